From an optimization exercise on the open Yosys and OpenROAD flow, aimed at small area, a short achievable clock period and few clock cycles per item; shortcuts taken in it are not production practice.
Only simulation tests tie the RTL to the original design; equivalence was not proved.
Runs are listed by start time; runs that overlapped did not see each other's results, and the first one shown may already differ from the original design.
The series may have gaps, and a smaller design here may also do less where the tests do not look.

===== flow/config.mk =====
export PLATFORM = sky130hd
export DESIGN_NAME = polygon_bounds_and_area
export DESIGN_NICKNAME = polygon_bounds_and_area
export VERILOG_FILES = /design/flow/design.v
export SDC_FILE = /design/flow/constraint.sdc
export NUM_CORES = 4
export LEC_CHECK = 0
export CAP_MARGIN = 20
export CORE_MARGIN = 2
export CORE_UTILIZATION = 40
export SLEW_MARGIN = 20

===== flow/constraint.sdc =====
create_clock -name core_clock -period 10.0 [get_ports {clk}]
set_input_delay 2.0000 -clock core_clock [delete_from_list [all_inputs] [get_ports {clk}]]
set_output_delay 2.0000 -clock core_clock [all_outputs]
set_load 0.01 [all_outputs]

===== flow/design.v =====
package pba_pkg;
    localparam int FIELD_W     = 24;
    localparam int COUNT_OUT_W = 13;
    localparam int AREA_W      = 64;
    localparam int MIN_POLY_VERTICES = 3;
    localparam int QUEUE_DEPTH = 4;
    localparam int QPTR_W      = $clog2(QUEUE_DEPTH);
    localparam int QCNT_W      = $clog2(QUEUE_DEPTH + 1);
    localparam logic signed [AREA_W-1:0] AREA_MAX = {1'b0, {(AREA_W-1){1'b1}}};
    localparam logic signed [AREA_W-1:0] AREA_MIN = {1'b1, {(AREA_W-1){1'b0}}};
    typedef struct packed {
        logic signed [FIELD_W-1:0] x;
        logic signed [FIELD_W-1:0] y;
        logic                      last;
    } in_item_t;
    typedef struct packed {
        logic signed [AREA_W-1:0]  twice_area;
        logic signed [FIELD_W-1:0] min_x;
        logic signed [FIELD_W-1:0] min_y;
        logic signed [FIELD_W-1:0] max_x;
        logic signed [FIELD_W-1:0] max_y;
        logic [COUNT_OUT_W-1:0]    vertex_count;
        logic                      area_overflow;
    } out_item_t;
    typedef struct packed {
        logic              full;
        logic              empty;
        logic [QCNT_W-1:0] count;
    } q_status_t;
endpackage
module pba_queue
#(
    parameter int WIDTH = 32
)
(
    input  logic             clk,
    input  logic             rst_n,
    input  logic             push,
    input  logic [WIDTH-1:0] push_data,
    input  logic             pop,
    output logic [WIDTH-1:0] pop_data,
    output pba_pkg::q_status_t        status
);
    logic [WIDTH-1:0]  mem [pba_pkg::QUEUE_DEPTH];
    logic [pba_pkg::QPTR_W-1:0] wr_ptr_reg;
    logic [pba_pkg::QPTR_W-1:0] wr_ptr_next;
    logic [pba_pkg::QPTR_W-1:0] rd_ptr_reg;
    logic [pba_pkg::QPTR_W-1:0] rd_ptr_next;
    logic [pba_pkg::QCNT_W-1:0] count_reg;
    logic [pba_pkg::QCNT_W-1:0] count_next;
    always_comb
    begin
        wr_ptr_next = push ? wr_ptr_reg + 1'b1 : wr_ptr_reg;
        rd_ptr_next = pop ? rd_ptr_reg + 1'b1 : rd_ptr_reg;
        count_next  = count_reg;
        if (push && !pop)
        begin
            count_next = count_reg + 1'b1;
        end
        else if (pop && !push)
        begin
            count_next = count_reg - 1'b1;
        end
    end
    always_ff @(posedge clk or negedge rst_n)
    begin
        if (!rst_n)
        begin
            wr_ptr_reg <= '0;
            rd_ptr_reg <= '0;
            count_reg  <= '0;
        end
        else
        begin
            wr_ptr_reg <= wr_ptr_next;
            rd_ptr_reg <= rd_ptr_next;
            count_reg  <= count_next;
        end
    end
    always_ff @(posedge clk)
    begin
        if (push)
        begin
            mem[wr_ptr_reg] <= push_data;
        end
    end
    assign pop_data     = mem[rd_ptr_reg];
    assign status.full  = (count_reg == pba_pkg::QCNT_W'(pba_pkg::QUEUE_DEPTH));
    assign status.empty = (count_reg == '0);
    assign status.count = count_reg;
endmodule
module pba_front
#(
    parameter int COORD_BITS   = 24,
    parameter int MAX_VERTICES = 4096,
    parameter int CNT_W        = 13,
    localparam int ENTRY_W     = 6 * COORD_BITS + CNT_W + 6
)
(
    input  logic               clk,
    input  logic               rst_n,
    input  pba_pkg::in_item_t           in_data,
    input  logic               in_valid,
    output logic               in_ready,
    input  pba_pkg::q_status_t          q_status,
    output logic               push,
    output logic [ENTRY_W-1:0] entry
);
    typedef struct packed {
        logic signed [COORD_BITS:0]   a1;
        logic signed [COORD_BITS:0]   b1;
        logic signed [COORD_BITS:0]   a2;
        logic signed [COORD_BITS:0]   b2;
        logic signed [COORD_BITS-1:0] x;
        logic signed [COORD_BITS-1:0] y;
        logic                         is_first;
        logic                         last;
        logic [CNT_W-1:0]             count;
    } entry_t;
    localparam logic [CNT_W-1:0] COUNT_MAX = CNT_W'(MAX_VERTICES);
    logic [CNT_W-1:0]             count_reg;
    logic [CNT_W-1:0]             count_next;
    logic signed [COORD_BITS-1:0] first_x_reg;
    logic signed [COORD_BITS-1:0] first_y_reg;
    logic signed [COORD_BITS-1:0] prev_x_reg;
    logic signed [COORD_BITS-1:0] prev_y_reg;
    logic [COORD_BITS+pba_pkg::FIELD_W-1:0] ext_x;
    logic [COORD_BITS+pba_pkg::FIELD_W-1:0] ext_y;
    logic signed [COORD_BITS-1:0]  cx;
    logic signed [COORD_BITS-1:0]  cy;
    logic signed [COORD_BITS-1:0]  fx;
    logic signed [COORD_BITS-1:0]  fy;
    logic [CNT_W-1:0]              count_inc;
    logic                          is_first;
    entry_t                        e;
    assign in_ready = !q_status.full;
    assign push     = in_valid && in_ready;
    always_comb
    begin
        ext_x     = {{COORD_BITS{1'b0}}, in_data.x};
        ext_y     = {{COORD_BITS{1'b0}}, in_data.y};
        cx        = signed'(ext_x[COORD_BITS-1:0]);
        cy        = signed'(ext_y[COORD_BITS-1:0]);
        is_first  = (count_reg == '0);
        fx        = is_first ? cx : first_x_reg;
        fy        = is_first ? cy : first_y_reg;
        count_inc = (count_reg == COUNT_MAX) ? count_reg : count_reg + 1'b1;
        e.a1       = is_first ? '0 : {cy[COORD_BITS-1], cy} + {prev_y_reg[COORD_BITS-1], prev_y_reg};
        e.b1       = is_first ? '0 : {cx[COORD_BITS-1], cx} - {prev_x_reg[COORD_BITS-1], prev_x_reg};
        e.a2       = {fy[COORD_BITS-1], fy} + {cy[COORD_BITS-1], cy};
        e.b2       = {fx[COORD_BITS-1], fx} - {cx[COORD_BITS-1], cx};
        e.x        = cx;
        e.y        = cy;
        e.is_first = is_first;
        e.last     = in_data.last;
        e.count    = count_inc;
        count_next = count_reg;
        if (push)
        begin
            count_next = in_data.last ? '0 : count_inc;
        end
    end
    assign entry = e;
    always_ff @(posedge clk or negedge rst_n)
    begin
        if (!rst_n)
        begin
            count_reg <= '0;
        end
        else
        begin
            count_reg <= count_next;
        end
    end
    always_ff @(posedge clk)
    begin
        if (push)
        begin
            prev_x_reg <= cx;
            prev_y_reg <= cy;
            if (is_first)
            begin
                first_x_reg <= cx;
                first_y_reg <= cy;
            end
        end
    end
endmodule
module pba_back
#(
    parameter int COORD_BITS = 24,
    parameter int CNT_W      = 13,
    localparam int ENTRY_W   = 6 * COORD_BITS + CNT_W + 6
)
(
    input  logic               clk,
    input  logic               rst_n,
    input  pba_pkg::q_status_t          q_status,
    input  logic [ENTRY_W-1:0] pop_data,
    output logic               pop,
    output pba_pkg::out_item_t          out_data,
    output logic               out_valid,
    input  logic               out_ready
);
    typedef struct packed {
        logic signed [COORD_BITS:0]   a1;
        logic signed [COORD_BITS:0]   b1;
        logic signed [COORD_BITS:0]   a2;
        logic signed [COORD_BITS:0]   b2;
        logic signed [COORD_BITS-1:0] x;
        logic signed [COORD_BITS-1:0] y;
        logic                         is_first;
        logic                         last;
        logic [CNT_W-1:0]             count;
    } entry_t;
    localparam int PW = 2 * COORD_BITS + 2;
    localparam logic [CNT_W-1:0] COUNT_ENOUGH = CNT_W'(pba_pkg::MIN_POLY_VERTICES);
    function automatic logic signed [pba_pkg::AREA_W-1:0] widen(input logic signed [PW-1:0] p);
        widen = {{(pba_pkg::AREA_W-PW){p[PW-1]}}, p};
    endfunction
    function automatic logic [pba_pkg::AREA_W:0] sat_add(input logic signed [pba_pkg::AREA_W-1:0] acc,
                                                 input logic                     ovf,
                                                 input logic signed [pba_pkg::AREA_W-1:0] term);
        logic signed [pba_pkg::AREA_W-1:0] s;
        logic [pba_pkg::AREA_W:0]          r;
        s = acc + term;
        if (ovf)
        begin
            r = {1'b1, acc};
        end
        else if ((acc[pba_pkg::AREA_W-1] == term[pba_pkg::AREA_W-1]) && (s[pba_pkg::AREA_W-1] != acc[pba_pkg::AREA_W-1]))
        begin
            r = {1'b1, acc[pba_pkg::AREA_W-1] ? pba_pkg::AREA_MIN : pba_pkg::AREA_MAX};
        end
        else
        begin
            r = {1'b0, s};
        end
        sat_add = r;
    endfunction
    function automatic logic signed [pba_pkg::FIELD_W-1:0] to_field(input logic signed [COORD_BITS-1:0] v);
        logic [COORD_BITS+pba_pkg::FIELD_W-1:0] t;
        t = {{pba_pkg::FIELD_W{v[COORD_BITS-1]}}, v};
        to_field = signed'(t[pba_pkg::FIELD_W-1:0]);
    endfunction
    entry_t e;
    assign e = pop_data;
    logic                         m_valid_reg;
    logic                         m_valid_next;
    logic signed [PW-1:0]         m_prod1_reg;
    logic signed [PW-1:0]         m_prod2_reg;
    logic signed [COORD_BITS-1:0] m_x_reg;
    logic signed [COORD_BITS-1:0] m_y_reg;
    logic                         m_first_reg;
    logic                         m_last_reg;
    logic [CNT_W-1:0]             m_count_reg;
    logic signed [pba_pkg::AREA_W-1:0]     acc_sum_reg;
    logic                         acc_ovf_reg;
    logic signed [COORD_BITS-1:0] box_min_x_reg;
    logic signed [COORD_BITS-1:0] box_min_y_reg;
    logic signed [COORD_BITS-1:0] box_max_x_reg;
    logic signed [COORD_BITS-1:0] box_max_y_reg;
    logic                         f_valid_reg;
    logic                         f_valid_next;
    logic signed [pba_pkg::AREA_W-1:0]     f_sum_reg;
    logic                         f_ovf_reg;
    logic signed [PW-1:0]         f_term_reg;
    logic signed [COORD_BITS-1:0] f_min_x_reg;
    logic signed [COORD_BITS-1:0] f_min_y_reg;
    logic signed [COORD_BITS-1:0] f_max_x_reg;
    logic signed [COORD_BITS-1:0] f_max_y_reg;
    logic [CNT_W-1:0]             f_count_reg;
    logic      o_valid_reg;
    logic      o_valid_next;
    pba_pkg::out_item_t o_data_reg;
    pba_pkg::out_item_t o_data_next;
    logic m_consume;
    logic m_ready;
    logic f_ready;
    logic f_fire;
    logic o_ready;
    logic signed [pba_pkg::AREA_W-1:0]     base_sum;
    logic                         base_ovf;
    logic [pba_pkg::AREA_W:0]              acc_res;
    logic signed [COORD_BITS-1:0] nmin_x;
    logic signed [COORD_BITS-1:0] nmin_y;
    logic signed [COORD_BITS-1:0] nmax_x;
    logic signed [COORD_BITS-1:0] nmax_y;
    logic [pba_pkg::AREA_W:0]              fin_res;
    logic                         enough;
    logic [CNT_W+pba_pkg::COUNT_OUT_W-1:0] count_ext;
    assign o_ready   = !o_valid_reg || out_ready;
    assign f_fire    = f_valid_reg && o_ready;
    assign f_ready   = !f_valid_reg || o_ready;
    assign m_consume = m_valid_reg && (!m_last_reg || f_ready);
    assign m_ready   = !m_valid_reg || m_consume;
    assign pop       = !q_status.empty && m_ready;
    always_comb
    begin
        base_sum = m_first_reg ? '0 : acc_sum_reg;
        base_ovf = m_first_reg ? 1'b0 : acc_ovf_reg;
        acc_res  = sat_add(base_sum, base_ovf, widen(m_prod1_reg));
        if (m_first_reg)
        begin
            nmin_x = m_x_reg;
            nmax_x = m_x_reg;
            nmin_y = m_y_reg;
            nmax_y = m_y_reg;
        end
        else
        begin
            nmin_x = (m_x_reg < box_min_x_reg) ? m_x_reg : box_min_x_reg;
            nmax_x = (m_x_reg > box_max_x_reg) ? m_x_reg : box_max_x_reg;
            nmin_y = (m_y_reg < box_min_y_reg) ? m_y_reg : box_min_y_reg;
            nmax_y = (m_y_reg > box_max_y_reg) ? m_y_reg : box_max_y_reg;
        end
        fin_res   = sat_add(f_sum_reg, f_ovf_reg, widen(f_term_reg));
        enough    = (f_count_reg >= COUNT_ENOUGH);
        count_ext = {{pba_pkg::COUNT_OUT_W{1'b0}}, f_count_reg};
        o_data_next.twice_area    = enough ? signed'(fin_res[pba_pkg::AREA_W-1:0]) : '0;
        o_data_next.area_overflow = enough && fin_res[pba_pkg::AREA_W];
        o_data_next.min_x         = to_field(f_min_x_reg);
        o_data_next.min_y         = to_field(f_min_y_reg);
        o_data_next.max_x         = to_field(f_max_x_reg);
        o_data_next.max_y         = to_field(f_max_y_reg);
        o_data_next.vertex_count  = count_ext[pba_pkg::COUNT_OUT_W-1:0];
        m_valid_next = pop ? 1'b1 : (m_consume ? 1'b0 : m_valid_reg);
        f_valid_next = (m_consume && m_last_reg) ? 1'b1 : (f_fire ? 1'b0 : f_valid_reg);
        o_valid_next = f_fire ? 1'b1 : (out_ready ? 1'b0 : o_valid_reg);
    end
    always_ff @(posedge clk or negedge rst_n)
    begin
        if (!rst_n)
        begin
            m_valid_reg <= 1'b0;
            f_valid_reg <= 1'b0;
            o_valid_reg <= 1'b0;
        end
        else
        begin
            m_valid_reg <= m_valid_next;
            f_valid_reg <= f_valid_next;
            o_valid_reg <= o_valid_next;
        end
    end
    always_ff @(posedge clk)
    begin
        if (pop)
        begin
            m_prod1_reg <= e.a1 * e.b1;
            m_prod2_reg <= e.a2 * e.b2;
            m_x_reg     <= e.x;
            m_y_reg     <= e.y;
            m_first_reg <= e.is_first;
            m_last_reg  <= e.last;
            m_count_reg <= e.count;
        end
        if (m_consume)
        begin
            acc_sum_reg   <= signed'(acc_res[pba_pkg::AREA_W-1:0]);
            acc_ovf_reg   <= acc_res[pba_pkg::AREA_W];
            box_min_x_reg <= nmin_x;
            box_min_y_reg <= nmin_y;
            box_max_x_reg <= nmax_x;
            box_max_y_reg <= nmax_y;
            if (m_last_reg)
            begin
                f_sum_reg   <= signed'(acc_res[pba_pkg::AREA_W-1:0]);
                f_ovf_reg   <= acc_res[pba_pkg::AREA_W];
                f_term_reg  <= m_prod2_reg;
                f_min_x_reg <= nmin_x;
                f_min_y_reg <= nmin_y;
                f_max_x_reg <= nmax_x;
                f_max_y_reg <= nmax_y;
                f_count_reg <= m_count_reg;
            end
        end
        if (f_fire)
        begin
            o_data_reg <= o_data_next;
        end
    end
    assign out_data  = o_data_reg;
    assign out_valid = o_valid_reg;
endmodule
module polygon_bounds_and_area
#(
    parameter int MAX_VERTICES = 4096,
    parameter int COORD_BITS   = 24
)
(
    input  logic      clk,
    input  logic      rst_n,
    input  logic [48:0]  in_data,
    input  logic         in_valid,
    output logic         in_ready,
    output logic [173:0] out_data,
    output logic         out_valid,
    input  logic         out_ready
);
    pba_pkg::in_item_t  in_item;
    pba_pkg::out_item_t out_item;
    assign in_item  = in_data;
    assign out_data = out_item;
    localparam int CNT_W   = $clog2(MAX_VERTICES + 1);
    localparam int ENTRY_W = 6 * COORD_BITS + CNT_W + 6;
    pba_pkg::q_status_t          q_status;
    logic               push;
    logic               pop;
    logic [ENTRY_W-1:0] push_data;
    logic [ENTRY_W-1:0] pop_data;
    pba_front #(
        .COORD_BITS   (COORD_BITS),
        .MAX_VERTICES (MAX_VERTICES),
        .CNT_W        (CNT_W)
    ) u_front (
        .clk      (clk),
        .rst_n    (rst_n),
        .in_data  (in_item),
        .in_valid (in_valid),
        .in_ready (in_ready),
        .q_status (q_status),
        .push     (push),
        .entry    (push_data)
    );
    pba_queue #(
        .WIDTH (ENTRY_W)
    ) u_queue (
        .clk       (clk),
        .rst_n     (rst_n),
        .push      (push),
        .push_data (push_data),
        .pop       (pop),
        .pop_data  (pop_data),
        .status    (q_status)
    );
    pba_back #(
        .COORD_BITS (COORD_BITS),
        .CNT_W      (CNT_W)
    ) u_back (
        .clk       (clk),
        .rst_n     (rst_n),
        .q_status  (q_status),
        .pop_data  (pop_data),
        .pop       (pop),
        .out_data  (out_item),
        .out_valid (out_valid),
        .out_ready (out_ready)
    );
endmodule

===== flow/run.sh =====
#!/bin/bash
# synth_recipe.tcl (not shown) runs the flow's synth.tcl, then flattens the netlist and writes it again
# the make line also repeats each setting of config.mk as NAME=value (left out here)
make -C /OpenROAD-flow-scripts/flow DESIGN_CONFIG=/design/flow/config.mk WORK_HOME=/design/flow/orfs CLKGATE_MAP_FILE= SYNTH_SCRIPT=/design/flow/synth_recipe.tcl finish

==> impl_metrics.tcl, run 1 <==
set metrics [dict create \
    status "complete, no violations" \
    design_area_um2 125000 \
    skew_ns 0.0906 \
    ios 229 \
    wl_per_cell_um 22.2 \
    rows 194 \
    tightest_slew_ns 1.19 \
    cp-startpoint "u_queue.rd_ptr_reg[1]" \
    dr.pass1.iters 6 \
    worstSkewPairLatency_ns 0.87 \
    dpl.cell_count 13346 \
    setup_violations 0 \
    finalNonFillerCells 13655 \
    via_count 71995 \
    synth_ff_type "edfxtp_1" \
    netlist_instances 9531 \
    slew_headroom_pct 20.3 \
    cts.sinks 1493 \
    ant_nets 0 \
    totalWireLength_mm 303 \
    initial_core_util_pct 40.1 \
    crit_path_end "u_back.m_prod2_reg[42]" \
    die_h_um 533 \
    synthToLayoutAreaGrowth_pct 11.7 \
    fmax_mhz 105 \
    final_nets 11773 \
    hp-class "reg2reg" \
    cts.clk_slew.worst_paths_ns 0.06 \
    cts_buffers 167 \
    rr_endpoint "u_back.m_prod2_reg[42]" \
    fin_crit_ns 9.48 \
    slowest_stage "o21ai_0" \
    r2r_start "u_queue.rd_ptr_reg[1]" \
    routabilityCongestion 0.945 \
    track_usage_pct 21.5 \
    final_max_slew_viol_count 0 \
    crit_fanout 15 \
    port-buffer-count 228 \
    required_ns 10.55 \
    arrival_ns 10.03 \
    cts_tree "built" \
    die-area_um2 284000 \
    num-fill-cells 25474 \
    synth_nets 11512 \
    yosysWarnings 3 \
    max_stage_delay_ns 0.75 \
    rrSetupSlack_ns 0.52 \
    cp-end-kind "flop" \
    cts-root-buf "clkbuf_16" \
    synth.area.top_cells "edfxtp_1, fa_1, ha_1" \
    crit_path_frequent_cell "fa_1" \
    synth_top_area_share_pct 39.4 \
    grt_pass1_vias 77370 \
    cap_violations 0 \
    reg2reg_depth 30 \
    crit_type "reg2reg" \
    drive_gt1_share_pct 8.81 \
    ys_ff_latch 1493 \
    h-tree-depth 4 \
    yosysMostFrequentCell "inv_1" \
    synth_top_cell_by_area "edfxtp_1" \
    grt_pass1_wl_mm 468 \
    vias_per_cell 5.27 \
    drt_iter0_markers 5535 \
    yosysSeqAreaShare_pct 39.9 \
    async_flop_share_pct 1.54 \
    antenna_found_initial 20 \
    holdWs_ns 0.410 \
    hpwlAfterDp_mm 230 \
    dpl_cell_area_um2 119000 \
    drc 0 \
    synth.distinct_cells 91 \
    synth_edf_count 1470 \
    grt_max_degree 128 \
    largest_register_ffs 652 \
    final-hold-violation-count 0 \
    synth.cell_area_um2 112000 \
    syn-mean-instance-area_um2 11.7 \
    synth_common_cells "inv_1, edfxtp_1, fa_1, nand2_1, nor2_1" \
    fp.dieW_um 533 \
    post-route-period-util_pct 94.8 \
    core_area_um2 279000 \
    final_core_util_pct 44.8 \
    overflow 0 \
    crit_path_start_kind "flop" \
    rsz0062_at_grt "no" \
    clk_path_buf_depth 4 \
    cts_hold_buf 0 \
]
## worst max-delay path: cells and delay by family (launching register included)
| kind | cells | cell delay, ns |
|---|---|---|
| adder cells (fa/ha/maj) | 8 | 3.73 |
| AO/OA/AOI/OAI | 12 | 3.31 |
| buffers and inverters | 6 | 0.70 |
| flip-flops | 1 | 0.60 |
| multiplexers | 1 | 0.39 |
| AND/OR/NAND/NOR | 2 | 0.36 |
| XOR/XNOR | 1 | 0.10 |
## layout by cell type, fill, tap and decap left out, drive strengths merged, types with 11 or more instances in the layout
cell           count
a31oi             33
o21a              96
o211ai            13
inv             1578
clkbuf           207
o21bai            39
nand2b            73
buf              216
a221o             11
a21o             170
a221oi            70
nor2             745
and2              85
or2               12
nand4             48
or3               14
o21ai            333
ha               605
a21boi            11
fa              1323
nor3              41
nand3             71
a21oi            350
dfrtp             23
clkdlybuf4s50    228
xor2             123
mux2i             79
and3              39
xnor2            194
bufinv            18
o31ai             17
mux2             220
clkinv            61
mux4              87
nor2b            147
a211oi            28
edfxtp          1470
nand2            917
## per-layer routing
layer  up-vias  GRT usage [%]  part of all wire, %
met5         -              0                0.026
met4        12           7.39                  3.7
met3       587           3.03                  5.9
met2      2271           36.2                   48
met1     36944           28.4                   42
li1      32181              -                    -
## kinds of logic after synthesis
group / count (synthesis) / synth area share (%)
AND/OR/NAND/NOR: 2215 / 8.61
adder cells (fa/ha/maj): 1928 / 30.4
buffers and inverters: 1923 / 6.55
flip-flops: 1493 / 39.9
AO/OA/AOI/OAI: 1269 / 7.33
multiplexers: 386 / 4.67
XOR/XNOR: 317 / 2.48
## layout make-up
cell class | count | area [µm²] | area share, %
timing repair buffer | 445 | 4080 | 3.27
antenna | 7 | 17.5 | 0.0140
sequential | 1493 | 44700 | 35.8
clock buffer | 206 | 4500 | 3.60
inverter | 1570 | 5900 | 4.72
tap | 3724 | 4660 | 3.73
clock inverter | 95 | 1040 | 0.833
multi-input combinational | 6115 | 60100 | 48.1
## worst min path at each step
| stage | slack (ns) | start | cells past startpoint | end |
|---|---|---|---|---|
| after floorplan | 0.40 | u_back.m_count_reg[0] | 0 | u_back.f_count_reg[0] |
| after global placement | 0.40 | u_back.m_prod2_reg[35] | 0 | u_back.f_term_reg[35] |
| after detailed placement | 0.40 | u_back.m_prod2_reg[3] | 0 | u_back.f_term_reg[3] |
| after CTS | 0.41 | u_back.m_prod2_reg[3] | 0 | u_back.f_term_reg[3] |
| after global routing | 0.41 | u_back.m_prod2_reg[3] | 0 | u_back.f_term_reg[3] |
| final | 0.41 | u_back.m_prod2_reg[3] | 0 | u_back.f_term_reg[3] |
## metrics by stage
step / setup slack (ns) / setup TNS [ns]
floorplan: -0.542 / -87.19
global placement: 0.597 / 0
detailed placement: 0.364 / 0
CTS: 0.290 / 0
global route: 0.00205 / 0
finish: 0.516 / 0
## what timing repair did
item / 4_1_cts / 5_1_grt
setup endpoints to repair: 0 / 3
gates resized for setup: 0 / 2
setup buffers: 0 / 0
Testbench counts, summed over its fixed seeds: cycles 24,102, vertices 24,070.
Power of run 1 is left out: the tool's default activity adds up to more than one toggle a clock period on the data nets, which glitch-free logic cannot reach.
==> inputs of run 2 (changes only) <==
==> flow/design.v (replaced) <==
package pba_pkg;
    localparam int FIELD_W     = 24;
    localparam int COUNT_OUT_W = 13;
    localparam int AREA_W      = 64;
endpackage
module pba_back
(
    input  logic signed [24:0] a,
    input  logic signed [24:0] b,
    input  logic signed [63:0] base,
    input  logic               base_ovf,
    output logic signed [63:0] sum,
    output logic               ovf
);
    logic signed [49:0] p;
    logic signed [64:0] s;
    always_comb
    begin
        p = a * b;
        s = {base[63], base} + {{15{p[49]}}, p};
        if (base_ovf)
        begin
            sum = base;
            ovf = 1'b1;
        end
        else if (s[64] != s[63])
        begin
            sum = s[64] ? {1'b1, 63'd0} : {1'b0, {63{1'b1}}};
            ovf = 1'b1;
        end
        else
        begin
            sum = s[63:0];
            ovf = 1'b0;
        end
    end
endmodule
module polygon_bounds_and_area
#(
    parameter int MAX_VERTICES = 4096,
    parameter int COORD_BITS   = 24
)
(
    input  logic         clk,
    input  logic         rst_n,
    input  logic [48:0]  in_data,
    input  logic         in_valid,
    output logic         in_ready,
    output logic [173:0] out_data,
    output logic         out_valid,
    input  logic         out_ready
);
    localparam int W = COORD_BITS;
    localparam logic [12:0] COUNT_MAX = 13'(MAX_VERTICES);
    logic signed [W-1:0] in_x;
    logic signed [W-1:0] in_y;
    logic                in_last;
    assign in_x    = in_data[48:25];
    assign in_y    = in_data[24:1];
    assign in_last = in_data[0];
    logic [1:0]          st_reg;         
    logic                pend_reg;       
    logic                pend_one_reg;   
    logic signed [W-1:0] first_x_reg;
    logic signed [W-1:0] first_y_reg;
    logic signed [W-1:0] prev_x_reg;
    logic signed [W-1:0] prev_y_reg;
    logic                m_valid_reg;
    logic                m_close_reg;    
    logic                m_fresh_reg;    
    logic signed [W:0]   m_a_reg;
    logic signed [W:0]   m_b_reg;
    logic signed [63:0]  acc_reg;
    logic                ovf_reg;
    logic signed [W-1:0] min_x_reg;
    logic signed [W-1:0] min_y_reg;
    logic signed [W-1:0] max_x_reg;
    logic signed [W-1:0] max_y_reg;
    logic [12:0]         cnt_reg;
    logic                out_valid_reg;
    logic                stall;
    logic                take;
    logic                issue_term;
    logic signed [W-1:0] op_x;
    logic signed [W-1:0] op_y;
    logic                proc;
    logic signed [63:0]  base;
    logic                base_ovf;
    logic signed [63:0]  acc_next;
    logic                ovf_next;
    logic signed [W-1:0] bx_lo;
    logic signed [W-1:0] bx_hi;
    logic signed [W-1:0] by_lo;
    logic signed [W-1:0] by_hi;
    assign stall    = out_valid_reg && !out_ready;
    assign in_ready = !stall && !(pend_reg && pend_one_reg);
    assign take     = in_valid && in_ready;
    assign issue_term = take && (st_reg != 2'd0);
    assign op_x       = pend_reg ? first_x_reg : in_x;
    assign op_y       = pend_reg ? first_y_reg : in_y;
    always_ff @(posedge clk or negedge rst_n)
    begin
        if (!rst_n)
        begin
            st_reg      <= 2'd0;
            pend_reg    <= 1'b0;
            m_valid_reg <= 1'b0;
        end
        else if (!stall)
        begin
            if (take)
            begin
                st_reg <= in_last ? 2'd0 : ((st_reg == 2'd0) ? 2'd1 : 2'd2);
            end
            pend_reg    <= (take && in_last) ? 1'b1 : 1'b0;
            m_valid_reg <= pend_reg || issue_term;
        end
    end
    always_ff @(posedge clk)
    begin
        if (!stall)
        begin
            m_a_reg     <= {op_y[W-1], op_y} + {prev_y_reg[W-1], prev_y_reg};
            m_b_reg     <= {op_x[W-1], op_x} - {prev_x_reg[W-1], prev_x_reg};
            m_close_reg <= pend_reg;
            m_fresh_reg <= pend_reg ? pend_one_reg : (st_reg == 2'd1);
        end
        if (take)
        begin
            prev_x_reg <= in_x;
            prev_y_reg <= in_y;
            if (in_last)
            begin
                pend_one_reg <= (st_reg == 2'd0);
            end
            if (st_reg == 2'd0)
            begin
                first_x_reg <= in_x;
                first_y_reg <= in_y;
            end
        end
    end
    assign proc     = m_valid_reg && !stall;
    assign base     = m_fresh_reg ? 64'sd0 : acc_reg;
    assign base_ovf = m_fresh_reg ? 1'b0 : ovf_reg;
    pba_back u_mac (
        .a        (m_a_reg),
        .b        (m_b_reg),
        .base     (base),
        .base_ovf (base_ovf),
        .sum      (acc_next),
        .ovf      (ovf_next)
    );
    always_comb
    begin
        bx_lo = m_fresh_reg ? first_x_reg : min_x_reg;
        bx_hi = m_fresh_reg ? first_x_reg : max_x_reg;
        by_lo = m_fresh_reg ? first_y_reg : min_y_reg;
        by_hi = m_fresh_reg ? first_y_reg : max_y_reg;
    end
    always_ff @(posedge clk or negedge rst_n)
    begin
        if (!rst_n)
        begin
            out_valid_reg <= 1'b0;
        end
        else
        begin
            out_valid_reg <= (proc && m_close_reg) || stall;
        end
    end
    always_ff @(posedge clk)
    begin
        if (proc)
        begin
            acc_reg <= acc_next;
            ovf_reg <= ovf_next;
            if (!m_close_reg || m_fresh_reg)
            begin
                min_x_reg <= (prev_x_reg < bx_lo) ? prev_x_reg : bx_lo;
                max_x_reg <= (prev_x_reg > bx_hi) ? prev_x_reg : bx_hi;
                min_y_reg <= (prev_y_reg < by_lo) ? prev_y_reg : by_lo;
                max_y_reg <= (prev_y_reg > by_hi) ? prev_y_reg : by_hi;
            end
            if (m_fresh_reg)
            begin
                cnt_reg <= m_close_reg ? 13'd1 : 13'd2;
            end
            else if (!m_close_reg && cnt_reg != COUNT_MAX)
            begin
                cnt_reg <= cnt_reg + 13'd1;
            end
        end
    end
    assign out_valid = out_valid_reg;
    assign out_data  = {acc_reg, min_x_reg, min_y_reg, max_x_reg, max_y_reg, cnt_reg, ovf_reg};
endmodule
==> run 2 against run 1 <==
Final area decreased by 58%. Global-route usage rose by 1.7 points. First-iteration DRC count shrank 59%. Core utilization rose by 0.55 points. Largest cell class unchanged.
==> impl_metrics.tcl, run 2 <==
set metrics [dict create \
    rows 125 \
    gr-usage-met2_pct 37.3 \
    cts_tree "built" \
    final-hold-violation-count 0 \
    synth.distinct_cells 75 \
    antenna_found_initial 6 \
    final_max_slew_viol_count 0 \
    h-tree-depth 2 \
    grt_max_degree 77 \
    cts_hold_buf 0 \
    hp-class "reg2reg" \
    ios 229 \
    crit_type "reg2reg" \
    crit_path_frequent_cell "fa_1" \
    postCtsSetupBuffers 0 \
    vias_per_cell 5.20 \
    final_common_cell "inv_1" \
    syn-mean-instance-area_um2 10.2 \
    synth_common_cells "inv_1, fa_1, nand2_1, ha_1, edfxtp_1" \
    max_stage_delay_ns 0.83 \
    netlist_instances 4592 \
    synth_edf_count 323 \
    port-buffer-count 228 \
    arrival_ns 9.54 \
    fp.dieW_um 346 \
    die_h_um 346 \
    fin_crit_ns 9.09 \
    track_usage_pct 23.2 \
    grt_use_met1_pct 30.9 \
    routabilityCongestion 0.981 \
    slew_headroom_pct 21.9 \
    cap_violations 0 \
    cp-end-kind "flop" \
    drt_iter0_markers 2268 \
    status "complete, no violations" \
    tightest_slew_ns 1.17 \
    crit_fanout 51 \
    synth_nets 5798 \
    postCtsResizedCells 0 \
    yosysWarnings 2 \
    via_count 33030 \
    clk_path_buf_depth 3 \
    cts.clk_slew.worst_paths_ns 0.06 \
    grt_pass1_wl_mm 212 \
    cts.sinks 328 \
    use_met3_pct 5.86 \
    largest_register_ffs 64 \
    synth_top_area_share_pct 34.7 \
    synth.area.top_cells "fa_1, edfxtp_1, ha_1" \
    hpwlAfterDp_mm 108 \
    hold_path_depth 2 \
    required_ns 10.45 \
    ant_nets 0 \
    tns_ns 0 \
    layout_common_cells "inv_1, fa_1, nand2_1, ha_1, edfxtp_1" \
    skew_ns 0.0482 \
    post-route-period-util_pct 90.9 \
    synth_ff_type "edfxtp_1" \
    busiest_layer "met2" \
    setup_violations 0 \
    ys_ff_latch 328 \
    slowest_stage "edfxtp_1" \
    synth.cell_area_um2 46700 \
    cts_buffers 44 \
    initial_core_util_pct 40.3 \
    yosysSeqAreaShare_pct 21.1 \
    drive_gt1_share_pct 5.14 \
    synthToLayoutAreaGrowth_pct 12.7 \
    drc 0 \
    final_nets 5994 \
    totalWireLength_mm 136 \
    die-area_um2 119000 \
    yosysMostFrequentCell "inv_1" \
    reg2reg_depth 28 \
    overflow 0 \
    fmax_mhz 110 \
    crit_path_start_kind "flop" \
    cts-root-buf "clkbuf_16" \
    wl_per_cell_um 21.4 \
    dr.pass1.iters 5 \
    worstSkewPairLatency_ns 0.65 \
    core_area_um2 116000 \
    grt_pass1_vias 35599 \
    synth_top_cell_by_area "fa_1" \
    rsz0062_at_grt "no" \
    async_flop_share_pct 1.52 \
]
run 2: cell count changes after synthesis, sizes merged, moves of 98 or more:
cell and delta:
o21ai -244, edfxtp -1147, a21oi -230, ha -261
mux2 -170, nand2 -388, a21o -98, inv -557
nor2 -619, fa -514, clkbuf -137, mux2i +111
xnor2 -115, and2 +103
run 2: path summary, 6_finish.rpt:
path / start / to / slack [ns]
setup / recovery: m_b_reg[7] / acc_reg[10] / 0.91
hold / removal: m_valid_reg / out_valid_reg / 0.57
setup reg to reg: m_b_reg[7] / acc_reg[10] / 0.91
hold reg to reg: m_valid_reg / out_valid_reg / 0.57
max in group asynchronous: rst_n / pend_reg / 8.17
min in group asynchronous: rst_n / st_reg[1] / 1.59
run 2: through the flow:
stage                     instances  cell area [µm²]  hold slack, ns  util [%]  setup slack [ns]
after detailed placement       6264            51000           0.570      44.0             0.944
after global routing           6347            52600           0.608      45.4             0.461
final                          6348            52600           0.572      45.4             0.909
after CTS                      6344            52500           0.580      45.3             0.888
after global placement         6260            51000           0.554      44.0              1.03
after floorplan                4592            46700           0.423         -              1.79
run 2: final cells by class:
type	count	area, µm²
multi-input cells	3073	32400
fillers	10956	63300
diodes	2	5.00
inverters	1011	3790
flip-flops and latches	328	9830
repair buffers	330	3130
clock inverters	27	330
clock buffers	53	1150
well taps	1524	1910
run 2: cells by family after synthesis:
logic type,share of synthesized area [%]
simple gates,10.9
mux,5.28
xor+xnor,2.15
fa+ha+maj,43.9
flops,21.1
compound gates,7.10
buf+inv,9.63
run 2: critical path, delay by kind of cell (launching register included):
kind | cells | cell delay [ns]
adders and majority gates | 8 | 4.34
AOI/OAI and AO/OA | 8 | 1.49
buffers and inverters | 8 | 1.48
DFF | 1 | 0.83
and+or+nand+nor | 3 | 0.57
xor gates and xnor gates | 1 | 0.17
run 2: metal layers:
layer	vias up	wire [µm]
met2	1020	62500
li1	14868	-
met4	2	4260
met5	-	13
met1	16929	57800
met3	211	11100
Testbench counts for the RTL of run 2, summed over its fixed seeds: cycles 24,189, vertices 24,070.
Power of run 2 is left out for the same reason.
--- run 3: outline of the changes from run 2 ---
flow/design.v: 197 -> 2855 lines; modules unchanged: 0
  pba_mac: new, 2684 lines, shown in part
  polygon_bounds_and_area: edited, 160 -> 166 lines
  removed: pba_back
==> module pba_mac as of run 3, first 110 of 2684 lines <==
module pba_mac
(
    input  logic [24:0] a,
    input  logic [24:0] b,
    input  logic [63:0] base,
    output logic [64:0] s
);
    logic one1;
    logic two2;
    logic neg3;
    logic pp4;
    logic pp5;
    logic pp6;
    logic pp7;
    logic pp8;
    logic pp9;
    logic pp10;
    logic pp11;
    logic pp12;
    logic pp13;
    logic pp14;
    logic pp15;
    logic pp16;
    logic pp17;
    logic pp18;
    logic pp19;
    logic pp20;
    logic pp21;
    logic pp22;
    logic pp23;
    logic pp24;
    logic pp25;
    logic pp26;
    logic pp27;
    logic pp28;
    logic pp29;
    logic ppn30;
    logic one31;
    logic two32;
    logic neg33;
    logic pp34;
    logic pp35;
    logic pp36;
    logic pp37;
    logic pp38;
    logic pp39;
    logic pp40;
    logic pp41;
    logic pp42;
    logic pp43;
    logic pp44;
    logic pp45;
    logic pp46;
    logic pp47;
    logic pp48;
    logic pp49;
    logic pp50;
    logic pp51;
    logic pp52;
    logic pp53;
    logic pp54;
    logic pp55;
    logic pp56;
    logic pp57;
    logic pp58;
    logic pp59;
    logic ppn60;
    logic one61;
    logic two62;
    logic neg63;
    logic pp64;
    logic pp65;
    logic pp66;
    logic pp67;
    logic pp68;
    logic pp69;
    logic pp70;
    logic pp71;
    logic pp72;
    logic pp73;
    logic pp74;
    logic pp75;
    logic pp76;
    logic pp77;
    logic pp78;
    logic pp79;
    logic pp80;
    logic pp81;
    logic pp82;
    logic pp83;
    logic pp84;
    logic pp85;
    logic pp86;
    logic pp87;
    logic pp88;
    logic pp89;
    logic ppn90;
    logic one91;
    logic two92;
    logic neg93;
    logic pp94;
    logic pp95;
    logic pp96;
    logic pp97;
    logic pp98;
    logic pp99;
    logic pp100;
    logic pp101;
    logic pp102;
    logic pp103;
==> module polygon_bounds_and_area, changes in run 3 <==
@@ -49,6 +49,8 @@
     logic                proc;
     logic signed [63:0]  base;
     logic                base_ovf;
+    logic [64:0]         mac_sum;
+    logic                sat_hit;
     logic signed [63:0]  acc_next;
     logic                ovf_next;
     logic signed [W-1:0] bx_lo;
@@ -106,14 +108,15 @@
     assign proc     = m_valid_reg && !stall;
     assign base     = m_fresh_reg ? 64'sd0 : acc_reg;
     assign base_ovf = m_fresh_reg ? 1'b0 : ovf_reg;
-    pba_back u_mac (
-        .a        (m_a_reg),
-        .b        (m_b_reg),
-        .base     (base),
-        .base_ovf (base_ovf),
-        .sum      (acc_next),
-        .ovf      (ovf_next)
+    pba_mac u_mac (
+        .a    (m_a_reg),
+        .b    (m_b_reg),
+        .base (base),
+        .s    (mac_sum)
     );
+    assign sat_hit  = mac_sum[64] != mac_sum[63];
+    assign acc_next = sat_hit ? {mac_sum[64], {63{!mac_sum[64]}}} : mac_sum[63:0];
+    assign ovf_next = base_ovf || sat_hit;
     always_comb
     begin
         bx_lo = m_fresh_reg ? first_x_reg : min_x_reg;
@@ -136,7 +139,10 @@
     begin
         if (proc)
         begin
-            acc_reg <= acc_next;
+            if (!base_ovf)
+            begin
+                acc_reg <= acc_next;
+            end
             ovf_reg <= ovf_next;
             if (!m_close_reg || m_fresh_reg)
             begin
==> run 3 against run 2 <==
Via count rose by 3.7%. Sequential share of layout area increased by 3.2 points. Still clean on timing, DRC and antenna. First-iteration DRC count grew 62%. Register-to-register slack got worse by 0.37 ns. Count of clock-buffer cells in the layout down 4. Worst hold slack lost 0.070 ns. Synthesized area shrank 14%. Flip-flop and latch count stayed put.
==> impl_metrics.tcl, run 3 <==
set metrics [dict create \
    status "complete, no violations" \
    vias_per_cell 5.83 \
    cts-root-buf "clkbuf_16" \
    die-area_um2 103000 \
    initial_core_util_pct 40.2 \
    ios 229 \
    multi_input_area_um2 26700 \
    cp-end-kind "flop" \
    synthToLayoutAreaGrowth_pct 12.2 \
    final_nets 5242 \
    fin_crit_ns 9.46 \
    r2r_start "m_b_reg[11]" \
    min_to "out_valid_reg" \
    synth.distinct_cells 62 \
    totalWireLength_mm 131 \
    synth_edf_count 323 \
    hold_path_depth 2 \
    grt_pass1_vias 32974 \
    synth_ff_type "edfxtp_1" \
    syn-mean-instance-area_um2 8.79 \
    synth.area.top_cells "edfxtp_1, fa_1, ha_1" \
    final_max_slew_viol_count 0 \
    core_area_um2 99700 \
    drc 0 \
    hp-class "reg2reg" \
    cts_tree "built" \
    hold_start "m_close_reg" \
    layout_common_cells "inv_1, a21oi_1, nor2_1, nand2_1, fa_1" \
    rsz0062_at_grt "no" \
    ff_latch_area_um2 9830 \
    largest_register_ffs 64 \
    fmax_mhz 106 \
    rows 116 \
    die_h_um 321 \
    synth.cell_area_um2 40100 \
    synth_common_cells "inv_1, a21oi_1, nor2_1, nand2_1, clkbuf_1" \
    drive_gt1_share_pct 7.04 \
    h-tree-depth 2 \
    postCtsResizedCells 0 \
    worstSkewPairLatency_ns 0.65 \
    ant_nets 0 \
    crit_fanout 29 \
    antenna_found_initial 2 \
    synth_nets 5263 \
    yosysSeqAreaShare_pct 24.5 \
    skew_ns 0.0502 \
    grt_pass1_wl_mm 202 \
    crit_type "reg2reg" \
    tightest_slew_ns 1.12 \
    yosysMostFrequentCell "inv_1" \
    cap_violations 0 \
    cts_hold_buf 0 \
    postCtsSetupBuffers 0 \
    grt_max_degree 82 \
    wl_per_cell_um 22.4 \
    synth_top_area_share_pct 24.2 \
    rrSetupSlack_ns 0.54 \
    cts.clk_slew.worst_paths_ns 0.06 \
    num-fill-cells 9580 \
    ys_ff_latch 328 \
    cts_buffers 42 \
    track_usage_pct 25.2 \
    port-buffer-count 228 \
    overflow 0 \
    cts.sinks 328 \
    slew_headroom_pct 25.4 \
    post-route-period-util_pct 94.6 \
    via_count 34255 \
    tns_ns 0 \
    setup_violations 0 \
    final_common_cell "inv_1" \
    routabilityCongestion 0.925 \
    fp.dieW_um 321 \
    final-hold-violation-count 0 \
    drt_iter0_markers 3681 \
    async_flop_share_pct 1.52 \
    yosysWarnings 1 \
    netlist_instances 4562 \
    dr.pass1.iters 6 \
    arrival_ns 9.92 \
    cp-startpoint "m_b_reg[11]" \
    required_ns 10.46 \
    synth_top_cell_by_area "edfxtp_1" \
    crit_path_start_kind "flop" \
    clk_path_buf_depth 3 \
    hpwlAfterDp_mm 97.8 \
    reg2reg_depth 26 \
    rr_endpoint "acc_reg[46]" \
]
[run 3: cell count changes in the layout (fill, tap and decap cells not counted), sizes merged, moves of 37 or more]
cell    previous run  this run
fa               809       339
inv             1014       548
a21oi            120       401
nor2             126       376
nand2            529       352
o21ai             89       256
and2             188        28
a22oi              1       153
o22ai              8       144
a221oi             3       131
nor2b             82        40
nand2b            20        57
[run 3: through the flow]
stage	setup WS [ns]	utilization, %	instance area, µm²	cells	hold WS (ns)
2_1_floorplan	2.17	-	40100	4562	0.423
3_3_place_gp	1.05	43.6	43500	5794	0.484
3_5_place_dp	0.852	43.6	43500	5795	0.489
4_1_cts	0.729	45.1	45000	5873	0.505
5_1_grt	0.105	45.1	45000	5874	0.556
6_report	0.543	45.1	45000	5874	0.502
[run 3: layer usage]
metal / vias up / track usage (%) / wire length [µm]
met1: 16857 / 35.7 / 58000
li1: 15789 / - / -
met2: 1422 / 40.1 / 59800
met5: - / 0 / 0
met4: 0 / 7.28 / 3820
met3: 187 / 3.47 / 9740
[run 3: kinds of logic (layout without fill, tap and decap cells)]
logic type | count (synthesis) | count (layout) | share of synthesized area [%]
compound gates | 1281 | 1281 | 20.3
xor+xnor | 102 | 102 | 2.23
fa+ha+maj | 648 | 648 | 26.6
buf+inv | 965 | 978 | 9.10
flops | 328 | 328 | 24.5
mux | 259 | 259 | 6.71
other cells | 0 | 1 | 0
simple gates | 979 | 979 | 10.6
[run 3: worst max-delay path by stage]
stage | endpoint | slack (ns) | cells past startpoint
floorplan | acc_reg[14] | 2.17 | 31
global placement | acc_reg[50] | 1.05 | 25
detailed placement | acc_reg[46] | 0.85 | 28
CTS | acc_reg[46] | 0.73 | 28
global route | acc_reg[42] | 0.11 | 26
finish | acc_reg[46] | 0.54 | 26
[run 3: critical path, stage by stage (launching register included)]
cell and delay [ns]:
edfxtp_1 1.01, nand2_1 0.79, o22ai_1 0.31, nor2_1 0.08
o21ai_0 0.38, fa_1 0.55, fa_1 0.44, fa_1 0.43
inv_1 0.09, fa_1 0.42, inv_1 0.08, fa_1 0.44
ha_1 0.22, or4_1 0.55, and3b_1 0.29, nand4_1 0.30
a31oi_1 0.27, nor2_1 0.18, a21oi_1 0.30, a21oi_1 0.17
o31ai_1 0.38, fa_1 0.31, xnor2_1 0.16, a2111oi_4 0.39
buf_4 0.44, nor3_1 0.09, nor2_1 0.11
[run 3: layout make-up]
type | instances | share of cell area [%]
Multi-Input combinational cell | 3269 | 59.3
Antenna cell | 1 | 0.00556
Clock inverter | 29 | 0.943
Tap cell | 1298 | 3.61
Clock buffer | 49 | 2.39
Inverter | 546 | 4.56
Sequential cell | 328 | 21.8
Timing Repair Buffer | 354 | 7.30
Testbench counts for the RTL of run 3, summed over its fixed seeds: cycles 24,189, vertices 24,070.
Power of run 3 is left out for the same reason.
--- run 4: outline of the changes from run 3 ---
flow/design.v: 2855 -> 2886 lines; modules unchanged: 0
  pba_mul: new, 1970 lines, shown in part
  pba_acc: new, 705 lines, not shown
  polygon_bounds_and_area: edited, 166 -> 206 lines
  removed: pba_mac
==> module pba_mul as of run 4, first 110 of 1970 lines <==
module pba_mul
(
    input  logic [24:0] a,
    input  logic [24:0] b,
    output logic [49:0] r0,
    output logic [49:0] r1,
    output logic hi50,
    output logic hi51
);
    logic one1;
    logic two2;
    logic neg3;
    logic pp4;
    logic pp5;
    logic pp6;
    logic pp7;
    logic pp8;
    logic pp9;
    logic pp10;
    logic pp11;
    logic pp12;
    logic pp13;
    logic pp14;
    logic pp15;
    logic pp16;
    logic pp17;
    logic pp18;
    logic pp19;
    logic pp20;
    logic pp21;
    logic pp22;
    logic pp23;
    logic pp24;
    logic pp25;
    logic pp26;
    logic pp27;
    logic pp28;
    logic pp29;
    logic one30;
    logic two31;
    logic neg32;
    logic pp33;
    logic pp34;
    logic pp35;
    logic pp36;
    logic pp37;
    logic pp38;
    logic pp39;
    logic pp40;
    logic pp41;
    logic pp42;
    logic pp43;
    logic pp44;
    logic pp45;
    logic pp46;
    logic pp47;
    logic pp48;
    logic pp49;
    logic pp50;
    logic pp51;
    logic pp52;
    logic pp53;
    logic pp54;
    logic pp55;
    logic pp56;
    logic pp57;
    logic pp58;
    logic one59;
    logic two60;
    logic neg61;
    logic pp62;
    logic pp63;
    logic pp64;
    logic pp65;
    logic pp66;
    logic pp67;
    logic pp68;
    logic pp69;
    logic pp70;
    logic pp71;
    logic pp72;
    logic pp73;
    logic pp74;
    logic pp75;
    logic pp76;
    logic pp77;
    logic pp78;
    logic pp79;
    logic pp80;
    logic pp81;
    logic pp82;
    logic pp83;
    logic pp84;
    logic pp85;
    logic pp86;
    logic pp87;
    logic one88;
    logic two89;
    logic neg90;
    logic pp91;
    logic pp92;
    logic pp93;
    logic pp94;
    logic pp95;
    logic pp96;
    logic pp97;
    logic pp98;
    logic pp99;
    logic pp100;
    logic pp101;
==> module polygon_bounds_and_area as of run 4 <==
module polygon_bounds_and_area
#(
    parameter int MAX_VERTICES = 4096,
    parameter int COORD_BITS   = 24
)
(
    input  logic         clk,
    input  logic         rst_n,
    input  logic [48:0]  in_data,
    input  logic         in_valid,
    output logic         in_ready,
    output logic [173:0] out_data,
    output logic         out_valid,
    input  logic         out_ready
);
    localparam int W = COORD_BITS;
    localparam logic [12:0] COUNT_MAX = 13'(MAX_VERTICES);
    logic signed [W-1:0] in_x;
    logic signed [W-1:0] in_y;
    logic                in_last;
    assign in_x    = in_data[48:25];
    assign in_y    = in_data[24:1];
    assign in_last = in_data[0];
    logic [1:0]          st_reg;         
    logic                pend_reg;       
    logic [1:0]          pend_n_reg;     
    logic                hold_reg;       
    logic signed [W-1:0] first_x_reg;
    logic signed [W-1:0] first_y_reg;
    logic signed [W-1:0] prev_x_reg;
    logic signed [W-1:0] prev_y_reg;
    logic                m1_valid_reg;
    logic                m1_close_reg;   
    logic                m1_fresh_reg;   
    logic [W:0]          m1_a_reg;
    logic [W:0]          m1_b_reg;
    logic                m2_valid_reg;
    logic                m2_close_reg;
    logic                m2_fresh_reg;
    logic [49:0]         m2_r0_reg;
    logic [49:0]         m2_r1_reg;
    logic                m2_hi50_reg;
    logic                m2_hi51_reg;
    logic signed [W-1:0] m2_x_reg;
    logic signed [W-1:0] m2_y_reg;
    logic signed [63:0]  acc_reg;
    logic                ovf_reg;
    logic signed [W-1:0] min_x_reg;
    logic signed [W-1:0] min_y_reg;
    logic signed [W-1:0] max_x_reg;
    logic signed [W-1:0] max_y_reg;
    logic [12:0]         cnt_reg;
    logic                out_valid_reg;
    logic                stall;
    logic                take;
    logic                issue_term;
    logic signed [W-1:0] op_x;
    logic signed [W-1:0] op_y;
    logic [49:0]         mul_r0;
    logic [49:0]         mul_r1;
    logic                mul_hi50;
    logic                mul_hi51;
    logic                proc;
    logic [63:0]         base;
    logic                base_ovf;
    logic [64:0]         mac_sum;
    logic                sat_hit;
    logic [63:0]         acc_next;
    logic signed [W-1:0] bx_lo;
    logic signed [W-1:0] bx_hi;
    logic signed [W-1:0] by_lo;
    logic signed [W-1:0] by_hi;
    assign stall    = out_valid_reg && !out_ready;
    assign in_ready = !stall && !(pend_reg && pend_n_reg != 2'd3) && !hold_reg;
    assign take     = in_valid && in_ready;
    assign issue_term = take && (st_reg != 2'd0);
    assign op_x       = pend_reg ? first_x_reg : in_x;
    assign op_y       = pend_reg ? first_y_reg : in_y;
    always_ff @(posedge clk or negedge rst_n)
    begin
        if (!rst_n)
        begin
            st_reg       <= 2'd0;
            pend_reg     <= 1'b0;
            hold_reg     <= 1'b0;
            m1_valid_reg <= 1'b0;
            m2_valid_reg <= 1'b0;
        end
        else if (!stall)
        begin
            if (take)
            begin
                st_reg <= in_last ? 2'd0 : ((st_reg == 2'd0) ? 2'd1 : 2'd2);
            end
            pend_reg     <= take && in_last;
            hold_reg     <= pend_reg && (pend_n_reg == 2'd1);
            m1_valid_reg <= pend_reg || issue_term;
            m2_valid_reg <= m1_valid_reg;
        end
    end
    always_ff @(posedge clk)
    begin
        if (!stall)
        begin
            m1_a_reg     <= {op_y[W-1], op_y} + {prev_y_reg[W-1], prev_y_reg};
            m1_b_reg     <= {op_x[W-1], op_x} - {prev_x_reg[W-1], prev_x_reg};
            m1_close_reg <= pend_reg;
            m1_fresh_reg <= pend_reg ? (pend_n_reg == 2'd1) : (st_reg == 2'd1);
        end
        if (take)
        begin
            prev_x_reg <= in_x;
            prev_y_reg <= in_y;
            if (in_last)
            begin
                pend_n_reg <= st_reg + 2'd1;
            end
            if (st_reg == 2'd0)
            begin
                first_x_reg <= in_x;
                first_y_reg <= in_y;
            end
        end
    end
    pba_mul u_mul (
        .a    (m1_a_reg),
        .b    (m1_b_reg),
        .r0   (mul_r0),
        .r1   (mul_r1),
        .hi50 (mul_hi50),
        .hi51 (mul_hi51)
    );
    always_ff @(posedge clk)
    begin
        if (!stall)
        begin
            m2_close_reg <= m1_close_reg;
            m2_fresh_reg <= m1_fresh_reg;
            m2_r0_reg    <= mul_r0;
            m2_r1_reg    <= mul_r1;
            m2_hi50_reg  <= mul_hi50;
            m2_hi51_reg  <= mul_hi51;
            m2_x_reg     <= prev_x_reg;
            m2_y_reg     <= prev_y_reg;
        end
    end
    assign proc     = m2_valid_reg && !stall;
    assign base     = m2_fresh_reg ? 64'd0 : acc_reg;
    assign base_ovf = !m2_fresh_reg && ovf_reg;
    pba_acc u_acc (
        .base (base),
        .r0   (m2_r0_reg),
        .r1   (m2_r1_reg),
        .hi50 (m2_hi50_reg),
        .hi51 (m2_hi51_reg),
        .s    (mac_sum)
    );
    assign sat_hit  = mac_sum[64] != mac_sum[63];
    assign acc_next = sat_hit ? {mac_sum[64], {63{!mac_sum[64]}}} : mac_sum[63:0];
    always_comb
    begin
        bx_lo = m2_fresh_reg ? first_x_reg : min_x_reg;
        bx_hi = m2_fresh_reg ? first_x_reg : max_x_reg;
        by_lo = m2_fresh_reg ? first_y_reg : min_y_reg;
        by_hi = m2_fresh_reg ? first_y_reg : max_y_reg;
    end
    always_ff @(posedge clk or negedge rst_n)
    begin
        if (!rst_n)
        begin
            out_valid_reg <= 1'b0;
        end
        else
        begin
            out_valid_reg <= (proc && m2_close_reg) || stall;
        end
    end
    always_ff @(posedge clk)
    begin
        if (proc)
        begin
            if (!base_ovf)
            begin
                acc_reg <= acc_next;
            end
            ovf_reg <= base_ovf || sat_hit;
            if (!m2_close_reg || m2_fresh_reg)
            begin
                min_x_reg <= (m2_x_reg < bx_lo) ? m2_x_reg : bx_lo;
                max_x_reg <= (m2_x_reg > bx_hi) ? m2_x_reg : bx_hi;
                min_y_reg <= (m2_y_reg < by_lo) ? m2_y_reg : by_lo;
                max_y_reg <= (m2_y_reg > by_hi) ? m2_y_reg : by_hi;
            end
            if (m2_fresh_reg)
            begin
                cnt_reg <= m2_close_reg ? 13'd1 : 13'd2;
            end
            else if (!m2_close_reg && cnt_reg != COUNT_MAX)
            begin
                cnt_reg <= cnt_reg + 13'd1;
            end
        end
    end
    assign out_valid = out_valid_reg;
    assign out_data  = {acc_reg, min_x_reg, min_y_reg, max_x_reg, max_y_reg, cnt_reg, ovf_reg};
endmodule
==> run 4 against run 3 <==
Flip-flop and latch count is 151 higher. First-iteration DRC count grew 8.3%. Non-clock buffer count down 25. Critical path type unchanged. Core utilization about the same. Still clean. Critical endpoint is now acc_reg[49]. Final area rose by 15%. Largest cell class unchanged. Worst hold slack lost 0.083 ns.
==> impl_metrics.tcl, run 4 <==
set metrics [dict create \
    status "complete, no violations" \
    crit_fanout 56 \
    cts-root-buf "clkbuf_16" \
    synth.area.top_cells "edfxtp_1, fa_1, ha_1" \
    postCtsResizedCells 0 \
    cp-startpoint "m2_fresh_reg" \
    via_count 37633 \
    rrSetupSlack_ns 4.02 \
    required_ns 10.37 \
    num-fill-cells 10887 \
    layout_common_cells "inv_1, edfxtp_1, a21oi_1, nand2_1" \
    synth_top_cell_by_area "edfxtp_1" \
    final_common_cell "inv_1" \
    routabilityCongestion 0.914 \
    core_area_um2 115000 \
    clk_path_buf_depth 3 \
    synthToLayoutAreaGrowth_pct 11.5 \
    synth_common_cells "inv_1, edfxtp_1, a21oi_1, nand2_1, nor2_1" \
    netlist_instances 5098 \
    arrival_ns 6.34 \
    rows 124 \
    largest_register_ffs 64 \
    yosysSeqAreaShare_pct 30.9 \
    syn-mean-instance-area_um2 9.10 \
    slew_headroom_pct 21.6 \
    yosysWarnings 1 \
    crit_type "reg2reg" \
    setup_violations 0 \
    tightest_slew_ns 1.18 \
    final_nets 5753 \
    die-area_um2 119000 \
    final_max_slew_viol_count 0 \
    post-route-period-util_pct 59.8 \
    wl_per_cell_um 21.6 \
    track_usage_pct 23.7 \
    finalNonFillerCells 6614 \
    grt_pass1_vias 35923 \
    synth_top_area_share_pct 30.5 \
    drt_iter0_markers 3986 \
    fmax_mhz 167 \
    cts.sinks 479 \
    diodes 0 \
    initial_core_util_pct 40.5 \
    cp-end-kind "flop" \
    hp-class "reg2reg" \
    worstSkewPairLatency_ns 0.66 \
    ys_ff_latch 479 \
    hpwlAfterDp_mm 103 \
    totalWireLength_mm 143 \
    crit_path_start_kind "flop" \
    synth.distinct_cells 79 \
    fin_crit_ns 5.98 \
    cap_violations 0 \
    async_flop_share_pct 1.46 \
    dr.pass1.iters 6 \
    dpl.cell_count 6510 \
    tns_ns 0 \
    antenna_found_initial 6 \
    grt_max_degree 143 \
    drc 0 \
    h-tree-depth 2 \
    synth_ff_type "edfxtp_1" \
    fp.dieW_um 345 \
    cts_hold_buf 0 \
    grt_pass1_wl_mm 218 \
    crit_path_end "acc_reg[49]" \
    reg2reg_depth 19 \
    drive_gt1_share_pct 5.98 \
    synth_nets 5796 \
    rr_endpoint "acc_reg[49]" \
    die_h_um 345 \
    skew_ns 0.0347 \
    cts.clk_slew.worst_paths_ns 0.06 \
    synth.cell_area_um2 46400 \
    ant_nets 0 \
    rsz0062_at_grt "no" \
    overflow 0 \
    port-buffer-count 228 \
    synth_edf_count 472 \
    postCtsSetupBuffers 0 \
    yosysMostFrequentCell "inv_1" \
    vias_per_cell 5.69 \
    cts_buffers 55 \
    cts_tree "built" \
    ios 229 \
    r2r_start "m2_fresh_reg" \
    final-hold-violation-count 0 \
]
-- run 4: cell count changes after synthesis, sizes merged, moves of 43 or more --
cell,delta
mux2i,-48
o21ai,+120
a22oi,-62
a211oi,+85
a221oi,-80
maj3,+57
o211ai,+55
nand3,+43
o22ai,-51
edfxtp,+149
a21oi,+78
inv,+97
a21boi,+53
-- run 4: cell type report --
type / instances / area, µm² / area share, %
Multi-Input combinational cell: 3543 / 28000 / 54.1
Sequential cell: 479 / 14400 / 27.7
Timing Repair Buffer: 329 / 3050 / 5.90
Inverter: 647 / 2430 / 4.70
Tap cell: 1512 / 1890 / 3.66
Clock buffer: 56 / 1380 / 2.67
Clock inverter: 48 / 657 / 1.27
-- run 4: critical path, stage by stage, from the launching register on --
cell and delay, ns:
edfxtp_1 0.36, buf_4 0.40, buf_4 0.69, nor2b_1 0.11, ha_1 0.32, fa_1 0.42
nor2b_1 0.16, o211ai_1 0.28, a211oi_2 0.15, nor3_2 0.36, nor4b_4 0.10, o21ai_0 0.26
nand2_1 0.15, a41oi_1 0.39, o31ai_1 0.14, fa_1 0.39, xor2_1 0.23, nor4_4 0.22
buf_4 0.44, a21oi_1 0.09
-- run 4: metrics by stage --
stage / area, µm² / hold WS, ns / util, % / setup slack, ns
global placement: 49700 / 0.409 / 43.4 / 4.05
detailed placement: 49700 / 0.407 / 43.4 / 3.90
finish: 51800 / 0.420 / 45.1 / 4.02
global route: 51800 / 0.429 / 45.1 / 3.51
floorplan: 46400 / 0.400 / - / 1.73
CTS: 51800 / 0.423 / 45.1 / 3.88
-- run 4: cell families (layout without fill, tap and decap cells) --
group           after synthesis  count (layout)  share of synthesized area (%)
compound gates             1510            1510                           20.1
xor+xnor                    121             121                           2.28
mux                         189             189                           4.23
simple gates               1021            1021                           9.63
fa+ha+maj                   702             702                           24.0
buf+inv                    1076            1080                           8.84
flops                       479             479                           30.9
-- run 4: worst min path at each step --
| stage | startpoint | end | slack, ns | cells after the start |
|---|---|---|---|---|
| global placement | m1_close_reg | m2_close_reg | 0.41 | 0 |
| global route | m1_close_reg | m2_close_reg | 0.43 | 0 |
| detailed placement | m1_close_reg | m2_close_reg | 0.41 | 0 |
| finish | m1_close_reg | m2_close_reg | 0.42 | 0 |
| CTS | m1_close_reg | m2_close_reg | 0.42 | 0 |
| floorplan | m1_close_reg | m2_close_reg | 0.40 | 0 |
-- run 4: layer usage --
metal / part of all wire, % / vias up / track usage, %
li1: - / 17567 / -
met1: 44 / 18163 / 34.1
met2: 44 / 1669 / 37.0
met3: 8.5 / 230 / 4.03
met4: 2.5 / 4 / 5.94
met5: 0.017 / - / 0
Testbench counts for the RTL of run 4, summed over its fixed seeds: cycles 24,380, vertices 24,070.
Power of run 4 is left out for the same reason.
==> inputs of run 5 (changes only) <==
--- a/flow/config.mk
+++ b/flow/config.mk
@@ -5,7 +5,9 @@
 export SDC_FILE = /design/flow/constraint.sdc
 export NUM_CORES = 4
 export LEC_CHECK = 0
+export ABC_CLOCK_PERIOD_IN_PS = 5000
 export CAP_MARGIN = 20
 export CORE_MARGIN = 2
 export CORE_UTILIZATION = 40
+export SETUP_SLACK_MARGIN = 5.0
 export SLEW_MARGIN = 20
==> run 5 against run 4 <==
Register-to-register slack better by 0.97 ns. Fmax up 19%. Synthesized area unchanged. Via count up 1.5%. Still clean. Largest cell class unchanged. Critical path type unchanged.
==> impl_metrics.tcl, run 5 <==
set metrics [dict create \
    status "complete, no violations" \
    wl_per_cell_um 22.0 \
    rows 124 \
    critPathTopFamily "compound AO/OA/AOI/OAI gates" \
    async_flop_share_pct 1.46 \
    diodes 0 \
    syn-mean-instance-area_um2 9.10 \
    tightest_slew_ns 0.993 \
    cap_violations 0 \
    grt_pass1_vias 35867 \
    crit_path_end "acc_reg[52]" \
    final_max_slew_viol_count 0 \
    slew_headroom_pct 33.8 \
    yosysMostFrequentCell "inv_1" \
    cp-end-kind "flop" \
    path_cells "buf_12 > buf_4 > nor2b_1 > fa_2 > ha_1 > a2111oi_4 > a211oi_4 > nor3_4 > nor4b_4 > o21ai_2 > nand2_2 > a41oi_2 > o31ai_2 > fa_2 > xor2_4 > nor4_4 > buf_6 > clkbuf_16 > o21ai_2" \
    ant_nets 0 \
    h-tree-depth 2 \
    r2r_start "m2_fresh_reg" \
    tns_ns 0 \
    crit_fanout 8 \
    yosysWarnings 1 \
    cts-root-buf "clkbuf_16" \
    initial_core_util_pct 40.5 \
    rrSetupSlack_ns 5.00 \
    fmax_mhz 200 \
    drt_iter0_markers 3567 \
    routabilityCongestion 0.946 \
    fp.dieW_um 345 \
    place_ws_ns 3.39 \
    grt_max_degree 130 \
    worstSkewPairLatency_ns 0.66 \
    reg2reg_depth 19 \
    cts_tree "built" \
    synth_edf_count 472 \
    num-fill-cells 10784 \
    totalWireLength_mm 148 \
    synth_common_cells "inv_1, edfxtp_1, a21oi_1, nand2_1, nor2_1" \
    drc 0 \
    dr.pass1.iters 6 \
    overflow 0 \
    synth_ff_type "edfxtp_1" \
    crit_type "reg2reg" \
    synth.distinct_cells 79 \
    arrival_ns 5.39 \
    rsz0062_at_grt "yes" \
    setup_violations 0 \
    netlist_instances 5098 \
    rr_endpoint "acc_reg[52]" \
    clk_path_buf_depth 3 \
    die-area_um2 119000 \
    grt_pass1_wl_mm 221 \
    slowest_stage "fa_2" \
    final_common_cell "inv_1" \
    drive_gt1_share_pct 9.49 \
    core_area_um2 115000 \
    die_h_um 345 \
    max_stage_delay_ns 0.50 \
    crit_path_start_kind "flop" \
    cts.sinks 479 \
    fin_crit_ns 5.00 \
    yosysSeqAreaShare_pct 30.9 \
    cp.depth 19 \
    hp-class "reg2reg" \
    vias_per_cell 5.70 \
    hold_start "m1_close_reg" \
    cts_buffers 56 \
    synth_top_area_share_pct 30.5 \
    antenna_found_initial 1 \
    skew_ns 0.0345 \
    worst-path-buf-inv 4 \
    synth_nets 5796 \
    hpwlAfterDp_mm 104 \
    holdWs_ns 0.422 \
    fin_ws_ns 5.00 \
    synth_top_cell_by_area "edfxtp_1" \
    cp-startpoint "m2_fresh_reg" \
    synth.cell_area_um2 46400 \
    largest_register_ffs 64 \
    cts.clk_slew.worst_paths_ns 0.06 \
    required_ns 10.38 \
    final_core_util_pct 46.5 \
    synthToLayoutAreaGrowth_pct 15.0 \
    layout_common_cells "inv_1, edfxtp_1, a21oi_1, nand2_1, nor2_1" \
    synth.area.top_cells "edfxtp_1, fa_1, ha_1" \
    track_usage_pct 24.1 \
    final-hold-violation-count 0 \
    ys_ff_latch 479 \
    via_count 38211 \
    final_nets 5850 \
    post-route-period-util_pct 50.0 \
    ios 229 \
    port-buffer-count 228 \
]
## run 5: cell count changes in the layout (fill, tap and decap cells not counted), moves of 10 or more
cell and delta:
buf_6 +17, inv_1 -13, a21oi_2 +32, a21oi_1 -36
buf_4 +48, clkbuf_16 +10, clkbuf_1 +13
## run 5: metal layers
metal,track usage (%),vias to the layer above,routed length (µm),part of all wire (%)
met5,0,-,0,0
met4,6.66,0,4750,3.2
met3,3.44,260,11200,7.6
met2,37.4,1505,66000,45
met1,35.1,18656,65600,44
li1,-,17790,-,-
## run 5: worst min path at each step
stage / to / slack [ns] / cells past startpoint
finish: m2_close_reg / 0.42 / 0
floorplan: m2_close_reg / 0.40 / 0
CTS: m2_close_reg / 0.43 / 0
global route: m2_y_reg[13] / 0.44 / 0
detailed placement: m2_close_reg / 0.41 / 0
global placement: m2_close_reg / 0.41 / 0
## run 5: repair_timing
item,4_1_cts,5_1_grt
pin swaps,8,20
hold endpoints to repair,0,0
endpoints found under the setup margin,133,135
setup buffers,18,65
cloned,6,11
hold buffers,0,0
gates resized for setup,64,142
## run 5: cell type report
cell class | instances | area, µm² | share of cell area [%]
clock buffer | 71 | 1470 | 2.75
clock inverter | 32 | 403 | 0.755
inverter | 647 | 2530 | 4.74
multi-input combinational | 3543 | 28400 | 53.3
sequential | 479 | 14400 | 26.9
tap | 1512 | 1890 | 3.55
timing repair buffer | 423 | 4260 | 7.99
timing repair inverter | 2 | 13.8 | 0.0258
## run 5: logic make-up (layout without fill, tap and decap cells)
| family | count (synthesis) | in the layout | share of synthesized area [%] |
|---|---|---|---|
| flip-flops | 479 | 479 | 30.9 |
| adder cells (fa/ha/maj) | 702 | 702 | 24.0 |
| XOR/XNOR | 121 | 121 | 2.28 |
| AO/OA/AOI/OAI | 1510 | 1510 | 20.1 |
| multiplexers | 189 | 189 | 4.23 |
| buffers and inverters | 1076 | 1175 | 8.84 |
| AND/OR/NAND/NOR | 1021 | 1021 | 9.63 |
## run 5: per-stage QoR
step	instance area (µm²)	cells
2_1_floorplan	46400	5098
3_3_place_gp	49700	6506
3_5_place_dp	49700	6506
4_1_cts	52100	6633
5_1_grt	53300	6709
6_report	53300	6709
Power of run 5 is left out for the same reason.
==> inputs of run 6 (changes only) <==
--- a/flow/design.v
+++ b/flow/design.v
@@ -2723,7 +2723,8 @@
     logic                m2_hi51_reg;
     logic signed [W-1:0] m2_x_reg;
     logic signed [W-1:0] m2_y_reg;
-    logic signed [63:0]  acc_reg;
+    logic [63:0]         acc_reg;
+    logic                dir_reg;        
     logic                ovf_reg;
     logic signed [W-1:0] min_x_reg;
     logic signed [W-1:0] min_y_reg;
@@ -2745,7 +2746,7 @@
     logic                base_ovf;
     logic [64:0]         mac_sum;
     logic                sat_hit;
-    logic [63:0]         acc_next;
+    logic [63:0]         area_out;
     logic signed [W-1:0] bx_lo;
     logic signed [W-1:0] bx_hi;
     logic signed [W-1:0] by_lo;
@@ -2836,7 +2837,6 @@
         .s    (mac_sum)
     );
     assign sat_hit  = mac_sum[64] != mac_sum[63];
-    assign acc_next = sat_hit ? {mac_sum[64], {63{!mac_sum[64]}}} : mac_sum[63:0];
     always_comb
     begin
         bx_lo = m2_fresh_reg ? first_x_reg : min_x_reg;
@@ -2861,7 +2861,8 @@
         begin
             if (!base_ovf)
             begin
-                acc_reg <= acc_next;
+                acc_reg <= mac_sum[63:0];
+                dir_reg <= mac_sum[64];
             end
             ovf_reg <= base_ovf || sat_hit;
             if (!m2_close_reg || m2_fresh_reg)
@@ -2882,5 +2883,6 @@
         end
     end
     assign out_valid = out_valid_reg;
-    assign out_data  = {acc_reg, min_x_reg, min_y_reg, max_x_reg, max_y_reg, cnt_reg, ovf_reg};
+    assign area_out  = ovf_reg ? {dir_reg, {63{!dir_reg}}} : acc_reg;
+    assign out_data  = {area_out, min_x_reg, min_y_reg, max_x_reg, max_y_reg, cnt_reg, ovf_reg};
 endmodule
==> run 6 against run 5 <==
Synthesized area rose by 0.54%. Largest cell class unchanged. Clock skew down 0.0021 ns. Register-to-register slack better by 0.13 ns. Worst hold slack gained 0.0084 ns. Count of clock-buffer cells in the layout decreased by 5. Synthesized cell count is 0.86% higher. First-iteration DRC count grew 17%. Critical path type is now in2out. Critical path depth decreased by 15. Final cell count about the same. Global-route usage down 0.16 points.
==> impl_metrics.tcl, run 6 <==
set metrics [dict create \
    holdWs_ns 0.431 \
    cts_hold_buf 0 \
    cts_buffers 57 \
    initial_core_util_pct 40.3 \
    yosysMostFrequentCell "inv_1" \
    synth_ff_type "edfxtp_1" \
    fin_crit_ns 4.95 \
    crit_type "in2out" \
    fmax_mhz 202 \
    vias_per_cell 5.69 \
    grt_use_met1_pct 35.0 \
    final_max_slew_viol_count 0 \
    cts_tree "built" \
    core_area_um2 116000 \
    clk_path_buf_depth 3 \
    cap_violations 0 \
    crit_fanout 7 \
    antenna_found_initial 3 \
    drt_iter0_markers 4156 \
    setup_violations 0 \
    worstSkewPairLatency_ns 0.67 \
    layout_common_cells "inv_1, edfxtp_1, a21oi_1, nor2_1, o21ai_0" \
    track_usage_pct 24.0 \
    drive_gt1_share_pct 7.43 \
    use_met3_pct 3.90 \
    gr-usage-met2_pct 36.7 \
    synth_top_area_share_pct 30.4 \
    crit_path_start_kind "primary input" \
    reg2reg_depth 13 \
    final-hold-violation-count 0 \
    rows 125 \
    synth.area.top_cells "edfxtp_1, fa_1, ha_1" \
    ios 229 \
    yosysWarnings 1 \
    grt_max_degree 90 \
    die_h_um 346 \
    final_nets 5833 \
    slew_headroom_pct 28.4 \
    post-route-period-util_pct 49.5 \
    overflow 0 \
    hp-class "reg2reg" \
    yosysSeqAreaShare_pct 30.8 \
    syn-mean-instance-area_um2 9.07 \
    ys_ff_latch 480 \
    dr.pass1.iters 6 \
    synth.cell_area_um2 46700 \
    rrSetupSlack_ns 5.13 \
    synth_nets 5839 \
    rsz0062_at_grt "yes" \
    synth_common_cells "inv_1, edfxtp_1, a21oi_1, nor2_1" \
    drc 0 \
    crit_path_end "in_ready" \
    port-buffer-count 228 \
    cts-root-buf "clkbuf_16" \
    status "complete, no violations" \
    die-area_um2 119000 \
    synth_edf_count 473 \
    cp-end-kind "output port" \
    largest_register_ffs 64 \
    tns_ns 0 \
    routabilityCongestion 0.947 \
    totalWireLength_mm 147 \
    via_count 38198 \
    grt_pass1_wl_mm 224 \
    cp-startpoint "out_ready" \
    netlist_instances 5142 \
    tightest_slew_ns 1.07 \
    hold_path_depth 0 \
    rr_endpoint "m2_r1_reg[33]" \
    synthToLayoutAreaGrowth_pct 12.8 \
    fp.dieW_um 346 \
    busiest_layer "met2" \
    final_common_cell "inv_1" \
    wl_per_cell_um 21.9 \
    async_flop_share_pct 1.46 \
    cts.clk_slew.worst_paths_ns 0.06 \
    ant_nets 0 \
    cts.sinks 480 \
    r2r_start "m1_b_reg[9]" \
    grt_pass1_vias 36654 \
    synth.distinct_cells 77 \
    arrival_ns 2.95 \
    synth_top_cell_by_area "edfxtp_1" \
    skew_ns 0.0325 \
    hpwlAfterDp_mm 104 \
    h-tree-depth 2 \
    required_ns 8.00 \
]
==> run 6: area by class of cell <==
cell class / instances / area [µm²]
Antenna cell: 1 / 2.50
Clock buffer: 66 / 1490
Clock inverter: 42 / 428
Fill cell: 11063 / 63200
Inverter: 620 / 2390
Multi-Input combinational cell: 3596 / 28400
Sequential cell: 480 / 14400
Tap cell: 1524 / 1910
Timing Repair Buffer: 381 / 3620
==> run 6: worst max-delay path, cell delays in order <==
cell,delay [ns]
clkdlybuf4s50_1,0.50
nor2b_4,0.08
a211oi_4,0.20
buf_2,0.17
==> run 6: layer usage <==
layer	share of wire (%)	up-vias
li1	-	17935
met1	45	18389
met2	44	1671
met3	8.7	201
met4	2.4	2
met5	0.013	-
==> run 6: cell families after synthesis <==
logic type	count (synthesis)	share of synthesized area [%]
AOI/OAI and AO/OA	1572	21.1
xor gates and xnor gates	123	2.31
adders and majority gates	698	23.7
buffers and inverters	1066	8.65
DFF	480	30.8
muxes	163	3.71
and+or+nand+nor	1040	9.68
==> run 6: worst min-delay path by stage <==
stage | start | slack [ns] | end
finish | m1_close_reg | 0.43 | m2_close_reg
detailed placement | m1_close_reg | 0.41 | m2_close_reg
floorplan | m1_close_reg | 0.40 | m2_close_reg
global route | m1_close_reg | 0.44 | m2_close_reg
global placement | m1_close_reg | 0.41 | m2_close_reg
CTS | m1_close_reg | 0.43 | m2_close_reg
==> run 6: stage by stage <==
step                area [µm²]  std cells  worst slack [ns]  utilization, %
floorplan                46700       5142              2.74               -
global placement         50000       6549              4.45            43.1
detailed placement       50000       6549              4.45            43.1
CTS                      52100       6669              4.93            45.0
global route             52600       6710              4.96            45.4
finish                   52600       6710              5.05            45.4
==> run 6: repair_timing <==
item | 4_1_cts | 5_1_grt
setup buffers | 12 | 39
cloned | 0 | 1
resized for setup | 39 | 49
endpoints found under the setup margin | 85 | 75
pin swaps | 3 | 4
Testbench counts for the RTL of run 6, summed over its fixed seeds: cycles 24,380, vertices 24,070.
Power of run 6 is left out for the same reason.
==> inputs of run 7 (changes only) <==
==> flow/flow/run.sh (new file) <==
#!/bin/bash
# The standard layout (standard.sh: standard synthesis, floorplan, place, CTS, route,
# finish), with two settings changed:
#  - port buffers are sky130_fd_sc_hd__buf_1 (the resizer may still upsize them).
# The full make output goes to standard.log in the work folder; ORFS's per-step logs stay
# under orfs/logs.
set -euo pipefail
export SETUP_SLACK_MARGIN=5.6
export BUFFER_PORTS_ARGS="-buffer_cell sky130_fd_sc_hd__buf_1"
bash standard.sh > standard.log 2>&1
==> flow/standard.sh (new file) <==
#!/bin/bash
# synth_recipe.tcl (not shown) runs the flow's synth.tcl, then flattens the netlist and writes it again
# the make line also repeats each setting of config.mk as NAME=value (left out here)
make -C /OpenROAD-flow-scripts/flow DESIGN_CONFIG=/design/flow/config.mk WORK_HOME=/design/flow/orfs CLKGATE_MAP_FILE= SYNTH_SCRIPT=/design/flow/synth_recipe.tcl "${@:-finish}"
--- a/flow/config.mk
+++ b/flow/config.mk
@@ -9,5 +9,4 @@
 export CAP_MARGIN = 20
 export CORE_MARGIN = 2
 export CORE_UTILIZATION = 40
-export SETUP_SLACK_MARGIN = 5.0
 export SLEW_MARGIN = 20
removed: flow/run.sh
==> run 7 against run 6 <==
Still clean on timing, DRC and antenna. Final area increased by 3.9%. Register-to-register slack improved by 0.34 ns. Flip-flop and latch count unchanged. Synthesized area unchanged. Worst hold slack got worse by 0.014 ns. Global-route usage increased by 1.1 points. Critical endpoint is now m2_r1_reg[26]. Largest cell class unchanged.
==> impl_metrics.tcl, run 7 <==
set metrics [dict create \
    place_ws_ns 4.48 \
    die_h_um 346 \
    synth.distinct_cells 77 \
    ys_ff_latch 480 \
    clk_path_buf_depth 3 \
    fin_ws_ns 5.47 \
    port-buffer-count 228 \
    final_common_cell "inv_1" \
    gr-usage-met2_pct 37.6 \
    grt_pass1_vias 37327 \
    rsz0062_at_grt "yes" \
    ios 229 \
    track_usage_pct 25.0 \
    final_nets 5980 \
    async_flop_share_pct 1.46 \
    busiest_layer "met2" \
    tns_ns 0 \
    fmax_mhz 221 \
    synth_ff_type "edfxtp_1" \
    cts.sinks 480 \
    fin_crit_ns 4.53 \
    totalWireLength_mm 160 \
    syn-mean-instance-area_um2 9.07 \
    skew_ns 0.0518 \
    crit_path_start_kind "flop" \
    use_met3_pct 5.29 \
    cap_violations 0 \
    finalNonFillerCells 6855 \
    ant_nets 0 \
    netlist_instances 5142 \
    cts.clk_slew.worst_paths_ns 0.08 \
    fp.dieW_um 346 \
    synth.area.top_cells "edfxtp_1, fa_1, ha_1" \
    post-route-period-util_pct 45.3 \
    h-tree-depth 2 \
    crit_fanout 3 \
    synth.cell_area_um2 46700 \
    required_ns 10.40 \
    routabilityCongestion 0.956 \
    largest_register_ffs 64 \
    die-area_um2 119000 \
    tightest_slew_ns 0.982 \
    grt_pass1_wl_mm 232 \
    synth_top_area_share_pct 30.4 \
    arrival_ns 4.92 \
    drc 0 \
    ff_latch_area_um2 14400 \
    via_count 40176 \
    layout_common_cells "inv_1, edfxtp_1, a21oi_1, nand2_1, nor2_1" \
    slew_headroom_pct 34.5 \
    synthToLayoutAreaGrowth_pct 17.2 \
    cts_hold_buf 0 \
    yosysMostFrequentCell "inv_1" \
    core_area_um2 116000 \
    yosysSeqAreaShare_pct 30.8 \
    cts_buffers 58 \
    synth_edf_count 473 \
    drive_gt1_share_pct 14.1 \
    crit_type "reg2reg" \
    antenna_found_initial 3 \
    drt_iter0_markers 4764 \
    final_core_util_pct 47.2 \
    final-hold-violation-count 0 \
    hp-class "reg2reg" \
    wl_per_cell_um 23.4 \
    grt_max_degree 82 \
    diodes 0 \
    final_max_slew_viol_count 0 \
    dpl.cell_count 6548 \
    grt_use_met1_pct 35.7 \
    rows 125 \
    synth_top_cell_by_area "edfxtp_1" \
    worstSkewPairLatency_ns 0.67 \
    synth_nets 5839 \
    overflow 0 \
    setup_violations 0 \
    synth_common_cells "inv_1, edfxtp_1, a21oi_1, nor2_1" \
    num-fill-cells 10825 \
    status "complete, no violations" \
    cp-end-kind "flop" \
    hpwlAfterDp_mm 104 \
    multi_input_area_um2 29400 \
    cts_tree "built" \
    rrSetupSlack_ns 5.47 \
    vias_per_cell 5.86 \
    initial_core_util_pct 40.3 \
    cts-root-buf "clkbuf_16" \
    dr.pass1.iters 8 \
    yosysWarnings 1 \
]
-- run 7: cell counts after synthesis --
Identical to the previous run, type by type.
-- run 7: timing repair --
| item | CTS | global route |
|---|---|---|
| pin swaps | 22 | 98 |
| setup buffers | 89 | 64 |
| endpoints found under the setup margin | 191 | 135 |
| gates cloned | 28 | 18 |
| resized for setup | 233 | 290 |
-- run 7: cell type report --
class	count	area share (%)
clock buffers	68	2.72
clock inverters	40	0.643
inverters	620	4.44
multi-input cells	3603	53.8
flip-flops and latches	480	26.3
well taps	1524	3.49
repair buffers	519	8.56
repair inverters	1	0.0137
-- run 7: critical path, cell delays in order, from the launching register on --
cell,delay (ns)
edfxtp_1,0.40
buf_12,0.15
clkinvlp_4,0.14
buf_12,0.16
o311a_1,0.35
o22ai_2,0.14
fa_2,0.49
fa_1,0.56
inv_2,0.04
fa_2,0.34
fa_1,0.50
inv_2,0.04
fa_1,0.52
inv_2,0.05
fa_2,0.40
-- run 7: per-stage QoR --
stage | area, µm² | hold WS [ns]
final | 54700 | 0.416
after global routing | 54700 | 0.423
after CTS | 52800 | 0.415
after floorplan | 46700 | 0.400
after global placement | 48500 | 0.402
after detailed placement | 48500 | 0.405
-- run 7: cells by family after synthesis --
| group | after synthesis | synth area share [%] |
|---|---|---|
| flip-flops | 480 | 30.8 |
| AND/OR/NAND/NOR | 1040 | 9.68 |
| adder cells (fa/ha/maj) | 698 | 23.7 |
| AO/OA/AOI/OAI | 1572 | 21.1 |
| buffers and inverters | 1066 | 8.65 |
| XOR/XNOR | 123 | 2.31 |
| multiplexers | 163 | 3.71 |
-- run 7: path summary, 6_finish.rpt --
check / start / to / cells past startpoint
max in group asynchronous: rst_n / pend_reg / 1
min in group asynchronous: rst_n / pend_reg / 1
min reg2reg: prev_y_reg[19] / m2_y_reg[19] / 0
max: m1_b_reg[2] / m2_r1_reg[26] / 14
min: prev_y_reg[19] / m2_y_reg[19] / 0
max reg2reg: m1_b_reg[2] / m2_r1_reg[26] / 14
-- run 7: routing by layer --
metal / up-vias / part of all wire [%]
met4: 4 / 4.0
met3: 368 / 10
met5: - / 0.013
met1: 19444 / 42
met2: 2056 / 43
li1: 18304 / -
Power of run 7 is left out for the same reason.
==> inputs of run 8 (changes only) <==
--- a/flow/design.v
+++ b/flow/design.v
@@ -2698,9 +2698,15 @@
     logic signed [W-1:0] in_x;
     logic signed [W-1:0] in_y;
     logic                in_last;
-    assign in_x    = in_data[48:25];
-    assign in_y    = in_data[24:1];
-    assign in_last = in_data[0];
+    logic                skid_valid_reg;
+    logic [48:0]         skid_data_reg;
+    logic [48:0]         vtx;
+    logic                vtx_valid;
+    assign vtx       = skid_valid_reg ? skid_data_reg : in_data;
+    assign vtx_valid = skid_valid_reg || (in_valid && in_ready);
+    assign in_x    = vtx[48:25];
+    assign in_y    = vtx[24:1];
+    assign in_last = vtx[0];
     logic [1:0]          st_reg;         
     logic                pend_reg;       
     logic [1:0]          pend_n_reg;     
@@ -2752,8 +2758,30 @@
     logic signed [W-1:0] by_lo;
     logic signed [W-1:0] by_hi;
     assign stall    = out_valid_reg && !out_ready;
-    assign in_ready = !stall && !(pend_reg && pend_n_reg != 2'd3) && !hold_reg;
-    assign take     = in_valid && in_ready;
+    assign in_ready = !skid_valid_reg && !(pend_reg && pend_n_reg != 2'd3) && !hold_reg;
+    assign take     = vtx_valid && !stall;
+    always_ff @(posedge clk or negedge rst_n)
+    begin
+        if (!rst_n)
+        begin
+            skid_valid_reg <= 1'b0;
+        end
+        else if (stall)
+        begin
+            skid_valid_reg <= vtx_valid;
+        end
+        else
+        begin
+            skid_valid_reg <= 1'b0;
+        end
+    end
+    always_ff @(posedge clk)
+    begin
+        if (stall && !skid_valid_reg)
+        begin
+            skid_data_reg <= in_data;
+        end
+    end
     assign issue_term = take && (st_reg != 2'd0);
     assign op_x       = pend_reg ? first_x_reg : in_x;
     assign op_y       = pend_reg ? first_y_reg : in_y;
==> flow/run.sh (new file) <==
#!/bin/bash
# synth_recipe.tcl (not shown) runs the flow's synth.tcl, then flattens the netlist and writes it again
# the make line also repeats each setting of config.mk as NAME=value (left out here)
make -C /OpenROAD-flow-scripts/flow DESIGN_CONFIG=/design/flow/config.mk WORK_HOME=/design/flow/orfs CLKGATE_MAP_FILE= SYNTH_SCRIPT=/design/flow/synth_recipe.tcl finish
--- a/flow/config.mk
+++ b/flow/config.mk
@@ -9,4 +9,5 @@
 export CAP_MARGIN = 20
 export CORE_MARGIN = 2
 export CORE_UTILIZATION = 40
+export SETUP_SLACK_MARGIN = 5.0
 export SLEW_MARGIN = 20
removed: flow/flow/run.sh
removed: flow/standard.sh
==> run 8 against run 7 <==
Flip-flop and latch count grew 50. Register-to-register slack got worse by 0.56 ns. Largest cell class unchanged. Critical path depth is 7 higher. Wire length fell by 7.0%. Still clean. Critical endpoint is now ovf_reg.
==> impl_metrics.tcl, run 8 <==
set metrics [dict create \
    synth_ff_type "edfxtp_1" \
    dr_wl_met2_mm 66.2 \
    drive_gt1_share_pct 9.52 \
    ys_ff_latch 530 \
    hold_start "m1_close_reg" \
    yosysMostFrequentCell "inv_1" \
    async_flop_share_pct 1.51 \
    final_common_cell "inv_1" \
    syn-mean-instance-area_um2 9.34 \
    required_ns 10.38 \
    rsz0062_at_grt "yes" \
    ant_nets 0 \
    synthToLayoutAreaGrowth_pct 14.8 \
    rows 127 \
    worstSkewPairLatency_ns 0.65 \
    yosysWarnings 1 \
    fin_crit_ns 5.08 \
    synth.cell_area_um2 48300 \
    grt_pass1_wl_mm 223 \
    hpwlAfterDp_mm 104 \
    top_layer "met4" \
    final-hold-violation-count 0 \
    arrival_ns 5.46 \
    drt_iter0_markers 3996 \
    fmax_mhz 197 \
    port-buffer-count 228 \
    tightest_slew_ns 1.03 \
    setup_violations 0 \
    r2r_start "m2_fresh_reg" \
    met1_length_mm 65.9 \
    skew_ns 0.0371 \
    routabilityCongestion 0.911 \
    layout_common_cells "inv_1, edfxtp_1, a21oi_1, nor2_1, nand2_1" \
    initial_core_util_pct 40.3 \
    multi_input_area_um2 29000 \
    wl_per_cell_um 21.7 \
    synth_top_cell_by_area "edfxtp_1" \
    yosysSeqAreaShare_pct 32.8 \
    cp-startpoint "m2_fresh_reg" \
    cts.clk_slew.worst_paths_ns 0.07 \
    dr.pass1.iters 8 \
    slew_headroom_pct 30.3 \
    core_area_um2 120000 \
    crit_path_start_kind "flop" \
    cp-end-kind "flop" \
    synth_common_cells "inv_1, edfxtp_1, a21oi_1, nor2_1, nand2_1" \
    track_usage_pct 23.5 \
    final_nets 5916 \
    num-fill-cells 11301 \
    antenna_found_initial 2 \
    wl_met3_mm 12.7 \
    clk_path_buf_depth 3 \
    post-route-period-util_pct 50.8 \
    synth.distinct_cells 72 \
    cts_buffers 66 \
    crit_type "reg2reg" \
    largest_register_ffs 64 \
    drc 0 \
    cts.sinks 530 \
    place_ws_ns 4.08 \
    grt_pass1_vias 36341 \
    totalWireLength_mm 149 \
    cts_hold_buf 0 \
    synth_edf_count 522 \
    grt_max_degree 90 \
    fp.dieW_um 352 \
    synth_top_area_share_pct 32.4 \
    cap_violations 0 \
    ff_latch_area_um2 15900 \
    netlist_instances 5178 \
    die_h_um 352 \
    hp-class "reg2reg" \
    synth_nets 5875 \
    fin_ws_ns 4.92 \
    h-tree-depth 3 \
    final_max_slew_viol_count 0 \
    cts-root-buf "clkbuf_16" \
    overflow 0 \
    vias_per_cell 5.65 \
    die-area_um2 124000 \
    status "complete, no violations" \
    crit_fanout 4 \
    cts_tree "built" \
    tns_ns 0 \
    ios 229 \
    synth.area.top_cells "edfxtp_1, fa_1, ha_1" \
    via_count 38923 \
]
-- run 8: cell types whose count changed after synthesis, sizes merged, moves of 18 or more --
cell | before | now
o21ai | 377 | 359
mux2i | 85 | 111
edfxtp | 473 | 522
a21oi | 458 | 431
o221ai | 60 | 11
mux2 | 78 | 105
a21boi | 62 | 107
-- run 8: final cells by class --
type | instances | area share, %
Antenna cell | 1 | 0.00451
Timing Repair inverter | 1 | 0.00902
Multi-Input combinational cell | 3598 | 52.2
Inverter | 618 | 4.29
Timing Repair Buffer | 404 | 7.19
Tap cell | 1612 | 3.63
Sequential cell | 530 | 28.6
Clock buffer | 75 | 3.09
Clock inverter | 45 | 0.945
-- run 8: kinds of logic after synthesis --
group	count (synthesis)	share of synthesized area [%]
compound gates	1520	19.6
mux	216	4.74
fa+ha+maj	700	22.9
simple gates	1040	9.37
buf+inv	1052	8.29
flops	530	32.8
xor+xnor	120	2.17
-- run 8: path summary, 6_finish.rpt --
check,end,slack [ns],cells past startpoint
hold reg to reg,m2_close_reg,0.42,0
max in group asynchronous,pend_reg,7.96,1
setup / recovery,ovf_reg,4.92,21
setup reg to reg,ovf_reg,4.92,21
hold / removal,m2_close_reg,0.42,0
min in group asynchronous,out_valid_reg,1.67,1
-- run 8: through the flow --
step                      instances  hold slack [ns]  util [%]  instance area [µm²]
after floorplan                5178            0.400         -                48400
after global placement         6688            0.402      43.2                51800
after detailed placement       6688            0.407      43.2                51800
after CTS                      6821            0.420      45.4                54400
after global routing           6884            0.440      46.3                55500
final                          6884            0.419      46.3                55500
-- run 8: timing repair --
action | CTS | global route
endpoints found under the hold margin | 0 | 0
setup endpoints to repair | 81 | 93
cloned | 3 | 4
setup buffers | 10 | 56
pin swaps | 2 | 40
gates resized for setup | 54 | 122
-- run 8: worst max-delay path: stages (launching register included) --
cell      delay [ns]
edfxtp_1        0.49
clkinv_4        0.14
buf_12          0.11
nand2_2         0.04
fa_1            0.54
inv_2           0.05
ha_1            0.18
or2_2           0.29
o211ai_1        0.30
a211oi_2        0.12
o31a_1          0.29
a21o_4          0.26
a21oi_4         0.19
nor3_4          0.05
or3b_4          0.42
nand3_2         0.08
nand2_2         0.06
fa_2            0.40
xnor2_2         0.25
inv_2           0.10
a2111o_1        0.28
and3_1          0.17
-- run 8: layer usage --
layer	track usage, %	vias up
li1	-	18080
met1	33.5	18976
met2	36.3	1632
met3	4.15	235
met4	7.11	0
met5	0	-
Testbench counts for the RTL of run 8, summed over its fixed seeds: cycles 24,380, vertices 24,070.
Power of run 8 is left out for the same reason.
==> inputs of run 9 (changes only) <==
--- a/flow/design.v
+++ b/flow/design.v
@@ -2698,15 +2698,9 @@
     logic signed [W-1:0] in_x;
     logic signed [W-1:0] in_y;
     logic                in_last;
-    logic                skid_valid_reg;
-    logic [48:0]         skid_data_reg;
-    logic [48:0]         vtx;
-    logic                vtx_valid;
-    assign vtx       = skid_valid_reg ? skid_data_reg : in_data;
-    assign vtx_valid = skid_valid_reg || (in_valid && in_ready);
-    assign in_x    = vtx[48:25];
-    assign in_y    = vtx[24:1];
-    assign in_last = vtx[0];
+    assign in_x    = in_data[48:25];
+    assign in_y    = in_data[24:1];
+    assign in_last = in_data[0];
     logic [1:0]          st_reg;         
     logic                pend_reg;       
     logic [1:0]          pend_n_reg;     
@@ -2758,30 +2752,8 @@
     logic signed [W-1:0] by_lo;
     logic signed [W-1:0] by_hi;
     assign stall    = out_valid_reg && !out_ready;
-    assign in_ready = !skid_valid_reg && !(pend_reg && pend_n_reg != 2'd3) && !hold_reg;
-    assign take     = vtx_valid && !stall;
-    always_ff @(posedge clk or negedge rst_n)
-    begin
-        if (!rst_n)
-        begin
-            skid_valid_reg <= 1'b0;
-        end
-        else if (stall)
-        begin
-            skid_valid_reg <= vtx_valid;
-        end
-        else
-        begin
-            skid_valid_reg <= 1'b0;
-        end
-    end
-    always_ff @(posedge clk)
-    begin
-        if (stall && !skid_valid_reg)
-        begin
-            skid_data_reg <= in_data;
-        end
-    end
+    assign in_ready = !stall && !(pend_reg && pend_n_reg != 2'd3) && !hold_reg;
+    assign take     = in_valid && in_ready;
     assign issue_term = take && (st_reg != 2'd0);
     assign op_x       = pend_reg ? first_x_reg : in_x;
     assign op_y       = pend_reg ? first_y_reg : in_y;
==> flow/flow/run.sh (new file) <==
#!/bin/bash
# The standard layout (standard.sh: standard synthesis, floorplan, place, CTS, route,
# finish), with two settings changed:
#  - port buffers are sky130_fd_sc_hd__buf_1 (the resizer may still upsize them).
# The full make output goes to standard.log in the work folder; ORFS's per-step logs stay
# under orfs/logs.
set -euo pipefail
export SETUP_SLACK_MARGIN=5.6
export BUFFER_PORTS_ARGS="-buffer_cell sky130_fd_sc_hd__buf_1"
bash standard.sh > standard.log 2>&1
==> flow/standard.sh (new file) <==
#!/bin/bash
# synth_recipe.tcl (not shown) runs the flow's synth.tcl, then flattens the netlist and writes it again
# the make line also repeats each setting of config.mk as NAME=value (left out here)
make -C /OpenROAD-flow-scripts/flow DESIGN_CONFIG=/design/flow/config.mk WORK_HOME=/design/flow/orfs CLKGATE_MAP_FILE= SYNTH_SCRIPT=/design/flow/synth_recipe.tcl "${@:-finish}"
--- a/flow/config.mk
+++ b/flow/config.mk
@@ -5,9 +5,8 @@
 export SDC_FILE = /design/flow/constraint.sdc
 export NUM_CORES = 4
 export LEC_CHECK = 0
-export ABC_CLOCK_PERIOD_IN_PS = 5000
+export ABC_AREA = 1
 export CAP_MARGIN = 20
 export CORE_MARGIN = 2
 export CORE_UTILIZATION = 40
-export SETUP_SLACK_MARGIN = 5.0
 export SLEW_MARGIN = 20
removed: flow/run.sh
==> run 9 against run 8 <==
Still clean. Non-clock buffer count is 7 higher. Final cell count shrank 12%. Worst hold slack is essentially flat. Fmax rose by 13%. Register-to-register slack improved by 0.58 ns. Critical path depth is 8 lower. Synthesized cell count down 16%. Core utilization grew 0.47 points. First-iteration DRC count decreased by 23%. Die area is 15% lower. Via count decreased by 18%. Critical path type unchanged. Critical endpoint is now m2_r1_reg[25].
==> impl_metrics.tcl, run 9 <==
set metrics [dict create \
    status "complete, no violations" \
    synth.distinct_cells 50 \
    h-tree-depth 2 \
    yosysSeqAreaShare_pct 35.2 \
    dr.pass1.iters 6 \
    rr_endpoint "m2_r1_reg[25]" \
    fin_crit_ns 4.50 \
    rows 117 \
    post-route-period-util_pct 45.0 \
    die_h_um 324 \
    async_flop_share_pct 1.46 \
    grt_pass1_wl_mm 189 \
    fmax_mhz 222 \
    hold_start "m1_close_reg" \
    totalWireLength_mm 126 \
    final_max_slew_viol_count 0 \
    layout_common_cells "inv_1, nand2_1, edfxtp_1, ha_1, xor2_1" \
    crit_fanout 7 \
    netlist_instances 4365 \
    cts-root-buf "clkbuf_16" \
    worstSkewPairLatency_ns 0.68 \
    grt_max_degree 175 \
    slew_headroom_pct 25.4 \
    yosysWarnings 1 \
    synth.area.top_cells "edfxtp_1, fa_1, ha_1" \
    fp.dieW_um 324 \
    ios 229 \
    hpwlAfterDp_mm 84.6 \
    hp-class "reg2reg" \
    rrSetupSlack_ns 5.50 \
    required_ns 10.40 \
    reg2reg_depth 13 \
    die-area_um2 105000 \
    syn-mean-instance-area_um2 9.36 \
    synth_common_cells "inv_1, nand2_1, edfxtp_1, fa_1, xor2_1" \
    finalNonFillerCells 6062 \
    overflow 0 \
    arrival_ns 4.91 \
    wl_per_cell_um 20.8 \
    synth_top_cell_by_area "edfxtp_1" \
    min_to "m2_close_reg" \
    synth_edf_count 473 \
    crit_type "reg2reg" \
    cts_tree "built" \
    final-hold-violation-count 0 \
    synth_nets 5062 \
    tns_ns 0 \
    cp-end-kind "flop" \
    routabilityCongestion 0.962 \
    cts_buffers 57 \
    final_nets 5341 \
    synthToLayoutAreaGrowth_pct 16.2 \
    num-fill-cells 9680 \
    ys_ff_latch 480 \
    synth_ff_type "edfxtp_1" \
    track_usage_pct 23.6 \
    tightest_slew_ns 1.12 \
    ant_nets 0 \
    skew_ns 0.0375 \
    crit_path_start_kind "flop" \
    drive_gt1_share_pct 10.7 \
    antenna_found_initial 2 \
    rsz0062_at_grt "yes" \
    via_count 32067 \
    yosysMostFrequentCell "inv_1" \
    synth_top_area_share_pct 34.8 \
    vias_per_cell 5.29 \
    hold_path_depth 0 \
    drc 0 \
    dpl.cell_count 5802 \
    synth.cell_area_um2 40900 \
    port-buffer-count 228 \
    drt_iter0_markers 3067 \
    clk_path_buf_depth 3 \
    cts.clk_slew.worst_paths_ns 0.07 \
    grt_pass1_vias 31872 \
    final_common_cell "inv_1" \
    cts.sinks 480 \
    holdWs_ns 0.419 \
    final_core_util_pct 46.7 \
    setup_violations 0 \
    initial_core_util_pct 40.2 \
    cap_violations 0 \
    largest_register_ffs 64 \
    core_area_um2 102000 \
    r2r_start "m1_b_reg[1]" \
]
[run 9: changes by cell type after synthesis, sizes merged, moves of 133 or more]
cell	delta
inv	+221
nand2	+333
xor2	+265
o21ai	-133
a21oi	-213
clkbuf	-194
nor2	-214
o22ai	+175
[run 9: stage by stage]
stage	area (µm²)	worst slack, ns
after floorplan	40900	4.43
after global placement	43100	4.71
after detailed placement	43100	4.66
after CTS	46200	5.51
after global routing	47500	5.41
final	47500	5.50
[run 9: worst max-delay path, stage by stage, from the launching register on]
cell,delay [ns]
edfxtp_1,0.40
buf_12,0.14
buf_4,0.16
clkinvlp_4,0.16
nand2_1,0.12
a21boi_1,0.41
ha_1,0.33
fa_1,0.51
fa_1,0.54
inv_1,0.06
fa_1,0.41
fa_1,0.51
inv_1,0.05
fa_1,0.43
[run 9: final cells by class]
| cell class | instances | area (µm²) | area share (%) |
|---|---|---|---|
| Tap cell | 1368 | 1710 | 3.61 |
| Multi-Input combinational cell | 2842 | 23300 | 49.0 |
| Sequential cell | 480 | 14400 | 30.3 |
| Timing Repair inverter | 17 | 115 | 0.242 |
| Clock buffer | 75 | 1590 | 3.35 |
| Inverter | 835 | 3370 | 7.09 |
| Timing Repair Buffer | 411 | 2740 | 5.76 |
| Antenna cell | 2 | 5.00 | 0.0105 |
| Clock inverter | 32 | 294 | 0.619 |
[run 9: per-layer routing]
| metal | global-route usage [%] | routed length (µm) | vias up |
|---|---|---|---|
| met1 | 31.1 | 51300 | 15383 |
| met5 | 0 | 53 | - |
| met4 | 9.59 | 6450 | 2 |
| met2 | 37.7 | 56600 | 1505 |
| li1 | - | - | 14803 |
| met3 | 5.00 | 11400 | 374 |
[run 9: timing repair]
action | 4_1_cts | 5_1_grt
pin swaps | 19 | 39
hold buffers | 0 | 0
setup buffers | 61 | 53
endpoints found under the setup margin | 214 | 125
resized for setup | 127 | 165
gates cloned | 26 | 11
[run 9: how the worst max path moves through the flow]
stage / startpoint / endpoint / slack, ns
2_1_floorplan: out_ready / m1_a_reg[0] / 4.43
3_3_place_gp: m1_b_reg[3] / m2_r1_reg[26] / 4.71
3_5_place_dp: m1_b_reg[3] / m2_r1_reg[26] / 4.66
4_1_cts: m1_b_reg[3] / m2_r1_reg[25] / 5.51
5_1_grt: m1_b_reg[1] / m2_r1_reg[25] / 5.41
6_report: m1_b_reg[1] / m2_r1_reg[25] / 5.50
[run 9: cell families (layout without fill, tap and decap cells)]
kind of cell / Yosys count / count (layout) / share of synthesized area (%)
fa+ha+maj: 644 / 644 / 25.8
other cells: 0 / 2 / 0
mux: 2 / 2 / 0.0490
buf+inv: 1048 / 1370 / 9.78
simple gates: 1039 / 1043 / 10.3
flops: 480 / 480 / 35.2
xor+xnor: 351 / 351 / 7.52
compound gates: 801 / 802 / 11.4
Testbench counts for the RTL of run 9, summed over its fixed seeds: cycles 24,380, vertices 24,070.
Power of run 9 is left out for the same reason.
==> inputs of run 10 (changes only) <==
--- a/flow/design.v
+++ b/flow/design.v
@@ -3,6 +3,80 @@
     localparam int COUNT_OUT_W = 13;
     localparam int AREA_W      = 64;
 endpackage
+module pba_add
+#(
+    parameter int W = 25
+)
+(
+    input  logic [W-1:0] a,
+    input  logic [W-1:0] b,
+    input  logic         cin,
+    output logic [W-1:0] s,
+    output logic         cout
+);
+    localparam int L = $clog2(W + 1);
+    logic [W:0] g [2*L+1];
+    logic [W:0] p [2*L+1];
+    logic [W:0] c;
+    logic [W-1:0] x;
+    assign x = a ^ b;
+    assign g[0] = {a & b, cin};
+    assign p[0] = {x, 1'b0};
+    genvar k, i;
+    generate
+        for (k = 0; k < L; k++) begin : up
+            for (i = 0; i <= W; i++) begin : bit_
+                if ((i % (2 << k)) == ((2 << k) - 1)) begin : node
+                    assign g[k+1][i] = g[k][i] | (p[k][i] & g[k][i - (1 << k)]);
+                    assign p[k+1][i] = p[k][i] & p[k][i - (1 << k)];
+                end
+                else begin : pass
+                    assign g[k+1][i] = g[k][i];
+                    assign p[k+1][i] = p[k][i];
+                end
+            end
+        end
+        for (k = L - 2; k >= 0; k--) begin : dn
+            for (i = 0; i <= W; i++) begin : bit_
+                if ((i % (2 << k)) == ((1 << k) - 1) && i >= (2 << k)) begin : node
+                    assign g[2*L-1-k][i] = g[2*L-2-k][i] | (p[2*L-2-k][i] & g[2*L-2-k][i - (1 << k)]);
+                    assign p[2*L-1-k][i] = p[2*L-2-k][i] & p[2*L-2-k][i - (1 << k)];
+                end
+                else begin : pass
+                    assign g[2*L-1-k][i] = g[2*L-2-k][i];
+                    assign p[2*L-1-k][i] = p[2*L-2-k][i];
+                end
+            end
+        end
+    endgenerate
+    assign c = g[2*L-1];
+    assign s    = x ^ c[W-1:0];
+    assign cout = c[W];
+endmodule
+module pba_lt
+#(
+    parameter int W = 24
+)
+(
+    input  logic [W-1:0] a,
+    input  logic [W-1:0] b,
+    output logic         lt
+);
+    logic [W-1:0] ua;
+    logic [W-1:0] nb;
+    logic [W-1:0] s;
+    logic         co;
+    assign ua = a ^ {1'b1, {(W-1){1'b0}}};
+    assign nb = ~(b ^ {1'b1, {(W-1){1'b0}}});
+    pba_add #(.W(W)) u_sub (
+        .a    (ua),
+        .b    (nb),
+        .cin  (1'b1),
+        .s    (s),
+        .cout (co)
+    );
+    assign lt = !co;
+endmodule
 module pba_mul
 (
     input  logic [24:0] a,
@@ -2737,6 +2811,12 @@
     logic                issue_term;
     logic signed [W-1:0] op_x;
     logic signed [W-1:0] op_y;
+    logic [W:0]          sum_a;
+    logic [W:0]          dif_b;
+    logic                lt_min_x;
+    logic                lt_max_x;
+    logic                lt_min_y;
+    logic                lt_max_y;
     logic [49:0]         mul_r0;
     logic [49:0]         mul_r1;
     logic                mul_hi50;
@@ -2783,8 +2863,8 @@
     begin
         if (!stall)
         begin
-            m1_a_reg     <= {op_y[W-1], op_y} + {prev_y_reg[W-1], prev_y_reg};
-            m1_b_reg     <= {op_x[W-1], op_x} - {prev_x_reg[W-1], prev_x_reg};
+            m1_a_reg     <= sum_a;
+            m1_b_reg     <= dif_b;
             m1_close_reg <= pend_reg;
             m1_fresh_reg <= pend_reg ? (pend_n_reg == 2'd1) : (st_reg == 2'd1);
         end
@@ -2803,6 +2883,20 @@
             end
         end
     end
+    pba_add #(.W(W + 1)) u_add_a (
+        .a    ({op_y[W-1], op_y}),
+        .b    ({prev_y_reg[W-1], prev_y_reg}),
+        .cin  (1'b0),
+        .s    (sum_a),
+        .cout ()
+    );
+    pba_add #(.W(W + 1)) u_sub_b (
+        .a    ({op_x[W-1], op_x}),
+        .b    (~{prev_x_reg[W-1], prev_x_reg}),
+        .cin  (1'b1),
+        .s    (dif_b),
+        .cout ()
+    );
     pba_mul u_mul (
         .a    (m1_a_reg),
         .b    (m1_b_reg),
@@ -2844,6 +2938,10 @@
         by_lo = m2_fresh_reg ? first_y_reg : min_y_reg;
         by_hi = m2_fresh_reg ? first_y_reg : max_y_reg;
     end
+    pba_lt #(.W(W)) u_lt_min_x (.a(m2_x_reg), .b(bx_lo), .lt(lt_min_x));
+    pba_lt #(.W(W)) u_lt_max_x (.a(bx_hi), .b(m2_x_reg), .lt(lt_max_x));
+    pba_lt #(.W(W)) u_lt_min_y (.a(m2_y_reg), .b(by_lo), .lt(lt_min_y));
+    pba_lt #(.W(W)) u_lt_max_y (.a(by_hi), .b(m2_y_reg), .lt(lt_max_y));
     always_ff @(posedge clk or negedge rst_n)
     begin
         if (!rst_n)
@@ -2867,10 +2965,10 @@
             ovf_reg <= base_ovf || sat_hit;
             if (!m2_close_reg || m2_fresh_reg)
             begin
-                min_x_reg <= (m2_x_reg < bx_lo) ? m2_x_reg : bx_lo;
-                max_x_reg <= (m2_x_reg > bx_hi) ? m2_x_reg : bx_hi;
-                min_y_reg <= (m2_y_reg < by_lo) ? m2_y_reg : by_lo;
-                max_y_reg <= (m2_y_reg > by_hi) ? m2_y_reg : by_hi;
+                min_x_reg <= lt_min_x ? m2_x_reg : bx_lo;
+                max_x_reg <= lt_max_x ? m2_x_reg : bx_hi;
+                min_y_reg <= lt_min_y ? m2_y_reg : by_lo;
+                max_y_reg <= lt_max_y ? m2_y_reg : by_hi;
             end
             if (m2_fresh_reg)
             begin
==> run 10 against run 9 <==
Worst hold slack improved by 0.0042 ns. Synthesized cell count decreased by 2.6%. Critical endpoint is now m2_r1_reg[26]. Flip-flop and latch count unchanged. Still clean. Die area decreased by 0.75%. Final cell count decreased by 1.8%. Via count decreased by 2.2%. Setup slack got worse by 0.12 ns.
==> impl_metrics.tcl, run 10 <==
set metrics [dict create \
    status "complete, no violations" \
    synth_edf_count 473 \
    cp-end-kind "flop" \
    tns_ns 0 \
    clk_path_buf_depth 3 \
    cap_violations 0 \
    rsz0062_at_grt "yes" \
    rows 116 \
    h-tree-depth 2 \
    synth_mux_area_share_pct 0.0247 \
    ys_ff_latch 480 \
    core_area_um2 100000 \
    ant_nets 0 \
    critPathTopFamily "adder cells" \
    final-hold-violation-count 0 \
    worst-path-buf-inv 5 \
    slowest_stage "fa_2" \
    track_usage_pct 22.7 \
    cts_hold_buf 0 \
    fmax_mhz 216 \
    fin_ws_ns 5.38 \
    port-buffer-count 228 \
    crit_path_start_kind "flop" \
    cts.sinks 480 \
    via_count 31369 \
    fin_crit_ns 4.62 \
    synth_top_area_share_pct 35.0 \
    synth.cell_area_um2 40600 \
    cts.clk_slew.worst_paths_ns 0.06 \
    yosysSeqAreaShare_pct 35.5 \
    drive_gt1_share_pct 13.0 \
    die-area_um2 104000 \
    largest_register_ffs 64 \
    tightest_slew_ns 1.05 \
    overflow 0 \
    cts_buffers 54 \
    slew_headroom_pct 29.9 \
    synthToLayoutAreaGrowth_pct 17.8 \
    crit_type "reg2reg" \
    num-fill-cells 9269 \
    synth-compound-area-share_pct 9.12 \
    fp.dieW_um 322 \
    ios 229 \
    place_ws_ns 4.56 \
    drc 0 \
    cts-root-buf "clkbuf_16" \
    synth_ff_type "edfxtp_1" \
    final_nets 5269 \
    max_stage_delay_ns 0.60 \
    wl_per_cell_um 20.3 \
    antenna_found_initial 3 \
    post-route-period-util_pct 46.2 \
    grt_pass1_wl_mm 182 \
    crit_path_frequent_cell "fa_2" \
    synthSimpleGateAreaFrac_pct 10.8 \
    async_flop_share_pct 1.46 \
    syn-mean-instance-area_um2 9.53 \
    worstSkewPairLatency_ns 0.67 \
    hp-class "reg2reg" \
    totalWireLength_mm 121 \
    yosysWarnings 7 \
    synth_comb_area_leader "adder cells" \
    final_max_slew_viol_count 0 \
    arrival_ns 4.97 \
    grt_pass1_vias 31022 \
    required_ns 10.35 \
    netlist_instances 4253 \
    crit_fanout 24 \
    path_cells "inv_1 > buf_4 > o22ai_4 > xor2_2 > fa_2 > fa_2 > inv_2 > fa_2 > fa_1 > inv_2 > fa_1 > inv_2 > fa_2" \
    synth_common_cells "inv_1, nand2_1, edfxtp_1, fa_1, xor2_1" \
    synth_top_cell_by_area "edfxtp_1" \
    vias_per_cell 5.27 \
    drt_iter0_markers 3188 \
    dr.pass1.iters 9 \
    routabilityCongestion 0.892 \
    synth-adder-area-share_pct 27.2 \
    cts_tree "built" \
    hpwlAfterDp_mm 80.6 \
    synth.distinct_cells 49 \
    synth.area.top_cells "edfxtp_1, fa_1, ha_1" \
    setup_violations 0 \
    die_h_um 322 \
    initial_core_util_pct 40.4 \
    yosysMostFrequentCell "inv_1" \
    grt_max_degree 103 \
    synth_xor_area_share_pct 7.60 \
    final_common_cell "inv_1" \
    layout_common_cells "inv_1, nand2_1, edfxtp_1, xor2_1, ha_1" \
    synth_nets 4974 \
    skew_ns 0.0857 \
]
## run 10: changes by cell type in the layout (fill, tap and decap cells not counted), sizes merged, moves of 16 or more
cell	before	now
a21oi	218	104
buf	401	422
clkbuf	80	64
fa	330	354
nand2	703	788
nor2	171	140
o211ai	26	0
o21ai	227	171
o22ai	268	291
## run 10: cell families (layout without fill, tap and decap cells)
kind of cell / Yosys count / in the layout
AND/OR/NAND/NOR: 1088 / 1094
AO/OA/AOI/OAI: 625 / 627
multiplexers: 1 / 1
XOR/XNOR: 352 / 352
other: 0 / 2
adder cells (fa/ha/maj): 668 / 668
buffers and inverters: 1039 / 1372
flip-flops: 480 / 480
## run 10: worst register-to-register path, cell delays in order (launching register included)
cell and delay [ns]:
edfxtp_1 0.48, inv_1 0.09, buf_4 0.38, o22ai_4 0.20, xor2_2 0.19, fa_2 0.60, fa_2 0.48, inv_2 0.07
fa_2 0.43, fa_1 0.41, inv_2 0.07, fa_1 0.42, inv_2 0.07, fa_2 0.42
## run 10: routing by layer
layer / track usage, % / part of all wire, % / routed length (µm) / vias up
met5: 0 / 0.0083 / 10 / -
met4: 8.41 / 4.7 / 5680 / 2
met3: 4.88 / 9.2 / 11100 / 379
met2: 36.5 / 46 / 55400 / 1506
met1: 30.1 / 40 / 48900 / 15179
li1: - / - / - / 14303
## run 10: metrics by stage
stage	area [µm²]	hold slack [ns]	util (%)	std cells
finish	47800	0.423	47.6	5953
global route	47800	0.428	47.6	5953
CTS	46300	0.422	46.1	5868
detailed placement	42700	0.407	42.6	5684
global placement	42700	0.404	42.6	5684
floorplan	40600	0.400	-	4253
## run 10: path summary, 6_finish.rpt
path / slack [ns] / startpoint / endpoint / depth (start not counted)
max: 5.38 / m1_a_reg[21] / m2_r1_reg[26] / 13
min: 0.42 / m1_close_reg / m2_close_reg / 0
max reg2reg: 5.38 / m1_a_reg[21] / m2_r1_reg[26] / 13
min reg2reg: 0.42 / m1_close_reg / m2_close_reg / 0
max in group asynchronous: 8.36 / rst_n / pend_reg / 1
min in group asynchronous: 1.27 / rst_n / hold_reg / 1
## run 10: layout make-up
cell class / instances / area (µm²) / area share, %
timing repair inverter: 9 / 66.3 / 0.139
sequential: 480 / 14400 / 30.1
clock inverter: 41 / 469 / 0.982
timing repair buffer: 431 / 3140 / 6.57
inverter: 830 / 3300 / 6.91
clock buffer: 61 / 1400 / 2.92
antenna: 2 / 5.00 / 0.0105
multi-input combinational: 2742 / 23300 / 48.8
tap: 1357 / 1700 / 3.55
## run 10: what timing repair did
| action | CTS | global route |
|---|---|---|
| endpoints found under the setup margin | 253 | 119 |
| gates cloned | 23 | 10 |
| setup buffers | 59 | 72 |
| resized for setup | 202 | 210 |
| pin swaps | 38 | 114 |
Testbench counts for the RTL of run 10, summed over its fixed seeds: cycles 24,380, vertices 24,070.
Power of run 10 is left out for the same reason.
==> inputs of run 11 (changes only) <==
--- a/flow/flow/run.sh
+++ b/flow/flow/run.sh
@@ -5,6 +5,6 @@
 # The full make output goes to standard.log in the work folder; ORFS's per-step logs stay
 # under orfs/logs.
 set -euo pipefail
-export SETUP_SLACK_MARGIN=5.6
+export SETUP_SLACK_MARGIN=5.9
 export BUFFER_PORTS_ARGS="-buffer_cell sky130_fd_sc_hd__buf_1"
 bash standard.sh > standard.log 2>&1
==> run 11 against run 10 <==
Still clean. Non-clock buffer count grew 55. Via count grew 0.91%. Clock skew shrank 0.033 ns. Critical path depth is the same.
==> impl_metrics.tcl, run 11 <==
set metrics [dict create \
    synth_top_area_share_pct 35.0 \
    grt_pass1_vias 31439 \
    arrival_ns 4.91 \
    via_count 31655 \
    initial_core_util_pct 40.4 \
    crit_path_start_kind "flop" \
    path_cells "inv_1 > buf_6 > o22ai_2 > xor2_2 > fa_2 > fa_1 > inv_1 > fa_2 > fa_1 > inv_1 > fa_2 > inv_2 > fa_2" \
    dr_wl_met2_mm 57.4 \
    synth.area.top_cells "edfxtp_1, fa_1, ha_1" \
    status "complete, no violations" \
    crit_fanout 24 \
    synth.cell_area_um2 40600 \
    reg2reg_depth 13 \
    port-buffer-count 228 \
    drt_iter0_markers 3445 \
    final_max_slew_viol_count 0 \
    fin_crit_ns 4.54 \
    largest_register_ffs 64 \
    tns_ns 0 \
    drc 0 \
    max_stage_delay_ns 0.62 \
    ios 229 \
    final_core_util_pct 49.4 \
    num-fill-cells 9015 \
    hp-class "reg2reg" \
    yosysWarnings 7 \
    fmax_mhz 220 \
    cts.clk_slew.worst_paths_ns 0.06 \
    slew_headroom_pct 20.8 \
    required_ns 10.37 \
    finalNonFillerCells 6020 \
    fp.dieW_um 322 \
    cts.sinks 480 \
    final_nets 5337 \
    top_layer "met5" \
    setup_violations 0 \
    hpwlAfterDp_mm 80.2 \
    die-area_um2 104000 \
    layout_common_cells "inv_1, nand2_1, edfxtp_1, ha_1, xor2_1" \
    ys_ff_latch 480 \
    synth.distinct_cells 49 \
    ant_nets 0 \
    synth_common_cells "inv_1, nand2_1, edfxtp_1, fa_1, xor2_1" \
    final_common_cell "inv_1" \
    async_flop_share_pct 1.46 \
    post-route-period-util_pct 45.4 \
    cp.depth 13 \
    synth_nets 4974 \
    yosysMostFrequentCell "inv_1" \
    clk_path_buf_depth 3 \
    routabilityCongestion 0.894 \
    vias_per_cell 5.26 \
    rsz0062_at_grt "yes" \
    tightest_slew_ns 1.19 \
    cts_tree "built" \
    h-tree-depth 2 \
    grt_max_degree 175 \
    crit_type "reg2reg" \
    die_h_um 322 \
    totalWireLength_mm 127 \
    antenna_found_initial 5 \
    cap_violations 0 \
    dpl.cell_count 5682 \
    track_usage_pct 23.8 \
    overflow 0 \
    rows 116 \
    crit_path_frequent_cell "fa_2" \
    holdWs_ns 0.424 \
    final-hold-violation-count 0 \
    core_area_um2 100000 \
    cts_hold_buf 0 \
    synth_top_cell_by_area "edfxtp_1" \
    cp-end-kind "flop" \
    wl_met3_mm 12.4 \
    worst-path-buf-inv 5 \
    syn-mean-instance-area_um2 9.53 \
    yosysSeqAreaShare_pct 35.5 \
    slowest_stage "fa_2" \
    dr.pass1.iters 9 \
    cts_buffers 57 \
    synthToLayoutAreaGrowth_pct 22.1 \
    synth_edf_count 473 \
    hold_path_depth 0 \
    worstSkewPairLatency_ns 0.67 \
    synth_ff_type "edfxtp_1" \
    skew_ns 0.0524 \
    critPathTopFamily "adder cells" \
    drive_gt1_share_pct 18.2 \
    grt_pass1_wl_mm 189 \
    met1_length_mm 51.0 \
    netlist_instances 4253 \
    wl_per_cell_um 21.0 \
    cts-root-buf "clkbuf_16" \
]
==> run 11: path summary, 6_finish.rpt <==
check	from	to	slack, ns
setup / recovery	m1_a_reg[20]	m2_r1_reg[26]	5.46
hold / removal	m1_close_reg	m2_close_reg	0.42
setup reg to reg	m1_a_reg[20]	m2_r1_reg[26]	5.46
hold reg to reg	m1_close_reg	m2_close_reg	0.42
max in group asynchronous	rst_n	pend_reg	8.38
min in group asynchronous	rst_n	m1_valid_reg	1.25
==> run 11: layer usage <==
layer	GRT usage [%]	up-vias
met4	8.88	4
met3	6.07	434
li1	-	14425
met2	37.7	1569
met5	0	-
met1	31.4	15223
==> run 11: layout make-up <==
| class | instances | area, µm² | area share (%) |
|---|---|---|---|
| multi-input cells | 2743 | 24300 | 49.0 |
| flip-flops and latches | 480 | 14400 | 29.0 |
| repair buffers | 486 | 3840 | 7.76 |
| inverters | 830 | 3330 | 6.73 |
| well taps | 1357 | 1700 | 3.43 |
| clock buffers | 77 | 1580 | 3.19 |
| clock inverters | 28 | 278 | 0.561 |
| repair inverters | 18 | 134 | 0.270 |
| diodes | 1 | 2.50 | 0.00505 |
==> run 11: kinds of logic (layout without fill, tap and decap cells) <==
family          count (synthesis)  count (layout)  share of synthesized area, %
simple gates                 1088            1093                          10.8
buf+inv                      1039            1439                          9.79
fa+ha+maj                     668             668                          27.2
compound gates                625             629                          9.12
flops                         480             480                          35.5
xor+xnor                      352             352                          7.60
mux                             1               1                        0.0247
other cells                     0               1                             0
==> run 11: per-stage QoR <==
stage	setup WS, ns	area [µm²]
2_1_floorplan	4.43	40900
3_3_place_gp	4.83	42900
3_5_place_dp	4.75	42900
4_1_cts	5.51	48100
5_1_grt	5.38	49500
6_report	5.46	49500
==> run 11: timing repair <==
action                     in CTS  in global routing
setup endpoints to repair     260                140
pin swaps                     139                117
setup buffers                 139                 45
cloned                         42                  6
resized for setup             408                263
Power of run 11 is left out for the same reason.
==> inputs of run 12 (changes only) <==
==> flow/design.v: back to that of run 6 <==
--- a/flow/flow/run.sh
+++ b/flow/flow/run.sh
@@ -5,6 +5,6 @@
 # The full make output goes to standard.log in the work folder; ORFS's per-step logs stay
 # under orfs/logs.
 set -euo pipefail
-export SETUP_SLACK_MARGIN=5.9
+export SETUP_SLACK_MARGIN=5.3
 export BUFFER_PORTS_ARGS="-buffer_cell sky130_fd_sc_hd__buf_1"
 bash standard.sh > standard.log 2>&1
==> run 12 against run 11 <==
Critical path type unchanged. Synthesized area grew 0.77%. Still clean on timing, DRC and antenna. Clock skew shrank 0.0051 ns. Sequential share of layout area grew 2.3 points. First-iteration DRC count shrank 17%. Largest cell class unchanged. Highest routed layer unchanged. Synthesized cell count grew 2.6%.
==> impl_metrics.tcl, run 12 <==
set metrics [dict create \
    ff_latch_area_um2 14400 \
    overflow 0 \
    skew_ns 0.0473 \
    ant_nets 0 \
    drc 0 \
    final_nets 5245 \
    worstSkewPairLatency_ns 0.67 \
    crit_fanout 11 \
    die-area_um2 105000 \
    totalWireLength_mm 119 \
    drive_gt1_share_pct 6.55 \
    clk_path_buf_depth 3 \
    syn-mean-instance-area_um2 9.36 \
    synth_top_cell_by_area "edfxtp_1" \
    final_common_cell "inv_1" \
    async_flop_share_pct 1.46 \
    required_ns 10.39 \
    track_usage_pct 22.6 \
    status "complete, no violations" \
    cp-end-kind "flop" \
    rrSetupSlack_ns 5.32 \
    hp-class "reg2reg" \
    tightest_slew_ns 1.10 \
    core_area_um2 102000 \
    r2r_start "m1_a_reg[17]" \
    h-tree-depth 2 \
    yosysMostFrequentCell "inv_1" \
    rows 117 \
    cts.clk_slew.worst_paths_ns 0.06 \
    slew_headroom_pct 26.5 \
    rsz0062_at_grt "yes" \
    cts_buffers 56 \
    cap_violations 0 \
    synth.area.top_cells "edfxtp_1, fa_1, ha_1" \
    vias_per_cell 5.24 \
    multi_input_area_um2 22700 \
    grt_pass1_wl_mm 183 \
    ios 229 \
    layout_common_cells "inv_1, nand2_1, edfxtp_1, fa_1, xor2_1" \
    drt_iter0_markers 2844 \
    fp.dieW_um 324 \
    initial_core_util_pct 40.2 \
    synth.distinct_cells 50 \
    cp-startpoint "m1_a_reg[17]" \
    port-buffer-count 228 \
    yosysSeqAreaShare_pct 35.2 \
    final-hold-violation-count 0 \
    fin_crit_ns 4.68 \
    num-fill-cells 9839 \
    wl_per_cell_um 20.0 \
    hold_start "m1_close_reg" \
    yosysWarnings 1 \
    reg2reg_depth 9 \
    grt_max_degree 177 \
    crit_path_end "m2_r1_reg[32]" \
    via_count 31283 \
    synth_edf_count 473 \
    dr.pass1.iters 6 \
    setup_violations 0 \
    arrival_ns 5.07 \
    ys_ff_latch 480 \
    synth_ff_type "edfxtp_1" \
    tns_ns 0 \
    netlist_instances 4365 \
    routabilityCongestion 0.968 \
    synth_common_cells "inv_1, nand2_1, edfxtp_1, fa_1, xor2_1" \
    synthToLayoutAreaGrowth_pct 12.1 \
    largest_register_ffs 64 \
    final_max_slew_viol_count 0 \
    hpwlAfterDp_mm 85.0 \
    synth.cell_area_um2 40900 \
    post-route-period-util_pct 46.8 \
    cts-root-buf "clkbuf_16" \
    synth_nets 5062 \
    synth_top_area_share_pct 34.8 \
    cts_tree "built" \
    cts.sinks 480 \
    antenna_found_initial 3 \
    grt_pass1_vias 31175 \
    die_h_um 324 \
    crit_path_start_kind "flop" \
    cts_hold_buf 0 \
    rr_endpoint "m2_r1_reg[32]" \
    fmax_mhz 213 \
    crit_type "reg2reg" \
]
-- run 12: cell types whose count changed after synthesis, sizes merged, moves of 9 or more --
cell    previous run  this run
o21ai            169       226
buf               82        52
nor2             140       171
xor2             326       316
a21oi            104       218
clkbuf           127       161
nand2            782       699
o211ai             0        26
fa               354       330
or2               17         5
o22ai            291       268
xnor2             26        35
-- run 12: stage by stage --
step / util [%] / setup slack (ns) / area (µm²) / cells / hold WS (ns)
3_3_place_gp: 42.4 / 4.56 / 43100 / 5807 / 0.402
3_5_place_dp: 42.4 / 4.54 / 43100 / 5807 / 0.407
2_1_floorplan: - / 4.43 / 40900 / 4365 / 0.400
6_report: 45.1 / 5.32 / 45800 / 5965 / 0.420
5_1_grt: 45.1 / 5.25 / 45800 / 5964 / 0.420
4_1_cts: 44.7 / 5.24 / 45400 / 5940 / 0.421
-- run 12: cells by family after synthesis --
| group | after synthesis | synth area share, % |
|---|---|---|
| adders and majority gates | 644 | 25.8 |
| muxes | 2 | 0.0490 |
| and+or+nand+nor | 1039 | 10.3 |
| xor gates and xnor gates | 351 | 7.52 |
| DFF | 480 | 35.2 |
| AOI/OAI and AO/OA | 801 | 11.4 |
| buffers and inverters | 1048 | 9.78 |
-- run 12: critical path, stage by stage, from the launching register on --
cell and delay, ns:
edfxtp_1 0.65, clkinvlp_2 0.72, o22ai_1 0.40, xor2_1 0.21
fa_1 0.47, fa_1 0.50, fa_1 0.43, fa_1 0.52
inv_1 0.05, fa_1 0.45
-- run 12: worst min-delay path by stage --
| stage | to | slack, ns | cells after the start |
|---|---|---|---|
| after floorplan | m2_close_reg | 0.40 | 0 |
| after global placement | m2_close_reg | 0.40 | 0 |
| after detailed placement | m2_close_reg | 0.41 | 0 |
| after CTS | m2_close_reg | 0.42 | 0 |
| after global routing | m2_close_reg | 0.42 | 0 |
| final | m2_close_reg | 0.42 | 0 |
-- run 12: area by class of cell --
cell class / instances / area share (%)
Tap cell: 1368 / 3.74
Antenna cell: 1 / 0.00546
Clock buffer: 67 / 3.28
Timing Repair Buffer: 328 / 3.97
Multi-Input combinational cell: 2839 / 49.5
Sequential cell: 480 / 31.4
Inverter: 835 / 7.13
Clock inverter: 39 / 0.868
Timing Repair inverter: 8 / 0.101
-- run 12: routing by layer --
| metal | up-vias | global-route usage [%] | wire length (µm) |
|---|---|---|---|
| met4 | 4 | 8.72 | 4640 |
| met2 | 1233 | 36.5 | 55000 |
| li1 | 14609 | - | - |
| met1 | 15184 | 30.2 | 50400 |
| met5 | - | 0 | 25 |
| met3 | 253 | 4.20 | 9120 |
-- run 12: repair_timing --
action	in CTS	in global routing
pin swaps	2	10
setup buffers	20	14
cloned	7	9
resized for setup	55	50
setup endpoints to repair	199	100
Testbench counts for the RTL of run 12, summed over its fixed seeds: cycles 24,380, vertices 24,070.
Power of run 12 is left out for the same reason.
==> inputs of run 13 (changes only) <==
--- a/flow/design.v
+++ b/flow/design.v
@@ -2704,7 +2704,6 @@
     logic [1:0]          st_reg;         
     logic                pend_reg;       
     logic [1:0]          pend_n_reg;     
-    logic                hold_reg;       
     logic signed [W-1:0] first_x_reg;
     logic signed [W-1:0] first_y_reg;
     logic signed [W-1:0] prev_x_reg;
@@ -2747,12 +2746,13 @@
     logic [64:0]         mac_sum;
     logic                sat_hit;
     logic [63:0]         area_out;
+    logic                one_vtx;
     logic signed [W-1:0] bx_lo;
     logic signed [W-1:0] bx_hi;
     logic signed [W-1:0] by_lo;
     logic signed [W-1:0] by_hi;
     assign stall    = out_valid_reg && !out_ready;
-    assign in_ready = !stall && !(pend_reg && pend_n_reg != 2'd3) && !hold_reg;
+    assign in_ready = !stall && !(pend_reg && pend_n_reg != 2'd3);
     assign take     = in_valid && in_ready;
     assign issue_term = take && (st_reg != 2'd0);
     assign op_x       = pend_reg ? first_x_reg : in_x;
@@ -2763,7 +2763,6 @@
         begin
             st_reg       <= 2'd0;
             pend_reg     <= 1'b0;
-            hold_reg     <= 1'b0;
             m1_valid_reg <= 1'b0;
             m2_valid_reg <= 1'b0;
         end
@@ -2774,7 +2773,6 @@
                 st_reg <= in_last ? 2'd0 : ((st_reg == 2'd0) ? 2'd1 : 2'd2);
             end
             pend_reg     <= take && in_last;
-            hold_reg     <= pend_reg && (pend_n_reg == 2'd1);
             m1_valid_reg <= pend_reg || issue_term;
             m2_valid_reg <= m1_valid_reg;
         end
@@ -2837,6 +2835,7 @@
         .s    (mac_sum)
     );
     assign sat_hit  = mac_sum[64] != mac_sum[63];
+    assign one_vtx = m2_close_reg && m2_fresh_reg;
     always_comb
     begin
         bx_lo = m2_fresh_reg ? first_x_reg : min_x_reg;
@@ -2867,10 +2866,10 @@
             ovf_reg <= base_ovf || sat_hit;
             if (!m2_close_reg || m2_fresh_reg)
             begin
-                min_x_reg <= (m2_x_reg < bx_lo) ? m2_x_reg : bx_lo;
-                max_x_reg <= (m2_x_reg > bx_hi) ? m2_x_reg : bx_hi;
-                min_y_reg <= (m2_y_reg < by_lo) ? m2_y_reg : by_lo;
-                max_y_reg <= (m2_y_reg > by_hi) ? m2_y_reg : by_hi;
+                min_x_reg <= (one_vtx || m2_x_reg < bx_lo) ? m2_x_reg : bx_lo;
+                max_x_reg <= (one_vtx || m2_x_reg > bx_hi) ? m2_x_reg : bx_hi;
+                min_y_reg <= (one_vtx || m2_y_reg < by_lo) ? m2_y_reg : by_lo;
+                max_y_reg <= (one_vtx || m2_y_reg > by_hi) ? m2_y_reg : by_hi;
             end
             if (m2_fresh_reg)
             begin
--- a/flow/flow/run.sh
+++ b/flow/flow/run.sh
@@ -5,6 +5,6 @@
 # The full make output goes to standard.log in the work folder; ORFS's per-step logs stay
 # under orfs/logs.
 set -euo pipefail
-export SETUP_SLACK_MARGIN=5.3
+export SETUP_SLACK_MARGIN=5.6
 export BUFFER_PORTS_ARGS="-buffer_cell sky130_fd_sc_hd__buf_1"
 bash standard.sh > standard.log 2>&1
==> run 13 against run 12 <==
Final cell count is 0.74% higher. Register-to-register slack gained 0.13 ns. Flip-flop and latch count down 1. Via count grew 3.2%. Largest cell class unchanged. Worst hold slack worse by 0.013 ns. Highest routed layer unchanged. Synthesized cell count down 0.89%. Synthesized area decreased by 0.27%. First-iteration DRC count rose by 22%. Critical path depth is 9 higher. Wire length is 6.3% higher. Die area fell by 0.27%. Core utilization up 1.3 points.
==> impl_metrics.tcl, run 13 <==
set metrics [dict create \
    cts_tree "built" \
    drt_iter0_markers 3474 \
    crit_fanout 4 \
    final_common_cell "inv_1" \
    status "complete, no violations" \
    drc 0 \
    slowest_stage "fa_2" \
    synth_ff_type "edfxtp_1" \
    final_max_slew_viol_count 0 \
    reg2reg_depth 18 \
    largest_register_ffs 64 \
    port-buffer-count 228 \
    ys_ff_latch 479 \
    yosysWarnings 1 \
    die_h_um 323 \
    final_nets 5287 \
    async_flop_share_pct 1.25 \
    hp-class "reg2reg" \
    cp.depth 18 \
    final_core_util_pct 46.4 \
    synth_common_cells "inv_1, nand2_1, edfxtp_1, fa_1, xor2_1" \
    cp-end-kind "flop" \
    worstSkewPairLatency_ns 0.66 \
    via_count 32286 \
    tightest_slew_ns 1.06 \
    dr.pass1.iters 8 \
    worst-path-buf-inv 8 \
    rrSetupSlack_ns 5.44 \
    fp.dieW_um 323 \
    die-area_um2 104000 \
    fmax_mhz 219 \
    design_area_um2 47100 \
    wl_per_cell_um 21.1 \
    cap_violations 0 \
    synth.distinct_cells 49 \
    ant_nets 0 \
    cts-root-buf "clkbuf_16" \
    crit_path_start_kind "flop" \
    ios 229 \
    routabilityCongestion 0.927 \
    yosysMostFrequentCell "inv_1" \
    multi_input_area_um2 23300 \
    grt_pass1_vias 31713 \
    skew_ns 0.0336 \
    synth_top_cell_by_area "edfxtp_1" \
    rows 117 \
    netlist_instances 4326 \
    vias_per_cell 5.37 \
    syn-mean-instance-area_um2 9.42 \
    antenna_found_initial 3 \
    initial_core_util_pct 40.2 \
    tns_ns 0 \
    dpl_cell_area_um2 42900 \
    grt_max_degree 74 \
    arrival_ns 4.95 \
    clk_path_buf_depth 3 \
    ff_latch_area_um2 14400 \
    hpwlAfterDp_mm 85.4 \
    required_ns 10.39 \
    drive_gt1_share_pct 9.79 \
    cts.clk_slew.worst_paths_ns 0.06 \
    yosysSeqAreaShare_pct 35.2 \
    cts_hold_buf 0 \
    max_stage_delay_ns 0.52 \
    synth_nets 5022 \
    track_usage_pct 23.3 \
    num-fill-cells 9627 \
    synth.area.top_cells "edfxtp_1, fa_1, ha_1" \
    post-route-period-util_pct 45.6 \
    fin_crit_ns 4.56 \
    grt_pass1_wl_mm 188 \
    path_cells "buf_12 > clkinvlp_4 > nand2_2 > o21ai_4 > buf_8 > buf_4 > o22ai_1 > xor2_1 > ha_1 > inv_1 > fa_2 > inv_1 > fa_2 > fa_1 > inv_1 > fa_1 > inv_2 > fa_1" \
    setup_violations 0 \
    synth_top_area_share_pct 34.9 \
    hold_path_depth 0 \
    totalWireLength_mm 127 \
    cts.sinks 479 \
    cts_buffers 57 \
    crit_type "reg2reg" \
    synthToLayoutAreaGrowth_pct 15.6 \
    final-hold-violation-count 0 \
    synth.cell_area_um2 40800 \
    layout_common_cells "inv_1, nand2_1, edfxtp_1, xor2_1, ha_1" \
    core_area_um2 101000 \
    synth_edf_count 473 \
    critPathTopFamily "adder cells" \
    slew_headroom_pct 28.7 \
    h-tree-depth 2 \
    overflow 0 \
    rsz0062_at_grt "yes" \
]
-- run 13: cell types whose count changed after synthesis, sizes merged, moves of 9 or more --
cell and change:
buf +10, clkbuf -9, inv -52, nand2 +14, nand3 -50, nand3b +45, nor2 +11
-- run 13: area by class of cell --
class | count | share of cell area [%]
sequential | 479 | 30.5
multi-input combinational | 2857 | 49.5
tap | 1368 | 3.63
timing repair inverter | 17 | 0.250
antenna | 2 | 0.0106
inverter | 782 | 6.64
clock inverter | 29 | 0.667
timing repair buffer | 397 | 5.38
clock buffer | 78 | 3.43
-- run 13: repair_timing --
action                     4_1_cts  5_1_grt
setup buffers                   52       51
gates cloned                    17       20
gates resized for setup        145      139
setup endpoints to repair      262      126
pin swaps                       22       44
-- run 13: metrics by stage --
stage | hold WS (ns) | instances | worst slack, ns
2_1_floorplan | 0.400 | 4326 | 4.46
3_3_place_gp | 0.408 | 5760 | 4.43
3_5_place_dp | 0.405 | 5760 | 4.39
4_1_cts | 0.410 | 5936 | 5.55
5_1_grt | 0.432 | 6009 | 5.33
6_report | 0.407 | 6009 | 5.44
-- run 13: kinds of logic after synthesis --
logic type / share of synthesized area, %
and+or+nand+nor: 10.7
buffers and inverters: 9.39
AOI/OAI and AO/OA: 11.2
adders and majority gates: 25.8
DFF: 35.2
xor gates and xnor gates: 7.57
muxes: 0.0491
-- run 13: path summary, 6_finish.rpt --
| kind | start | endpoint |
|---|---|---|
| worst max-delay path | m1_b_reg[5] | m2_r1_reg[27] |
| min in group asynchronous | rst_n | m1_valid_reg |
| worst max register to register | m1_b_reg[5] | m2_r1_reg[27] |
| max in group asynchronous | rst_n | m2_valid_reg |
| worst min register to register | m1_fresh_reg | m2_fresh_reg |
| worst min-delay path | m1_fresh_reg | m2_fresh_reg |
-- run 13: routing by layer --
metal  share of wire, %  vias to the layer above  GRT usage [%]
met1                 42                    15525           32.5
met3                9.5                      417           4.21
li1                   -                    14697              -
met4                4.9                        2           9.05
met2                 43                     1645           36.1
met5              0.013                        -              0
Testbench counts for the RTL of run 13, summed over its fixed seeds: cycles 24,285, vertices 24,070.
Power of run 13 is left out for the same reason.
==> inputs of run 14 (changes only) <==
--- a/flow/config.mk
+++ b/flow/config.mk
@@ -9,4 +9,6 @@
 export CAP_MARGIN = 20
 export CORE_MARGIN = 2
 export CORE_UTILIZATION = 40
+export CTS_CLUSTER_DIAMETER = 60
+export CTS_CLUSTER_SIZE = 20
 export SLEW_MARGIN = 20
==> run 14 against run 13 <==
Clock skew decreased by 0.0043 ns. Register-to-register slack improved by 0.03 ns. Setup slack better by 0.030 ns. Sequential share of layout area shrank 0.25 points. Critical path type unchanged. Largest cell class unchanged.
==> impl_metrics.tcl, run 14 <==
set metrics [dict create \
    tightest_slew_ns 1.03 \
    cp.depth 18 \
    rsz0062_at_grt "yes" \
    hpwlAfterDp_mm 85.4 \
    slowest_stage "fa_2" \
    grt_pass1_wl_mm 188 \
    synth_top_area_share_pct 34.9 \
    slew_headroom_pct 30.6 \
    hp-class "reg2reg" \
    ys_ff_latch 479 \
    final_nets 5307 \
    drt_iter0_markers 3493 \
    synth_ff_type "edfxtp_1" \
    ff_latch_area_um2 14400 \
    num-fill-cells 9657 \
    path_cells "buf_12 > nor2_4 > buf_4 > inv_8 > nand2_8 > buf_4 > o22ai_1 > xor2_1 > ha_1 > inv_1 > fa_2 > inv_1 > fa_2 > fa_1 > inv_1 > fa_1 > inv_1 > fa_1" \
    clk_path_buf_depth 3 \
    totalWireLength_mm 127 \
    ios 229 \
    tns_ns 0 \
    rrSetupSlack_ns 5.47 \
    worst-path-buf-inv 8 \
    hold_start "m1_fresh_reg" \
    rr_endpoint "m2_r1_reg[27]" \
    track_usage_pct 23.4 \
    cts_hold_buf 0 \
    ant_nets 0 \
    reg2reg_depth 18 \
    port-buffer-count 228 \
    max_stage_delay_ns 0.52 \
    required_ns 10.40 \
    cts.clk_slew.worst_paths_ns 0.07 \
    skew_ns 0.0293 \
    syn-mean-instance-area_um2 9.42 \
    setup_violations 0 \
    crit_type "reg2reg" \
    die-area_um2 104000 \
    hold_path_depth 0 \
    final_common_cell "inv_1" \
    synth.area.top_cells "edfxtp_1, fa_1, ha_1" \
    cts_buffers 56 \
    netlist_instances 4326 \
    grt_pass1_vias 31785 \
    fp.dieW_um 323 \
    final-hold-violation-count 0 \
    worstSkewPairLatency_ns 0.68 \
    r2r_start "m1_b_reg[3]" \
    final_max_slew_viol_count 0 \
    multi_input_area_um2 23400 \
    cp-end-kind "flop" \
    synth_edf_count 473 \
    yosysWarnings 1 \
    crit_path_frequent_cell "inv_1" \
    min_to "m2_fresh_reg" \
    yosysSeqAreaShare_pct 35.2 \
    async_flop_share_pct 1.25 \
    antenna_found_initial 3 \
    cts_tree "built" \
    wl_per_cell_um 21.0 \
    yosysMostFrequentCell "inv_1" \
    grt_max_degree 74 \
    rows 117 \
    h-tree-depth 2 \
    cts.sinks 479 \
    cts-root-buf "clkbuf_16" \
    fmax_mhz 221 \
    arrival_ns 4.93 \
    synth.cell_area_um2 40800 \
    crit_path_start_kind "flop" \
    synth.distinct_cells 49 \
    layout_common_cells "inv_1, nand2_1, edfxtp_1, xor2_1, ha_1" \
    largest_register_ffs 64 \
    via_count 32190 \
    crit_fanout 4 \
    post-route-period-util_pct 45.3 \
    synth_top_cell_by_area "edfxtp_1" \
    status "complete, no violations" \
    die_h_um 323 \
    cap_violations 0 \
    drive_gt1_share_pct 11.1 \
    synthToLayoutAreaGrowth_pct 16.5 \
    drc 0 \
    synth_common_cells "inv_1, nand2_1, edfxtp_1, fa_1, xor2_1" \
    core_area_um2 101000 \
    vias_per_cell 5.34 \
    fin_crit_ns 4.53 \
    overflow 0 \
    initial_core_util_pct 40.2 \
    critPathTopFamily "adder cells" \
    dr.pass1.iters 9 \
    routabilityCongestion 0.927 \
    synth_nets 5022 \
]
-- run 14: cell counts after synthesis --
Identical to the previous run, type by type.
-- run 14: what timing repair did --
action	CTS	global route
resized for setup	148	167
gates cloned	20	17
setup buffers	53	71
endpoints found under the setup margin	262	115
pin swaps	20	58
-- run 14: worst max path at each step --
stage	slack, ns	from	to
CTS	5.55	m1_b_reg[5]	m2_r1_reg[26]
global placement	4.43	m1_b_reg[3]	m2_r1_reg[26]
detailed placement	4.39	m1_b_reg[3]	m2_r1_reg[26]
floorplan	4.46	out_ready	m1_a_reg[0]
finish	5.47	m1_b_reg[3]	m2_r1_reg[27]
global route	5.38	m1_b_reg[3]	m2_r1_reg[26]
-- run 14: routing by layer --
layer / up-vias / track usage (%) / share of wire (%)
met4: 0 / 10.3 / 4.8
met3: 346 / 4.46 / 9.6
li1: 14740 / - / -
met5: - / 0 / 0
met2: 1572 / 35.8 / 44
met1: 15532 / 32.3 / 42
-- run 14: metrics by stage --
stage	utilization, %	hold slack (ns)	setup WS, ns	area (µm²)	cells
6_report	46.8	0.420	5.47	47500	6030
5_1_grt	46.8	0.445	5.38	47500	6030
3_3_place_gp	42.3	0.408	4.43	42900	5760
3_5_place_dp	42.3	0.405	4.39	42900	5760
2_1_floorplan	-	0.400	4.46	40800	4326
4_1_cts	45.5	0.422	5.55	46100	5939
-- run 14: worst reg2reg max path, delay by kind of cell, from the launching register on --
| kind | cells | cell delay, ns |
|---|---|---|
| AOI/OAI and AO/OA | 1 | 0.10 |
| adders and majority gates | 6 | 2.58 |
| buffers and inverters | 8 | 0.73 |
| and+or+nand+nor | 2 | 0.23 |
| DFF | 1 | 0.44 |
| xor gates and xnor gates | 1 | 0.17 |
-- run 14: area by class of cell --
type	instances	area share, %
clock inverters	48	1.30
flip-flops and latches	479	30.2
diodes	3	0.0158
multi-input cells	2857	49.3
inverters	782	6.57
repair inverters	17	0.258
well taps	1368	3.60
repair buffers	418	5.77
clock buffers	58	2.97
-- run 14: logic make-up (layout without fill, tap and decap cells) --
family                     Yosys count  count (layout)  synth area share, %
muxes                                2               2               0.0491
xor gates and xnor gates           352             352                 7.57
adders and majority gates          643             643                 25.8
other                                0               3                    0
DFF                                479             479                 35.2
buffers and inverters              996            1323                 9.39
AOI/OAI and AO/OA                  796             797                 11.2
and+or+nand+nor                   1058            1063                 10.7
Power of run 14 is left out for the same reason.
==> inputs of run 15 (changes only) <==
--- a/flow/config.mk
+++ b/flow/config.mk
@@ -9,6 +9,5 @@
 export CAP_MARGIN = 20
 export CORE_MARGIN = 2
 export CORE_UTILIZATION = 40
-export CTS_CLUSTER_DIAMETER = 60
-export CTS_CLUSTER_SIZE = 20
+export PLACE_DENSITY = 0.75
 export SLEW_MARGIN = 20
==> run 15 against run 14 <==
Core utilization is 0.31 points lower. Critical path depth is 7 lower. Synthesized cell count stayed put. Largest cell class unchanged. First-iteration DRC count is 2.6% higher. Die area stayed put. Fmax is 0.24% higher. Critical endpoint is now m2_r1_reg[25]. Final cell count is 0.32% lower. Final area is 0.66% lower. Wire length is 1.2% higher.
==> impl_metrics.tcl, run 15 <==
set metrics [dict create \
    antenna_found_initial 5 \
    num-fill-cells 9241 \
    drc 0 \
    overflow 0 \
    netlist_instances 4326 \
    synth_mux_area_share_pct 0.0491 \
    totalWireLength_mm 128 \
    design_area_um2 47200 \
    h-tree-depth 2 \
    synth-adder-area-share_pct 25.8 \
    port-buffer-count 228 \
    drive_gt1_share_pct 10.1 \
    final_max_slew_viol_count 0 \
    track_usage_pct 23.3 \
    setup_violations 0 \
    dr.pass1.iters 9 \
    syn-mean-instance-area_um2 9.42 \
    dpl_cell_area_um2 42900 \
    synth_edf_count 473 \
    fp.dieW_um 323 \
    hpwlAfterDp_mm 85.7 \
    final-hold-violation-count 0 \
    synth_nets 5022 \
    crit_fanout 12 \
    slew_headroom_pct 24.3 \
    arrival_ns 4.89 \
    post-route-period-util_pct 45.2 \
    rows 117 \
    tightest_slew_ns 1.12 \
    multi_input_area_um2 23300 \
    worstSkewPairLatency_ns 0.64 \
    synth_xor_area_share_pct 7.57 \
    cts.clk_slew.worst_paths_ns 0.06 \
    synth_top_cell_by_area "edfxtp_1" \
    cts.sinks 479 \
    layout_common_cells "inv_1, nand2_1, edfxtp_1, xor2_1, ha_1" \
    rsz0062_at_grt "yes" \
    synth_common_cells "inv_1, nand2_1, edfxtp_1, fa_1, xor2_1" \
    routabilityCongestion 0.951 \
    required_ns 10.37 \
    vias_per_cell 5.50 \
    cts_buffers 56 \
    synth-compound-area-share_pct 11.2 \
    synth_top_area_share_pct 34.9 \
    synth_comb_area_leader "adder cells" \
    via_count 33066 \
    synthSimpleGateAreaFrac_pct 10.7 \
    final_nets 5290 \
    synth.area.top_cells "edfxtp_1, fa_1, ha_1" \
    largest_register_ffs 64 \
    ys_ff_latch 479 \
    grt_pass1_wl_mm 189 \
    synth_ff_type "edfxtp_1" \
    cts_tree "built" \
    die-area_um2 104000 \
    cap_violations 0 \
    hold_path_depth 0 \
    ff_latch_area_um2 14400 \
    skew_ns 0.0267 \
    synth.distinct_cells 49 \
    crit_type "reg2reg" \
    fin_crit_ns 4.52 \
    hp-class "reg2reg" \
    reg2reg_depth 11 \
    cp-end-kind "flop" \
    async_flop_share_pct 1.25 \
    core_area_um2 101000 \
    synth.cell_area_um2 40800 \
    status "complete, no violations" \
    synthToLayoutAreaGrowth_pct 15.8 \
    ant_nets 0 \
    drt_iter0_markers 3583 \
    die_h_um 323 \
    ios 229 \
    crit_path_start_kind "flop" \
    grt_pass1_vias 32398 \
    yosysMostFrequentCell "inv_1" \
    yosysSeqAreaShare_pct 35.2 \
    fmax_mhz 221 \
    cts_hold_buf 0 \
    final_common_cell "inv_1" \
    yosysWarnings 1 \
    tns_ns 0 \
    grt_max_degree 70 \
    wl_per_cell_um 21.3 \
    initial_core_util_pct 40.2 \
    clk_path_buf_depth 3 \
    cts-root-buf "clkbuf_16" \
]
[run 15: cell type report]
cell class,instances,area share (%)
multi-input cells,2856,49.4
flip-flops and latches,479,30.4
inverters,782,6.65
repair buffers,404,5.70
well taps,1368,3.63
clock buffers,69,3.14
clock inverters,34,0.851
repair inverters,15,0.210
diodes,4,0.0212
[run 15: path summary, 6_finish.rpt]
| kind | slack, ns | start | to |
|---|---|---|---|
| worst min register to register | 0.43 | m1_close_reg | m2_close_reg |
| max in group asynchronous | 8.45 | rst_n | pend_reg |
| worst min-delay path | 0.43 | m1_close_reg | m2_close_reg |
| worst max-delay path | 5.48 | m1_a_reg[9] | m2_r1_reg[25] |
| min in group asynchronous | 1.25 | rst_n | st_reg[1] |
| worst max register to register | 5.48 | m1_a_reg[9] | m2_r1_reg[25] |
[run 15: metal layers]
metal,GRT usage (%),vias to the layer above,part of all wire [%]
li1,-,14687,-
met1,30.6,15812,38
met2,37.3,2068,45
met3,4.89,499,12
met4,9.93,0,5.8
met5,0,-,0
[run 15: kinds of logic (layout without fill, tap and decap cells)]
family	count (synthesis)	count (layout)
simple gates	1058	1062
flops	479	479
xor+xnor	352	352
fa+ha+maj	643	643
compound gates	796	797
other cells	0	4
buf+inv	996	1304
mux	2	2
[run 15: repair_timing]
| item | in CTS | in global routing |
|---|---|---|
| endpoints found under the setup margin | 173 | 109 |
| setup buffers | 48 | 61 |
| pin swaps | 15 | 41 |
| cloned | 17 | 19 |
| resized for setup | 123 | 153 |
[run 15: stage by stage]
stage	hold slack [ns]	setup slack [ns]	utilization (%)	std cells
global placement	0.405	4.77	42.3	5757
finish	0.426	5.48	46.5	6011
floorplan	0.400	4.46	-	4326
detailed placement	0.411	4.66	42.3	5758
CTS	0.429	5.49	45.2	5926
global route	0.433	5.38	46.5	6011
[run 15: critical path, cell delays in order (launching register included)]
cell	delay [ns]
edfxtp_1	0.70
clkinvlp_4	0.53
o22ai_1	0.27
xor2_1	0.12
fa_1	0.56
inv_1	0.07
fa_1	0.53
inv_1	0.08
fa_2	0.38
fa_1	0.51
inv_1	0.05
fa_1	0.45
Power of run 15 is left out for the same reason.

[separate check: timing with driven ports]
The flow's constraints put no driver on any port. The routed layouts listed below were extracted and timed again, unchanged, in two steps.
Step 1 assumes that a clkbuf_16 drives the clock port and a buf_2 every other input.
Step 2 moves the port delays by t, midway between the first and last clock arrival at a register: inputs arrive t later, outputs are due t later. That takes back most of the time a late clock gives input paths.
Three values: ideal ports, drivers, drivers and shift; two values: the first two.
run | shift t [ns] | slack for setup (ns) | latest minus earliest clock arrival (ns) | worst slew at a driven data input, ns
run 1 | 0.923 | 0.516 / 0.516 / 0.516 | 0.092 / 0.093 | 0.09
run 2 | 0.702 | 0.909 / 0.909 / 0.909 | 0.049 / 0.048 | 0.12
run 3 | 0.696 | 0.543 / 0.543 / 0.543 | 0.051 / 0.051 | 0.12
run 4 | 0.718 | 4.023 / 4.023 / 4.023 | 0.037 / 0.037 | 0.05
run 5 | 0.715 | 4.996 / 4.996 / 4.583 | 0.039 / 0.038 | 0.08
run 6 | 0.727 | 5.048 / 5.024 / 4.528 | 0.034 / 0.034 | 0.09
run 7 | 0.722 | 5.474 / 5.470 / 4.981 | 0.053 / 0.053 | 0.08
run 8 | 0.710 | 4.918 / 4.918 / 4.435 | 0.038 / 0.039 | 0.10
run 9 | 0.726 | 5.495 / 5.495 / 5.116 | 0.040 / 0.040 | 0.10
run 10 | 0.700 | 5.379 / 5.379 / 5.203 | 0.086 / 0.087 | 0.08
run 11 | 0.716 | 5.459 / 5.459 / 5.262 | 0.056 / 0.056 | 0.11
run 12 | 0.713 | 5.316 / 5.316 / 5.308 | 0.052 / 0.052 | 0.07
run 13 | 0.716 | 5.441 / 5.441 / 5.057 | 0.035 / 0.035 | 0.12
run 14 | 0.733 | 5.471 / 5.471 / 5.049 | 0.034 / 0.034 | 0.12
run 15 | 0.690 | 5.482 / 5.482 / 5.085 | 0.026 / 0.027 | 0.11
After both steps setup and hold are still met in every run listed. For run 6, which loses most, drivers alone change the setup slack by -0.024 ns; drivers and shift together by -0.520 ns.
